This design comes from an exercise in tuning for small area, a short achievable clock period and few clock cycles per item on the open sky130 flow, not from production work.
RTL that was checked went through simulation tests only; none was proved equivalent to the original.
The runs stand in the order in which they began. Some may have run side by side, so a run need not build on the results above it, and the first need not be the original design.
The series may have gaps, and a smaller design here may also do less where the tests do not look.
Only the layout flow was run in runs 1, 2, 4 and 6; the RTL was not checked for function there.

File: run.sh
#!/bin/bash
# synth_recipe.tcl (not shown) runs the flow's synth.tcl, then flattens the netlist and writes it again
# the make line also repeats each setting of config.mk as NAME=value (left out here)
make -C /OpenROAD-flow-scripts/flow DESIGN_CONFIG=/design/flow/config.mk WORK_HOME=/design/flow/orfs CLKGATE_MAP_FILE= SYNTH_SCRIPT=/design/flow/synth_recipe.tcl finish
File: config.mk
export PLATFORM = sky130hd
export DESIGN_NAME = affine_stream_top
export DESIGN_NICKNAME = affine_stream_top
export VERILOG_FILES = /design/flow/design.v
export SDC_FILE = /design/flow/constraint.sdc
export NUM_CORES = 4
export LEC_CHECK = 0
export ABC_AREA = 1
export CAP_MARGIN = 20
export CORE_MARGIN = 2
export CORE_UTILIZATION = 40
export SLEW_MARGIN = 20
File: constraint.sdc
create_clock -name core_clock -period 6.3 [get_ports {aclk}]
set_input_delay 1.2600 -clock core_clock [delete_from_list [all_inputs] [get_ports {aclk}]]
set_output_delay 1.2600 -clock core_clock [all_outputs]
set_load 0.01 [all_outputs]
File: design.v
`timescale 1ns/1ns
module frame_loader (
  input  logic                                   aclk,
  input  logic                                   aresetn,
  input  logic [4*16-1:0]      s_tdata,
  input  logic                                   s_tlast,
  input  logic                                   accept,      
  output logic                                   vec_take,    
  output logic [3*4*16-1:0] coef    
);
  logic       streaming;   
  logic [1:0] row;         
  always_ff @(posedge aclk or negedge aresetn) begin
    if (!aresetn) begin
      streaming <= 1'b0;
      row       <= 2'd0;
    end else if (accept) begin
      if (!streaming) begin
        if (row == 2'(3 - 1)) begin
          streaming <= 1'b1;
          row       <= 2'd0;
        end else begin
          row <= row + 2'd1;
        end
      end else if (s_tlast) begin
        streaming <= 1'b0;
      end
    end
  end
  always_ff @(posedge aclk) begin
    for (int r = 0; r < 3; r++) begin
      if (accept && !streaming && row == 2'(r)) begin
        coef[r*4*16 +: 4*16] <= s_tdata;
      end
    end
  end
  assign vec_take = accept & streaming;
endmodule
`timescale 1ns/1ns
module affine_row (
  input  logic        aclk,
  input  logic        en,       
  input  logic [31:0] one,      
  input  logic [31:0] two,      
  input  logic [31:0] neg,      
  input  logic [63:0] cf,       
  output logic [15:0] s,
  output logic [15:0] c
);
  wire pp_0_0_0 = ((one[0] & cf[0]) | (two[0] & 1'b0)) ^ neg[0];
  wire pp_0_0_1 = ((one[0] & cf[1]) | (two[0] & cf[0])) ^ neg[0];
  wire pp_0_0_2 = ((one[0] & cf[2]) | (two[0] & cf[1])) ^ neg[0];
  wire pp_0_0_3 = ((one[0] & cf[3]) | (two[0] & cf[2])) ^ neg[0];
  wire pp_0_0_4 = ((one[0] & cf[4]) | (two[0] & cf[3])) ^ neg[0];
  wire pp_0_0_5 = ((one[0] & cf[5]) | (two[0] & cf[4])) ^ neg[0];
  wire pp_0_0_6 = ((one[0] & cf[6]) | (two[0] & cf[5])) ^ neg[0];
  wire pp_0_0_7 = ((one[0] & cf[7]) | (two[0] & cf[6])) ^ neg[0];
  wire pp_0_0_8 = ((one[0] & cf[8]) | (two[0] & cf[7])) ^ neg[0];
  wire pp_0_0_9 = ((one[0] & cf[9]) | (two[0] & cf[8])) ^ neg[0];
  wire pp_0_0_10 = ((one[0] & cf[10]) | (two[0] & cf[9])) ^ neg[0];
  wire pp_0_0_11 = ((one[0] & cf[11]) | (two[0] & cf[10])) ^ neg[0];
  wire pp_0_0_12 = ((one[0] & cf[12]) | (two[0] & cf[11])) ^ neg[0];
  wire pp_0_0_13 = ((one[0] & cf[13]) | (two[0] & cf[12])) ^ neg[0];
  wire pp_0_0_14 = ((one[0] & cf[14]) | (two[0] & cf[13])) ^ neg[0];
  wire pp_0_0_15 = ((one[0] & cf[15]) | (two[0] & cf[14])) ^ neg[0];
  wire pp_0_1_0 = ((one[1] & cf[0]) | (two[1] & 1'b0)) ^ neg[1];
  wire pp_0_1_1 = ((one[1] & cf[1]) | (two[1] & cf[0])) ^ neg[1];
  wire pp_0_1_2 = ((one[1] & cf[2]) | (two[1] & cf[1])) ^ neg[1];
  wire pp_0_1_3 = ((one[1] & cf[3]) | (two[1] & cf[2])) ^ neg[1];
  wire pp_0_1_4 = ((one[1] & cf[4]) | (two[1] & cf[3])) ^ neg[1];
  wire pp_0_1_5 = ((one[1] & cf[5]) | (two[1] & cf[4])) ^ neg[1];
  wire pp_0_1_6 = ((one[1] & cf[6]) | (two[1] & cf[5])) ^ neg[1];
  wire pp_0_1_7 = ((one[1] & cf[7]) | (two[1] & cf[6])) ^ neg[1];
  wire pp_0_1_8 = ((one[1] & cf[8]) | (two[1] & cf[7])) ^ neg[1];
  wire pp_0_1_9 = ((one[1] & cf[9]) | (two[1] & cf[8])) ^ neg[1];
  wire pp_0_1_10 = ((one[1] & cf[10]) | (two[1] & cf[9])) ^ neg[1];
  wire pp_0_1_11 = ((one[1] & cf[11]) | (two[1] & cf[10])) ^ neg[1];
  wire pp_0_1_12 = ((one[1] & cf[12]) | (two[1] & cf[11])) ^ neg[1];
  wire pp_0_1_13 = ((one[1] & cf[13]) | (two[1] & cf[12])) ^ neg[1];
  wire pp_0_2_0 = ((one[2] & cf[0]) | (two[2] & 1'b0)) ^ neg[2];
  wire pp_0_2_1 = ((one[2] & cf[1]) | (two[2] & cf[0])) ^ neg[2];
  wire pp_0_2_2 = ((one[2] & cf[2]) | (two[2] & cf[1])) ^ neg[2];
  wire pp_0_2_3 = ((one[2] & cf[3]) | (two[2] & cf[2])) ^ neg[2];
  wire pp_0_2_4 = ((one[2] & cf[4]) | (two[2] & cf[3])) ^ neg[2];
  wire pp_0_2_5 = ((one[2] & cf[5]) | (two[2] & cf[4])) ^ neg[2];
  wire pp_0_2_6 = ((one[2] & cf[6]) | (two[2] & cf[5])) ^ neg[2];
  wire pp_0_2_7 = ((one[2] & cf[7]) | (two[2] & cf[6])) ^ neg[2];
  wire pp_0_2_8 = ((one[2] & cf[8]) | (two[2] & cf[7])) ^ neg[2];
  wire pp_0_2_9 = ((one[2] & cf[9]) | (two[2] & cf[8])) ^ neg[2];
  wire pp_0_2_10 = ((one[2] & cf[10]) | (two[2] & cf[9])) ^ neg[2];
  wire pp_0_2_11 = ((one[2] & cf[11]) | (two[2] & cf[10])) ^ neg[2];
  wire pp_0_3_0 = ((one[3] & cf[0]) | (two[3] & 1'b0)) ^ neg[3];
  wire pp_0_3_1 = ((one[3] & cf[1]) | (two[3] & cf[0])) ^ neg[3];
  wire pp_0_3_2 = ((one[3] & cf[2]) | (two[3] & cf[1])) ^ neg[3];
  wire pp_0_3_3 = ((one[3] & cf[3]) | (two[3] & cf[2])) ^ neg[3];
  wire pp_0_3_4 = ((one[3] & cf[4]) | (two[3] & cf[3])) ^ neg[3];
  wire pp_0_3_5 = ((one[3] & cf[5]) | (two[3] & cf[4])) ^ neg[3];
  wire pp_0_3_6 = ((one[3] & cf[6]) | (two[3] & cf[5])) ^ neg[3];
  wire pp_0_3_7 = ((one[3] & cf[7]) | (two[3] & cf[6])) ^ neg[3];
  wire pp_0_3_8 = ((one[3] & cf[8]) | (two[3] & cf[7])) ^ neg[3];
  wire pp_0_3_9 = ((one[3] & cf[9]) | (two[3] & cf[8])) ^ neg[3];
  wire pp_0_4_0 = ((one[4] & cf[0]) | (two[4] & 1'b0)) ^ neg[4];
  wire pp_0_4_1 = ((one[4] & cf[1]) | (two[4] & cf[0])) ^ neg[4];
  wire pp_0_4_2 = ((one[4] & cf[2]) | (two[4] & cf[1])) ^ neg[4];
  wire pp_0_4_3 = ((one[4] & cf[3]) | (two[4] & cf[2])) ^ neg[4];
  wire pp_0_4_4 = ((one[4] & cf[4]) | (two[4] & cf[3])) ^ neg[4];
  wire pp_0_4_5 = ((one[4] & cf[5]) | (two[4] & cf[4])) ^ neg[4];
  wire pp_0_4_6 = ((one[4] & cf[6]) | (two[4] & cf[5])) ^ neg[4];
  wire pp_0_4_7 = ((one[4] & cf[7]) | (two[4] & cf[6])) ^ neg[4];
  wire pp_0_5_0 = ((one[5] & cf[0]) | (two[5] & 1'b0)) ^ neg[5];
  wire pp_0_5_1 = ((one[5] & cf[1]) | (two[5] & cf[0])) ^ neg[5];
  wire pp_0_5_2 = ((one[5] & cf[2]) | (two[5] & cf[1])) ^ neg[5];
  wire pp_0_5_3 = ((one[5] & cf[3]) | (two[5] & cf[2])) ^ neg[5];
  wire pp_0_5_4 = ((one[5] & cf[4]) | (two[5] & cf[3])) ^ neg[5];
  wire pp_0_5_5 = ((one[5] & cf[5]) | (two[5] & cf[4])) ^ neg[5];
  wire pp_0_6_0 = ((one[6] & cf[0]) | (two[6] & 1'b0)) ^ neg[6];
  wire pp_0_6_1 = ((one[6] & cf[1]) | (two[6] & cf[0])) ^ neg[6];
  wire pp_0_6_2 = ((one[6] & cf[2]) | (two[6] & cf[1])) ^ neg[6];
  wire pp_0_6_3 = ((one[6] & cf[3]) | (two[6] & cf[2])) ^ neg[6];
  wire pp_0_7_0 = ((one[7] & cf[0]) | (two[7] & 1'b0)) ^ neg[7];
  wire pp_0_7_1 = ((one[7] & cf[1]) | (two[7] & cf[0])) ^ neg[7];
  wire pp_1_0_0 = ((one[8] & cf[16]) | (two[8] & 1'b0)) ^ neg[8];
  wire pp_1_0_1 = ((one[8] & cf[17]) | (two[8] & cf[16])) ^ neg[8];
  wire pp_1_0_2 = ((one[8] & cf[18]) | (two[8] & cf[17])) ^ neg[8];
  wire pp_1_0_3 = ((one[8] & cf[19]) | (two[8] & cf[18])) ^ neg[8];
  wire pp_1_0_4 = ((one[8] & cf[20]) | (two[8] & cf[19])) ^ neg[8];
  wire pp_1_0_5 = ((one[8] & cf[21]) | (two[8] & cf[20])) ^ neg[8];
  wire pp_1_0_6 = ((one[8] & cf[22]) | (two[8] & cf[21])) ^ neg[8];
  wire pp_1_0_7 = ((one[8] & cf[23]) | (two[8] & cf[22])) ^ neg[8];
  wire pp_1_0_8 = ((one[8] & cf[24]) | (two[8] & cf[23])) ^ neg[8];
  wire pp_1_0_9 = ((one[8] & cf[25]) | (two[8] & cf[24])) ^ neg[8];
  wire pp_1_0_10 = ((one[8] & cf[26]) | (two[8] & cf[25])) ^ neg[8];
  wire pp_1_0_11 = ((one[8] & cf[27]) | (two[8] & cf[26])) ^ neg[8];
  wire pp_1_0_12 = ((one[8] & cf[28]) | (two[8] & cf[27])) ^ neg[8];
  wire pp_1_0_13 = ((one[8] & cf[29]) | (two[8] & cf[28])) ^ neg[8];
  wire pp_1_0_14 = ((one[8] & cf[30]) | (two[8] & cf[29])) ^ neg[8];
  wire pp_1_0_15 = ((one[8] & cf[31]) | (two[8] & cf[30])) ^ neg[8];
  wire pp_1_1_0 = ((one[9] & cf[16]) | (two[9] & 1'b0)) ^ neg[9];
  wire pp_1_1_1 = ((one[9] & cf[17]) | (two[9] & cf[16])) ^ neg[9];
  wire pp_1_1_2 = ((one[9] & cf[18]) | (two[9] & cf[17])) ^ neg[9];
  wire pp_1_1_3 = ((one[9] & cf[19]) | (two[9] & cf[18])) ^ neg[9];
  wire pp_1_1_4 = ((one[9] & cf[20]) | (two[9] & cf[19])) ^ neg[9];
  wire pp_1_1_5 = ((one[9] & cf[21]) | (two[9] & cf[20])) ^ neg[9];
  wire pp_1_1_6 = ((one[9] & cf[22]) | (two[9] & cf[21])) ^ neg[9];
  wire pp_1_1_7 = ((one[9] & cf[23]) | (two[9] & cf[22])) ^ neg[9];
  wire pp_1_1_8 = ((one[9] & cf[24]) | (two[9] & cf[23])) ^ neg[9];
  wire pp_1_1_9 = ((one[9] & cf[25]) | (two[9] & cf[24])) ^ neg[9];
  wire pp_1_1_10 = ((one[9] & cf[26]) | (two[9] & cf[25])) ^ neg[9];
  wire pp_1_1_11 = ((one[9] & cf[27]) | (two[9] & cf[26])) ^ neg[9];
  wire pp_1_1_12 = ((one[9] & cf[28]) | (two[9] & cf[27])) ^ neg[9];
  wire pp_1_1_13 = ((one[9] & cf[29]) | (two[9] & cf[28])) ^ neg[9];
  wire pp_1_2_0 = ((one[10] & cf[16]) | (two[10] & 1'b0)) ^ neg[10];
  wire pp_1_2_1 = ((one[10] & cf[17]) | (two[10] & cf[16])) ^ neg[10];
  wire pp_1_2_2 = ((one[10] & cf[18]) | (two[10] & cf[17])) ^ neg[10];
  wire pp_1_2_3 = ((one[10] & cf[19]) | (two[10] & cf[18])) ^ neg[10];
  wire pp_1_2_4 = ((one[10] & cf[20]) | (two[10] & cf[19])) ^ neg[10];
  wire pp_1_2_5 = ((one[10] & cf[21]) | (two[10] & cf[20])) ^ neg[10];
  wire pp_1_2_6 = ((one[10] & cf[22]) | (two[10] & cf[21])) ^ neg[10];
  wire pp_1_2_7 = ((one[10] & cf[23]) | (two[10] & cf[22])) ^ neg[10];
  wire pp_1_2_8 = ((one[10] & cf[24]) | (two[10] & cf[23])) ^ neg[10];
  wire pp_1_2_9 = ((one[10] & cf[25]) | (two[10] & cf[24])) ^ neg[10];
  wire pp_1_2_10 = ((one[10] & cf[26]) | (two[10] & cf[25])) ^ neg[10];
  wire pp_1_2_11 = ((one[10] & cf[27]) | (two[10] & cf[26])) ^ neg[10];
  wire pp_1_3_0 = ((one[11] & cf[16]) | (two[11] & 1'b0)) ^ neg[11];
  wire pp_1_3_1 = ((one[11] & cf[17]) | (two[11] & cf[16])) ^ neg[11];
  wire pp_1_3_2 = ((one[11] & cf[18]) | (two[11] & cf[17])) ^ neg[11];
  wire pp_1_3_3 = ((one[11] & cf[19]) | (two[11] & cf[18])) ^ neg[11];
  wire pp_1_3_4 = ((one[11] & cf[20]) | (two[11] & cf[19])) ^ neg[11];
  wire pp_1_3_5 = ((one[11] & cf[21]) | (two[11] & cf[20])) ^ neg[11];
  wire pp_1_3_6 = ((one[11] & cf[22]) | (two[11] & cf[21])) ^ neg[11];
  wire pp_1_3_7 = ((one[11] & cf[23]) | (two[11] & cf[22])) ^ neg[11];
  wire pp_1_3_8 = ((one[11] & cf[24]) | (two[11] & cf[23])) ^ neg[11];
  wire pp_1_3_9 = ((one[11] & cf[25]) | (two[11] & cf[24])) ^ neg[11];
  wire pp_1_4_0 = ((one[12] & cf[16]) | (two[12] & 1'b0)) ^ neg[12];
  wire pp_1_4_1 = ((one[12] & cf[17]) | (two[12] & cf[16])) ^ neg[12];
  wire pp_1_4_2 = ((one[12] & cf[18]) | (two[12] & cf[17])) ^ neg[12];
  wire pp_1_4_3 = ((one[12] & cf[19]) | (two[12] & cf[18])) ^ neg[12];
  wire pp_1_4_4 = ((one[12] & cf[20]) | (two[12] & cf[19])) ^ neg[12];
  wire pp_1_4_5 = ((one[12] & cf[21]) | (two[12] & cf[20])) ^ neg[12];
  wire pp_1_4_6 = ((one[12] & cf[22]) | (two[12] & cf[21])) ^ neg[12];
  wire pp_1_4_7 = ((one[12] & cf[23]) | (two[12] & cf[22])) ^ neg[12];
  wire pp_1_5_0 = ((one[13] & cf[16]) | (two[13] & 1'b0)) ^ neg[13];
  wire pp_1_5_1 = ((one[13] & cf[17]) | (two[13] & cf[16])) ^ neg[13];
  wire pp_1_5_2 = ((one[13] & cf[18]) | (two[13] & cf[17])) ^ neg[13];
  wire pp_1_5_3 = ((one[13] & cf[19]) | (two[13] & cf[18])) ^ neg[13];
  wire pp_1_5_4 = ((one[13] & cf[20]) | (two[13] & cf[19])) ^ neg[13];
  wire pp_1_5_5 = ((one[13] & cf[21]) | (two[13] & cf[20])) ^ neg[13];
  wire pp_1_6_0 = ((one[14] & cf[16]) | (two[14] & 1'b0)) ^ neg[14];
  wire pp_1_6_1 = ((one[14] & cf[17]) | (two[14] & cf[16])) ^ neg[14];
  wire pp_1_6_2 = ((one[14] & cf[18]) | (two[14] & cf[17])) ^ neg[14];
  wire pp_1_6_3 = ((one[14] & cf[19]) | (two[14] & cf[18])) ^ neg[14];
  wire pp_1_7_0 = ((one[15] & cf[16]) | (two[15] & 1'b0)) ^ neg[15];
  wire pp_1_7_1 = ((one[15] & cf[17]) | (two[15] & cf[16])) ^ neg[15];
  wire pp_2_0_0 = ((one[16] & cf[32]) | (two[16] & 1'b0)) ^ neg[16];
  wire pp_2_0_1 = ((one[16] & cf[33]) | (two[16] & cf[32])) ^ neg[16];
  wire pp_2_0_2 = ((one[16] & cf[34]) | (two[16] & cf[33])) ^ neg[16];
  wire pp_2_0_3 = ((one[16] & cf[35]) | (two[16] & cf[34])) ^ neg[16];
  wire pp_2_0_4 = ((one[16] & cf[36]) | (two[16] & cf[35])) ^ neg[16];
  wire pp_2_0_5 = ((one[16] & cf[37]) | (two[16] & cf[36])) ^ neg[16];
  wire pp_2_0_6 = ((one[16] & cf[38]) | (two[16] & cf[37])) ^ neg[16];
  wire pp_2_0_7 = ((one[16] & cf[39]) | (two[16] & cf[38])) ^ neg[16];
  wire pp_2_0_8 = ((one[16] & cf[40]) | (two[16] & cf[39])) ^ neg[16];
  wire pp_2_0_9 = ((one[16] & cf[41]) | (two[16] & cf[40])) ^ neg[16];
  wire pp_2_0_10 = ((one[16] & cf[42]) | (two[16] & cf[41])) ^ neg[16];
  wire pp_2_0_11 = ((one[16] & cf[43]) | (two[16] & cf[42])) ^ neg[16];
  wire pp_2_0_12 = ((one[16] & cf[44]) | (two[16] & cf[43])) ^ neg[16];
  wire pp_2_0_13 = ((one[16] & cf[45]) | (two[16] & cf[44])) ^ neg[16];
  wire pp_2_0_14 = ((one[16] & cf[46]) | (two[16] & cf[45])) ^ neg[16];
  wire pp_2_0_15 = ((one[16] & cf[47]) | (two[16] & cf[46])) ^ neg[16];
  wire pp_2_1_0 = ((one[17] & cf[32]) | (two[17] & 1'b0)) ^ neg[17];
  wire pp_2_1_1 = ((one[17] & cf[33]) | (two[17] & cf[32])) ^ neg[17];
  wire pp_2_1_2 = ((one[17] & cf[34]) | (two[17] & cf[33])) ^ neg[17];
  wire pp_2_1_3 = ((one[17] & cf[35]) | (two[17] & cf[34])) ^ neg[17];
  wire pp_2_1_4 = ((one[17] & cf[36]) | (two[17] & cf[35])) ^ neg[17];
  wire pp_2_1_5 = ((one[17] & cf[37]) | (two[17] & cf[36])) ^ neg[17];
  wire pp_2_1_6 = ((one[17] & cf[38]) | (two[17] & cf[37])) ^ neg[17];
  wire pp_2_1_7 = ((one[17] & cf[39]) | (two[17] & cf[38])) ^ neg[17];
  wire pp_2_1_8 = ((one[17] & cf[40]) | (two[17] & cf[39])) ^ neg[17];
  wire pp_2_1_9 = ((one[17] & cf[41]) | (two[17] & cf[40])) ^ neg[17];
  wire pp_2_1_10 = ((one[17] & cf[42]) | (two[17] & cf[41])) ^ neg[17];
  wire pp_2_1_11 = ((one[17] & cf[43]) | (two[17] & cf[42])) ^ neg[17];
  wire pp_2_1_12 = ((one[17] & cf[44]) | (two[17] & cf[43])) ^ neg[17];
  wire pp_2_1_13 = ((one[17] & cf[45]) | (two[17] & cf[44])) ^ neg[17];
  wire pp_2_2_0 = ((one[18] & cf[32]) | (two[18] & 1'b0)) ^ neg[18];
  wire pp_2_2_1 = ((one[18] & cf[33]) | (two[18] & cf[32])) ^ neg[18];
  wire pp_2_2_2 = ((one[18] & cf[34]) | (two[18] & cf[33])) ^ neg[18];
  wire pp_2_2_3 = ((one[18] & cf[35]) | (two[18] & cf[34])) ^ neg[18];
  wire pp_2_2_4 = ((one[18] & cf[36]) | (two[18] & cf[35])) ^ neg[18];
  wire pp_2_2_5 = ((one[18] & cf[37]) | (two[18] & cf[36])) ^ neg[18];
  wire pp_2_2_6 = ((one[18] & cf[38]) | (two[18] & cf[37])) ^ neg[18];
  wire pp_2_2_7 = ((one[18] & cf[39]) | (two[18] & cf[38])) ^ neg[18];
  wire pp_2_2_8 = ((one[18] & cf[40]) | (two[18] & cf[39])) ^ neg[18];
  wire pp_2_2_9 = ((one[18] & cf[41]) | (two[18] & cf[40])) ^ neg[18];
  wire pp_2_2_10 = ((one[18] & cf[42]) | (two[18] & cf[41])) ^ neg[18];
  wire pp_2_2_11 = ((one[18] & cf[43]) | (two[18] & cf[42])) ^ neg[18];
  wire pp_2_3_0 = ((one[19] & cf[32]) | (two[19] & 1'b0)) ^ neg[19];
  wire pp_2_3_1 = ((one[19] & cf[33]) | (two[19] & cf[32])) ^ neg[19];
  wire pp_2_3_2 = ((one[19] & cf[34]) | (two[19] & cf[33])) ^ neg[19];
  wire pp_2_3_3 = ((one[19] & cf[35]) | (two[19] & cf[34])) ^ neg[19];
  wire pp_2_3_4 = ((one[19] & cf[36]) | (two[19] & cf[35])) ^ neg[19];
  wire pp_2_3_5 = ((one[19] & cf[37]) | (two[19] & cf[36])) ^ neg[19];
  wire pp_2_3_6 = ((one[19] & cf[38]) | (two[19] & cf[37])) ^ neg[19];
  wire pp_2_3_7 = ((one[19] & cf[39]) | (two[19] & cf[38])) ^ neg[19];
  wire pp_2_3_8 = ((one[19] & cf[40]) | (two[19] & cf[39])) ^ neg[19];
  wire pp_2_3_9 = ((one[19] & cf[41]) | (two[19] & cf[40])) ^ neg[19];
  wire pp_2_4_0 = ((one[20] & cf[32]) | (two[20] & 1'b0)) ^ neg[20];
  wire pp_2_4_1 = ((one[20] & cf[33]) | (two[20] & cf[32])) ^ neg[20];
  wire pp_2_4_2 = ((one[20] & cf[34]) | (two[20] & cf[33])) ^ neg[20];
  wire pp_2_4_3 = ((one[20] & cf[35]) | (two[20] & cf[34])) ^ neg[20];
  wire pp_2_4_4 = ((one[20] & cf[36]) | (two[20] & cf[35])) ^ neg[20];
  wire pp_2_4_5 = ((one[20] & cf[37]) | (two[20] & cf[36])) ^ neg[20];
  wire pp_2_4_6 = ((one[20] & cf[38]) | (two[20] & cf[37])) ^ neg[20];
  wire pp_2_4_7 = ((one[20] & cf[39]) | (two[20] & cf[38])) ^ neg[20];
  wire pp_2_5_0 = ((one[21] & cf[32]) | (two[21] & 1'b0)) ^ neg[21];
  wire pp_2_5_1 = ((one[21] & cf[33]) | (two[21] & cf[32])) ^ neg[21];
  wire pp_2_5_2 = ((one[21] & cf[34]) | (two[21] & cf[33])) ^ neg[21];
  wire pp_2_5_3 = ((one[21] & cf[35]) | (two[21] & cf[34])) ^ neg[21];
  wire pp_2_5_4 = ((one[21] & cf[36]) | (two[21] & cf[35])) ^ neg[21];
  wire pp_2_5_5 = ((one[21] & cf[37]) | (two[21] & cf[36])) ^ neg[21];
  wire pp_2_6_0 = ((one[22] & cf[32]) | (two[22] & 1'b0)) ^ neg[22];
  wire pp_2_6_1 = ((one[22] & cf[33]) | (two[22] & cf[32])) ^ neg[22];
  wire pp_2_6_2 = ((one[22] & cf[34]) | (two[22] & cf[33])) ^ neg[22];
  wire pp_2_6_3 = ((one[22] & cf[35]) | (two[22] & cf[34])) ^ neg[22];
  wire pp_2_7_0 = ((one[23] & cf[32]) | (two[23] & 1'b0)) ^ neg[23];
  wire pp_2_7_1 = ((one[23] & cf[33]) | (two[23] & cf[32])) ^ neg[23];
  wire pp_3_0_0 = ((one[24] & cf[48]) | (two[24] & 1'b0)) ^ neg[24];
  wire pp_3_0_1 = ((one[24] & cf[49]) | (two[24] & cf[48])) ^ neg[24];
  wire pp_3_0_2 = ((one[24] & cf[50]) | (two[24] & cf[49])) ^ neg[24];
  wire pp_3_0_3 = ((one[24] & cf[51]) | (two[24] & cf[50])) ^ neg[24];
  wire pp_3_0_4 = ((one[24] & cf[52]) | (two[24] & cf[51])) ^ neg[24];
  wire pp_3_0_5 = ((one[24] & cf[53]) | (two[24] & cf[52])) ^ neg[24];
  wire pp_3_0_6 = ((one[24] & cf[54]) | (two[24] & cf[53])) ^ neg[24];
  wire pp_3_0_7 = ((one[24] & cf[55]) | (two[24] & cf[54])) ^ neg[24];
  wire pp_3_0_8 = ((one[24] & cf[56]) | (two[24] & cf[55])) ^ neg[24];
  wire pp_3_0_9 = ((one[24] & cf[57]) | (two[24] & cf[56])) ^ neg[24];
  wire pp_3_0_10 = ((one[24] & cf[58]) | (two[24] & cf[57])) ^ neg[24];
  wire pp_3_0_11 = ((one[24] & cf[59]) | (two[24] & cf[58])) ^ neg[24];
  wire pp_3_0_12 = ((one[24] & cf[60]) | (two[24] & cf[59])) ^ neg[24];
  wire pp_3_0_13 = ((one[24] & cf[61]) | (two[24] & cf[60])) ^ neg[24];
  wire pp_3_0_14 = ((one[24] & cf[62]) | (two[24] & cf[61])) ^ neg[24];
  wire pp_3_0_15 = ((one[24] & cf[63]) | (two[24] & cf[62])) ^ neg[24];
  wire pp_3_1_0 = ((one[25] & cf[48]) | (two[25] & 1'b0)) ^ neg[25];
  wire pp_3_1_1 = ((one[25] & cf[49]) | (two[25] & cf[48])) ^ neg[25];
  wire pp_3_1_2 = ((one[25] & cf[50]) | (two[25] & cf[49])) ^ neg[25];
  wire pp_3_1_3 = ((one[25] & cf[51]) | (two[25] & cf[50])) ^ neg[25];
  wire pp_3_1_4 = ((one[25] & cf[52]) | (two[25] & cf[51])) ^ neg[25];
  wire pp_3_1_5 = ((one[25] & cf[53]) | (two[25] & cf[52])) ^ neg[25];
  wire pp_3_1_6 = ((one[25] & cf[54]) | (two[25] & cf[53])) ^ neg[25];
  wire pp_3_1_7 = ((one[25] & cf[55]) | (two[25] & cf[54])) ^ neg[25];
  wire pp_3_1_8 = ((one[25] & cf[56]) | (two[25] & cf[55])) ^ neg[25];
  wire pp_3_1_9 = ((one[25] & cf[57]) | (two[25] & cf[56])) ^ neg[25];
  wire pp_3_1_10 = ((one[25] & cf[58]) | (two[25] & cf[57])) ^ neg[25];
  wire pp_3_1_11 = ((one[25] & cf[59]) | (two[25] & cf[58])) ^ neg[25];
  wire pp_3_1_12 = ((one[25] & cf[60]) | (two[25] & cf[59])) ^ neg[25];
  wire pp_3_1_13 = ((one[25] & cf[61]) | (two[25] & cf[60])) ^ neg[25];
  wire pp_3_2_0 = ((one[26] & cf[48]) | (two[26] & 1'b0)) ^ neg[26];
  wire pp_3_2_1 = ((one[26] & cf[49]) | (two[26] & cf[48])) ^ neg[26];
  wire pp_3_2_2 = ((one[26] & cf[50]) | (two[26] & cf[49])) ^ neg[26];
  wire pp_3_2_3 = ((one[26] & cf[51]) | (two[26] & cf[50])) ^ neg[26];
  wire pp_3_2_4 = ((one[26] & cf[52]) | (two[26] & cf[51])) ^ neg[26];
  wire pp_3_2_5 = ((one[26] & cf[53]) | (two[26] & cf[52])) ^ neg[26];
  wire pp_3_2_6 = ((one[26] & cf[54]) | (two[26] & cf[53])) ^ neg[26];
  wire pp_3_2_7 = ((one[26] & cf[55]) | (two[26] & cf[54])) ^ neg[26];
  wire pp_3_2_8 = ((one[26] & cf[56]) | (two[26] & cf[55])) ^ neg[26];
  wire pp_3_2_9 = ((one[26] & cf[57]) | (two[26] & cf[56])) ^ neg[26];
  wire pp_3_2_10 = ((one[26] & cf[58]) | (two[26] & cf[57])) ^ neg[26];
  wire pp_3_2_11 = ((one[26] & cf[59]) | (two[26] & cf[58])) ^ neg[26];
  wire pp_3_3_0 = ((one[27] & cf[48]) | (two[27] & 1'b0)) ^ neg[27];
  wire pp_3_3_1 = ((one[27] & cf[49]) | (two[27] & cf[48])) ^ neg[27];
  wire pp_3_3_2 = ((one[27] & cf[50]) | (two[27] & cf[49])) ^ neg[27];
  wire pp_3_3_3 = ((one[27] & cf[51]) | (two[27] & cf[50])) ^ neg[27];
  wire pp_3_3_4 = ((one[27] & cf[52]) | (two[27] & cf[51])) ^ neg[27];
  wire pp_3_3_5 = ((one[27] & cf[53]) | (two[27] & cf[52])) ^ neg[27];
  wire pp_3_3_6 = ((one[27] & cf[54]) | (two[27] & cf[53])) ^ neg[27];
  wire pp_3_3_7 = ((one[27] & cf[55]) | (two[27] & cf[54])) ^ neg[27];
  wire pp_3_3_8 = ((one[27] & cf[56]) | (two[27] & cf[55])) ^ neg[27];
  wire pp_3_3_9 = ((one[27] & cf[57]) | (two[27] & cf[56])) ^ neg[27];
  wire pp_3_4_0 = ((one[28] & cf[48]) | (two[28] & 1'b0)) ^ neg[28];
  wire pp_3_4_1 = ((one[28] & cf[49]) | (two[28] & cf[48])) ^ neg[28];
  wire pp_3_4_2 = ((one[28] & cf[50]) | (two[28] & cf[49])) ^ neg[28];
  wire pp_3_4_3 = ((one[28] & cf[51]) | (two[28] & cf[50])) ^ neg[28];
  wire pp_3_4_4 = ((one[28] & cf[52]) | (two[28] & cf[51])) ^ neg[28];
  wire pp_3_4_5 = ((one[28] & cf[53]) | (two[28] & cf[52])) ^ neg[28];
  wire pp_3_4_6 = ((one[28] & cf[54]) | (two[28] & cf[53])) ^ neg[28];
  wire pp_3_4_7 = ((one[28] & cf[55]) | (two[28] & cf[54])) ^ neg[28];
  wire pp_3_5_0 = ((one[29] & cf[48]) | (two[29] & 1'b0)) ^ neg[29];
  wire pp_3_5_1 = ((one[29] & cf[49]) | (two[29] & cf[48])) ^ neg[29];
  wire pp_3_5_2 = ((one[29] & cf[50]) | (two[29] & cf[49])) ^ neg[29];
  wire pp_3_5_3 = ((one[29] & cf[51]) | (two[29] & cf[50])) ^ neg[29];
  wire pp_3_5_4 = ((one[29] & cf[52]) | (two[29] & cf[51])) ^ neg[29];
  wire pp_3_5_5 = ((one[29] & cf[53]) | (two[29] & cf[52])) ^ neg[29];
  wire pp_3_6_0 = ((one[30] & cf[48]) | (two[30] & 1'b0)) ^ neg[30];
  wire pp_3_6_1 = ((one[30] & cf[49]) | (two[30] & cf[48])) ^ neg[30];
  wire pp_3_6_2 = ((one[30] & cf[50]) | (two[30] & cf[49])) ^ neg[30];
  wire pp_3_6_3 = ((one[30] & cf[51]) | (two[30] & cf[50])) ^ neg[30];
  wire pp_3_7_0 = ((one[31] & cf[48]) | (two[31] & 1'b0)) ^ neg[31];
  wire pp_3_7_1 = ((one[31] & cf[49]) | (two[31] & cf[48])) ^ neg[31];
  wire t1 = pp_0_0_12 ^ pp_0_1_10 ^ pp_0_2_8;
  wire t2 = (pp_0_0_12 & pp_0_1_10) | (pp_0_0_12 & pp_0_2_8) | (pp_0_1_10 & pp_0_2_8);
  wire t3 = pp_0_3_6 ^ pp_0_4_4 ^ pp_0_5_2;
  wire t4 = (pp_0_3_6 & pp_0_4_4) | (pp_0_3_6 & pp_0_5_2) | (pp_0_4_4 & pp_0_5_2);
  wire t5 = pp_0_0_13 ^ pp_0_1_11 ^ pp_0_2_9;
  wire t6 = (pp_0_0_13 & pp_0_1_11) | (pp_0_0_13 & pp_0_2_9) | (pp_0_1_11 & pp_0_2_9);
  wire t7 = pp_0_0_14 ^ pp_0_1_12 ^ pp_0_2_10;
  wire t8 = (pp_0_0_14 & pp_0_1_12) | (pp_0_0_14 & pp_0_2_10) | (pp_0_1_12 & pp_0_2_10);
  wire t9 = pp_0_3_8 ^ pp_0_4_6 ^ pp_0_5_4;
  wire t10 = (pp_0_3_8 & pp_0_4_6) | (pp_0_3_8 & pp_0_5_4) | (pp_0_4_6 & pp_0_5_4);
  wire t11 = pp_0_6_2 ^ pp_0_7_0 ^ neg[7];
  wire t12 = (pp_0_6_2 & pp_0_7_0) | (pp_0_6_2 & neg[7]) | (pp_0_7_0 & neg[7]);
  wire t13 = pp_1_0_14 ^ pp_1_1_12 ^ pp_1_2_10;
  wire t14 = (pp_1_0_14 & pp_1_1_12) | (pp_1_0_14 & pp_1_2_10) | (pp_1_1_12 & pp_1_2_10);
  wire t15 = pp_1_3_8 ^ pp_1_4_6;
  wire t16 = pp_1_3_8 & pp_1_4_6;
  wire t17 = pp_0_0_15 ^ pp_0_1_13;
  wire t18 = pp_0_2_11 ^ pp_0_3_9;
  wire t19 = pp_0_4_7 ^ pp_0_5_5;
  wire t20 = pp_0_6_3 ^ pp_0_7_1;
  wire t21 = pp_1_0_15 ^ pp_1_1_13;
  wire t22 = pp_1_2_11 ^ pp_1_3_9;
  wire t23 = pp_1_4_7 ^ pp_1_5_5;
  wire t24 = pp_1_6_3 ^ pp_1_7_1;
  wire t25 = pp_2_0_15 ^ pp_2_1_13;
  wire t26 = pp_0_0_6 ^ pp_0_1_4;
  wire t27 = pp_0_0_6 & pp_0_1_4;
  wire t28 = pp_0_0_8 ^ pp_0_1_6 ^ pp_0_2_4;
  wire t29 = (pp_0_0_8 & pp_0_1_6) | (pp_0_0_8 & pp_0_2_4) | (pp_0_1_6 & pp_0_2_4);
  wire t30 = pp_0_3_2 ^ pp_0_4_0 ^ neg[4];
  wire t31 = (pp_0_3_2 & pp_0_4_0) | (pp_0_3_2 & neg[4]) | (pp_0_4_0 & neg[4]);
  wire t32 = pp_1_0_8 ^ pp_1_1_6;
  wire t33 = pp_1_0_8 & pp_1_1_6;
  wire t34 = pp_0_0_9 ^ pp_0_1_7 ^ pp_0_2_5;
  wire t35 = (pp_0_0_9 & pp_0_1_7) | (pp_0_0_9 & pp_0_2_5) | (pp_0_1_7 & pp_0_2_5);
  wire t36 = pp_0_3_3 ^ pp_0_4_1 ^ pp_1_0_9;
  wire t37 = (pp_0_3_3 & pp_0_4_1) | (pp_0_3_3 & pp_1_0_9) | (pp_0_4_1 & pp_1_0_9);
  wire t38 = pp_0_0_10 ^ pp_0_1_8 ^ pp_0_2_6;
  wire t39 = (pp_0_0_10 & pp_0_1_8) | (pp_0_0_10 & pp_0_2_6) | (pp_0_1_8 & pp_0_2_6);
  wire t40 = pp_0_3_4 ^ pp_0_4_2 ^ pp_0_5_0;
  wire t41 = (pp_0_3_4 & pp_0_4_2) | (pp_0_3_4 & pp_0_5_0) | (pp_0_4_2 & pp_0_5_0);
  wire t42 = neg[5] ^ pp_1_0_10 ^ pp_1_1_8;
  wire t43 = (neg[5] & pp_1_0_10) | (neg[5] & pp_1_1_8) | (pp_1_0_10 & pp_1_1_8);
  wire t44 = pp_1_2_6 ^ pp_1_3_4 ^ pp_1_4_2;
  wire t45 = (pp_1_2_6 & pp_1_3_4) | (pp_1_2_6 & pp_1_4_2) | (pp_1_3_4 & pp_1_4_2);
  wire t46 = pp_1_5_0 ^ neg[13] ^ pp_2_0_10;
  wire t47 = (pp_1_5_0 & neg[13]) | (pp_1_5_0 & pp_2_0_10) | (neg[13] & pp_2_0_10);
  wire t48 = pp_2_1_8 ^ pp_2_2_6;
  wire t49 = pp_2_1_8 & pp_2_2_6;
  wire t50 = pp_0_0_11 ^ pp_0_1_9 ^ pp_0_2_7;
  wire t51 = (pp_0_0_11 & pp_0_1_9) | (pp_0_0_11 & pp_0_2_7) | (pp_0_1_9 & pp_0_2_7);
  wire t52 = pp_0_3_5 ^ pp_0_4_3 ^ pp_0_5_1;
  wire t53 = (pp_0_3_5 & pp_0_4_3) | (pp_0_3_5 & pp_0_5_1) | (pp_0_4_3 & pp_0_5_1);
  wire t54 = pp_1_0_11 ^ pp_1_1_9 ^ pp_1_2_7;
  wire t55 = (pp_1_0_11 & pp_1_1_9) | (pp_1_0_11 & pp_1_2_7) | (pp_1_1_9 & pp_1_2_7);
  wire t56 = pp_1_3_5 ^ pp_1_4_3 ^ pp_1_5_1;
  wire t57 = (pp_1_3_5 & pp_1_4_3) | (pp_1_3_5 & pp_1_5_1) | (pp_1_4_3 & pp_1_5_1);
  wire t58 = pp_2_0_11 ^ pp_2_1_9 ^ pp_2_2_7;
  wire t59 = (pp_2_0_11 & pp_2_1_9) | (pp_2_0_11 & pp_2_2_7) | (pp_2_1_9 & pp_2_2_7);
  wire t60 = pp_2_3_5 ^ pp_2_4_3;
  wire t61 = pp_2_3_5 & pp_2_4_3;
  wire t62 = pp_0_6_0 ^ neg[6] ^ pp_1_0_12;
  wire t63 = (pp_0_6_0 & neg[6]) | (pp_0_6_0 & pp_1_0_12) | (neg[6] & pp_1_0_12);
  wire t64 = pp_1_1_10 ^ pp_1_2_8 ^ pp_1_3_6;
  wire t65 = (pp_1_1_10 & pp_1_2_8) | (pp_1_1_10 & pp_1_3_6) | (pp_1_2_8 & pp_1_3_6);
  wire t66 = pp_1_4_4 ^ pp_1_5_2 ^ pp_1_6_0;
  wire t67 = (pp_1_4_4 & pp_1_5_2) | (pp_1_4_4 & pp_1_6_0) | (pp_1_5_2 & pp_1_6_0);
  wire t68 = neg[14] ^ pp_2_0_12 ^ pp_2_1_10;
  wire t69 = (neg[14] & pp_2_0_12) | (neg[14] & pp_2_1_10) | (pp_2_0_12 & pp_2_1_10);
  wire t70 = pp_2_2_8 ^ pp_2_3_6 ^ pp_2_4_4;
  wire t71 = (pp_2_2_8 & pp_2_3_6) | (pp_2_2_8 & pp_2_4_4) | (pp_2_3_6 & pp_2_4_4);
  wire t72 = pp_2_5_2 ^ pp_2_6_0 ^ neg[22];
  wire t73 = (pp_2_5_2 & pp_2_6_0) | (pp_2_5_2 & neg[22]) | (pp_2_6_0 & neg[22]);
  wire t74 = pp_3_0_12 ^ pp_3_1_10 ^ pp_3_2_8;
  wire t75 = (pp_3_0_12 & pp_3_1_10) | (pp_3_0_12 & pp_3_2_8) | (pp_3_1_10 & pp_3_2_8);
  wire t76 = pp_3_3_6 ^ pp_3_4_4;
  wire t77 = pp_3_3_6 & pp_3_4_4;
  wire t78 = pp_0_3_7 ^ pp_0_4_5 ^ pp_0_5_3;
  wire t79 = (pp_0_3_7 & pp_0_4_5) | (pp_0_3_7 & pp_0_5_3) | (pp_0_4_5 & pp_0_5_3);
  wire t80 = pp_0_6_1 ^ pp_1_0_13 ^ pp_1_1_11;
  wire t81 = (pp_0_6_1 & pp_1_0_13) | (pp_0_6_1 & pp_1_1_11) | (pp_1_0_13 & pp_1_1_11);
  wire t82 = pp_1_2_9 ^ pp_1_3_7 ^ pp_1_4_5;
  wire t83 = (pp_1_2_9 & pp_1_3_7) | (pp_1_2_9 & pp_1_4_5) | (pp_1_3_7 & pp_1_4_5);
  wire t84 = pp_1_5_3 ^ pp_1_6_1 ^ pp_2_0_13;
  wire t85 = (pp_1_5_3 & pp_1_6_1) | (pp_1_5_3 & pp_2_0_13) | (pp_1_6_1 & pp_2_0_13);
  wire t86 = pp_2_1_11 ^ pp_2_2_9 ^ pp_2_3_7;
  wire t87 = (pp_2_1_11 & pp_2_2_9) | (pp_2_1_11 & pp_2_3_7) | (pp_2_2_9 & pp_2_3_7);
  wire t88 = pp_2_4_5 ^ pp_2_5_3 ^ pp_2_6_1;
  wire t89 = (pp_2_4_5 & pp_2_5_3) | (pp_2_4_5 & pp_2_6_1) | (pp_2_5_3 & pp_2_6_1);
  wire t90 = pp_3_0_13 ^ pp_3_1_11 ^ pp_3_2_9;
  wire t91 = (pp_3_0_13 & pp_3_1_11) | (pp_3_0_13 & pp_3_2_9) | (pp_3_1_11 & pp_3_2_9);
  wire t92 = pp_3_3_7 ^ pp_3_4_5 ^ pp_3_5_3;
  wire t93 = (pp_3_3_7 & pp_3_4_5) | (pp_3_3_7 & pp_3_5_3) | (pp_3_4_5 & pp_3_5_3);
  wire t94 = pp_3_6_1 ^ t2;
  wire t95 = pp_3_6_1 & t2;
  wire t96 = pp_1_5_4 ^ pp_1_6_2 ^ pp_1_7_0;
  wire t97 = (pp_1_5_4 & pp_1_6_2) | (pp_1_5_4 & pp_1_7_0) | (pp_1_6_2 & pp_1_7_0);
  wire t98 = neg[15] ^ pp_2_0_14 ^ pp_2_1_12;
  wire t99 = (neg[15] & pp_2_0_14) | (neg[15] & pp_2_1_12) | (pp_2_0_14 & pp_2_1_12);
  wire t100 = pp_2_2_10 ^ pp_2_3_8 ^ pp_2_4_6;
  wire t101 = (pp_2_2_10 & pp_2_3_8) | (pp_2_2_10 & pp_2_4_6) | (pp_2_3_8 & pp_2_4_6);
  wire t102 = pp_2_5_4 ^ pp_2_6_2 ^ pp_2_7_0;
  wire t103 = (pp_2_5_4 & pp_2_6_2) | (pp_2_5_4 & pp_2_7_0) | (pp_2_6_2 & pp_2_7_0);
  wire t104 = neg[23] ^ pp_3_0_14 ^ pp_3_1_12;
  wire t105 = (neg[23] & pp_3_0_14) | (neg[23] & pp_3_1_12) | (pp_3_0_14 & pp_3_1_12);
  wire t106 = pp_3_2_10 ^ pp_3_3_8 ^ pp_3_4_6;
  wire t107 = (pp_3_2_10 & pp_3_3_8) | (pp_3_2_10 & pp_3_4_6) | (pp_3_3_8 & pp_3_4_6);
  wire t108 = pp_3_5_4 ^ pp_3_6_2 ^ pp_3_7_0;
  wire t109 = (pp_3_5_4 & pp_3_6_2) | (pp_3_5_4 & pp_3_7_0) | (pp_3_6_2 & pp_3_7_0);
  wire t110 = neg[31] ^ t6 ^ t7;
  wire t111 = (neg[31] & t6) | (neg[31] & t7) | (t6 & t7);
  wire t112 = t9 ^ t11 ^ t13;
  wire t113 = (t9 & t11) | (t9 & t13) | (t11 & t13);
  wire t114 = pp_2_2_11 ^ pp_2_3_9;
  wire t115 = pp_2_4_7 ^ pp_2_5_5;
  wire t116 = pp_2_6_3 ^ pp_2_7_1;
  wire t117 = pp_3_0_15 ^ pp_3_1_13;
  wire t118 = pp_3_2_11 ^ pp_3_3_9;
  wire t119 = pp_3_4_7 ^ pp_3_5_5;
  wire t120 = pp_3_6_3 ^ pp_3_7_1;
  wire t121 = t8 ^ t10;
  wire t122 = t12 ^ t14;
  wire t123 = t16 ^ t17;
  wire t124 = t18 ^ t19;
  wire t125 = t20 ^ t21;
  wire t126 = t22 ^ t23;
  wire t127 = t24 ^ t25;
  wire t128 = t97 ^ t99;
  wire t129 = t101 ^ t103;
  wire t130 = t105 ^ t107;
  wire t131 = t109 ^ t111;
  wire t132 = pp_0_0_4 ^ pp_0_1_2 ^ pp_0_2_0;
  wire t133 = (pp_0_0_4 & pp_0_1_2) | (pp_0_0_4 & pp_0_2_0) | (pp_0_1_2 & pp_0_2_0);
  wire t134 = neg[2] ^ pp_1_0_4;
  wire t135 = neg[2] & pp_1_0_4;
  wire t136 = pp_0_0_5 ^ pp_0_1_3;
  wire t137 = pp_0_0_5 & pp_0_1_3;
  wire t138 = pp_0_2_2 ^ pp_0_3_0 ^ neg[3];
  wire t139 = (pp_0_2_2 & pp_0_3_0) | (pp_0_2_2 & neg[3]) | (pp_0_3_0 & neg[3]);
  wire t140 = pp_1_0_6 ^ pp_1_1_4 ^ pp_1_2_2;
  wire t141 = (pp_1_0_6 & pp_1_1_4) | (pp_1_0_6 & pp_1_2_2) | (pp_1_1_4 & pp_1_2_2);
  wire t142 = pp_1_3_0 ^ neg[11] ^ pp_2_0_6;
  wire t143 = (pp_1_3_0 & neg[11]) | (pp_1_3_0 & pp_2_0_6) | (neg[11] & pp_2_0_6);
  wire t144 = pp_2_1_4 ^ pp_2_2_2;
  wire t145 = pp_2_1_4 & pp_2_2_2;
  wire t146 = pp_0_0_7 ^ pp_0_1_5 ^ pp_0_2_3;
  wire t147 = (pp_0_0_7 & pp_0_1_5) | (pp_0_0_7 & pp_0_2_3) | (pp_0_1_5 & pp_0_2_3);
  wire t148 = pp_0_3_1 ^ pp_1_0_7 ^ pp_1_1_5;
  wire t149 = (pp_0_3_1 & pp_1_0_7) | (pp_0_3_1 & pp_1_1_5) | (pp_1_0_7 & pp_1_1_5);
  wire t150 = pp_1_2_3 ^ pp_1_3_1 ^ pp_2_0_7;
  wire t151 = (pp_1_2_3 & pp_1_3_1) | (pp_1_2_3 & pp_2_0_7) | (pp_1_3_1 & pp_2_0_7);
  wire t152 = pp_2_1_5 ^ pp_2_2_3 ^ pp_2_3_1;
  wire t153 = (pp_2_1_5 & pp_2_2_3) | (pp_2_1_5 & pp_2_3_1) | (pp_2_2_3 & pp_2_3_1);
  wire t154 = pp_1_2_4 ^ pp_1_3_2 ^ pp_1_4_0;
  wire t155 = (pp_1_2_4 & pp_1_3_2) | (pp_1_2_4 & pp_1_4_0) | (pp_1_3_2 & pp_1_4_0);
  wire t156 = neg[12] ^ pp_2_0_8 ^ pp_2_1_6;
  wire t157 = (neg[12] & pp_2_0_8) | (neg[12] & pp_2_1_6) | (pp_2_0_8 & pp_2_1_6);
  wire t158 = pp_2_2_4 ^ pp_2_3_2 ^ pp_2_4_0;
  wire t159 = (pp_2_2_4 & pp_2_3_2) | (pp_2_2_4 & pp_2_4_0) | (pp_2_3_2 & pp_2_4_0);
  wire t160 = neg[20] ^ pp_3_0_8 ^ pp_3_1_6;
  wire t161 = (neg[20] & pp_3_0_8) | (neg[20] & pp_3_1_6) | (pp_3_0_8 & pp_3_1_6);
  wire t162 = pp_3_2_4 ^ pp_3_3_2 ^ pp_3_4_0;
  wire t163 = (pp_3_2_4 & pp_3_3_2) | (pp_3_2_4 & pp_3_4_0) | (pp_3_3_2 & pp_3_4_0);
  wire t164 = pp_1_1_7 ^ pp_1_2_5 ^ pp_1_3_3;
  wire t165 = (pp_1_1_7 & pp_1_2_5) | (pp_1_1_7 & pp_1_3_3) | (pp_1_2_5 & pp_1_3_3);
  wire t166 = pp_1_4_1 ^ pp_2_0_9 ^ pp_2_1_7;
  wire t167 = (pp_1_4_1 & pp_2_0_9) | (pp_1_4_1 & pp_2_1_7) | (pp_2_0_9 & pp_2_1_7);
  wire t168 = pp_2_2_5 ^ pp_2_3_3 ^ pp_2_4_1;
  wire t169 = (pp_2_2_5 & pp_2_3_3) | (pp_2_2_5 & pp_2_4_1) | (pp_2_3_3 & pp_2_4_1);
  wire t170 = pp_3_0_9 ^ pp_3_1_7 ^ pp_3_2_5;
  wire t171 = (pp_3_0_9 & pp_3_1_7) | (pp_3_0_9 & pp_3_2_5) | (pp_3_1_7 & pp_3_2_5);
  wire t172 = pp_3_3_3 ^ pp_3_4_1 ^ t29;
  wire t173 = (pp_3_3_3 & pp_3_4_1) | (pp_3_3_3 & t29) | (pp_3_4_1 & t29);
  wire t174 = t31 ^ t33;
  wire t175 = t31 & t33;
  wire t176 = pp_2_3_4 ^ pp_2_4_2 ^ pp_2_5_0;
  wire t177 = (pp_2_3_4 & pp_2_4_2) | (pp_2_3_4 & pp_2_5_0) | (pp_2_4_2 & pp_2_5_0);
  wire t178 = neg[21] ^ pp_3_0_10 ^ pp_3_1_8;
  wire t179 = (neg[21] & pp_3_0_10) | (neg[21] & pp_3_1_8) | (pp_3_0_10 & pp_3_1_8);
  wire t180 = pp_3_2_6 ^ pp_3_3_4 ^ pp_3_4_2;
  wire t181 = (pp_3_2_6 & pp_3_3_4) | (pp_3_2_6 & pp_3_4_2) | (pp_3_3_4 & pp_3_4_2);
  wire t182 = pp_3_5_0 ^ neg[29] ^ t35;
  wire t183 = (pp_3_5_0 & neg[29]) | (pp_3_5_0 & t35) | (neg[29] & t35);
  wire t184 = t37 ^ t38 ^ t40;
  wire t185 = (t37 & t38) | (t37 & t40) | (t38 & t40);
  wire t186 = t42 ^ t44 ^ t46;
  wire t187 = (t42 & t44) | (t42 & t46) | (t44 & t46);
  wire t188 = pp_2_5_1 ^ pp_3_0_11 ^ pp_3_1_9;
  wire t189 = (pp_2_5_1 & pp_3_0_11) | (pp_2_5_1 & pp_3_1_9) | (pp_3_0_11 & pp_3_1_9);
  wire t190 = pp_3_2_7 ^ pp_3_3_5 ^ pp_3_4_3;
  wire t191 = (pp_3_2_7 & pp_3_3_5) | (pp_3_2_7 & pp_3_4_3) | (pp_3_3_5 & pp_3_4_3);
  wire t192 = pp_3_5_1 ^ t39 ^ t41;
  wire t193 = (pp_3_5_1 & t39) | (pp_3_5_1 & t41) | (t39 & t41);
  wire t194 = t43 ^ t45 ^ t47;
  wire t195 = (t43 & t45) | (t43 & t47) | (t45 & t47);
  wire t196 = t49 ^ t50 ^ t52;
  wire t197 = (t49 & t50) | (t49 & t52) | (t50 & t52);
  wire t198 = t54 ^ t56 ^ t58;
  wire t199 = (t54 & t56) | (t54 & t58) | (t56 & t58);
  wire t200 = pp_3_5_2 ^ pp_3_6_0 ^ neg[30];
  wire t201 = (pp_3_5_2 & pp_3_6_0) | (pp_3_5_2 & neg[30]) | (pp_3_6_0 & neg[30]);
  wire t202 = t1 ^ t3 ^ t51;
  wire t203 = (t1 & t3) | (t1 & t51) | (t3 & t51);
  wire t204 = t53 ^ t55 ^ t57;
  wire t205 = (t53 & t55) | (t53 & t57) | (t55 & t57);
  wire t206 = t59 ^ t61 ^ t62;
  wire t207 = (t59 & t61) | (t59 & t62) | (t61 & t62);
  wire t208 = t64 ^ t66 ^ t68;
  wire t209 = (t64 & t66) | (t64 & t68) | (t66 & t68);
  wire t210 = t70 ^ t72 ^ t74;
  wire t211 = (t70 & t72) | (t70 & t74) | (t72 & t74);
  wire t212 = t4 ^ t5 ^ t63;
  wire t213 = (t4 & t5) | (t4 & t63) | (t5 & t63);
  wire t214 = t65 ^ t67 ^ t69;
  wire t215 = (t65 & t67) | (t65 & t69) | (t67 & t69);
  wire t216 = t71 ^ t73 ^ t75;
  wire t217 = (t71 & t73) | (t71 & t75) | (t73 & t75);
  wire t218 = t77 ^ t78 ^ t80;
  wire t219 = (t77 & t78) | (t77 & t80) | (t78 & t80);
  wire t220 = t82 ^ t84 ^ t86;
  wire t221 = (t82 & t84) | (t82 & t86) | (t84 & t86);
  wire t222 = t88 ^ t90 ^ t92;
  wire t223 = (t88 & t90) | (t88 & t92) | (t90 & t92);
  wire t224 = t15 ^ t79 ^ t81;
  wire t225 = (t15 & t79) | (t15 & t81) | (t79 & t81);
  wire t226 = t83 ^ t85 ^ t87;
  wire t227 = (t83 & t85) | (t83 & t87) | (t85 & t87);
  wire t228 = t89 ^ t91 ^ t93;
  wire t229 = (t89 & t91) | (t89 & t93) | (t91 & t93);
  wire t230 = t95 ^ t96 ^ t98;
  wire t231 = (t95 & t96) | (t95 & t98) | (t96 & t98);
  wire t232 = t100 ^ t102 ^ t104;
  wire t233 = (t100 & t102) | (t100 & t104) | (t102 & t104);
  wire t234 = t106 ^ t108 ^ t110;
  wire t235 = (t106 & t108) | (t106 & t110) | (t108 & t110);
  wire t236 = t113 ^ t114;
  wire t237 = t115 ^ t116;
  wire t238 = t117 ^ t118;
  wire t239 = t119 ^ t120;
  wire t240 = t121 ^ t122;
  wire t241 = t123 ^ t124;
  wire t242 = t125 ^ t126;
  wire t243 = t127 ^ t128;
  wire t244 = t129 ^ t130;
  wire t245 = t131 ^ t225;
  wire t246 = t227 ^ t229;
  wire t247 = t231 ^ t233;
  wire t248 = pp_0_0_2 ^ pp_0_1_0 ^ neg[1];
  wire t249 = (pp_0_0_2 & pp_0_1_0) | (pp_0_0_2 & neg[1]) | (pp_0_1_0 & neg[1]);
  wire t250 = pp_1_0_2 ^ pp_1_1_0;
  wire t251 = pp_1_0_2 & pp_1_1_0;
  wire t252 = pp_0_0_3 ^ pp_0_1_1;
  wire t253 = pp_0_0_3 & pp_0_1_1;
  wire t254 = pp_1_1_2 ^ pp_1_2_0 ^ neg[10];
  wire t255 = (pp_1_1_2 & pp_1_2_0) | (pp_1_1_2 & neg[10]) | (pp_1_2_0 & neg[10]);
  wire t256 = pp_2_0_4 ^ pp_2_1_2 ^ pp_2_2_0;
  wire t257 = (pp_2_0_4 & pp_2_1_2) | (pp_2_0_4 & pp_2_2_0) | (pp_2_1_2 & pp_2_2_0);
  wire t258 = neg[18] ^ pp_3_0_4;
  wire t259 = neg[18] & pp_3_0_4;
  wire t260 = pp_0_2_1 ^ pp_1_0_5 ^ pp_1_1_3;
  wire t261 = (pp_0_2_1 & pp_1_0_5) | (pp_0_2_1 & pp_1_1_3) | (pp_1_0_5 & pp_1_1_3);
  wire t262 = pp_1_2_1 ^ pp_2_0_5 ^ pp_2_1_3;
  wire t263 = (pp_1_2_1 & pp_2_0_5) | (pp_1_2_1 & pp_2_1_3) | (pp_2_0_5 & pp_2_1_3);
  wire t264 = pp_2_2_1 ^ pp_3_0_5 ^ pp_3_1_3;
  wire t265 = (pp_2_2_1 & pp_3_0_5) | (pp_2_2_1 & pp_3_1_3) | (pp_3_0_5 & pp_3_1_3);
  wire t266 = pp_3_2_1 ^ t133;
  wire t267 = pp_3_2_1 & t133;
  wire t268 = pp_2_3_0 ^ neg[19] ^ pp_3_0_6;
  wire t269 = (pp_2_3_0 & neg[19]) | (pp_2_3_0 & pp_3_0_6) | (neg[19] & pp_3_0_6);
  wire t270 = pp_3_1_4 ^ pp_3_2_2 ^ pp_3_3_0;
  wire t271 = (pp_3_1_4 & pp_3_2_2) | (pp_3_1_4 & pp_3_3_0) | (pp_3_2_2 & pp_3_3_0);
  wire t272 = neg[27] ^ t26 ^ t137;
  wire t273 = (neg[27] & t26) | (neg[27] & t137) | (t26 & t137);
  wire t274 = t138 ^ t140 ^ t142;
  wire t275 = (t138 & t140) | (t138 & t142) | (t140 & t142);
  wire t276 = pp_3_0_7 ^ pp_3_1_5 ^ pp_3_2_3;
  wire t277 = (pp_3_0_7 & pp_3_1_5) | (pp_3_0_7 & pp_3_2_3) | (pp_3_1_5 & pp_3_2_3);
  wire t278 = pp_3_3_1 ^ t27 ^ t139;
  wire t279 = (pp_3_3_1 & t27) | (pp_3_3_1 & t139) | (t27 & t139);
  wire t280 = t141 ^ t143 ^ t145;
  wire t281 = (t141 & t143) | (t141 & t145) | (t143 & t145);
  wire t282 = t146 ^ t148 ^ t150;
  wire t283 = (t146 & t148) | (t146 & t150) | (t148 & t150);
  wire t284 = neg[28] ^ t28 ^ t30;
  wire t285 = (neg[28] & t28) | (neg[28] & t30) | (t28 & t30);
  wire t286 = t32 ^ t147 ^ t149;
  wire t287 = (t32 & t147) | (t32 & t149) | (t147 & t149);
  wire t288 = t151 ^ t153 ^ t154;
  wire t289 = (t151 & t153) | (t151 & t154) | (t153 & t154);
  wire t290 = t156 ^ t158 ^ t160;
  wire t291 = (t156 & t158) | (t156 & t160) | (t158 & t160);
  wire t292 = t34 ^ t36 ^ t155;
  wire t293 = (t34 & t36) | (t34 & t155) | (t36 & t155);
  wire t294 = t157 ^ t159 ^ t161;
  wire t295 = (t157 & t159) | (t157 & t161) | (t159 & t161);
  wire t296 = t163 ^ t164 ^ t166;
  wire t297 = (t163 & t164) | (t163 & t166) | (t164 & t166);
  wire t298 = t168 ^ t170 ^ t172;
  wire t299 = (t168 & t170) | (t168 & t172) | (t170 & t172);
  wire t300 = t48 ^ t165 ^ t167;
  wire t301 = (t48 & t165) | (t48 & t167) | (t165 & t167);
  wire t302 = t169 ^ t171 ^ t173;
  wire t303 = (t169 & t171) | (t169 & t173) | (t171 & t173);
  wire t304 = t175 ^ t176 ^ t178;
  wire t305 = (t175 & t176) | (t175 & t178) | (t176 & t178);
  wire t306 = t180 ^ t182 ^ t184;
  wire t307 = (t180 & t182) | (t180 & t184) | (t182 & t184);
  wire t308 = t60 ^ t177 ^ t179;
  wire t309 = (t60 & t177) | (t60 & t179) | (t177 & t179);
  wire t310 = t181 ^ t183 ^ t185;
  wire t311 = (t181 & t183) | (t181 & t185) | (t183 & t185);
  wire t312 = t187 ^ t188 ^ t190;
  wire t313 = (t187 & t188) | (t187 & t190) | (t188 & t190);
  wire t314 = t192 ^ t194 ^ t196;
  wire t315 = (t192 & t194) | (t192 & t196) | (t194 & t196);
  wire t316 = t76 ^ t189 ^ t191;
  wire t317 = (t76 & t189) | (t76 & t191) | (t189 & t191);
  wire t318 = t193 ^ t195 ^ t197;
  wire t319 = (t193 & t195) | (t193 & t197) | (t195 & t197);
  wire t320 = t199 ^ t200 ^ t202;
  wire t321 = (t199 & t200) | (t199 & t202) | (t200 & t202);
  wire t322 = t204 ^ t206 ^ t208;
  wire t323 = (t204 & t206) | (t204 & t208) | (t206 & t208);
  wire t324 = t94 ^ t201 ^ t203;
  wire t325 = (t94 & t201) | (t94 & t203) | (t201 & t203);
  wire t326 = t205 ^ t207 ^ t209;
  wire t327 = (t205 & t207) | (t205 & t209) | (t207 & t209);
  wire t328 = t211 ^ t212 ^ t214;
  wire t329 = (t211 & t212) | (t211 & t214) | (t212 & t214);
  wire t330 = t216 ^ t218 ^ t220;
  wire t331 = (t216 & t218) | (t216 & t220) | (t218 & t220);
  wire t332 = t112 ^ t213 ^ t215;
  wire t333 = (t112 & t213) | (t112 & t215) | (t213 & t215);
  wire t334 = t217 ^ t219 ^ t221;
  wire t335 = (t217 & t219) | (t217 & t221) | (t219 & t221);
  wire t336 = t223 ^ t224 ^ t226;
  wire t337 = (t223 & t224) | (t223 & t226) | (t224 & t226);
  wire t338 = t228 ^ t230 ^ t232;
  wire t339 = (t228 & t230) | (t228 & t232) | (t230 & t232);
  wire t340 = t235 ^ t236;
  wire t341 = t237 ^ t238;
  wire t342 = t239 ^ t240;
  wire t343 = t241 ^ t242;
  wire t344 = t243 ^ t244;
  wire t345 = t245 ^ t246;
  wire t346 = t247 ^ t333;
  wire t347 = t335 ^ t337;
  wire t348 = pp_0_0_0 ^ neg[0] ^ pp_1_0_0;
  wire t349 = (pp_0_0_0 & neg[0]) | (pp_0_0_0 & pp_1_0_0) | (neg[0] & pp_1_0_0);
  wire t350 = neg[9] ^ pp_2_0_2 ^ pp_2_1_0;
  wire t351 = (neg[9] & pp_2_0_2) | (neg[9] & pp_2_1_0) | (pp_2_0_2 & pp_2_1_0);
  wire t352 = neg[17] ^ pp_3_0_2;
  wire t353 = neg[17] & pp_3_0_2;
  wire t354 = pp_1_0_3 ^ pp_1_1_1 ^ pp_2_0_3;
  wire t355 = (pp_1_0_3 & pp_1_1_1) | (pp_1_0_3 & pp_2_0_3) | (pp_1_1_1 & pp_2_0_3);
  wire t356 = pp_2_1_1 ^ pp_3_0_3 ^ pp_3_1_1;
  wire t357 = (pp_2_1_1 & pp_3_0_3) | (pp_2_1_1 & pp_3_1_1) | (pp_3_0_3 & pp_3_1_1);
  wire t358 = t249 ^ t251;
  wire t359 = t249 & t251;
  wire t360 = pp_3_1_2 ^ pp_3_2_0 ^ neg[26];
  wire t361 = (pp_3_1_2 & pp_3_2_0) | (pp_3_1_2 & neg[26]) | (pp_3_2_0 & neg[26]);
  wire t362 = t132 ^ t134 ^ t253;
  wire t363 = (t132 & t134) | (t132 & t253) | (t134 & t253);
  wire t364 = t254 ^ t256 ^ t258;
  wire t365 = (t254 & t256) | (t254 & t258) | (t256 & t258);
  wire t366 = t135 ^ t136 ^ t255;
  wire t367 = (t135 & t136) | (t135 & t255) | (t136 & t255);
  wire t368 = t257 ^ t259 ^ t260;
  wire t369 = (t257 & t259) | (t257 & t260) | (t259 & t260);
  wire t370 = t262 ^ t264 ^ t266;
  wire t371 = (t262 & t264) | (t262 & t266) | (t264 & t266);
  wire t372 = t144 ^ t261 ^ t263;
  wire t373 = (t144 & t261) | (t144 & t263) | (t261 & t263);
  wire t374 = t265 ^ t267 ^ t268;
  wire t375 = (t265 & t267) | (t265 & t268) | (t267 & t268);
  wire t376 = t270 ^ t272 ^ t274;
  wire t377 = (t270 & t272) | (t270 & t274) | (t272 & t274);
  wire t378 = t152 ^ t269 ^ t271;
  wire t379 = (t152 & t269) | (t152 & t271) | (t269 & t271);
  wire t380 = t273 ^ t275 ^ t276;
  wire t381 = (t273 & t275) | (t273 & t276) | (t275 & t276);
  wire t382 = t278 ^ t280 ^ t282;
  wire t383 = (t278 & t280) | (t278 & t282) | (t280 & t282);
  wire t384 = t162 ^ t277 ^ t279;
  wire t385 = (t162 & t277) | (t162 & t279) | (t277 & t279);
  wire t386 = t281 ^ t283 ^ t284;
  wire t387 = (t281 & t283) | (t281 & t284) | (t283 & t284);
  wire t388 = t286 ^ t288 ^ t290;
  wire t389 = (t286 & t288) | (t286 & t290) | (t288 & t290);
  wire t390 = t174 ^ t285 ^ t287;
  wire t391 = (t174 & t285) | (t174 & t287) | (t285 & t287);
  wire t392 = t289 ^ t291 ^ t292;
  wire t393 = (t289 & t291) | (t289 & t292) | (t291 & t292);
  wire t394 = t294 ^ t296 ^ t298;
  wire t395 = (t294 & t296) | (t294 & t298) | (t296 & t298);
  wire t396 = t186 ^ t293 ^ t295;
  wire t397 = (t186 & t293) | (t186 & t295) | (t293 & t295);
  wire t398 = t297 ^ t299 ^ t300;
  wire t399 = (t297 & t299) | (t297 & t300) | (t299 & t300);
  wire t400 = t302 ^ t304 ^ t306;
  wire t401 = (t302 & t304) | (t302 & t306) | (t304 & t306);
  wire t402 = t198 ^ t301 ^ t303;
  wire t403 = (t198 & t301) | (t198 & t303) | (t301 & t303);
  wire t404 = t305 ^ t307 ^ t308;
  wire t405 = (t305 & t307) | (t305 & t308) | (t307 & t308);
  wire t406 = t310 ^ t312 ^ t314;
  wire t407 = (t310 & t312) | (t310 & t314) | (t312 & t314);
  wire t408 = t210 ^ t309 ^ t311;
  wire t409 = (t210 & t309) | (t210 & t311) | (t309 & t311);
  wire t410 = t313 ^ t315 ^ t316;
  wire t411 = (t313 & t315) | (t313 & t316) | (t315 & t316);
  wire t412 = t318 ^ t320 ^ t322;
  wire t413 = (t318 & t320) | (t318 & t322) | (t320 & t322);
  wire t414 = t222 ^ t317 ^ t319;
  wire t415 = (t222 & t317) | (t222 & t319) | (t317 & t319);
  wire t416 = t321 ^ t323 ^ t324;
  wire t417 = (t321 & t323) | (t321 & t324) | (t323 & t324);
  wire t418 = t326 ^ t328 ^ t330;
  wire t419 = (t326 & t328) | (t326 & t330) | (t328 & t330);
  wire t420 = t234 ^ t325 ^ t327;
  wire t421 = (t234 & t325) | (t234 & t327) | (t325 & t327);
  wire t422 = t329 ^ t331 ^ t332;
  wire t423 = (t329 & t331) | (t329 & t332) | (t331 & t332);
  wire t424 = t334 ^ t336 ^ t338;
  wire t425 = (t334 & t336) | (t334 & t338) | (t336 & t338);
  wire t426 = t339 ^ t340;
  wire t427 = t341 ^ t342;
  wire t428 = t343 ^ t344;
  wire t429 = t345 ^ t346;
  wire t430 = t347 ^ t421;
  wire t431 = t423 ^ t425;
  logic [94:0] mid_d, mid_q;
  assign mid_d = {t431, t430, t429, t428, t427, t426, t424, t422, t420, t419, t417, t415, t418, t416, t414, t413, t411, t409, t412, t410, t408, t407, t405, t403, t406, t404, t402, t401, t399, t397, t400, t398, t396, t395, t393, t391, t394, t392, t390, t389, t387, t385, t388, t386, t384, t383, t381, t379, t382, t380, t378, t377, t375, t373, t376, t374, t372, t371, t369, t367, t370, t368, t366, t365, t363, t361, t364, t362, t360, t359, t357, t355, t358, t356, t354, t353, t351, t252, t352, t350, t250, t248, neg[25], pp_3_1_0, t349, pp_3_0_1, pp_2_0_1, pp_1_0_1, pp_0_0_1, t348, neg[24], pp_3_0_0, neg[16], pp_2_0_0, neg[8]};
  always_ff @(posedge aclk) begin
    if (en) mid_q <= mid_d;
  end
  wire t432 = mid_q[0] ^ mid_q[1] ^ mid_q[2];
  wire t433 = (mid_q[0] & mid_q[1]) | (mid_q[0] & mid_q[2]) | (mid_q[1] & mid_q[2]);
  wire t434 = mid_q[6] ^ mid_q[7] ^ mid_q[8];
  wire t435 = (mid_q[6] & mid_q[7]) | (mid_q[6] & mid_q[8]) | (mid_q[7] & mid_q[8]);
  wire t436 = mid_q[11] ^ mid_q[12] ^ mid_q[13];
  wire t437 = (mid_q[11] & mid_q[12]) | (mid_q[11] & mid_q[13]) | (mid_q[12] & mid_q[13]);
  wire t438 = mid_q[14] ^ mid_q[15];
  wire t439 = mid_q[14] & mid_q[15];
  wire t440 = mid_q[17] ^ mid_q[18] ^ mid_q[19];
  wire t441 = (mid_q[17] & mid_q[18]) | (mid_q[17] & mid_q[19]) | (mid_q[18] & mid_q[19]);
  wire t442 = mid_q[20] ^ mid_q[21] ^ mid_q[22];
  wire t443 = (mid_q[20] & mid_q[21]) | (mid_q[20] & mid_q[22]) | (mid_q[21] & mid_q[22]);
  wire t444 = mid_q[23] ^ mid_q[24] ^ mid_q[25];
  wire t445 = (mid_q[23] & mid_q[24]) | (mid_q[23] & mid_q[25]) | (mid_q[24] & mid_q[25]);
  wire t446 = mid_q[26] ^ mid_q[27] ^ mid_q[28];
  wire t447 = (mid_q[26] & mid_q[27]) | (mid_q[26] & mid_q[28]) | (mid_q[27] & mid_q[28]);
  wire t448 = mid_q[29] ^ mid_q[30] ^ mid_q[31];
  wire t449 = (mid_q[29] & mid_q[30]) | (mid_q[29] & mid_q[31]) | (mid_q[30] & mid_q[31]);
  wire t450 = mid_q[32] ^ mid_q[33] ^ mid_q[34];
  wire t451 = (mid_q[32] & mid_q[33]) | (mid_q[32] & mid_q[34]) | (mid_q[33] & mid_q[34]);
  wire t452 = mid_q[35] ^ mid_q[36] ^ mid_q[37];
  wire t453 = (mid_q[35] & mid_q[36]) | (mid_q[35] & mid_q[37]) | (mid_q[36] & mid_q[37]);
  wire t454 = mid_q[38] ^ mid_q[39] ^ mid_q[40];
  wire t455 = (mid_q[38] & mid_q[39]) | (mid_q[38] & mid_q[40]) | (mid_q[39] & mid_q[40]);
  wire t456 = mid_q[41] ^ mid_q[42] ^ mid_q[43];
  wire t457 = (mid_q[41] & mid_q[42]) | (mid_q[41] & mid_q[43]) | (mid_q[42] & mid_q[43]);
  wire t458 = mid_q[44] ^ mid_q[45] ^ mid_q[46];
  wire t459 = (mid_q[44] & mid_q[45]) | (mid_q[44] & mid_q[46]) | (mid_q[45] & mid_q[46]);
  wire t460 = mid_q[47] ^ mid_q[48] ^ mid_q[49];
  wire t461 = (mid_q[47] & mid_q[48]) | (mid_q[47] & mid_q[49]) | (mid_q[48] & mid_q[49]);
  wire t462 = mid_q[50] ^ mid_q[51] ^ mid_q[52];
  wire t463 = (mid_q[50] & mid_q[51]) | (mid_q[50] & mid_q[52]) | (mid_q[51] & mid_q[52]);
  wire t464 = mid_q[53] ^ mid_q[54] ^ mid_q[55];
  wire t465 = (mid_q[53] & mid_q[54]) | (mid_q[53] & mid_q[55]) | (mid_q[54] & mid_q[55]);
  wire t466 = mid_q[56] ^ mid_q[57] ^ mid_q[58];
  wire t467 = (mid_q[56] & mid_q[57]) | (mid_q[56] & mid_q[58]) | (mid_q[57] & mid_q[58]);
  wire t468 = mid_q[59] ^ mid_q[60] ^ mid_q[61];
  wire t469 = (mid_q[59] & mid_q[60]) | (mid_q[59] & mid_q[61]) | (mid_q[60] & mid_q[61]);
  wire t470 = mid_q[62] ^ mid_q[63] ^ mid_q[64];
  wire t471 = (mid_q[62] & mid_q[63]) | (mid_q[62] & mid_q[64]) | (mid_q[63] & mid_q[64]);
  wire t472 = mid_q[65] ^ mid_q[66] ^ mid_q[67];
  wire t473 = (mid_q[65] & mid_q[66]) | (mid_q[65] & mid_q[67]) | (mid_q[66] & mid_q[67]);
  wire t474 = mid_q[68] ^ mid_q[69] ^ mid_q[70];
  wire t475 = (mid_q[68] & mid_q[69]) | (mid_q[68] & mid_q[70]) | (mid_q[69] & mid_q[70]);
  wire t476 = mid_q[71] ^ mid_q[72] ^ mid_q[73];
  wire t477 = (mid_q[71] & mid_q[72]) | (mid_q[71] & mid_q[73]) | (mid_q[72] & mid_q[73]);
  wire t478 = mid_q[74] ^ mid_q[75] ^ mid_q[76];
  wire t479 = (mid_q[74] & mid_q[75]) | (mid_q[74] & mid_q[76]) | (mid_q[75] & mid_q[76]);
  wire t480 = mid_q[77] ^ mid_q[78] ^ mid_q[79];
  wire t481 = (mid_q[77] & mid_q[78]) | (mid_q[77] & mid_q[79]) | (mid_q[78] & mid_q[79]);
  wire t482 = mid_q[80] ^ mid_q[81] ^ mid_q[82];
  wire t483 = (mid_q[80] & mid_q[81]) | (mid_q[80] & mid_q[82]) | (mid_q[81] & mid_q[82]);
  wire t484 = mid_q[83] ^ mid_q[84] ^ mid_q[85];
  wire t485 = (mid_q[83] & mid_q[84]) | (mid_q[83] & mid_q[85]) | (mid_q[84] & mid_q[85]);
  wire t486 = mid_q[86] ^ mid_q[87] ^ mid_q[88];
  wire t487 = (mid_q[86] & mid_q[87]) | (mid_q[86] & mid_q[88]) | (mid_q[87] & mid_q[88]);
  wire t488 = mid_q[89] ^ mid_q[90];
  wire t489 = mid_q[91] ^ mid_q[92];
  wire t490 = mid_q[93] ^ mid_q[94];
  wire t491 = t485 ^ t487;
  wire t492 = mid_q[3] ^ mid_q[4];
  wire t493 = mid_q[3] & mid_q[4];
  wire t494 = mid_q[9] ^ mid_q[10] ^ t433;
  wire t495 = (mid_q[9] & mid_q[10]) | (mid_q[9] & t433) | (mid_q[10] & t433);
  wire t496 = mid_q[16] ^ t435 ^ t436;
  wire t497 = (mid_q[16] & t435) | (mid_q[16] & t436) | (t435 & t436);
  wire t498 = t437 ^ t439 ^ t440;
  wire t499 = (t437 & t439) | (t437 & t440) | (t439 & t440);
  wire t500 = t441 ^ t443 ^ t444;
  wire t501 = (t441 & t443) | (t441 & t444) | (t443 & t444);
  wire t502 = t445 ^ t447 ^ t448;
  wire t503 = (t445 & t447) | (t445 & t448) | (t447 & t448);
  wire t504 = t449 ^ t451 ^ t452;
  wire t505 = (t449 & t451) | (t449 & t452) | (t451 & t452);
  wire t506 = t453 ^ t455 ^ t456;
  wire t507 = (t453 & t455) | (t453 & t456) | (t455 & t456);
  wire t508 = t457 ^ t459 ^ t460;
  wire t509 = (t457 & t459) | (t457 & t460) | (t459 & t460);
  wire t510 = t461 ^ t463 ^ t464;
  wire t511 = (t461 & t463) | (t461 & t464) | (t463 & t464);
  wire t512 = t465 ^ t467 ^ t468;
  wire t513 = (t465 & t467) | (t465 & t468) | (t467 & t468);
  wire t514 = t469 ^ t471 ^ t472;
  wire t515 = (t469 & t471) | (t469 & t472) | (t471 & t472);
  wire t516 = t473 ^ t475 ^ t476;
  wire t517 = (t473 & t475) | (t473 & t476) | (t475 & t476);
  wire t518 = t477 ^ t479 ^ t480;
  wire t519 = (t477 & t479) | (t477 & t480) | (t479 & t480);
  wire t520 = t481 ^ t483 ^ t484;
  wire t521 = (t481 & t483) | (t481 & t484) | (t483 & t484);
  wire t522 = t488 ^ t489;
  wire t523 = t490 ^ t491;
  wire t524 = mid_q[5] ^ t432;
  wire t525 = mid_q[5] & t432;
  wire t526 = t434 ^ t493 ^ t494;
  wire t527 = (t434 & t493) | (t434 & t494) | (t493 & t494);
  wire t528 = t438 ^ t495 ^ t496;
  wire t529 = (t438 & t495) | (t438 & t496) | (t495 & t496);
  wire t530 = t442 ^ t497 ^ t498;
  wire t531 = (t442 & t497) | (t442 & t498) | (t497 & t498);
  wire t532 = t446 ^ t499 ^ t500;
  wire t533 = (t446 & t499) | (t446 & t500) | (t499 & t500);
  wire t534 = t450 ^ t501 ^ t502;
  wire t535 = (t450 & t501) | (t450 & t502) | (t501 & t502);
  wire t536 = t454 ^ t503 ^ t504;
  wire t537 = (t454 & t503) | (t454 & t504) | (t503 & t504);
  wire t538 = t458 ^ t505 ^ t506;
  wire t539 = (t458 & t505) | (t458 & t506) | (t505 & t506);
  wire t540 = t462 ^ t507 ^ t508;
  wire t541 = (t462 & t507) | (t462 & t508) | (t507 & t508);
  wire t542 = t466 ^ t509 ^ t510;
  wire t543 = (t466 & t509) | (t466 & t510) | (t509 & t510);
  wire t544 = t470 ^ t511 ^ t512;
  wire t545 = (t470 & t511) | (t470 & t512) | (t511 & t512);
  wire t546 = t474 ^ t513 ^ t514;
  wire t547 = (t474 & t513) | (t474 & t514) | (t513 & t514);
  wire t548 = t478 ^ t515 ^ t516;
  wire t549 = (t478 & t515) | (t478 & t516) | (t515 & t516);
  wire t550 = t482 ^ t517 ^ t518;
  wire t551 = (t482 & t517) | (t482 & t518) | (t517 & t518);
  wire t552 = t486 ^ t519 ^ t520;
  wire t553 = (t486 & t519) | (t486 & t520) | (t519 & t520);
  wire t554 = t521 ^ t522;
  wire t555 = t523 ^ t553;
  assign s = {t554, t551, t549, t547, t545, t543, t541, t539, t537, t535, t533, t531, t529, t527, t525, t492};
  assign c = {t555, t552, t550, t548, t546, t544, t542, t540, t538, t536, t534, t532, t530, t528, t526, t524};
endmodule
`timescale 1ns/1ns
module affine_stream_top (
  input  logic                                aclk,
  input  logic                                aresetn,
  input  logic [4*16-1:0]   s_tdata,
  input  logic                                s_tvalid,
  output logic                                s_tready,
  input  logic                                s_tlast,
  output logic [3*16-1:0]    m_tdata,
  output logic                                m_tvalid,
  input  logic                                m_tready,
  output logic                                m_tlast
);
  localparam int LW = 16;
  localparam int BW = 4 * 16;
  logic            advance;    
  logic            accept;
  logic            vec_take;
  logic [3*BW-1:0] coef;
  assign advance  = ~m_tvalid | m_tready;
  assign s_tready = advance;
  assign accept   = s_tvalid & advance;
  frame_loader u_loader (
    .aclk     (aclk),
    .aresetn  (aresetn),
    .s_tdata  (s_tdata),
    .s_tlast  (s_tlast),
    .accept   (accept),
    .vec_take (vec_take),
    .coef     (coef)
  );
  logic [63:0] bv;
  logic [95:0] bdig;
  always_comb begin
    for (int c = 0; c < 4; c++) begin
      for (int k = 0; k < 8; k++) begin
        logic b2, b1, b0;
        b2 = bv[c*16 + 2*k + 1];
        b1 = bv[c*16 + 2*k];
        if (k == 0) b0 = 1'b0;
        else        b0 = bv[c*16 + 2*k - 1];
        bdig[c*8+k]      = b1 ^ b0;                                  
        bdig[32+c*8+k]   = (b2 & ~b1 & ~b0) | (~b2 & b1 & b0);       
        bdig[64+c*8+k]   = b2;                                       
      end
    end
  end
  logic v1_valid, v1_last;
  logic v2_valid, v2_last;
  always_ff @(posedge aclk or negedge aresetn) begin
    if (!aresetn) begin
      v1_valid <= 1'b0;
      v1_last <= 1'b0;
      v2_valid <= 1'b0;
      v2_last <= 1'b0;
      m_tvalid <= 1'b0;
      m_tlast <= 1'b0;
    end else if (advance) begin
      v1_valid <= vec_take;
      v1_last <= vec_take & s_tlast;
      v2_valid <= v1_valid;
      v2_last <= v1_last;
      m_tvalid <= v2_valid;
      m_tlast <= v2_last;
    end
  end
  logic [BW-1:0] v1;
  always_ff @(posedge aclk) begin
    if (advance) v1 <= s_tdata;
  end
  logic [95:0] dig;
  assign bv  = v1;
  assign dig = bdig;
  genvar r;
  generate
    for (r = 0; r < 3; r++) begin : g_row
      logic [LW-1:0] s_d, c_d;
      affine_row u_row (
        .aclk (aclk),
        .en   (advance),
        .one  (dig[31:0]),
        .two  (dig[63:32]),
        .neg  (dig[95:64]),
        .cf   (coef[r*BW +: BW]),
        .s    (s_d),
        .c    (c_d)
      );
      always_ff @(posedge aclk) begin
        if (advance) m_tdata[r*LW +: LW] <= s_d + c_d;
      end
    end
  endgenerate
endmodule
==> summary.txt, run 1 <==
Setup slack, reg-to-reg: 1.21 ns
Yosys reg bits: 590
Placed Instance Area: 58900 um^2
Clock latency at the later pin of the worst-skew pair: 0.73 ns
Grt met2 use: 0.460
Row cnt: 137
Final instance area: 61500 um^2
TritonCTS clock tree: built
Global-route wire length before repair: 312 mm
RD Place Congestion: 1.02
Critical path cell sequence: inv_2, nand3_1, nand2_2, inv_1, buf_4, o22ai_1, xor2_1, fa_1, inv_1, fa_1, fa_1, inv_1, fa_1
Die area: 143000 um^2
Multi-input logic area: 32300 um^2
Hold EP: m_tvalid$_DFFE_PN0N_
F_max: 196 MHz
Post-DP HPWL: 170 mm
RSZ-0062 raised after global routing: no
Most frequent CP cell: fa_1
Synthesized area: 55800 um^2
FF-to-FF path depth: 13
Starting Density: 0.401
Crit path DAT: 5.56 ns
Post-synth EDFFs: 581
Filler Cell Count: 13300
Status: no timing/DRC/antenna violations
Most Crowded Layer GR: met2
Layout Cells excl Fill: 7656
FFs w/ async S/R, synth: 0.0153
Drt initial violations: 5666
Tightest Hold Check Type: reg -> reg
Met1 usage: 0.404
Critical Path Start Type: register
Routed WL: 221 mm
Syn. warnings: 3
DR vias/cell: 5.66
Total CTS buffers: 77
Vias: 43300
Worst Hold Launch: v2_valid$_DFFE_PN0N_
CP Class: reg -> reg
All-Layer GR Usage: 0.310
Initial antenna violation count: 5
Sequential-to-total area share from yosys stat: 0.317
Setup violators final: 0
Most used DFF post-synth: edfxtp_1
Gate Count Post-Synth: 5697
Die X: 378 um
FF/Latch Area: 17700 um^2
Max Clock Skew: 0.0548 ns
Yosys cell types: 53
Layout cell share with drive strength beyond 1: 0.0680
DRC: 0
Avg WL per Cell: 28.8 um
Port-buffer cells: 119
Hold Path Stages: 2
Tmin final: 5.09 ns
CTS Buffer Depth: 3
Syn_nets: 6513
# Max-Cap Violations: 0
Die Ht: 378 um
Vias in the first global route: 42500
Met3 Use GR: 0.0902
Final Slew Violations: 0
CP max FO: 17
CP max stage cell: edfxtp_1
CP top delay family: adder cells
Drt pass-1 iters: 8
Final net count: 6532
Dpl cells: 7513
Slowest cell delay on critical path: 0.71 ns
Reg2reg start: v1[7]$_DFFE_PN_
Clock Root Buffer: clkbuf_16
Layout area overhead: 10.2%
TritonCTS Sinks: 590
Most frequent cells in the layout: inv_1 (1084), xor2_1 (800), nand2_1 (734)
Grt ovf: 0
Slew headroom: 0.0894
Post-CTS Hold Fix Bufs: 0
Final Hold Fails: 0
Avg Synthesized Cell Area: 9.80 um^2
Core box area: 139000 um^2
Largest net degree at the start of global routing: 157
Setup Buffers After CTS: 0
CP bufs+invs: 5
CP required: 6.76 ns
DRT antenna net count: 0
Period utilisation layout: 0.808
Resized cells post-CTS: 0
CTS HTree Levels: 3
Most common library cell in the layout ignoring fill and taps: inv_1
CP endpoint kind: register
# IOs: 120
Reg2reg end: g_row[1].u_row.mid_q[76]$_DFFE_PN_
CTS clk-pin slew, worst paths: 0.07 ns
Worst-margin pin slew: 1.35 ns
==> metal layers <==
metal,vias to the layer above,routed length (um)
li1,18300,-
met1,21400,84200
met2,2967,94500
met3,574,26500
met4,6,15200
met5,-,105
==> flip-flops by register name, summed over array words and instances (netlist names) <==
signal              cells
m_tlast                 1
m_tdata                48
m_tvalid                1
v2_last                 1
u_loader.row            2
u_loader.coef         192
v1                     64
v1_valid                1
u_loader.streaming      1
v1_last                 1
v2_valid                1
g_row.u_row.mid_q     277
==> synthesized netlist by cell type (10+ instances only) <==
library cell | n | area share
nor2_2 | 15 | 0.0017
fa_1 | 642 | 0.23
edfxtp_1 | 581 | 0.31
inv_1 | 1086 | 0.073
buf_6 | 21 | 0.0042
o211ai_1 | 25 | 0.0034
inv_4 | 10 | 0.0011
buf_1 | 50 | 0.0034
o22ai_1 | 669 | 0.075
o21ai_1 | 25 | 0.0022
nand2_1 | 735 | 0.049
a21oi_1 | 50 | 0.0045
o21ai_0 | 81 | 0.0073
nand2_2 | 39 | 0.0044
buf_2 | 61 | 0.0055
clkinv_1 | 26 | 0.0017
inv_2 | 45 | 0.0030
buf_4 | 15 | 0.0020
ha_1 | 105 | 0.024
nor2_4 | 10 | 0.0020
nor2_1 | 116 | 0.0078
nand3_1 | 154 | 0.014
clkbuf_1 | 144 | 0.0097
xnor2_1 | 100 | 0.016
xor2_1 | 800 | 0.13
nand3b_1 | 10 | 0.0013
==> stage by stage <==
step / hold WS (ns) / setup TNS, ns / utilization / worst slack, ns
finish: 0.463 / 0 / 0.442 / 1.21
global placement: 0.444 / 0 / 0.423 / 1.35
floorplan: 0.420 / -898.94 / - / -1.77
CTS: 0.480 / 0 / 0.442 / 1.34
detailed placement: 0.448 / 0 / 0.423 / 1.35
global route: 0.533 / 0 / 0.442 / 1.15
==> worst min-delay path: stages (launching register included) <==
cell	delay [ns]
dfrtp_1	0.32
inv_1	0.05
nand2_1	0.06
==> cells by family (layout without fill, tap and decap cells) <==
logic type | Yosys count | after routing | synth area share
AOI/OAI and AO/OA | 887 | 887 | 0.0982
xor gates and xnor gates | 902 | 902 | 0.142
adders and majority gates | 747 | 747 | 0.254
buffers and inverters | 1462 | 1543 | 0.105
DFF | 590 | 590 | 0.317
muxes | 3 | 3 | 0.000538
other | 0 | 2 | 0
and+or+nand+nor | 1106 | 1106 | 0.0843
==> cell type report <==
| type | count | area share |
|---|---|---|
| timing repair buffer | 233 | 0.0337 |
| inverter | 1169 | 0.0720 |
| antenna | 2 | 0.0000814 |
| sequential | 590 | 0.287 |
| clock buffer | 93 | 0.0337 |
| tap | 1876 | 0.0382 |
| clock inverter | 48 | 0.00889 |
| multi-input combinational | 3645 | 0.526 |
==> how the worst max path moves through the flow <==
stage                     depth (start not counted)  slack, ns            start                                  to
after floorplan                                   6      -1.77         m_tready          u_loader.coef[0]$_DFFE_PP_
after global placement                           13       1.35  v1[5]$_DFFE_PN_  g_row[1].u_row.mid_q[94]$_DFFE_PN_
after detailed placement                         13       1.35  v1[7]$_DFFE_PN_  g_row[0].u_row.mid_q[94]$_DFFE_PN_
after CTS                                        13       1.34  v1[5]$_DFFE_PN_  g_row[2].u_row.mid_q[93]$_DFFE_PN_
after global routing                             13       1.15  v1[5]$_DFFE_PN_  g_row[2].u_row.mid_q[93]$_DFFE_PN_
final                                            13       1.21  v1[7]$_DFFE_PN_  g_row[1].u_row.mid_q[76]$_DFFE_PN_
Power of run 1 is left out: the tool's default activity adds up to more than one toggle a clock period on the data nets, which glitch-free logic cannot reach.
==> run 2, diff against run 1 <==
--- a/design.v
+++ b/design.v
@@ -768,73 +768,68 @@
   wire t431 = t423 ^ t425;
-  logic [94:0] mid_d, mid_q;
-  assign mid_d = {t431, t430, t429, t428, t427, t426, t424, t422, t420, t419, t417, t415, t418, t416, t414, t413, t411, t409, t412, t410, t408, t407, t405, t403, t406, t404, t402, t401, t399, t397, t400, t398, t396, t395, t393, t391, t394, t392, t390, t389, t387, t385, t388, t386, t384, t383, t381, t379, t382, t380, t378, t377, t375, t373, t376, t374, t372, t371, t369, t367, t370, t368, t366, t365, t363, t361, t364, t362, t360, t359, t357, t355, t358, t356, t354, t353, t351, t252, t352, t350, t250, t248, neg[25], pp_3_1_0, t349, pp_3_0_1, pp_2_0_1, pp_1_0_1, pp_0_0_1, t348, neg[24], pp_3_0_0, neg[16], pp_2_0_0, neg[8]};
-  always_ff @(posedge aclk) begin
-    if (en) mid_q <= mid_d;
-  end
-  wire t432 = mid_q[0] ^ mid_q[1] ^ mid_q[2];
-  wire t433 = (mid_q[0] & mid_q[1]) | (mid_q[0] & mid_q[2]) | (mid_q[1] & mid_q[2]);
-  wire t434 = mid_q[6] ^ mid_q[7] ^ mid_q[8];
-  wire t435 = (mid_q[6] & mid_q[7]) | (mid_q[6] & mid_q[8]) | (mid_q[7] & mid_q[8]);
-  wire t436 = mid_q[11] ^ mid_q[12] ^ mid_q[13];
-  wire t437 = (mid_q[11] & mid_q[12]) | (mid_q[11] & mid_q[13]) | (mid_q[12] & mid_q[13]);
-  wire t438 = mid_q[14] ^ mid_q[15];
-  wire t439 = mid_q[14] & mid_q[15];
-  wire t440 = mid_q[17] ^ mid_q[18] ^ mid_q[19];
-  wire t441 = (mid_q[17] & mid_q[18]) | (mid_q[17] & mid_q[19]) | (mid_q[18] & mid_q[19]);
-  wire t442 = mid_q[20] ^ mid_q[21] ^ mid_q[22];
-  wire t443 = (mid_q[20] & mid_q[21]) | (mid_q[20] & mid_q[22]) | (mid_q[21] & mid_q[22]);
-  wire t444 = mid_q[23] ^ mid_q[24] ^ mid_q[25];
-  wire t445 = (mid_q[23] & mid_q[24]) | (mid_q[23] & mid_q[25]) | (mid_q[24] & mid_q[25]);
-  wire t446 = mid_q[26] ^ mid_q[27] ^ mid_q[28];
-  wire t447 = (mid_q[26] & mid_q[27]) | (mid_q[26] & mid_q[28]) | (mid_q[27] & mid_q[28]);
-  wire t448 = mid_q[29] ^ mid_q[30] ^ mid_q[31];
-  wire t449 = (mid_q[29] & mid_q[30]) | (mid_q[29] & mid_q[31]) | (mid_q[30] & mid_q[31]);
-  wire t450 = mid_q[32] ^ mid_q[33] ^ mid_q[34];
-  wire t451 = (mid_q[32] & mid_q[33]) | (mid_q[32] & mid_q[34]) | (mid_q[33] & mid_q[34]);
-  wire t452 = mid_q[35] ^ mid_q[36] ^ mid_q[37];
-  wire t453 = (mid_q[35] & mid_q[36]) | (mid_q[35] & mid_q[37]) | (mid_q[36] & mid_q[37]);
-  wire t454 = mid_q[38] ^ mid_q[39] ^ mid_q[40];
-  wire t455 = (mid_q[38] & mid_q[39]) | (mid_q[38] & mid_q[40]) | (mid_q[39] & mid_q[40]);
-  wire t456 = mid_q[41] ^ mid_q[42] ^ mid_q[43];
-  wire t457 = (mid_q[41] & mid_q[42]) | (mid_q[41] & mid_q[43]) | (mid_q[42] & mid_q[43]);
-  wire t458 = mid_q[44] ^ mid_q[45] ^ mid_q[46];
-  wire t459 = (mid_q[44] & mid_q[45]) | (mid_q[44] & mid_q[46]) | (mid_q[45] & mid_q[46]);
-  wire t460 = mid_q[47] ^ mid_q[48] ^ mid_q[49];
-  wire t461 = (mid_q[47] & mid_q[48]) | (mid_q[47] & mid_q[49]) | (mid_q[48] & mid_q[49]);
-  wire t462 = mid_q[50] ^ mid_q[51] ^ mid_q[52];
-  wire t463 = (mid_q[50] & mid_q[51]) | (mid_q[50] & mid_q[52]) | (mid_q[51] & mid_q[52]);
-  wire t464 = mid_q[53] ^ mid_q[54] ^ mid_q[55];
-  wire t465 = (mid_q[53] & mid_q[54]) | (mid_q[53] & mid_q[55]) | (mid_q[54] & mid_q[55]);
-  wire t466 = mid_q[56] ^ mid_q[57] ^ mid_q[58];
-  wire t467 = (mid_q[56] & mid_q[57]) | (mid_q[56] & mid_q[58]) | (mid_q[57] & mid_q[58]);
-  wire t468 = mid_q[59] ^ mid_q[60] ^ mid_q[61];
-  wire t469 = (mid_q[59] & mid_q[60]) | (mid_q[59] & mid_q[61]) | (mid_q[60] & mid_q[61]);
-  wire t470 = mid_q[62] ^ mid_q[63] ^ mid_q[64];
-  wire t471 = (mid_q[62] & mid_q[63]) | (mid_q[62] & mid_q[64]) | (mid_q[63] & mid_q[64]);
-  wire t472 = mid_q[65] ^ mid_q[66] ^ mid_q[67];
-  wire t473 = (mid_q[65] & mid_q[66]) | (mid_q[65] & mid_q[67]) | (mid_q[66] & mid_q[67]);
-  wire t474 = mid_q[68] ^ mid_q[69] ^ mid_q[70];
-  wire t475 = (mid_q[68] & mid_q[69]) | (mid_q[68] & mid_q[70]) | (mid_q[69] & mid_q[70]);
-  wire t476 = mid_q[71] ^ mid_q[72] ^ mid_q[73];
-  wire t477 = (mid_q[71] & mid_q[72]) | (mid_q[71] & mid_q[73]) | (mid_q[72] & mid_q[73]);
-  wire t478 = mid_q[74] ^ mid_q[75] ^ mid_q[76];
-  wire t479 = (mid_q[74] & mid_q[75]) | (mid_q[74] & mid_q[76]) | (mid_q[75] & mid_q[76]);
-  wire t480 = mid_q[77] ^ mid_q[78] ^ mid_q[79];
-  wire t481 = (mid_q[77] & mid_q[78]) | (mid_q[77] & mid_q[79]) | (mid_q[78] & mid_q[79]);
-  wire t482 = mid_q[80] ^ mid_q[81] ^ mid_q[82];
-  wire t483 = (mid_q[80] & mid_q[81]) | (mid_q[80] & mid_q[82]) | (mid_q[81] & mid_q[82]);
-  wire t484 = mid_q[83] ^ mid_q[84] ^ mid_q[85];
-  wire t485 = (mid_q[83] & mid_q[84]) | (mid_q[83] & mid_q[85]) | (mid_q[84] & mid_q[85]);
-  wire t486 = mid_q[86] ^ mid_q[87] ^ mid_q[88];
-  wire t487 = (mid_q[86] & mid_q[87]) | (mid_q[86] & mid_q[88]) | (mid_q[87] & mid_q[88]);
-  wire t488 = mid_q[89] ^ mid_q[90];
-  wire t489 = mid_q[91] ^ mid_q[92];
-  wire t490 = mid_q[93] ^ mid_q[94];
+  wire t432 = neg[8] ^ pp_2_0_0 ^ neg[16];
+  wire t433 = (neg[8] & pp_2_0_0) | (neg[8] & neg[16]) | (pp_2_0_0 & neg[16]);
+  wire t434 = pp_0_0_1 ^ pp_1_0_1 ^ pp_2_0_1;
+  wire t435 = (pp_0_0_1 & pp_1_0_1) | (pp_0_0_1 & pp_2_0_1) | (pp_1_0_1 & pp_2_0_1);
+  wire t436 = pp_3_1_0 ^ neg[25] ^ t248;
+  wire t437 = (pp_3_1_0 & neg[25]) | (pp_3_1_0 & t248) | (neg[25] & t248);
+  wire t438 = t250 ^ t350;
+  wire t439 = t250 & t350;
+  wire t440 = t252 ^ t351 ^ t353;
+  wire t441 = (t252 & t351) | (t252 & t353) | (t351 & t353);
+  wire t442 = t354 ^ t356 ^ t358;
+  wire t443 = (t354 & t356) | (t354 & t358) | (t356 & t358);
+  wire t444 = t355 ^ t357 ^ t359;
+  wire t445 = (t355 & t357) | (t355 & t359) | (t357 & t359);
+  wire t446 = t360 ^ t362 ^ t364;
+  wire t447 = (t360 & t362) | (t360 & t364) | (t362 & t364);
+  wire t448 = t361 ^ t363 ^ t365;
+  wire t449 = (t361 & t363) | (t361 & t365) | (t363 & t365);
+  wire t450 = t366 ^ t368 ^ t370;
+  wire t451 = (t366 & t368) | (t366 & t370) | (t368 & t370);
+  wire t452 = t367 ^ t369 ^ t371;
+  wire t453 = (t367 & t369) | (t367 & t371) | (t369 & t371);
+  wire t454 = t372 ^ t374 ^ t376;
+  wire t455 = (t372 & t374) | (t372 & t376) | (t374 & t376);
+  wire t456 = t373 ^ t375 ^ t377;
+  wire t457 = (t373 & t375) | (t373 & t377) | (t375 & t377);
+  wire t458 = t378 ^ t380 ^ t382;
+  wire t459 = (t378 & t380) | (t378 & t382) | (t380 & t382);
+  wire t460 = t379 ^ t381 ^ t383;
+  wire t461 = (t379 & t381) | (t379 & t383) | (t381 & t383);
+  wire t462 = t384 ^ t386 ^ t388;
+  wire t463 = (t384 & t386) | (t384 & t388) | (t386 & t388);
+  wire t464 = t385 ^ t387 ^ t389;
+  wire t465 = (t385 & t387) | (t385 & t389) | (t387 & t389);
+  wire t466 = t390 ^ t392 ^ t394;
+  wire t467 = (t390 & t392) | (t390 & t394) | (t392 & t394);
+  wire t468 = t391 ^ t393 ^ t395;
+  wire t469 = (t391 & t393) | (t391 & t395) | (t393 & t395);
+  wire t470 = t396 ^ t398 ^ t400;
+  wire t471 = (t396 & t398) | (t396 & t400) | (t398 & t400);
+  wire t472 = t397 ^ t399 ^ t401;
+  wire t473 = (t397 & t399) | (t397 & t401) | (t399 & t401);
+  wire t474 = t402 ^ t404 ^ t406;
+  wire t475 = (t402 & t404) | (t402 & t406) | (t404 & t406);
+  wire t476 = t403 ^ t405 ^ t407;
+  wire t477 = (t403 & t405) | (t403 & t407) | (t405 & t407);
+  wire t478 = t408 ^ t410 ^ t412;
+  wire t479 = (t408 & t410) | (t408 & t412) | (t410 & t412);
+  wire t480 = t409 ^ t411 ^ t413;
+  wire t481 = (t409 & t411) | (t409 & t413) | (t411 & t413);
+  wire t482 = t414 ^ t416 ^ t418;
+  wire t483 = (t414 & t416) | (t414 & t418) | (t416 & t418);
+  wire t484 = t415 ^ t417 ^ t419;
+  wire t485 = (t415 & t417) | (t415 & t419) | (t417 & t419);
+  wire t486 = t420 ^ t422 ^ t424;
+  wire t487 = (t420 & t422) | (t420 & t424) | (t422 & t424);
+  wire t488 = t426 ^ t427;
+  wire t489 = t428 ^ t429;
+  wire t490 = t430 ^ t431;
   wire t491 = t485 ^ t487;
-  wire t492 = mid_q[3] ^ mid_q[4];
-  wire t493 = mid_q[3] & mid_q[4];
-  wire t494 = mid_q[9] ^ mid_q[10] ^ t433;
-  wire t495 = (mid_q[9] & mid_q[10]) | (mid_q[9] & t433) | (mid_q[10] & t433);
-  wire t496 = mid_q[16] ^ t435 ^ t436;
-  wire t497 = (mid_q[16] & t435) | (mid_q[16] & t436) | (t435 & t436);
+  wire t492 = pp_3_0_0 ^ neg[24];
+  wire t493 = pp_3_0_0 & neg[24];
+  wire t494 = pp_3_0_1 ^ t349 ^ t433;
+  wire t495 = (pp_3_0_1 & t349) | (pp_3_0_1 & t433) | (t349 & t433);
+  wire t496 = t352 ^ t435 ^ t436;
+  wire t497 = (t352 & t435) | (t352 & t436) | (t435 & t436);
   wire t498 = t437 ^ t439 ^ t440;
@@ -865,4 +860,4 @@
   wire t523 = t490 ^ t491;
-  wire t524 = mid_q[5] ^ t432;
-  wire t525 = mid_q[5] & t432;
+  wire t524 = t348 ^ t432;
+  wire t525 = t348 & t432;
   wire t526 = t434 ^ t493 ^ t494;
@@ -948,3 +943,2 @@
   logic v1_valid, v1_last;
-  logic v2_valid, v2_last;
   always_ff @(posedge aclk or negedge aresetn) begin
@@ -953,4 +947,2 @@
       v1_last <= 1'b0;
-      v2_valid <= 1'b0;
-      v2_last <= 1'b0;
       m_tvalid <= 1'b0;
@@ -960,6 +952,4 @@
       v1_last <= vec_take & s_tlast;
-      v2_valid <= v1_valid;
-      v2_last <= v1_last;
-      m_tvalid <= v2_valid;
-      m_tlast <= v2_last;
+      m_tvalid <= v1_valid;
+      m_tlast <= v1_last;
     end
@@ -987,5 +977,10 @@
       );
+      logic [LW-1:0] cs_s, cs_c;
       always_ff @(posedge aclk) begin
-        if (advance) m_tdata[r*LW +: LW] <= s_d + c_d;
+        if (advance) begin
+          cs_s <= s_d;
+          cs_c <= c_d;
+        end
       end
+      assign m_tdata[r*LW +: LW] = cs_s + cs_c;
     end
==> summary.txt, run 2 <==
TritonCTS Sinks: 359
Crit path DAT: 6.60 ns
Post-CTS Hold Fix Bufs: 0
Die area: 125000 um^2
Avg WL per Cell: 28.5 um
Biggest register: u_loader.coef
RD Place Congestion: 1.09
Top cells by count, synth: inv_1 (1005), nand2_1 (870), xor2_1 (794)
Syn. warnings: 2
FF-to-FF path depth: 23
Reg2reg start: v1[17]$_DFFE_PN_
All-Layer GR Usage: 0.327
Tmin final: 6.15 ns
Syn_nets: 6308
Most used DFF post-synth: edfxtp_1
Drt initial violations: 5865
Vias in the first global route: 40000
Yosys cell types: 54
CTS clk-pin slew, worst paths: 0.08 ns
Cell taking the most area after synthesis: fa_1
FFs w/ async S/R, synth: 0.0195
Vias: 41300
Slew headroom: 0.301
Layout cell share with drive strength beyond 1: 0.0765
Sequential-to-total area share from yosys stat: 0.220
DRT antenna net count: 0
Max reg flops: 192
Post-synth EDFFs: 352
Worst Hold Launch: v1_valid$_DFFE_PN0N_
Hold Path Stages: 2
Final Slew Violations: 0
Grt ovf: 0
# IOs: 120
Total Neg Setup Slack: 0 ns
CTS Buffer Depth: 3
Largest registers: u_loader.coef (192), v1 (64)
RSZ-0062 raised after global routing: yes
Initial antenna violation count: 6
Post-DP HPWL: 170 mm
Layout area overhead: 10.7%
Status: no timing/DRC/antenna violations
Most frequent cells in the layout: inv_1 (1004), nand2_1 (869), xor2_1 (792)
Setup violators final: 0
TritonCTS clock tree: built
Die X: 353 um
CTS HTree Levels: 2
Filler Cell Count: 12000
Top post-synthesis cells by area: fa_1 (26%), edfxtp_1 (22%), xor2_1 (14%)
Final Hold Fails: 0
DR vias/cell: 5.67
CP Class: reg -> reg
CP endpoint kind: register
Drt pass-1 iters: 6
F_max: 163 MHz
Clock latency at the later pin of the worst-skew pair: 0.69 ns
Global-route wire length before repair: 292 mm
Crit path launch: v1[17]$_DFFE_PN_
Most common library cell in the layout ignoring fill and taps: inv_1
# Max-Cap Violations: 0
Avg Synthesized Cell Area: 8.88 um^2
Starting Density: 0.402
Critical Path Start Type: register
Port-buffer cells: 119
Clock Root Buffer: clkbuf_16
Yosys reg bits: 359
Most numerous cell in the Yosys netlist: inv_1
DRC: 0
Gate Count Post-Synth: 5498
Worst-margin pin slew: 1.04 ns
Row cnt: 128
CP max FO: 30
Period utilisation layout: 0.976
CP required: 6.75 ns
Total CTS buffers: 43
Tightest Hold Check Type: reg -> reg
Largest net degree at the start of global routing: 117
Die Ht: 353 um
Synthesized area: 48800 um^2
Core box area: 121000 um^2
Max Clock Skew: 0.0521 ns
Routed WL: 207 mm
Yosys top cell area share: 0.261
Final net count: 6422
[run 2: logic make-up after synthesis]
group,share of synthesized area
and+or+nand+nor,0.106
muxes,0.00233
adders and majority gates,0.288
AOI/OAI and AO/OA,0.112
DFF,0.220
buffers and inverters,0.111
xor gates and xnor gates,0.162
[run 2: cell type report]
cell class | instances | area (um^2) | area share
antenna | 2 | 5.00 | 0.0000926
clock buffer | 50 | 1100 | 0.0204
clock inverter | 30 | 285 | 0.00528
inverter | 1066 | 4030 | 0.0746
multi-input combinational | 3775 | 32700 | 0.606
sequential | 359 | 10700 | 0.199
tap | 1625 | 2030 | 0.0376
timing repair buffer | 367 | 3100 | 0.0574
[run 2: worst paths after layout]
path	slack, ns	endpoint
max in group asynchronous	5.18	u_loader.row[1]$_DFFE_PN0P_
min in group asynchronous	0.88	m_tlast$_DFFE_PN0N_
hold / removal	0.46	m_tvalid$_DFFE_PN0N_
hold reg to reg	0.46	m_tvalid$_DFFE_PN0N_
setup / recovery	0.15	g_row[1].cs_s[15]$_DFFE_PN_
setup reg to reg	0.15	g_row[1].cs_s[15]$_DFFE_PN_
[run 2: routing by layer]
layer,global-route usage,vias to the layer above,share of wire
li1,-,17800,-
met1,0.432,20300,0.39
met2,0.472,2562,0.41
met3,0.0890,525,0.11
met4,0.214,10,0.082
met5,0,-,0.00030
[run 2: stage by stage]
| stage | worst slack (ns) | cells | area (um^2) | utilization | hold slack (ns) |
|---|---|---|---|---|---|
| finish | 0.153 | 7274 | 54000 | 0.445 | 0.458 |
| detailed placement | 0.168 | 7191 | 52600 | 0.433 | 0.443 |
| global placement | 0.212 | 7191 | 52600 | 0.433 | 0.441 |
| floorplan | -0.276 | 5498 | 48800 | - | 0.423 |
| global route | -0.117 | 7272 | 54000 | 0.445 | 0.504 |
| CTS | 0.191 | 7271 | 54000 | 0.445 | 0.457 |
[run 2: repair_timing]
action	4_1_cts	5_1_grt
endpoints found under the setup margin	0	3
resized for setup	0	11
setup buffers	0	1
[run 2: critical path: stages (launching register included)]
cell	delay [ns]
edfxtp_1	0.51
inv_2	0.09
nand2_1	0.08
nand2_1	0.40
buf_6	0.36
o22ai_1	0.14
xor2_1	0.18
fa_1	0.57
fa_1	0.58
fa_1	0.46
fa_1	0.46
fa_1	0.46
fa_1	0.49
xnor2_1	0.23
xor2_1	0.24
nand3_1	0.11
nand2_1	0.10
nand3_1	0.07
nand2_1	0.14
inv_1	0.05
nand2_1	0.08
nand2_1	0.05
nand2_1	0.05
nand2_1	0.05
Power of run 2 is left out for the same reason.
==> run 3, diff against run 2 <==
--- a/design.v
+++ b/design.v
@@ -29,2 +29,3 @@
   end
+  logic [3*4*16-1:0] coef_n;
   always_ff @(posedge aclk) begin
@@ -32,3 +33,3 @@
       if (accept && !streaming && row == 2'(r)) begin
-        coef[r*4*16 +: 4*16] <= s_tdata;
+        coef_n[r*4*16 +: 4*16] <= ~s_tdata;
       end
@@ -36,2 +37,3 @@
   end
+  assign coef = ~coef_n;
   assign vec_take = accept & streaming;
@@ -768,68 +770,73 @@
   wire t431 = t423 ^ t425;
-  wire t432 = neg[8] ^ pp_2_0_0 ^ neg[16];
-  wire t433 = (neg[8] & pp_2_0_0) | (neg[8] & neg[16]) | (pp_2_0_0 & neg[16]);
-  wire t434 = pp_0_0_1 ^ pp_1_0_1 ^ pp_2_0_1;
-  wire t435 = (pp_0_0_1 & pp_1_0_1) | (pp_0_0_1 & pp_2_0_1) | (pp_1_0_1 & pp_2_0_1);
-  wire t436 = pp_3_1_0 ^ neg[25] ^ t248;
-  wire t437 = (pp_3_1_0 & neg[25]) | (pp_3_1_0 & t248) | (neg[25] & t248);
-  wire t438 = t250 ^ t350;
-  wire t439 = t250 & t350;
-  wire t440 = t252 ^ t351 ^ t353;
-  wire t441 = (t252 & t351) | (t252 & t353) | (t351 & t353);
-  wire t442 = t354 ^ t356 ^ t358;
-  wire t443 = (t354 & t356) | (t354 & t358) | (t356 & t358);
-  wire t444 = t355 ^ t357 ^ t359;
-  wire t445 = (t355 & t357) | (t355 & t359) | (t357 & t359);
-  wire t446 = t360 ^ t362 ^ t364;
-  wire t447 = (t360 & t362) | (t360 & t364) | (t362 & t364);
-  wire t448 = t361 ^ t363 ^ t365;
-  wire t449 = (t361 & t363) | (t361 & t365) | (t363 & t365);
-  wire t450 = t366 ^ t368 ^ t370;
-  wire t451 = (t366 & t368) | (t366 & t370) | (t368 & t370);
-  wire t452 = t367 ^ t369 ^ t371;
-  wire t453 = (t367 & t369) | (t367 & t371) | (t369 & t371);
-  wire t454 = t372 ^ t374 ^ t376;
-  wire t455 = (t372 & t374) | (t372 & t376) | (t374 & t376);
-  wire t456 = t373 ^ t375 ^ t377;
-  wire t457 = (t373 & t375) | (t373 & t377) | (t375 & t377);
-  wire t458 = t378 ^ t380 ^ t382;
-  wire t459 = (t378 & t380) | (t378 & t382) | (t380 & t382);
-  wire t460 = t379 ^ t381 ^ t383;
-  wire t461 = (t379 & t381) | (t379 & t383) | (t381 & t383);
-  wire t462 = t384 ^ t386 ^ t388;
-  wire t463 = (t384 & t386) | (t384 & t388) | (t386 & t388);
-  wire t464 = t385 ^ t387 ^ t389;
-  wire t465 = (t385 & t387) | (t385 & t389) | (t387 & t389);
-  wire t466 = t390 ^ t392 ^ t394;
-  wire t467 = (t390 & t392) | (t390 & t394) | (t392 & t394);
-  wire t468 = t391 ^ t393 ^ t395;
-  wire t469 = (t391 & t393) | (t391 & t395) | (t393 & t395);
-  wire t470 = t396 ^ t398 ^ t400;
-  wire t471 = (t396 & t398) | (t396 & t400) | (t398 & t400);
-  wire t472 = t397 ^ t399 ^ t401;
-  wire t473 = (t397 & t399) | (t397 & t401) | (t399 & t401);
-  wire t474 = t402 ^ t404 ^ t406;
-  wire t475 = (t402 & t404) | (t402 & t406) | (t404 & t406);
-  wire t476 = t403 ^ t405 ^ t407;
-  wire t477 = (t403 & t405) | (t403 & t407) | (t405 & t407);
-  wire t478 = t408 ^ t410 ^ t412;
-  wire t479 = (t408 & t410) | (t408 & t412) | (t410 & t412);
-  wire t480 = t409 ^ t411 ^ t413;
-  wire t481 = (t409 & t411) | (t409 & t413) | (t411 & t413);
-  wire t482 = t414 ^ t416 ^ t418;
-  wire t483 = (t414 & t416) | (t414 & t418) | (t416 & t418);
-  wire t484 = t415 ^ t417 ^ t419;
-  wire t485 = (t415 & t417) | (t415 & t419) | (t417 & t419);
-  wire t486 = t420 ^ t422 ^ t424;
-  wire t487 = (t420 & t422) | (t420 & t424) | (t422 & t424);
-  wire t488 = t426 ^ t427;
-  wire t489 = t428 ^ t429;
-  wire t490 = t430 ^ t431;
+  logic [94:0] mid_d, mid_q;
+  assign mid_d = {t431, t430, t429, t428, t427, t426, t424, t422, t420, t419, t417, t415, t418, t416, t414, t413, t411, t409, t412, t410, t408, t407, t405, t403, t406, t404, t402, t401, t399, t397, t400, t398, t396, t395, t393, t391, t394, t392, t390, t389, t387, t385, t388, t386, t384, t383, t381, t379, t382, t380, t378, t377, t375, t373, t376, t374, t372, t371, t369, t367, t370, t368, t366, t365, t363, t361, t364, t362, t360, t359, t357, t355, t358, t356, t354, t353, t351, t252, t352, t350, t250, t248, neg[25], pp_3_1_0, t349, pp_3_0_1, pp_2_0_1, pp_1_0_1, pp_0_0_1, t348, neg[24], pp_3_0_0, neg[16], pp_2_0_0, neg[8]};
+  always_ff @(posedge aclk) begin
+    if (en) mid_q <= mid_d;
+  end
+  wire t432 = mid_q[0] ^ mid_q[1] ^ mid_q[2];
+  wire t433 = (mid_q[0] & mid_q[1]) | (mid_q[0] & mid_q[2]) | (mid_q[1] & mid_q[2]);
+  wire t434 = mid_q[6] ^ mid_q[7] ^ mid_q[8];
+  wire t435 = (mid_q[6] & mid_q[7]) | (mid_q[6] & mid_q[8]) | (mid_q[7] & mid_q[8]);
+  wire t436 = mid_q[11] ^ mid_q[12] ^ mid_q[13];
+  wire t437 = (mid_q[11] & mid_q[12]) | (mid_q[11] & mid_q[13]) | (mid_q[12] & mid_q[13]);
+  wire t438 = mid_q[14] ^ mid_q[15];
+  wire t439 = mid_q[14] & mid_q[15];
+  wire t440 = mid_q[17] ^ mid_q[18] ^ mid_q[19];
+  wire t441 = (mid_q[17] & mid_q[18]) | (mid_q[17] & mid_q[19]) | (mid_q[18] & mid_q[19]);
+  wire t442 = mid_q[20] ^ mid_q[21] ^ mid_q[22];
+  wire t443 = (mid_q[20] & mid_q[21]) | (mid_q[20] & mid_q[22]) | (mid_q[21] & mid_q[22]);
+  wire t444 = mid_q[23] ^ mid_q[24] ^ mid_q[25];
+  wire t445 = (mid_q[23] & mid_q[24]) | (mid_q[23] & mid_q[25]) | (mid_q[24] & mid_q[25]);
+  wire t446 = mid_q[26] ^ mid_q[27] ^ mid_q[28];
+  wire t447 = (mid_q[26] & mid_q[27]) | (mid_q[26] & mid_q[28]) | (mid_q[27] & mid_q[28]);
+  wire t448 = mid_q[29] ^ mid_q[30] ^ mid_q[31];
+  wire t449 = (mid_q[29] & mid_q[30]) | (mid_q[29] & mid_q[31]) | (mid_q[30] & mid_q[31]);
+  wire t450 = mid_q[32] ^ mid_q[33] ^ mid_q[34];
+  wire t451 = (mid_q[32] & mid_q[33]) | (mid_q[32] & mid_q[34]) | (mid_q[33] & mid_q[34]);
+  wire t452 = mid_q[35] ^ mid_q[36] ^ mid_q[37];
+  wire t453 = (mid_q[35] & mid_q[36]) | (mid_q[35] & mid_q[37]) | (mid_q[36] & mid_q[37]);
+  wire t454 = mid_q[38] ^ mid_q[39] ^ mid_q[40];
+  wire t455 = (mid_q[38] & mid_q[39]) | (mid_q[38] & mid_q[40]) | (mid_q[39] & mid_q[40]);
+  wire t456 = mid_q[41] ^ mid_q[42] ^ mid_q[43];
+  wire t457 = (mid_q[41] & mid_q[42]) | (mid_q[41] & mid_q[43]) | (mid_q[42] & mid_q[43]);
+  wire t458 = mid_q[44] ^ mid_q[45] ^ mid_q[46];
+  wire t459 = (mid_q[44] & mid_q[45]) | (mid_q[44] & mid_q[46]) | (mid_q[45] & mid_q[46]);
+  wire t460 = mid_q[47] ^ mid_q[48] ^ mid_q[49];
+  wire t461 = (mid_q[47] & mid_q[48]) | (mid_q[47] & mid_q[49]) | (mid_q[48] & mid_q[49]);
+  wire t462 = mid_q[50] ^ mid_q[51] ^ mid_q[52];
+  wire t463 = (mid_q[50] & mid_q[51]) | (mid_q[50] & mid_q[52]) | (mid_q[51] & mid_q[52]);
+  wire t464 = mid_q[53] ^ mid_q[54] ^ mid_q[55];
+  wire t465 = (mid_q[53] & mid_q[54]) | (mid_q[53] & mid_q[55]) | (mid_q[54] & mid_q[55]);
+  wire t466 = mid_q[56] ^ mid_q[57] ^ mid_q[58];
+  wire t467 = (mid_q[56] & mid_q[57]) | (mid_q[56] & mid_q[58]) | (mid_q[57] & mid_q[58]);
+  wire t468 = mid_q[59] ^ mid_q[60] ^ mid_q[61];
+  wire t469 = (mid_q[59] & mid_q[60]) | (mid_q[59] & mid_q[61]) | (mid_q[60] & mid_q[61]);
+  wire t470 = mid_q[62] ^ mid_q[63] ^ mid_q[64];
+  wire t471 = (mid_q[62] & mid_q[63]) | (mid_q[62] & mid_q[64]) | (mid_q[63] & mid_q[64]);
+  wire t472 = mid_q[65] ^ mid_q[66] ^ mid_q[67];
+  wire t473 = (mid_q[65] & mid_q[66]) | (mid_q[65] & mid_q[67]) | (mid_q[66] & mid_q[67]);
+  wire t474 = mid_q[68] ^ mid_q[69] ^ mid_q[70];
+  wire t475 = (mid_q[68] & mid_q[69]) | (mid_q[68] & mid_q[70]) | (mid_q[69] & mid_q[70]);
+  wire t476 = mid_q[71] ^ mid_q[72] ^ mid_q[73];
+  wire t477 = (mid_q[71] & mid_q[72]) | (mid_q[71] & mid_q[73]) | (mid_q[72] & mid_q[73]);
+  wire t478 = mid_q[74] ^ mid_q[75] ^ mid_q[76];
+  wire t479 = (mid_q[74] & mid_q[75]) | (mid_q[74] & mid_q[76]) | (mid_q[75] & mid_q[76]);
+  wire t480 = mid_q[77] ^ mid_q[78] ^ mid_q[79];
+  wire t481 = (mid_q[77] & mid_q[78]) | (mid_q[77] & mid_q[79]) | (mid_q[78] & mid_q[79]);
+  wire t482 = mid_q[80] ^ mid_q[81] ^ mid_q[82];
+  wire t483 = (mid_q[80] & mid_q[81]) | (mid_q[80] & mid_q[82]) | (mid_q[81] & mid_q[82]);
+  wire t484 = mid_q[83] ^ mid_q[84] ^ mid_q[85];
+  wire t485 = (mid_q[83] & mid_q[84]) | (mid_q[83] & mid_q[85]) | (mid_q[84] & mid_q[85]);
+  wire t486 = mid_q[86] ^ mid_q[87] ^ mid_q[88];
+  wire t487 = (mid_q[86] & mid_q[87]) | (mid_q[86] & mid_q[88]) | (mid_q[87] & mid_q[88]);
+  wire t488 = mid_q[89] ^ mid_q[90];
+  wire t489 = mid_q[91] ^ mid_q[92];
+  wire t490 = mid_q[93] ^ mid_q[94];
   wire t491 = t485 ^ t487;
-  wire t492 = pp_3_0_0 ^ neg[24];
-  wire t493 = pp_3_0_0 & neg[24];
-  wire t494 = pp_3_0_1 ^ t349 ^ t433;
-  wire t495 = (pp_3_0_1 & t349) | (pp_3_0_1 & t433) | (t349 & t433);
-  wire t496 = t352 ^ t435 ^ t436;
-  wire t497 = (t352 & t435) | (t352 & t436) | (t435 & t436);
+  wire t492 = mid_q[3] ^ mid_q[4];
+  wire t493 = mid_q[3] & mid_q[4];
+  wire t494 = mid_q[9] ^ mid_q[10] ^ t433;
+  wire t495 = (mid_q[9] & mid_q[10]) | (mid_q[9] & t433) | (mid_q[10] & t433);
+  wire t496 = mid_q[16] ^ t435 ^ t436;
+  wire t497 = (mid_q[16] & t435) | (mid_q[16] & t436) | (t435 & t436);
   wire t498 = t437 ^ t439 ^ t440;
@@ -860,4 +867,4 @@
   wire t523 = t490 ^ t491;
-  wire t524 = t348 ^ t432;
-  wire t525 = t348 & t432;
+  wire t524 = mid_q[5] ^ t432;
+  wire t525 = mid_q[5] & t432;
   wire t526 = t434 ^ t493 ^ t494;
@@ -943,2 +950,3 @@
   logic v1_valid, v1_last;
+  logic v2_valid, v2_last;
   always_ff @(posedge aclk or negedge aresetn) begin
@@ -947,2 +955,4 @@
       v1_last <= 1'b0;
+      v2_valid <= 1'b0;
+      v2_last <= 1'b0;
       m_tvalid <= 1'b0;
@@ -952,13 +962,13 @@
       v1_last <= vec_take & s_tlast;
-      m_tvalid <= v1_valid;
-      m_tlast <= v1_last;
+      v2_valid <= v1_valid;
+      v2_last <= v1_last;
+      m_tvalid <= v2_valid;
+      m_tlast <= v2_last;
     end
   end
-  logic [BW-1:0] v1;
+  logic [95:0] dig;
+  assign bv = s_tdata;
   always_ff @(posedge aclk) begin
-    if (advance) v1 <= s_tdata;
+    if (advance) dig <= bdig;
   end
-  logic [95:0] dig;
-  assign bv  = v1;
-  assign dig = bdig;
   genvar r;
@@ -977,10 +987,5 @@
       );
-      logic [LW-1:0] cs_s, cs_c;
       always_ff @(posedge aclk) begin
-        if (advance) begin
-          cs_s <= s_d;
-          cs_c <= c_d;
-        end
+        if (advance) m_tdata[r*LW +: LW] <= s_d + c_d;
       end
-      assign m_tdata[r*LW +: LW] = cs_s + cs_c;
     end
==> flow/run.sh (new file) <==
#!/bin/bash
# The standard layout, with one change to synthesis: Yosys's synth skips its
# quick ABC pass (-noabc) before full adders are extracted, so the
# carry-save trees map onto full-adder cells without inverters between
# them. Everything else, the final ABC mapping included, is the standard flow's own.
set -euo pipefail
W=$(pwd)
sed '1s/-noshare /-noshare -noabc /' synth_recipe.tcl > synth_noabc.tcl
grep -q -- '-nofsm -noshare -noabc' synth_noabc.tcl
sed "s#${W}/synth_recipe.tcl#${W}/synth_noabc.tcl#g" standard.sh > standard_noabc.sh
grep -q synth_noabc.tcl standard_noabc.sh
bash standard_noabc.sh > make_flow.log 2>&1
==> standard.sh (new file) <==
#!/bin/bash
# synth_recipe.tcl (not shown) runs the flow's synth.tcl, then flattens the netlist and writes it again
# the make line also repeats each setting of config.mk as NAME=value (left out here)
make -C /OpenROAD-flow-scripts/flow DESIGN_CONFIG=/design/flow/config.mk WORK_HOME=/design/flow/orfs CLKGATE_MAP_FILE= SYNTH_SCRIPT=/design/flow/synth_recipe.tcl "${@:-finish}"
removed: run.sh
==> summary.txt, run 3 <==
Status: no timing/DRC/antenna violations
TritonCTS clock tree: built
Total CTS buffers: 77
Yosys cell types: 42
Most used DFF post-synth: edfxtp_1
Avg WL per Cell: 31.2 um
Max reg flops: 277
Starting Density: 0.404
Largest registers: g_row.u_row.mid_q (277), u_loader.coef_n (192), dig (96)
Slew headroom: 0.197
Resized cells post-CTS: 0
Routed WL: 207 mm
Biggest register: g_row.u_row.mid_q
Synthesized area: 54000 um^2
CP max stage cell: nor2_1
Post-DP HPWL: 159 mm
Initial antenna violation count: 9
Most common library cell in the layout ignoring fill and taps: xor2_1
Largest net degree at the start of global routing: 143
Vias in the first global route: 39100
Setup Buffers After CTS: 0
DRT antenna net count: 0
Tightest Hold Check Type: reg -> reg
Most frequent cells in the layout: xor2_1 (827), o22ai_1 (720), fa_1 (684)
Most frequent CP cell: clkdlybuf4s50_1
CP Class: in -> out
TritonCTS Sinks: 622
Yosys reg bits: 622
Gate Count Post-Synth: 4820
Final net count: 5706
Final Slew Violations: 0
FFs w/ async S/R, synth: 0.0145
CTS clk-pin slew, worst paths: 0.05 ns
Vias: 39400
All-Layer GR Usage: 0.303
Tmin final: 4.85 ns
Most numerous cell in the Yosys netlist: xor2_1
Core box area: 134000 um^2
Clock latency at the later pin of the worst-skew pair: 0.74 ns
Top post-synthesis cells by area: edfxtp_1 (34%), fa_1 (25%), xor2_1 (13%)
Post-CTS Hold Fix Bufs: 0
Critical path cell sequence: clkdlybuf4s50_1, nor2_1, clkinv_16, clkdlybuf4s50_1
Dpl cells: 6490
Die area: 138000 um^2
CP max FO: 142
RSZ-0062 raised after global routing: no
Clock Root Buffer: clkbuf_16
CP required: 5.04 ns
Adder-cell share of the synthesized area: 0.289
Syn. warnings: 3
Cell taking the most area after synthesis: edfxtp_1
CP endpoint kind: output port
Critical Path Start Type: input port
Top cells by count, synth: xor2_1 (827), o22ai_1 (720), fa_1 (684)
Simple-gate share of the synthesized area: 0.0612
CTS Buffer Depth: 3
Final Hold Fails: 0
Max Clock Skew: 0.0575 ns
Syn_nets: 5724
Multi-input logic area: 32500 um^2
DRC: 0
Die Ht: 371 um
Layout Cells excl Fill: 6632
RD Place Congestion: 1.00
Setup violators final: 0
Drt initial violations: 5691
Global-route wire length before repair: 293 mm
FF/Latch Area: 18600 um^2
F_max: 206 MHz
Compound-gate portion of the synthesized area: 0.0974
Avg Synthesized Cell Area: 11.2 um^2
Layout area overhead: 10.2%
Grt ovf: 0
# Max-Cap Violations: 0
N_diodes: 0
Slowest cell delay on critical path: 0.72 ns
DR vias/cell: 5.93
Final Util: 0.445
CTS HTree Levels: 3
Post-synth EDFFs: 613
# IOs: 120
Post-synthesis xor/xnor area fraction: 0.154
Row cnt: 134
Layout cell share with drive strength beyond 1: 0.0569
Crit path DAT: 3.59 ns
Die X: 371 um
Worst-margin pin slew: 1.20 ns
Sequential-to-total area share from yosys stat: 0.345
Filler Cell Count: 12400
Yosys top cell area share: 0.341
Mux cell area share after synthesis: 0
Period utilisation layout: 0.770
Port-buffer cells: 119
Largest family of logic cells by synthesized area: adder cells
Drt pass-1 iters: 7
==> run 3: cell types whose count changed after synthesis, sizes merged, moves of 14 or more <==
cell / previous run / this run
ha: 105 / 151
inv: 1044 / 402
o211ai: 15 / 1
edfxtp: 352 / 613
clkbuf: 194 / 152
nand2: 900 / 620
o21ai: 95 / 48
fa: 636 / 684
xor2: 797 / 831
nand3: 182 / 77
o22ai: 675 / 723
buf: 104 / 162
==> run 3: final cells by class <==
| type | count | share of cell area |
|---|---|---|
| multi-input combinational | 3470 | 0.546 |
| sequential | 622 | 0.313 |
| tap | 1768 | 0.0372 |
| timing repair buffer | 217 | 0.0333 |
| clock buffer | 82 | 0.0331 |
| inverter | 414 | 0.0266 |
| clock inverter | 59 | 0.0106 |
==> run 3: final timing paths <==
path	from	to	slack (ns)	depth (start not counted)
setup reg to reg	dig[19]$_DFFE_PP_	g_row[2].u_row.mid_q[94]$_DFFE_PP_	1.70	8
min in group asynchronous	aresetn	v1_valid$_DFFE_PN0P_	0.86	1
max in group asynchronous	aresetn	u_loader.streaming$_DFFE_PN0P_	5.15	1
hold reg to reg	v2_valid$_DFFE_PN0P_	m_tvalid$_DFFE_PN0P_	0.46	2
hold / removal	v2_valid$_DFFE_PN0P_	m_tvalid$_DFFE_PN0P_	0.46	2
setup / recovery	m_tready	s_tready	1.45	4
==> run 3: stage by stage <==
stage	setup WS [ns]	hold slack (ns)	TNS [ns]	instance area, um^2
finish	1.45	0.457	0	59500
global route	1.25	0.491	0	59500
CTS	1.34	0.465	0	59500
detailed placement	1.17	0.456	0	56900
global placement	1.23	0.443	0	56900
floorplan	-0.725	0.420	-139.18	54000
==> run 3: cells by family (layout without fill, tap and decap cells) <==
logic type / count (synthesis) / in the layout
buffers and inverters: 728 / 772
AO/OA/AOI/OAI: 856 / 856
XOR/XNOR: 940 / 940
flip-flops: 622 / 622
AND/OR/NAND/NOR: 839 / 839
adder cells (fa/ha/maj): 835 / 835
==> run 3: worst max-delay path: cells and delay by family <==
kind / cells / cell delay, ns
buffers and inverters: 3 / 1.59
AND/OR/NAND/NOR: 1 / 0.72
==> run 3: per-layer routing <==
metal,vias to the layer above,share of wire,global-route usage
met3,600,0.12,0.0882
li1,16300,-,-
met5,-,0.00025,0
met2,2715,0.42,0.433
met1,19700,0.38,0.404
met4,10,0.077,0.189
Testbench counts for the RTL of run 3, summed over its fixed seeds: cycles 3,993, items 3,393.
Power of run 3 is left out for the same reason.
==> run 4, diff against run 3 <==
--- a/design.v
+++ b/design.v
@@ -29,3 +29,2 @@
   end
-  logic [3*4*16-1:0] coef_n;
   always_ff @(posedge aclk) begin
@@ -33,3 +32,3 @@
       if (accept && !streaming && row == 2'(r)) begin
-        coef_n[r*4*16 +: 4*16] <= ~s_tdata;
+        coef[r*4*16 +: 4*16] <= s_tdata;
       end
@@ -37,3 +36,2 @@
   end
-  assign coef = ~coef_n;
   assign vec_take = accept & streaming;
@@ -968,7 +966,9 @@
   end
-  logic [95:0] dig;
-  assign bv = s_tdata;
+  logic [BW-1:0] v1;
   always_ff @(posedge aclk) begin
-    if (advance) dig <= bdig;
+    if (advance) v1 <= s_tdata;
   end
+  logic [95:0] dig;
+  assign bv  = v1;
+  assign dig = bdig;
   genvar r;
==> run.sh (new file) <==
#!/bin/bash
# synth_recipe.tcl (not shown) runs the flow's synth.tcl, then flattens the netlist and writes it again
# the make line also repeats each setting of config.mk as NAME=value (left out here)
make -C /OpenROAD-flow-scripts/flow DESIGN_CONFIG=/design/flow/config.mk WORK_HOME=/design/flow/orfs CLKGATE_MAP_FILE= SYNTH_SCRIPT=/design/flow/synth_recipe.tcl finish
--- a/config.mk
+++ b/config.mk
@@ -10,3 +10,4 @@
 export CORE_MARGIN = 2
-export CORE_UTILIZATION = 40
+export CORE_UTILIZATION = 50
+export SETUP_SLACK_MARGIN = 1.5
 export SLEW_MARGIN = 20
removed: flow/run.sh
removed: standard.sh
==> summary.txt, run 4 <==
Dpl cells: 7100
Avg WL per Cell: 29.3 um
Post-synth EDFFs: 581
Core box area: 111000 um^2
Gate Count Post-Synth: 5697
All-Layer GR Usage: 0.376
Status: no timing/DRC/antenna violations
Routed WL: 213 mm
Yosys top cell area share: 0.313
DR vias/cell: 5.89
Initial antenna violation count: 7
CP max stage cell: fa_1
Max Clock Skew: 0.0374 ns
CP bufs+invs: 4
Tightest Hold Check Type: reg -> reg
CP Class: reg -> reg
# Max-Cap Violations: 0
Most frequent cells in the layout: inv_1 (1082), xor2_1 (800), nand2_1 (728)
TritonCTS clock tree: built
Die Ht: 338 um
Slowest cell delay on critical path: 0.59 ns
Layout area overhead: 9.06%
Port-buffer cells: 119
Vias: 42700
FFs w/ async S/R, synth: 0.0153
Yosys cell types: 53
Top cells by count, synth: inv_1 (1086), xor2_1 (800), nand2_1 (735)
Largest registers: g_row.u_row.mid_q (277), u_loader.coef (192), v1 (64)
Layout Cells excl Fill: 7255
Synthesized area: 55800 um^2
Top post-synthesis cells by area: edfxtp_1 (31%), fa_1 (23%), xor2_1 (13%)
Largest net degree at the start of global routing: 146
DRC: 0
Die X: 338 um
Final Hold Fails: 0
CTS Buffer Depth: 3
Tmin final: 4.73 ns
Crit path DAT: 5.15 ns
DRT antenna net count: 0
Sequential-to-total area share from yosys stat: 0.317
CP required: 6.72 ns
Most numerous cell in the Yosys netlist: inv_1
RD Place Congestion: 1.06
CTS clk-pin slew, worst paths: 0.06 ns
# IOs: 120
Vias in the first global route: 41400
CP endpoint kind: register
Setup violators final: 0
Final net count: 6520
CP max FO: 14
Grt ovf: 0
Biggest register: g_row.u_row.mid_q
Global-route wire length before repair: 301 mm
Syn. warnings: 3
TritonCTS Sinks: 590
Syn_nets: 6513
CTS HTree Levels: 3
Final Slew Violations: 0
Slew headroom: 0.209
Yosys reg bits: 590
Worst-margin pin slew: 1.17 ns
Clock latency at the later pin of the worst-skew pair: 0.69 ns
Clock Root Buffer: clkbuf_16
Post-DP HPWL: 166 mm
Period utilisation layout: 0.750
Cell taking the most area after synthesis: edfxtp_1
Most used DFF post-synth: edfxtp_1
Critical Path Start Type: register
CP top delay family: adder cells
Drt pass-1 iters: 6
Most common library cell in the layout ignoring fill and taps: inv_1
F_max: 212 MHz
Max reg flops: 277
Layout cell share with drive strength beyond 1: 0.0671
Die area: 114000 um^2
Most frequent CP cell: fa_1
Drt initial violations: 5887
Critical path cell sequence: buf_4, nand2_1, inv_1, nand2_1, o21ai_2, inv_1, buf_4, o22ai_1, xor2_1, fa_1, fa_1, fa_1, fa_1, xnor2_1
Row cnt: 122
Starting Density: 0.504
RSZ-0062 raised after global routing: yes
Total CTS buffers: 73
Avg Synthesized Cell Area: 9.80 um^2
==> run 4: changes by cell type after synthesis, sizes merged, moves of 15 or more <==
cell	before	now
a21oi	66	51
edfxtp	613	581
fa	684	642
ha	151	105
inv	402	1143
nand2	620	779
nand3	77	161
nor2	124	141
o211ai	1	25
o21ai	48	116
o22ai	723	674
xor2	831	800
==> run 4: path summary, 6_finish.rpt <==
| check | from | depth (start not counted) | slack, ns | endpoint |
|---|---|---|---|---|
| min in group asynchronous | aresetn | 1 | 0.89 | v2_valid$_DFFE_PN0N_ |
| worst max register to register | v1[53]$_DFFE_PN_ | 14 | 1.57 | g_row[0].u_row.mid_q[94]$_DFFE_PN_ |
| worst min register to register | v2_valid$_DFFE_PN0N_ | 2 | 0.46 | m_tvalid$_DFFE_PN0N_ |
| worst min-delay path | v2_valid$_DFFE_PN0N_ | 2 | 0.46 | m_tvalid$_DFFE_PN0N_ |
| worst max-delay path | v1[53]$_DFFE_PN_ | 14 | 1.57 | g_row[0].u_row.mid_q[94]$_DFFE_PN_ |
| max in group asynchronous | aresetn | 1 | 5.11 | u_loader.row[1]$_DFFE_PN0P_ |
==> run 4: per-stage QoR <==
step                      worst slack, ns  hold slack (ns)  utilization  setup TNS, ns  cell area [um^2]
after floorplan                     -1.77            0.420            -        -898.94             55800
after CTS                            1.52            0.470        0.548              0             60700
after global routing                 1.46            0.492        0.550              0             60900
after detailed placement             1.22            0.456        0.526              0             58200
final                                1.57            0.461        0.550              0             60900
after global placement               1.30            0.440        0.526              0             58200
==> run 4: logic make-up (layout without fill, tap and decap cells) <==
group	Yosys count	count (layout)	synth area share
adders and majority gates	747	747	0.254
xor gates and xnor gates	902	902	0.142
AOI/OAI and AO/OA	887	887	0.0982
and+or+nand+nor	1106	1106	0.0843
other	0	3	0
buffers and inverters	1462	1529	0.105
DFF	590	590	0.317
muxes	3	3	0.000538
==> run 4: tightest hold or removal path: cells and delay by family, from the launching register on <==
family,cells,cell delay (ns)
buf+inv,1,0.05
flops,1,0.33
simple gates,1,0.05
==> run 4: final cells by class <==
cell class	count	area (um^2)
antenna	3	7.51
clock inverter	50	579
tap	1488	1860
clock buffer	85	1870
timing repair buffer	225	2070
inverter	1169	4440
fill	9900	49800
sequential	590	17700
multi-input combinational	3645	32400
==> run 4: repair_timing <==
action	4_1_cts	5_1_grt
gates resized for setup	0	15
setup buffers	5	11
setup endpoints to repair	18	26
hold buffers	0	0
==> run 4: per-layer routing <==
layer	vias to the layer above	wire length [um]	GRT usage
met5	-	39	0
met4	6	14900	0.217
li1	18300	-	-
met1	21200	80700	0.489
met2	2678	89800	0.551
met3	555	27300	0.124
Power of run 4 is left out for the same reason.
==> run 5, diff against run 4 <==
--- a/design.v
+++ b/design.v
@@ -29,2 +29,3 @@
   end
+  logic [3*4*16-1:0] coef_n;
   always_ff @(posedge aclk) begin
@@ -32,3 +33,3 @@
       if (accept && !streaming && row == 2'(r)) begin
-        coef[r*4*16 +: 4*16] <= s_tdata;
+        coef_n[r*4*16 +: 4*16] <= ~s_tdata;
       end
@@ -36,2 +37,3 @@
   end
+  assign coef = ~coef_n;
   assign vec_take = accept & streaming;
@@ -966,9 +968,7 @@
   end
-  logic [BW-1:0] v1;
+  logic [95:0] dig;
+  assign bv = s_tdata;
   always_ff @(posedge aclk) begin
-    if (advance) v1 <= s_tdata;
+    if (advance) dig <= bdig;
   end
-  logic [95:0] dig;
-  assign bv  = v1;
-  assign dig = bdig;
   genvar r;
==> flow/run.sh (new file) <==
#!/bin/bash
# The standard layout, with one change to synthesis: Yosys's synth skips its
# quick ABC pass (-noabc) before full adders are extracted, so the
# carry-save trees map onto full-adder cells without inverters between
# them. Everything else, the final ABC mapping included, is the standard flow's own.
set -euo pipefail
W=$(pwd)
sed '1s/-noshare /-noshare -noabc /' synth_recipe.tcl > synth_noabc.tcl
grep -q -- '-nofsm -noshare -noabc' synth_noabc.tcl
sed "s#${W}/synth_recipe.tcl#${W}/synth_noabc.tcl#g" standard.sh > standard_noabc.sh
grep -q synth_noabc.tcl standard_noabc.sh
bash standard_noabc.sh > make_flow.log 2>&1
==> standard.sh (new file) <==
#!/bin/bash
# synth_recipe.tcl (not shown) runs the flow's synth.tcl, then flattens the netlist and writes it again
# the make line also repeats each setting of config.mk as NAME=value (left out here)
make -C /OpenROAD-flow-scripts/flow DESIGN_CONFIG=/design/flow/config.mk WORK_HOME=/design/flow/orfs CLKGATE_MAP_FILE= SYNTH_SCRIPT=/design/flow/synth_recipe.tcl "${@:-finish}"
--- a/config.mk
+++ b/config.mk
@@ -11,3 +11,3 @@
 export CORE_UTILIZATION = 50
-export SETUP_SLACK_MARGIN = 1.5
+export SETUP_SLACK_MARGIN = 2.5
 export SLEW_MARGIN = 20
removed: run.sh
==> summary.txt, run 5 <==
# IOs: 120
Setup violators final: 0
RSZ-0062 raised after global routing: yes
Die Ht: 333 um
Die X: 333 um
Die area: 111000 um^2
Most frequent cells in the layout: xor2_1 (822), o22ai_1 (713), fa_1 (660)
Top cells by count, synth: xor2_1 (827), o22ai_1 (720), fa_1 (684)
CTS HTree Levels: 3
Vias: 40200
Routed WL: 208 mm
Most used DFF post-synth: edfxtp_1
Starting Density: 0.504
Avg WL per Cell: 32.6 um
Final Util: 0.566
Gate Count Post-Synth: 4820
Global-route wire length before repair: 293 mm
Post-CTS Hold Fix Bufs: 0
Largest registers: g_row.u_row.mid_q (277), u_loader.coef_n (192), dig (96)
Max Clock Skew: 0.0530 ns
Filler Cell Count: 9107
Critical Path Start Type: register
DRC: 0
Clock latency at the later pin of the worst-skew pair: 0.70 ns
Most common library cell in the layout ignoring fill and taps: xor2_1
Period utilisation layout: 0.610
Drt initial violations: 5897
CP bufs+invs: 1
Initial antenna violation count: 3
Post-synth EDFFs: 613
Sequential-to-total area share from yosys stat: 0.345
Worst-margin pin slew: 1.17 ns
Max reg flops: 277
Port-buffer cells: 119
Slowest cell delay on critical path: 0.55 ns
Grt ovf: 0
Yosys top cell area share: 0.341
Status: no timing/DRC/antenna violations
Syn_nets: 5724
Tmin final: 3.84 ns
Final Slew Violations: 0
Synthesized area: 54000 um^2
CTS Buffer Depth: 3
Final worst slack: 2.46 ns
RD Place Congestion: 1.02
CP required: 6.72 ns
Final net count: 5836
DR vias/cell: 6.28
N_diodes: 0
Vias in the first global route: 39800
CP Class: reg -> reg
Dpl ws: 1.80 ns
CP max FO: 4
TritonCTS Sinks: 622
Yosys reg bits: 622
DRT antenna net count: 0
Yosys cell types: 42
CTS clk-pin slew, worst paths: 0.06 ns
TritonCTS clock tree: built
Biggest register: g_row.u_row.mid_q
Final hold slack: 0.455 ns
All-Layer GR Usage: 0.376
CP top delay family: adder cells
Layout area overhead: 12.3%
Total Neg Setup Slack: 0 ns
Worst Hold Launch: v2_valid$_DFFE_PN0P_
Largest net degree at the start of global routing: 158
Core box area: 107000 um^2
Reg2reg start: dig[34]$_DFFE_PP_
Critical path cell sequence: clkinvlp_2, o22ai_1, xor2_1, fa_1, ha_1, fa_1, fa_1, fa_1, xor2_1
Crit path DAT: 4.27 ns
Most frequent CP cell: fa_1
# Max-Cap Violations: 0
Cell taking the most area after synthesis: edfxtp_1
F_max: 260 MHz
Drt pass-1 iters: 6
Post-DP HPWL: 156 mm
Most numerous cell in the Yosys netlist: xor2_1
Tightest Hold Check Type: reg -> reg
Crit path launch: dig[34]$_DFFE_PP_
CP max stage cell: fa_1
Layout cell share with drive strength beyond 1: 0.0970
Total CTS buffers: 76
Slew headroom: 0.217
Syn. warnings: 3
Final Hold Fails: 0
Row cnt: 120
Clock Root Buffer: clkbuf_16
FFs w/ async S/R, synth: 0.0145
CP endpoint kind: register
Avg Synthesized Cell Area: 11.2 um^2
Top post-synthesis cells by area: edfxtp_1 (34%), fa_1 (25%), xor2_1 (13%)
[run 5: cell types whose count changed after synthesis, moves of 38 or more]
cell and change:
fa_1 +42, o21ai_0 -46, ha_1 +46, o22ai_1 +51
inv_1 -714, nand2_1 -116, nand3_1 -77, nand2_2 -38
[run 5: metrics by stage]
stage	area, um^2	instances
final	60600	6393
after global routing	60600	6393
after CTS	59900	6347
after detailed placement	56300	6110
after global placement	56300	6110
after floorplan	54000	4820
[run 5: repair_timing]
item / in CTS / in global routing
setup endpoints to repair: 128 / 58
gates resized for setup: 82 / 76
setup buffers: 94 / 43
pin swaps: 6 / 45
endpoints found under the hold margin: 0 / 0
cloned: 7 / 3
[run 5: layout make-up]
cell class,count,area (um^2),share of cell area
multi-input cells,3470,32800,0.542
inverters,414,1750,0.0289
repair inverters,10,68.8,0.00114
repair buffers,338,3090,0.0510
flip-flops and latches,622,18600,0.307
clock inverters,48,449,0.00741
clock buffers,88,2010,0.0332
well taps,1403,1760,0.0290
[run 5: logic make-up (layout without fill, tap and decap cells)]
logic type	Yosys count	in the layout	share of synthesized area
AOI/OAI and AO/OA	856	856	0.0974
DFF	622	622	0.345
adders and majority gates	835	835	0.289
buffers and inverters	728	898	0.0533
xor gates and xnor gates	940	940	0.154
and+or+nand+nor	839	839	0.0612
[run 5: routing by layer]
layer  global-route usage  wire [um]
met1                0.503      77500
met2                0.549      88700
met3                0.103      26700
met4                0.223      15500
met5                    0         13
[run 5: worst paths after layout]
kind | depth (start not counted) | to | slack (ns)
max | 9 | g_row[1].u_row.mid_q[94]$_DFFE_PP_ | 2.46
min | 2 | m_tvalid$_DFFE_PN0P_ | 0.46
max reg2reg | 9 | g_row[1].u_row.mid_q[94]$_DFFE_PP_ | 2.46
min reg2reg | 2 | m_tvalid$_DFFE_PN0P_ | 0.46
max in group asynchronous | 1 | u_loader.row[0]$_DFFE_PN0P_ | 5.12
min in group asynchronous | 1 | m_tvalid$_DFFE_PN0P_ | 0.88
[run 5: worst min-delay path: stages, from the launching register on]
cell and delay, ns:
dfrtp_1 0.31, inv_1 0.04, nand2_1 0.07
Testbench counts for the RTL of run 5, summed over its fixed seeds: cycles 3,993, items 3,393.
Power of run 5 is left out for the same reason.
==> run 6, diff against run 5 <==
--- a/design.v
+++ b/design.v
@@ -686,88 +686,4 @@
   wire t347 = t335 ^ t337;
-  wire t348 = pp_0_0_0 ^ neg[0] ^ pp_1_0_0;
-  wire t349 = (pp_0_0_0 & neg[0]) | (pp_0_0_0 & pp_1_0_0) | (neg[0] & pp_1_0_0);
-  wire t350 = neg[9] ^ pp_2_0_2 ^ pp_2_1_0;
-  wire t351 = (neg[9] & pp_2_0_2) | (neg[9] & pp_2_1_0) | (pp_2_0_2 & pp_2_1_0);
-  wire t352 = neg[17] ^ pp_3_0_2;
-  wire t353 = neg[17] & pp_3_0_2;
-  wire t354 = pp_1_0_3 ^ pp_1_1_1 ^ pp_2_0_3;
-  wire t355 = (pp_1_0_3 & pp_1_1_1) | (pp_1_0_3 & pp_2_0_3) | (pp_1_1_1 & pp_2_0_3);
-  wire t356 = pp_2_1_1 ^ pp_3_0_3 ^ pp_3_1_1;
-  wire t357 = (pp_2_1_1 & pp_3_0_3) | (pp_2_1_1 & pp_3_1_1) | (pp_3_0_3 & pp_3_1_1);
-  wire t358 = t249 ^ t251;
-  wire t359 = t249 & t251;
-  wire t360 = pp_3_1_2 ^ pp_3_2_0 ^ neg[26];
-  wire t361 = (pp_3_1_2 & pp_3_2_0) | (pp_3_1_2 & neg[26]) | (pp_3_2_0 & neg[26]);
-  wire t362 = t132 ^ t134 ^ t253;
-  wire t363 = (t132 & t134) | (t132 & t253) | (t134 & t253);
-  wire t364 = t254 ^ t256 ^ t258;
-  wire t365 = (t254 & t256) | (t254 & t258) | (t256 & t258);
-  wire t366 = t135 ^ t136 ^ t255;
-  wire t367 = (t135 & t136) | (t135 & t255) | (t136 & t255);
-  wire t368 = t257 ^ t259 ^ t260;
-  wire t369 = (t257 & t259) | (t257 & t260) | (t259 & t260);
-  wire t370 = t262 ^ t264 ^ t266;
-  wire t371 = (t262 & t264) | (t262 & t266) | (t264 & t266);
-  wire t372 = t144 ^ t261 ^ t263;
-  wire t373 = (t144 & t261) | (t144 & t263) | (t261 & t263);
-  wire t374 = t265 ^ t267 ^ t268;
-  wire t375 = (t265 & t267) | (t265 & t268) | (t267 & t268);
-  wire t376 = t270 ^ t272 ^ t274;
-  wire t377 = (t270 & t272) | (t270 & t274) | (t272 & t274);
-  wire t378 = t152 ^ t269 ^ t271;
-  wire t379 = (t152 & t269) | (t152 & t271) | (t269 & t271);
-  wire t380 = t273 ^ t275 ^ t276;
-  wire t381 = (t273 & t275) | (t273 & t276) | (t275 & t276);
-  wire t382 = t278 ^ t280 ^ t282;
-  wire t383 = (t278 & t280) | (t278 & t282) | (t280 & t282);
-  wire t384 = t162 ^ t277 ^ t279;
-  wire t385 = (t162 & t277) | (t162 & t279) | (t277 & t279);
-  wire t386 = t281 ^ t283 ^ t284;
-  wire t387 = (t281 & t283) | (t281 & t284) | (t283 & t284);
-  wire t388 = t286 ^ t288 ^ t290;
-  wire t389 = (t286 & t288) | (t286 & t290) | (t288 & t290);
-  wire t390 = t174 ^ t285 ^ t287;
-  wire t391 = (t174 & t285) | (t174 & t287) | (t285 & t287);
-  wire t392 = t289 ^ t291 ^ t292;
-  wire t393 = (t289 & t291) | (t289 & t292) | (t291 & t292);
-  wire t394 = t294 ^ t296 ^ t298;
-  wire t395 = (t294 & t296) | (t294 & t298) | (t296 & t298);
-  wire t396 = t186 ^ t293 ^ t295;
-  wire t397 = (t186 & t293) | (t186 & t295) | (t293 & t295);
-  wire t398 = t297 ^ t299 ^ t300;
-  wire t399 = (t297 & t299) | (t297 & t300) | (t299 & t300);
-  wire t400 = t302 ^ t304 ^ t306;
-  wire t401 = (t302 & t304) | (t302 & t306) | (t304 & t306);
-  wire t402 = t198 ^ t301 ^ t303;
-  wire t403 = (t198 & t301) | (t198 & t303) | (t301 & t303);
-  wire t404 = t305 ^ t307 ^ t308;
-  wire t405 = (t305 & t307) | (t305 & t308) | (t307 & t308);
-  wire t406 = t310 ^ t312 ^ t314;
-  wire t407 = (t310 & t312) | (t310 & t314) | (t312 & t314);
-  wire t408 = t210 ^ t309 ^ t311;
-  wire t409 = (t210 & t309) | (t210 & t311) | (t309 & t311);
-  wire t410 = t313 ^ t315 ^ t316;
-  wire t411 = (t313 & t315) | (t313 & t316) | (t315 & t316);
-  wire t412 = t318 ^ t320 ^ t322;
-  wire t413 = (t318 & t320) | (t318 & t322) | (t320 & t322);
-  wire t414 = t222 ^ t317 ^ t319;
-  wire t415 = (t222 & t317) | (t222 & t319) | (t317 & t319);
-  wire t416 = t321 ^ t323 ^ t324;
-  wire t417 = (t321 & t323) | (t321 & t324) | (t323 & t324);
-  wire t418 = t326 ^ t328 ^ t330;
-  wire t419 = (t326 & t328) | (t326 & t330) | (t328 & t330);
-  wire t420 = t234 ^ t325 ^ t327;
-  wire t421 = (t234 & t325) | (t234 & t327) | (t325 & t327);
-  wire t422 = t329 ^ t331 ^ t332;
-  wire t423 = (t329 & t331) | (t329 & t332) | (t331 & t332);
-  wire t424 = t334 ^ t336 ^ t338;
-  wire t425 = (t334 & t336) | (t334 & t338) | (t336 & t338);
-  wire t426 = t339 ^ t340;
-  wire t427 = t341 ^ t342;
-  wire t428 = t343 ^ t344;
-  wire t429 = t345 ^ t346;
-  wire t430 = t347 ^ t421;
-  wire t431 = t423 ^ t425;
-  logic [94:0] mid_d, mid_q;
-  assign mid_d = {t431, t430, t429, t428, t427, t426, t424, t422, t420, t419, t417, t415, t418, t416, t414, t413, t411, t409, t412, t410, t408, t407, t405, t403, t406, t404, t402, t401, t399, t397, t400, t398, t396, t395, t393, t391, t394, t392, t390, t389, t387, t385, t388, t386, t384, t383, t381, t379, t382, t380, t378, t377, t375, t373, t376, t374, t372, t371, t369, t367, t370, t368, t366, t365, t363, t361, t364, t362, t360, t359, t357, t355, t358, t356, t354, t353, t351, t252, t352, t350, t250, t248, neg[25], pp_3_1_0, t349, pp_3_0_1, pp_2_0_1, pp_1_0_1, pp_0_0_1, t348, neg[24], pp_3_0_0, neg[16], pp_2_0_0, neg[8]};
+  logic [137:0] mid_d, mid_q;
+  assign mid_d = {t347, t346, t345, t344, t343, t342, t341, t340, t339, t338, t336, t334, t332, t331, t329, t327, t325, t234, t330, t328, t326, t324, t323, t321, t319, t317, t222, t322, t320, t318, t316, t315, t313, t311, t309, t210, t314, t312, t310, t308, t307, t305, t303, t301, t198, t306, t304, t302, t300, t299, t297, t295, t293, t186, t298, t296, t294, t292, t291, t289, t287, t285, t174, t290, t288, t286, t284, t283, t281, t279, t277, t162, t282, t280, t278, t276, t275, t273, t271, t269, t152, t274, t272, t270, t268, t267, t265, t263, t261, t144, t266, t264, t262, t260, t259, t257, t255, t136, t135, t258, t256, t254, t253, t134, t132, neg[26], pp_3_2_0, pp_3_1_2, t252, t251, t249, pp_3_1_1, pp_3_0_3, pp_2_1_1, pp_2_0_3, pp_1_1_1, pp_1_0_3, t250, t248, neg[25], pp_3_1_0, pp_3_0_2, neg[17], pp_2_1_0, pp_2_0_2, neg[9], pp_3_0_1, pp_2_0_1, pp_1_0_1, pp_0_0_1, neg[24], pp_3_0_0, neg[16], pp_2_0_0, neg[8], pp_1_0_0, neg[0], pp_0_0_0};
   always_ff @(posedge aclk) begin
@@ -775,68 +691,152 @@
   end
-  wire t432 = mid_q[0] ^ mid_q[1] ^ mid_q[2];
-  wire t433 = (mid_q[0] & mid_q[1]) | (mid_q[0] & mid_q[2]) | (mid_q[1] & mid_q[2]);
-  wire t434 = mid_q[6] ^ mid_q[7] ^ mid_q[8];
-  wire t435 = (mid_q[6] & mid_q[7]) | (mid_q[6] & mid_q[8]) | (mid_q[7] & mid_q[8]);
-  wire t436 = mid_q[11] ^ mid_q[12] ^ mid_q[13];
-  wire t437 = (mid_q[11] & mid_q[12]) | (mid_q[11] & mid_q[13]) | (mid_q[12] & mid_q[13]);
-  wire t438 = mid_q[14] ^ mid_q[15];
-  wire t439 = mid_q[14] & mid_q[15];
-  wire t440 = mid_q[17] ^ mid_q[18] ^ mid_q[19];
-  wire t441 = (mid_q[17] & mid_q[18]) | (mid_q[17] & mid_q[19]) | (mid_q[18] & mid_q[19]);
-  wire t442 = mid_q[20] ^ mid_q[21] ^ mid_q[22];
-  wire t443 = (mid_q[20] & mid_q[21]) | (mid_q[20] & mid_q[22]) | (mid_q[21] & mid_q[22]);
-  wire t444 = mid_q[23] ^ mid_q[24] ^ mid_q[25];
-  wire t445 = (mid_q[23] & mid_q[24]) | (mid_q[23] & mid_q[25]) | (mid_q[24] & mid_q[25]);
-  wire t446 = mid_q[26] ^ mid_q[27] ^ mid_q[28];
-  wire t447 = (mid_q[26] & mid_q[27]) | (mid_q[26] & mid_q[28]) | (mid_q[27] & mid_q[28]);
-  wire t448 = mid_q[29] ^ mid_q[30] ^ mid_q[31];
-  wire t449 = (mid_q[29] & mid_q[30]) | (mid_q[29] & mid_q[31]) | (mid_q[30] & mid_q[31]);
-  wire t450 = mid_q[32] ^ mid_q[33] ^ mid_q[34];
-  wire t451 = (mid_q[32] & mid_q[33]) | (mid_q[32] & mid_q[34]) | (mid_q[33] & mid_q[34]);
-  wire t452 = mid_q[35] ^ mid_q[36] ^ mid_q[37];
-  wire t453 = (mid_q[35] & mid_q[36]) | (mid_q[35] & mid_q[37]) | (mid_q[36] & mid_q[37]);
-  wire t454 = mid_q[38] ^ mid_q[39] ^ mid_q[40];
-  wire t455 = (mid_q[38] & mid_q[39]) | (mid_q[38] & mid_q[40]) | (mid_q[39] & mid_q[40]);
-  wire t456 = mid_q[41] ^ mid_q[42] ^ mid_q[43];
-  wire t457 = (mid_q[41] & mid_q[42]) | (mid_q[41] & mid_q[43]) | (mid_q[42] & mid_q[43]);
-  wire t458 = mid_q[44] ^ mid_q[45] ^ mid_q[46];
-  wire t459 = (mid_q[44] & mid_q[45]) | (mid_q[44] & mid_q[46]) | (mid_q[45] & mid_q[46]);
-  wire t460 = mid_q[47] ^ mid_q[48] ^ mid_q[49];
-  wire t461 = (mid_q[47] & mid_q[48]) | (mid_q[47] & mid_q[49]) | (mid_q[48] & mid_q[49]);
-  wire t462 = mid_q[50] ^ mid_q[51] ^ mid_q[52];
-  wire t463 = (mid_q[50] & mid_q[51]) | (mid_q[50] & mid_q[52]) | (mid_q[51] & mid_q[52]);
-  wire t464 = mid_q[53] ^ mid_q[54] ^ mid_q[55];
-  wire t465 = (mid_q[53] & mid_q[54]) | (mid_q[53] & mid_q[55]) | (mid_q[54] & mid_q[55]);
-  wire t466 = mid_q[56] ^ mid_q[57] ^ mid_q[58];
-  wire t467 = (mid_q[56] & mid_q[57]) | (mid_q[56] & mid_q[58]) | (mid_q[57] & mid_q[58]);
-  wire t468 = mid_q[59] ^ mid_q[60] ^ mid_q[61];
-  wire t469 = (mid_q[59] & mid_q[60]) | (mid_q[59] & mid_q[61]) | (mid_q[60] & mid_q[61]);
-  wire t470 = mid_q[62] ^ mid_q[63] ^ mid_q[64];
-  wire t471 = (mid_q[62] & mid_q[63]) | (mid_q[62] & mid_q[64]) | (mid_q[63] & mid_q[64]);
-  wire t472 = mid_q[65] ^ mid_q[66] ^ mid_q[67];
-  wire t473 = (mid_q[65] & mid_q[66]) | (mid_q[65] & mid_q[67]) | (mid_q[66] & mid_q[67]);
-  wire t474 = mid_q[68] ^ mid_q[69] ^ mid_q[70];
-  wire t475 = (mid_q[68] & mid_q[69]) | (mid_q[68] & mid_q[70]) | (mid_q[69] & mid_q[70]);
-  wire t476 = mid_q[71] ^ mid_q[72] ^ mid_q[73];
-  wire t477 = (mid_q[71] & mid_q[72]) | (mid_q[71] & mid_q[73]) | (mid_q[72] & mid_q[73]);
-  wire t478 = mid_q[74] ^ mid_q[75] ^ mid_q[76];
-  wire t479 = (mid_q[74] & mid_q[75]) | (mid_q[74] & mid_q[76]) | (mid_q[75] & mid_q[76]);
-  wire t480 = mid_q[77] ^ mid_q[78] ^ mid_q[79];
-  wire t481 = (mid_q[77] & mid_q[78]) | (mid_q[77] & mid_q[79]) | (mid_q[78] & mid_q[79]);
-  wire t482 = mid_q[80] ^ mid_q[81] ^ mid_q[82];
-  wire t483 = (mid_q[80] & mid_q[81]) | (mid_q[80] & mid_q[82]) | (mid_q[81] & mid_q[82]);
-  wire t484 = mid_q[83] ^ mid_q[84] ^ mid_q[85];
-  wire t485 = (mid_q[83] & mid_q[84]) | (mid_q[83] & mid_q[85]) | (mid_q[84] & mid_q[85]);
-  wire t486 = mid_q[86] ^ mid_q[87] ^ mid_q[88];
-  wire t487 = (mid_q[86] & mid_q[87]) | (mid_q[86] & mid_q[88]) | (mid_q[87] & mid_q[88]);
-  wire t488 = mid_q[89] ^ mid_q[90];
-  wire t489 = mid_q[91] ^ mid_q[92];
-  wire t490 = mid_q[93] ^ mid_q[94];
+  wire t348 = mid_q[0] ^ mid_q[1] ^ mid_q[2];
+  wire t349 = (mid_q[0] & mid_q[1]) | (mid_q[0] & mid_q[2]) | (mid_q[1] & mid_q[2]);
+  wire t350 = mid_q[12] ^ mid_q[13] ^ mid_q[14];
+  wire t351 = (mid_q[12] & mid_q[13]) | (mid_q[12] & mid_q[14]) | (mid_q[13] & mid_q[14]);
+  wire t352 = mid_q[15] ^ mid_q[16];
+  wire t353 = mid_q[15] & mid_q[16];
+  wire t354 = mid_q[21] ^ mid_q[22] ^ mid_q[23];
+  wire t355 = (mid_q[21] & mid_q[22]) | (mid_q[21] & mid_q[23]) | (mid_q[22] & mid_q[23]);
+  wire t356 = mid_q[24] ^ mid_q[25] ^ mid_q[26];
+  wire t357 = (mid_q[24] & mid_q[25]) | (mid_q[24] & mid_q[26]) | (mid_q[25] & mid_q[26]);
+  wire t358 = mid_q[27] ^ mid_q[28];
+  wire t359 = mid_q[27] & mid_q[28];
+  wire t360 = mid_q[30] ^ mid_q[31] ^ mid_q[32];
+  wire t361 = (mid_q[30] & mid_q[31]) | (mid_q[30] & mid_q[32]) | (mid_q[31] & mid_q[32]);
+  wire t362 = mid_q[33] ^ mid_q[34] ^ mid_q[35];
+  wire t363 = (mid_q[33] & mid_q[34]) | (mid_q[33] & mid_q[35]) | (mid_q[34] & mid_q[35]);
+  wire t364 = mid_q[36] ^ mid_q[37] ^ mid_q[38];
+  wire t365 = (mid_q[36] & mid_q[37]) | (mid_q[36] & mid_q[38]) | (mid_q[37] & mid_q[38]);
+  wire t366 = mid_q[39] ^ mid_q[40] ^ mid_q[41];
+  wire t367 = (mid_q[39] & mid_q[40]) | (mid_q[39] & mid_q[41]) | (mid_q[40] & mid_q[41]);
+  wire t368 = mid_q[42] ^ mid_q[43] ^ mid_q[44];
+  wire t369 = (mid_q[42] & mid_q[43]) | (mid_q[42] & mid_q[44]) | (mid_q[43] & mid_q[44]);
+  wire t370 = mid_q[45] ^ mid_q[46] ^ mid_q[47];
+  wire t371 = (mid_q[45] & mid_q[46]) | (mid_q[45] & mid_q[47]) | (mid_q[46] & mid_q[47]);
+  wire t372 = mid_q[48] ^ mid_q[49] ^ mid_q[50];
+  wire t373 = (mid_q[48] & mid_q[49]) | (mid_q[48] & mid_q[50]) | (mid_q[49] & mid_q[50]);
+  wire t374 = mid_q[51] ^ mid_q[52] ^ mid_q[53];
+  wire t375 = (mid_q[51] & mid_q[52]) | (mid_q[51] & mid_q[53]) | (mid_q[52] & mid_q[53]);
+  wire t376 = mid_q[54] ^ mid_q[55] ^ mid_q[56];
+  wire t377 = (mid_q[54] & mid_q[55]) | (mid_q[54] & mid_q[56]) | (mid_q[55] & mid_q[56]);
+  wire t378 = mid_q[57] ^ mid_q[58] ^ mid_q[59];
+  wire t379 = (mid_q[57] & mid_q[58]) | (mid_q[57] & mid_q[59]) | (mid_q[58] & mid_q[59]);
+  wire t380 = mid_q[60] ^ mid_q[61] ^ mid_q[62];
+  wire t381 = (mid_q[60] & mid_q[61]) | (mid_q[60] & mid_q[62]) | (mid_q[61] & mid_q[62]);
+  wire t382 = mid_q[63] ^ mid_q[64] ^ mid_q[65];
+  wire t383 = (mid_q[63] & mid_q[64]) | (mid_q[63] & mid_q[65]) | (mid_q[64] & mid_q[65]);
+  wire t384 = mid_q[66] ^ mid_q[67] ^ mid_q[68];
+  wire t385 = (mid_q[66] & mid_q[67]) | (mid_q[66] & mid_q[68]) | (mid_q[67] & mid_q[68]);
+  wire t386 = mid_q[69] ^ mid_q[70] ^ mid_q[71];
+  wire t387 = (mid_q[69] & mid_q[70]) | (mid_q[69] & mid_q[71]) | (mid_q[70] & mid_q[71]);
+  wire t388 = mid_q[72] ^ mid_q[73] ^ mid_q[74];
+  wire t389 = (mid_q[72] & mid_q[73]) | (mid_q[72] & mid_q[74]) | (mid_q[73] & mid_q[74]);
+  wire t390 = mid_q[75] ^ mid_q[76] ^ mid_q[77];
+  wire t391 = (mid_q[75] & mid_q[76]) | (mid_q[75] & mid_q[77]) | (mid_q[76] & mid_q[77]);
+  wire t392 = mid_q[78] ^ mid_q[79] ^ mid_q[80];
+  wire t393 = (mid_q[78] & mid_q[79]) | (mid_q[78] & mid_q[80]) | (mid_q[79] & mid_q[80]);
+  wire t394 = mid_q[81] ^ mid_q[82] ^ mid_q[83];
+  wire t395 = (mid_q[81] & mid_q[82]) | (mid_q[81] & mid_q[83]) | (mid_q[82] & mid_q[83]);
+  wire t396 = mid_q[84] ^ mid_q[85] ^ mid_q[86];
+  wire t397 = (mid_q[84] & mid_q[85]) | (mid_q[84] & mid_q[86]) | (mid_q[85] & mid_q[86]);
+  wire t398 = mid_q[87] ^ mid_q[88] ^ mid_q[89];
+  wire t399 = (mid_q[87] & mid_q[88]) | (mid_q[87] & mid_q[89]) | (mid_q[88] & mid_q[89]);
+  wire t400 = mid_q[90] ^ mid_q[91] ^ mid_q[92];
+  wire t401 = (mid_q[90] & mid_q[91]) | (mid_q[90] & mid_q[92]) | (mid_q[91] & mid_q[92]);
+  wire t402 = mid_q[93] ^ mid_q[94] ^ mid_q[95];
+  wire t403 = (mid_q[93] & mid_q[94]) | (mid_q[93] & mid_q[95]) | (mid_q[94] & mid_q[95]);
+  wire t404 = mid_q[96] ^ mid_q[97] ^ mid_q[98];
+  wire t405 = (mid_q[96] & mid_q[97]) | (mid_q[96] & mid_q[98]) | (mid_q[97] & mid_q[98]);
+  wire t406 = mid_q[99] ^ mid_q[100] ^ mid_q[101];
+  wire t407 = (mid_q[99] & mid_q[100]) | (mid_q[99] & mid_q[101]) | (mid_q[100] & mid_q[101]);
+  wire t408 = mid_q[102] ^ mid_q[103] ^ mid_q[104];
+  wire t409 = (mid_q[102] & mid_q[103]) | (mid_q[102] & mid_q[104]) | (mid_q[103] & mid_q[104]);
+  wire t410 = mid_q[105] ^ mid_q[106] ^ mid_q[107];
+  wire t411 = (mid_q[105] & mid_q[106]) | (mid_q[105] & mid_q[107]) | (mid_q[106] & mid_q[107]);
+  wire t412 = mid_q[108] ^ mid_q[109] ^ mid_q[110];
+  wire t413 = (mid_q[108] & mid_q[109]) | (mid_q[108] & mid_q[110]) | (mid_q[109] & mid_q[110]);
+  wire t414 = mid_q[111] ^ mid_q[112] ^ mid_q[113];
+  wire t415 = (mid_q[111] & mid_q[112]) | (mid_q[111] & mid_q[113]) | (mid_q[112] & mid_q[113]);
+  wire t416 = mid_q[114] ^ mid_q[115] ^ mid_q[116];
+  wire t417 = (mid_q[114] & mid_q[115]) | (mid_q[114] & mid_q[116]) | (mid_q[115] & mid_q[116]);
+  wire t418 = mid_q[117] ^ mid_q[118] ^ mid_q[119];
+  wire t419 = (mid_q[117] & mid_q[118]) | (mid_q[117] & mid_q[119]) | (mid_q[118] & mid_q[119]);
+  wire t420 = mid_q[120] ^ mid_q[121] ^ mid_q[122];
+  wire t421 = (mid_q[120] & mid_q[121]) | (mid_q[120] & mid_q[122]) | (mid_q[121] & mid_q[122]);
+  wire t422 = mid_q[123] ^ mid_q[124] ^ mid_q[125];
+  wire t423 = (mid_q[123] & mid_q[124]) | (mid_q[123] & mid_q[125]) | (mid_q[124] & mid_q[125]);
+  wire t424 = mid_q[126] ^ mid_q[127] ^ mid_q[128];
+  wire t425 = (mid_q[126] & mid_q[127]) | (mid_q[126] & mid_q[128]) | (mid_q[127] & mid_q[128]);
+  wire t426 = mid_q[129] ^ mid_q[130];
+  wire t427 = mid_q[131] ^ mid_q[132];
+  wire t428 = mid_q[133] ^ mid_q[134];
+  wire t429 = mid_q[135] ^ mid_q[136];
+  wire t430 = mid_q[137] ^ t421;
+  wire t431 = t423 ^ t425;
+  wire t432 = mid_q[3] ^ mid_q[4] ^ mid_q[5];
+  wire t433 = (mid_q[3] & mid_q[4]) | (mid_q[3] & mid_q[5]) | (mid_q[4] & mid_q[5]);
+  wire t434 = mid_q[8] ^ mid_q[9] ^ mid_q[10];
+  wire t435 = (mid_q[8] & mid_q[9]) | (mid_q[8] & mid_q[10]) | (mid_q[9] & mid_q[10]);
+  wire t436 = mid_q[17] ^ mid_q[18] ^ mid_q[19];
+  wire t437 = (mid_q[17] & mid_q[18]) | (mid_q[17] & mid_q[19]) | (mid_q[18] & mid_q[19]);
+  wire t438 = mid_q[20] ^ t350;
+  wire t439 = mid_q[20] & t350;
+  wire t440 = mid_q[29] ^ t351 ^ t353;
+  wire t441 = (mid_q[29] & t351) | (mid_q[29] & t353) | (t351 & t353);
+  wire t442 = t354 ^ t356 ^ t358;
+  wire t443 = (t354 & t356) | (t354 & t358) | (t356 & t358);
+  wire t444 = t355 ^ t357 ^ t359;
+  wire t445 = (t355 & t357) | (t355 & t359) | (t357 & t359);
+  wire t446 = t360 ^ t362 ^ t364;
+  wire t447 = (t360 & t362) | (t360 & t364) | (t362 & t364);
+  wire t448 = t361 ^ t363 ^ t365;
+  wire t449 = (t361 & t363) | (t361 & t365) | (t363 & t365);
+  wire t450 = t366 ^ t368 ^ t370;
+  wire t451 = (t366 & t368) | (t366 & t370) | (t368 & t370);
+  wire t452 = t367 ^ t369 ^ t371;
+  wire t453 = (t367 & t369) | (t367 & t371) | (t369 & t371);
+  wire t454 = t372 ^ t374 ^ t376;
+  wire t455 = (t372 & t374) | (t372 & t376) | (t374 & t376);
+  wire t456 = t373 ^ t375 ^ t377;
+  wire t457 = (t373 & t375) | (t373 & t377) | (t375 & t377);
+  wire t458 = t378 ^ t380 ^ t382;
+  wire t459 = (t378 & t380) | (t378 & t382) | (t380 & t382);
+  wire t460 = t379 ^ t381 ^ t383;
+  wire t461 = (t379 & t381) | (t379 & t383) | (t381 & t383);
+  wire t462 = t384 ^ t386 ^ t388;
+  wire t463 = (t384 & t386) | (t384 & t388) | (t386 & t388);
+  wire t464 = t385 ^ t387 ^ t389;
+  wire t465 = (t385 & t387) | (t385 & t389) | (t387 & t389);
+  wire t466 = t390 ^ t392 ^ t394;
+  wire t467 = (t390 & t392) | (t390 & t394) | (t392 & t394);
+  wire t468 = t391 ^ t393 ^ t395;
+  wire t469 = (t391 & t393) | (t391 & t395) | (t393 & t395);
+  wire t470 = t396 ^ t398 ^ t400;
+  wire t471 = (t396 & t398) | (t396 & t400) | (t398 & t400);
+  wire t472 = t397 ^ t399 ^ t401;
+  wire t473 = (t397 & t399) | (t397 & t401) | (t399 & t401);
+  wire t474 = t402 ^ t404 ^ t406;
+  wire t475 = (t402 & t404) | (t402 & t406) | (t404 & t406);
+  wire t476 = t403 ^ t405 ^ t407;
+  wire t477 = (t403 & t405) | (t403 & t407) | (t405 & t407);
+  wire t478 = t408 ^ t410 ^ t412;
+  wire t479 = (t408 & t410) | (t408 & t412) | (t410 & t412);
+  wire t480 = t409 ^ t411 ^ t413;
+  wire t481 = (t409 & t411) | (t409 & t413) | (t411 & t413);
+  wire t482 = t414 ^ t416 ^ t418;
+  wire t483 = (t414 & t416) | (t414 & t418) | (t416 & t418);
+  wire t484 = t415 ^ t417 ^ t419;
+  wire t485 = (t415 & t417) | (t415 & t419) | (t417 & t419);
+  wire t486 = t420 ^ t422 ^ t424;
+  wire t487 = (t420 & t422) | (t420 & t424) | (t422 & t424);
+  wire t488 = t426 ^ t427;
+  wire t489 = t428 ^ t429;
+  wire t490 = t430 ^ t431;
   wire t491 = t485 ^ t487;
-  wire t492 = mid_q[3] ^ mid_q[4];
-  wire t493 = mid_q[3] & mid_q[4];
-  wire t494 = mid_q[9] ^ mid_q[10] ^ t433;
-  wire t495 = (mid_q[9] & mid_q[10]) | (mid_q[9] & t433) | (mid_q[10] & t433);
-  wire t496 = mid_q[16] ^ t435 ^ t436;
-  wire t497 = (mid_q[16] & t435) | (mid_q[16] & t436) | (t435 & t436);
+  wire t492 = mid_q[6] ^ mid_q[7];
+  wire t493 = mid_q[6] & mid_q[7];
+  wire t494 = mid_q[11] ^ t349 ^ t433;
+  wire t495 = (mid_q[11] & t349) | (mid_q[11] & t433) | (t349 & t433);
+  wire t496 = t352 ^ t435 ^ t436;
+  wire t497 = (t352 & t435) | (t352 & t436) | (t435 & t436);
   wire t498 = t437 ^ t439 ^ t440;
@@ -867,4 +867,4 @@
   wire t523 = t490 ^ t491;
-  wire t524 = mid_q[5] ^ t432;
-  wire t525 = mid_q[5] & t432;
+  wire t524 = t348 ^ t432;
+  wire t525 = t348 & t432;
   wire t526 = t434 ^ t493 ^ t494;
@@ -987,5 +987,10 @@
       );
+      logic [LW-1:0] cs_s, cs_c;
       always_ff @(posedge aclk) begin
-        if (advance) m_tdata[r*LW +: LW] <= s_d + c_d;
+        if (advance) begin
+          cs_s <= s_d;
+          cs_c <= c_d;
+        end
       end
+      assign m_tdata[r*LW +: LW] = cs_s + cs_c;
     end
--- a/config.mk
+++ b/config.mk
@@ -11,3 +11,3 @@
 export CORE_UTILIZATION = 50
-export SETUP_SLACK_MARGIN = 2.5
+export SETUP_SLACK_MARGIN = 3.0
 export SLEW_MARGIN = 20
==> summary.txt, run 6 <==
Met3 Wirelength: 27.4 mm
Routed WL: 222 mm
CP bufs+invs: 3
CP Class: reg -> out
Tmin final: 3.98 ns
DRT antenna net count: 0
Avg Synthesized Cell Area: 11.9 um^2
Layout area overhead: 14.0%
Critical path cell sequence: ha_4, fa_2, nand3_2, nand2_4, a21oi_4, o21bai_1, buf_4, buf_6, xor2_1, buf_2
Yosys reg bits: 791
Starting Density: 0.505
Avg WL per Cell: 33.0 um
Tightest Hold Check Type: reg -> reg
CP max FO: 3
DR vias/cell: 6.26
Syn. warnings: 3
FFs w/ async S/R, synth: 0.0114
Row cnt: 125
Clock latency at the later pin of the worst-skew pair: 0.72 ns
Post-synth EDFFs: 782
Biggest register: g_row.u_row.mid_q
Die Ht: 347 um
Drt initial violations: 6140
Vias: 42100
Worst-margin pin slew: 1.12 ns
Layout cell share with drive strength beyond 1: 0.133
Most numerous cell in the Yosys netlist: xor2_1
Final Util: 0.576
Most frequent cells in the layout: xor2_1 (838), edfxtp_1 (782), o22ai_1 (727)
TritonCTS Sinks: 791
Port-buffer cells: 119
CP endpoint kind: output port
Slew headroom: 0.252
Max Clock Skew: 0.0455 ns
# Max-Cap Violations: 0
Final net count: 6007
Initial antenna violation count: 3
Die area: 120000 um^2
Period utilisation layout: 0.631
Max reg flops: 398
Simple-gate share of the synthesized area: 0.0520
Yosys top cell area share: 0.400
Critical Path Start Type: register
Vias in the first global route: 41700
Total Neg Setup Slack: 0 ns
Most common library cell in the layout ignoring fill and taps: xor2_1
F_max: 251 MHz
CTS HTree Levels: 3
Top routing layer used: met4
Status: no timing/DRC/antenna violations
Grt ovf: 0
Yosys cell types: 34
RSZ-0062 raised after global routing: yes
Most used DFF post-synth: edfxtp_1
CTS Buffer Depth: 3
Global-route wire length before repair: 310 mm
Largest net degree at the start of global routing: 155
Setup violators final: 0
Total CTS buffers: 93
Synthesized area: 58800 um^2
CTS clk-pin slew, worst paths: 0.06 ns
Gate Count Post-Synth: 4930
CP required: 5.04 ns
Core box area: 116000 um^2
Slowest cell delay on critical path: 0.42 ns
Top cells by count, synth: xor2_1 (851), edfxtp_1 (782), o22ai_1 (732)
Post-DP HPWL: 163 mm
Largest registers: g_row.u_row.mid_q (398), u_loader.coef_n (192), dig (96)
All-Layer GR Usage: 0.367
Drt pass-1 iters: 7
Final Hold Fails: 0
Clock Root Buffer: clkbuf_16
CP max stage cell: edfxtp_1
Adder-cell share of the synthesized area: 0.264
Met2 WL post-DR: 95.4 mm
Post-synthesis xor/xnor area fraction: 0.144
Die X: 347 um
Post-CTS Hold Fix Bufs: 0
Final Slew Violations: 0
Syn_nets: 5828
Crit path DAT: 2.72 ns
Top post-synthesis cells by area: edfxtp_1 (40%), fa_1 (23%), xor2_1 (13%)
RD Place Congestion: 1.00
Filler Cell Count: 9616
Sequential-to-total area share from yosys stat: 0.403
# IOs: 120
Cell taking the most area after synthesis: edfxtp_1
Mux cell area share after synthesis: 0
TritonCTS clock tree: built
M1 WL: 81.8 mm
CP top delay family: adder cells
Largest family of logic cells by synthesized area: adder cells
Compound-gate portion of the synthesized area: 0.0896
DRC: 0
## run 6: cells by family after synthesis
kind of cell | after synthesis
flops | 791
fa+ha+maj | 829
simple gates | 773
xor+xnor | 959
compound gates | 861
buf+inv | 717
## run 6: layout make-up
| type | instances | area (um^2) | share of cell area |
|---|---|---|---|
| repair inverters | 9 | 72.6 | 0.00108 |
| clock buffers | 114 | 2430 | 0.0362 |
| flip-flops and latches | 791 | 23700 | 0.354 |
| multi-input cells | 3422 | 33100 | 0.494 |
| inverters | 400 | 1720 | 0.0257 |
| repair buffers | 392 | 3510 | 0.0523 |
| well taps | 1524 | 1910 | 0.0284 |
| diodes | 4 | 10.0 | 0.000149 |
| clock inverters | 59 | 579 | 0.00864 |
## run 6: worst register-to-register path: stages (launching register included)
cell and delay [ns]:
edfxtp_1 0.97, o22ai_1 0.25, xor2_1 0.23, fa_2 0.50, fa_1 0.60, fa_1 0.55
## run 6: worst paths after layout
path | slack [ns] | to | cells past startpoint | startpoint
worst max-delay path | 2.32 | m_tdata[8] | 10 | g_row[0].cs_s[0]$_DFFE_PP_
worst min-delay path | 0.48 | m_tvalid$_DFFE_PN0P_ | 1 | v2_valid$_DFFE_PN0P_
worst max register to register | 2.93 | g_row[0].u_row.mid_q[83]$_DFFE_PP_ | 5 | u_loader.coef_n[3]$_DFFE_PP_
worst min register to register | 0.48 | m_tvalid$_DFFE_PN0P_ | 1 | v2_valid$_DFFE_PN0P_
max in group asynchronous | 5.16 | u_loader.row[0]$_DFFE_PN0P_ | 1 | aresetn
min in group asynchronous | 0.86 | m_tvalid$_DFFE_PN0P_ | 1 | aresetn
## run 6: metrics by stage
step	area (um^2)	hold WS, ns	instances	setup slack, ns
floorplan	58800	0.421	4930	-4.47
global placement	61300	0.463	6338	1.94
detailed placement	61300	0.453	6338	1.92
CTS	65900	0.486	6629	2.30
global route	67000	0.521	6711	2.24
finish	67000	0.484	6715	2.32
## run 6: layer usage
metal | GRT usage | vias up
met5 | 0 | -
met4 | 0.229 | 0
met3 | 0.0915 | 615
met2 | 0.539 | 2965
met1 | 0.490 | 21300
li1 | - | 17200
## run 6: repair_timing
item	CTS	global route
gates cloned	6	4
pin swaps	60	47
setup buffers	112	77
setup endpoints to repair	255	97
gates resized for setup	369	96
Power of run 6 is not shown: the default activity estimate is doubtful for this run.
==> run 7, diff against run 6 <==
==> design.v: back to that of run 3 <==
--- a/config.mk
+++ b/config.mk
@@ -10,4 +10,4 @@
 export CORE_MARGIN = 2
-export CORE_UTILIZATION = 50
-export SETUP_SLACK_MARGIN = 3.0
+export CORE_UTILIZATION = 55
+export SETUP_SLACK_MARGIN = 3.3
 export SLEW_MARGIN = 20
==> summary.txt, run 7 <==
Status: no timing/DRC/antenna violations
Routed WL: 225 mm
Yosys reg bits: 622
Post-DP HPWL: 156 mm
Clock Root Buffer: clkbuf_16
Setup violators final: 0
Total CTS buffers: 73
Compound-gate portion of the synthesized area: 0.0974
Adder-cell share of the synthesized area: 0.289
Drt pass-1 iters: 8
Critical Path Start Type: register
DRT antenna net count: 0
# IOs: 120
Top post-synthesis cells by area: edfxtp_1 (34%), fa_1 (25%), xor2_1 (13%)
Post-synth EDFFs: 613
Initial antenna violation count: 8
Top cells by count, synth: xor2_1 (827), o22ai_1 (720), fa_1 (684)
CP endpoint kind: register
TritonCTS Sinks: 622
Syn. warnings: 3
CP bufs+invs: 3
Slowest cell delay on critical path: 0.53 ns
Cell taking the most area after synthesis: edfxtp_1
F_max: 268 MHz
Most common library cell in the layout ignoring fill and taps: xor2_1
Die X: 317 um
Global-route wire length before repair: 308 mm
CP top delay family: adder cells
DRC: 0
Period utilisation layout: 0.592
Vias: 42700
Largest net degree at the start of global routing: 81
Total Neg Setup Slack: 0 ns
Layout cell share with drive strength beyond 1: 0.233
Final Slew Violations: 0
Crit path DAT: 4.15 ns
Sequential-to-total area share from yosys stat: 0.345
Simple-gate share of the synthesized area: 0.0612
Final Hold Fails: 0
Worst-margin pin slew: 1.19 ns
Max Clock Skew: 0.0361 ns
CP max FO: 4
Mux cell area share after synthesis: 0
RSZ-0062 raised after global routing: yes
Die area: 101000 um^2
Core box area: 97000 um^2
Largest registers: g_row.u_row.mid_q (277), u_loader.coef_n (192), dig (96)
Tmin final: 3.73 ns
DR vias/cell: 6.49
Yosys top cell area share: 0.341
CP required: 6.71 ns
Post-synthesis xor/xnor area fraction: 0.154
Port-buffer cells: 119
Most used DFF post-synth: edfxtp_1
Layout area overhead: 23.7%
CP Class: reg -> reg
Avg WL per Cell: 34.2 um
Drt initial violations: 6217
Vias in the first global route: 41600
CTS Buffer Depth: 3
Clock latency at the later pin of the worst-skew pair: 0.68 ns
Critical path cell sequence: clkinvlp_4, buf_8, clkbuf_16, o22ai_4, xor2_2, fa_2, ha_4, fa_1, fa_2, fa_2, xor2_1
Biggest register: g_row.u_row.mid_q
Slew headroom: 0.204
Yosys cell types: 42
Most frequent CP cell: fa_2
Row cnt: 114
Largest family of logic cells by synthesized area: adder cells
Starting Density: 0.557
Syn_nets: 5724
Most numerous cell in the Yosys netlist: xor2_1
Most frequent cells in the layout: xor2_1 (753), o22ai_1 (655), edfxtp_1 (613)
Die Ht: 317 um
FFs w/ async S/R, synth: 0.0145
RD Place Congestion: 1.00
TritonCTS clock tree: built
Tightest Hold Check Type: reg -> reg
CP max stage cell: edfxtp_1
Grt ovf: 0
Final net count: 6152
CTS clk-pin slew, worst paths: 0.06 ns
Gate Count Post-Synth: 4820
CTS HTree Levels: 3
Final Util: 0.688
Avg Synthesized Cell Area: 11.2 um^2
Max reg flops: 277
Synthesized area: 54000 um^2
All-Layer GR Usage: 0.444
# Max-Cap Violations: 0
## run 7: final timing paths
path	start	cells past startpoint	slack, ns	to
worst min register to register	v2_valid$_DFFE_PN0P_	2	0.46	m_tvalid$_DFFE_PN0P_
worst max register to register	dig[2]$_DFFE_PP_	11	2.57	g_row[0].u_row.mid_q[94]$_DFFE_PP_
max in group asynchronous	aresetn	1	5.12	u_loader.row[1]$_DFFE_PN0P_
min in group asynchronous	aresetn	1	0.90	m_tlast$_DFFE_PN0P_
worst min-delay path	v2_valid$_DFFE_PN0P_	2	0.46	m_tvalid$_DFFE_PN0P_
worst max-delay path	dig[2]$_DFFE_PP_	11	2.57	g_row[0].u_row.mid_q[94]$_DFFE_PP_
## run 7: what timing repair did
action                                 CTS  global route
hold buffers                             0             0
setup buffers                          316           119
pin swaps                              158           193
gates cloned                            28             9
setup endpoints to repair              490           335
endpoints found under the hold margin    0             0
gates resized for setup                444           282
## run 7: layer usage
| metal | GRT usage | vias to the layer above | share of wire |
|---|---|---|---|
| met3 | 0.174 | 903 | 0.15 |
| met2 | 0.634 | 3581 | 0.42 |
| li1 | - | 17200 | - |
| met4 | 0.282 | 8 | 0.088 |
| met1 | 0.566 | 21100 | 0.35 |
| met5 | 0 | - | 0.00027 |
## run 7: cells by family (layout without fill, tap and decap cells)
family,Yosys count,in the layout
AO/OA/AOI/OAI,856,856
XOR/XNOR,940,940
adder cells (fa/ha/maj),835,835
buffers and inverters,728,1211
flip-flops,622,622
other,0,5
AND/OR/NAND/NOR,839,841
## run 7: cell type report
cell class                 instances  area [um^2]
timing repair buffer             640         6700
fill                            7279        30200
clock buffer                      86         1940
inverter                         414         2030
tap                             1276         1600
multi-input combinational       3472        35200
clock inverter                    46          489
antenna                            5         12.5
sequential                       622        18600
timing repair inverter            25          210
## run 7: through the flow
step           hold WS (ns)  setup slack (ns)  area, um^2  std cells
3_3_place_gp          0.450              2.09       56500       5977
6_report              0.461              2.57       66800       6586
3_5_place_dp          0.450              2.01       56500       5977
2_1_floorplan         0.420              2.57       55200       4820
4_1_cts               0.466              2.65       64300       6453
5_1_grt               0.512              2.55       66700       6581
## run 7: worst min-delay path, cell delays in order (launching register included)
cell and delay [ns]:
dfrtp_1 0.32, inv_1 0.05, nand2_1 0.06
Testbench counts for the RTL of run 7, summed over its fixed seeds: cycles 3,993, items 3,393.
Power of run 7 is left out: the tool's default activity adds up to more than one toggle a clock period on the data nets, which glitch-free logic cannot reach.
==> run 8, diff against run 7 <==
==> run.sh (new file) <==
#!/bin/bash
# synth_recipe.tcl (not shown) runs the flow's synth.tcl, then flattens the netlist and writes it again
# the make line also repeats each setting of config.mk as NAME=value (left out here)
make -C /OpenROAD-flow-scripts/flow DESIGN_CONFIG=/design/flow/config.mk WORK_HOME=/design/flow/orfs CLKGATE_MAP_FILE= SYNTH_SCRIPT=/design/flow/synth_recipe.tcl finish
--- a/config.mk
+++ b/config.mk
@@ -10,4 +10,4 @@
 export CORE_MARGIN = 2
-export CORE_UTILIZATION = 55
-export SETUP_SLACK_MARGIN = 3.3
+export CORE_UTILIZATION = 50
+export SETUP_SLACK_MARGIN = 2.5
 export SLEW_MARGIN = 20
removed: flow/run.sh
removed: standard.sh
==> summary.txt, run 8 <==
Hold EP: m_tvalid$_DFFE_PN0N_
Grt ovf: 0
Clock latency at the later pin of the worst-skew pair: 0.70 ns
RD Place Congestion: 0.995
CP required: 6.74 ns
Biggest register: g_row.u_row.mid_q
# Max-Cap Violations: 0
Most frequent CP cell: fa_1
Post-synth EDFFs: 613
Drt pass-1 iters: 7
Status: no timing/DRC/antenna violations
Setup slack, reg-to-reg: 2.42 ns
DRT antenna net count: 0
RSZ-0062 raised after global routing: yes
Hold Path Stages: 2
Avg Synthesized Cell Area: 9.75 um^2
Initial antenna violation count: 7
Final Hold Fails: 0
Reg2reg end: g_row[0].u_row.mid_q[88]$_DFFE_PN_
Filler Cell Count: 9899
Critical Path Start Type: register
# IOs: 120
Core box area: 113000 um^2
Worst-margin pin slew: 0.976 ns
Die area: 116000 um^2
Crit path DAT: 4.32 ns
Layout cell share with drive strength beyond 1: 0.0922
Max Clock Skew: 0.0517 ns
Post-CTS Hold Fix Bufs: 0
Reg2reg start: u_loader.coef_n[19]$_DFFE_PP_
Final hold slack: 0.458 ns
Largest net degree at the start of global routing: 146
Final Slew Violations: 0
Total CTS buffers: 78
Row cnt: 123
Slowest cell delay on critical path: 0.96 ns
Tightest Hold Check Type: reg -> reg
Setup violators final: 0
Gate Count Post-Synth: 5835
Layout area overhead: 12.7%
CP top delay family: adder cells
Top post-synthesis cells by area: edfxtp_1 (32%), fa_1 (23%), xor2_1 (13%)
CP endpoint kind: register
Most frequent cells in the layout: inv_1 (1119), xor2_1 (835), nand2_1 (760)
CP Class: reg -> reg
CP max FO: 13
Most common library cell in the layout ignoring fill and taps: inv_1
F_max: 258 MHz
Synthesized area: 56900 um^2
CP max stage cell: edfxtp_1
FFs w/ async S/R, synth: 0.0145
CP bufs+invs: 2
Post-DP HPWL: 163 mm
Yosys cell types: 40
DR vias/cell: 5.90
Period utilisation layout: 0.616
Most used DFF post-synth: edfxtp_1
Top cells by count, synth: inv_1 (1150), xor2_1 (843), nand2_1 (762)
Die X: 341 um
TritonCTS clock tree: built
DRC: 0
Port-buffer cells: 119
Routed WL: 220 mm
Avg WL per Cell: 29.3 um
Largest registers: g_row.u_row.mid_q (277), u_loader.coef_n (192), dig (96)
Die Ht: 341 um
Max reg flops: 277
CTS clk-pin slew, worst paths: 0.06 ns
Clock Root Buffer: clkbuf_16
Tmin final: 3.88 ns
Worst Hold Launch: v2_valid$_DFFE_PN0N_
CTS HTree Levels: 3
Final net count: 6783
Vias: 44400
Drt initial violations: 5764
Most numerous cell in the Yosys netlist: inv_1
Yosys reg bits: 622
All-Layer GR Usage: 0.377
Starting Density: 0.505
Sequential-to-total area share from yosys stat: 0.328
Yosys top cell area share: 0.324
Slew headroom: 0.349
Syn. warnings: 3
CTS Buffer Depth: 3
Global-route wire length before repair: 310 mm
Critical path cell sequence: o22ai_1, xor2_1, fa_1, inv_1, fa_1, fa_1, fa_2, inv_1
Cell taking the most area after synthesis: edfxtp_1
TritonCTS Sinks: 622
Vias in the first global route: 43600
Syn_nets: 6651
FF-to-FF path depth: 8
## run 8: cells by family after synthesis
group                      share of synthesized area
DFF                                            0.328
adders and majority gates                      0.249
buffers and inverters                          0.104
AOI/OAI and AO/OA                             0.0947
and+or+nand+nor                               0.0760
xor gates and xnor gates                       0.149
## run 8: how the worst max path moves through the flow
stage,start,to,cells past startpoint
5_1_grt,dig[2]$_DFFE_PN_,g_row[2].u_row.mid_q[89]$_DFFE_PN_,12
4_1_cts,dig[42]$_DFFE_PN_,g_row[1].u_row.mid_q[94]$_DFFE_PN_,9
6_report,u_loader.coef_n[19]$_DFFE_PP_,g_row[0].u_row.mid_q[88]$_DFFE_PN_,8
2_1_floorplan,m_tready,u_loader.row[0]$_DFFE_PN0P_,7
3_3_place_gp,dig[10]$_DFFE_PN_,g_row[1].u_row.mid_q[94]$_DFFE_PN_,9
3_5_place_dp,dig[10]$_DFFE_PN_,g_row[1].u_row.mid_q[94]$_DFFE_PN_,9
## run 8: final cells by class
cell class	count	area, um^2	area share
Multi-Input combinational cell	3674	32700	0.511
Timing Repair Buffer	361	3350	0.0522
Timing Repair inverter	5	35.0	0.000547
Tap cell	1500	1880	0.0293
Sequential cell	622	18600	0.291
Clock inverter	53	572	0.00892
Clock buffer	89	2060	0.0321
Inverter	1225	4810	0.0751
Antenna cell	3	7.51	0.000117
## run 8: what timing repair did
item | 4_1_cts | 5_1_grt
cloned | 5 | 1
setup endpoints to repair | 93 | 65
setup buffers | 88 | 65
gates resized for setup | 84 | 107
pin swaps | 12 | 20
## run 8: metal layers
metal	GRT usage	part of all wire
met5	0	0.00030
met2	0.551	0.42
met1	0.479	0.37
met3	0.118	0.13
met4	0.257	0.083
## run 8: worst register-to-register path, cell delays in order, from the launching register on
cell	delay [ns]
edfxtp_1	0.96
o22ai_1	0.23
xor2_1	0.21
fa_1	0.62
inv_1	0.09
fa_1	0.54
fa_1	0.45
fa_2	0.54
inv_1	0.04
## run 8: metrics by stage
step	utilization	worst slack [ns]	area (um^2)	cells	TNS [ns]
2_1_floorplan	-	-2.19	56900	5835	-1232.53
3_3_place_gp	0.527	1.94	59400	7228	0
3_5_place_dp	0.527	1.92	59400	7228	0
4_1_cts	0.560	2.44	63100	7463	0
5_1_grt	0.569	2.41	64100	7529	0
6_report	0.569	2.42	64100	7532	0
Power of run 8 is left out for the same reason.

afterwards: timing with drivers on the ports:
No port has a modelled driver above. Below, the same layouts with a new extraction and two added sets of constraints. Step 1: set_driving_cell puts a clkbuf_16 on aclk and a buf_2 on each other input, an assumption about the parent block. Step 2 times the ports against the registers' clock, not the clock port: input delays grow and output delays shrink by t, the midpoint of the rising clock arrivals with the driver on. Three values: ideal ports, drivers, drivers and shift; two values: the first two.
run | t, ns | setup WS [ns] | clock arrival spread, ns | worst data-port slew with drivers (ns)
run 1 | 0.778 | 1.207 / 1.207 / 1.207 | 0.058 / 0.058 | 0.06
run 2 | 0.740 | 0.153 / 0.153 / 0.153 | 0.053 / 0.053 | 0.06
run 3 | 0.786 | 1.451 / 1.430 / 1.218 | 0.061 / 0.061 | 0.07
run 4 | 0.750 | 1.573 / 1.573 / 1.573 | 0.038 / 0.038 | 0.05
run 5 | 0.752 | 2.457 / 2.457 / 2.062 | 0.056 / 0.055 | 0.05
run 6 | 0.768 | 2.322 / 2.248 / 2.384 | 0.049 / 0.049 | 0.05
run 7 | 0.736 | 2.569 / 2.569 / 2.569 | 0.036 / 0.037 | 0.06
run 8 | 0.754 | 2.418 / 2.418 / 2.341 | 0.052 / 0.053 | 0.05
After both steps setup and hold are still met in every run listed. For run 5, which loses most, drivers alone change the setup slack by 0.000 ns; drivers and shift together by -0.395 ns.
